Background: an optimization exercise with open tools, aiming at small area, a short achievable clock period and few clock cycles per item. Do not read the settings as production practice.
Where RTL was checked, it was by simulation tests only, not by an equivalence proof against the original.
Order is by start time. A run may have started before the one above it ended, and the first run may already hold edits.
Not every run is shown, and edits may drop behaviour that the tests do not exercise.
For run 1, only the layout was checked, not whether the RTL still works.

===== run.sh =====
#!/bin/bash
# synth_recipe.tcl (not shown) runs the flow's synth.tcl, then flattens the netlist and writes it again
# the make line also repeats each setting of config.mk as NAME=value (left out here)
make -C /OpenROAD-flow-scripts/flow DESIGN_CONFIG=/design/flow/config.mk WORK_HOME=/design/flow/orfs CLKGATE_MAP_FILE= SYNTH_SCRIPT=/design/flow/synth_recipe.tcl finish

===== config.mk =====
export PLATFORM = sky130hd
export DESIGN_NAME = dmem_ctrl
export DESIGN_NICKNAME = dmem_ctrl
export VERILOG_FILES = /design/flow/design.v
export SDC_FILE = /design/flow/constraint.sdc
export NUM_CORES = 4
export LEC_CHECK = 0
export CAP_MARGIN = 20
export CORE_MARGIN = 2
export CORE_UTILIZATION = 40
export SLEW_MARGIN = 20

===== constraint.sdc =====
create_clock -name core_clock -period 5.0 [get_ports {clk}]
set_input_delay 1.0000 -clock core_clock [delete_from_list [all_inputs] [get_ports {clk}]]
set_output_delay 1.0000 -clock core_clock [all_outputs]
set_load 0.01 [all_outputs]

===== design.v =====
`default_nettype none
package dmem_ctrl_pkg;
  localparam logic [2:0] F3_B  = 3'b000;
  localparam logic [2:0] F3_H  = 3'b001;
  localparam logic [2:0] F3_W  = 3'b010;
  localparam logic [2:0] F3_BU = 3'b100;
  localparam logic [2:0] F3_HU = 3'b101;
  localparam int STATE_W = 2;
  localparam logic [STATE_W-1:0] S_IDLE = 2'd0;
  localparam logic [STATE_W-1:0] S_WAIT = 2'd1;
  localparam logic [STATE_W-1:0] S_RESP = 2'd2;
endpackage
`default_nettype wire
`default_nettype none
import dmem_ctrl_pkg::*;
module dmem_lane_fmt
(
  input  logic        we,
  input  logic [2:0]  funct3,
  input  logic [1:0]  addr_lo,
  input  logic [31:0] wdata,
  input  logic [31:0] rdata_raw,
  output logic [3:0]  byte_en,
  output logic [31:0] wdata_lane,
  output logic [31:0] rdata_ext,
  output logic        err
);
  logic [31:0] w_shift;
  logic [7:0]  w_byte;
  logic [15:0] w_half;
  logic        w_illegal;
  logic        w_misaligned;
  always_comb begin
    w_shift      = rdata_raw >> {addr_lo, 3'b000};
    w_byte       = w_shift[7:0];
    w_half       = addr_lo[1] ? rdata_raw[31:16] : rdata_raw[15:0];
    w_illegal    = 1'b0;
    w_misaligned = 1'b0;
    byte_en      = 4'b0000;
    wdata_lane   = wdata;
    rdata_ext    = 32'h0;
    case (funct3)
      F3_B: begin
        byte_en    = 4'b0001 << addr_lo;
        wdata_lane = {4{wdata[7:0]}};
        rdata_ext  = {{24{w_byte[7]}}, w_byte};
      end
      F3_H: begin
        w_misaligned = addr_lo[0];
        byte_en      = addr_lo[1] ? 4'b1100 : 4'b0011;
        wdata_lane   = {2{wdata[15:0]}};
        rdata_ext    = {{16{w_half[15]}}, w_half};
      end
      F3_W: begin
        w_misaligned = |addr_lo;
        byte_en      = 4'b1111;
        rdata_ext    = rdata_raw;
      end
      F3_BU: begin
        w_illegal = we;
        rdata_ext = {24'h0, w_byte};
      end
      F3_HU: begin
        w_illegal    = we;
        w_misaligned = addr_lo[0];
        rdata_ext    = {16'h0, w_half};
      end
      default: w_illegal = 1'b1;
    endcase
    err = w_illegal | w_misaligned;
    if (err || !we) byte_en = 4'b0000;
    if (err || we) rdata_ext = 32'h0;
  end
endmodule
`default_nettype wire
`default_nettype none
import dmem_ctrl_pkg::*;
module dmem_ctrl
#(
  parameter  int DEPTH       = 64,
  parameter  int WAIT_STATES = 0,
  localparam int ADDR_W      = $clog2(DEPTH) + 2
) (
  input  logic              clk,
  input  logic              rst_n,
  input  logic              req_valid,
  output logic              req_ready,
  input  logic              req_we,
  input  logic [2:0]        req_funct3,
  input  logic [ADDR_W-1:0] req_addr,
  input  logic [31:0]       req_wdata,
  output logic              rsp_valid,
  input  logic              rsp_ready,
  output logic [31:0]       rsp_rdata,
  output logic              rsp_err
);
  localparam int         IDX_W     = ADDR_W - 2;
  localparam logic [3:0] WAIT_LAST = 4'(WAIT_STATES > 0 ? WAIT_STATES - 1 : 0);
  logic [STATE_W-1:0] r_state;
  logic [STATE_W-1:0] w_state_nxt;
  logic [3:0]         r_cnt;
  logic               r_we;
  logic [2:0]         r_funct3;
  logic [ADDR_W-1:0]  r_addr;
  logic [31:0]        r_wdata;
  logic [31:0]        r_rdata;
  logic               r_err;
  logic [31:0]        r_mem [0:DEPTH-1];
  logic               w_accept;
  logic               w_enter_resp;
  logic               w_wr;
  logic               w_cur_we;
  logic [2:0]         w_cur_funct3;
  logic [ADDR_W-1:0]  w_cur_addr;
  logic [31:0]        w_cur_wdata;
  logic [IDX_W-1:0]   w_idx;
  logic [3:0]         w_byte_en;
  logic [31:0]        w_wdata_lane;
  logic [31:0]        w_rdata_ext;
  logic               w_err;
  always_ff @(posedge clk or negedge rst_n) begin
    if (!rst_n) r_state <= S_IDLE;
    else        r_state <= w_state_nxt;
  end
  always_comb begin
    w_state_nxt = r_state;
    case (r_state)
      S_IDLE:  if (w_accept) w_state_nxt = (WAIT_STATES > 0) ? S_WAIT : S_RESP;
      S_WAIT:  if (r_cnt == WAIT_LAST) w_state_nxt = S_RESP;
      S_RESP:  if (rsp_ready) w_state_nxt = S_IDLE;
      default: w_state_nxt = S_IDLE;
    endcase
  end
  always_comb begin
    req_ready = (r_state == S_IDLE);
    rsp_valid = (r_state == S_RESP);
    rsp_rdata = r_rdata;
    rsp_err   = r_err;
  end
  assign w_accept     = req_valid & req_ready;
  assign w_enter_resp = (w_state_nxt == S_RESP) && (r_state != S_RESP);
  assign w_cur_we     = (r_state == S_IDLE) ? req_we     : r_we;
  assign w_cur_funct3 = (r_state == S_IDLE) ? req_funct3 : r_funct3;
  assign w_cur_addr   = (r_state == S_IDLE) ? req_addr   : r_addr;
  assign w_cur_wdata  = (r_state == S_IDLE) ? req_wdata  : r_wdata;
  assign w_idx        = w_cur_addr[ADDR_W-1:2];
  assign w_wr         = w_enter_resp & rst_n;
  dmem_lane_fmt u_lane_fmt (
    .we         (w_cur_we),
    .funct3     (w_cur_funct3),
    .addr_lo    (w_cur_addr[1:0]),
    .wdata      (w_cur_wdata),
    .rdata_raw  (r_mem[w_idx]),
    .byte_en    (w_byte_en),
    .wdata_lane (w_wdata_lane),
    .rdata_ext  (w_rdata_ext),
    .err        (w_err)
  );
  always_ff @(posedge clk or negedge rst_n) begin
    if (!rst_n) begin
      r_we     <= 1'b0;
      r_funct3 <= 3'b000;
      r_addr   <= '0;
      r_wdata  <= 32'h0;
      r_cnt    <= 4'd0;
      r_rdata  <= 32'h0;
      r_err    <= 1'b0;
    end else begin
      if (w_accept) begin
        r_we     <= req_we;
        r_funct3 <= req_funct3;
        r_addr   <= req_addr;
        r_wdata  <= req_wdata;
      end
      if (r_state == S_WAIT) r_cnt <= r_cnt + 4'd1;
      else                   r_cnt <= 4'd0;
      if (w_enter_resp) begin
        r_rdata <= w_rdata_ext;
        r_err   <= w_err;
      end
    end
  end
  always_ff @(posedge clk) begin
    for (int b = 0; b < 4; b++) begin
      if (w_wr && w_byte_en[b]) r_mem[w_idx][8*b +: 8] <= w_wdata_lane[8*b +: 8];
    end
  end
endmodule
`default_nettype wire

==> results.sh, run 1 <==
export IMPL_overflow=0
export IMPL_die_w_um=457
export IMPL_synth_cell_types=86
export IMPL_drcViolationCount=0
export IMPL_cts_resized=0
export IMPL_path_class="register to register"
export IMPL_grtUsageTotal_pct=26.0
export IMPL_vias_per_cell=6.17
export IMPL_start_util_pct=40.2
export IMPL_cpPeakStageDelay_ns=0.70
export IMPL_place_ws_ns=-0.138
export IMPL_synth_top_cell_by_area="edfxtp_1"
export IMPL_place_congestion=0.922
export IMPL_arrival_ns=5.40
export IMPL_rrSetupSlack_ns=0.29
export IMPL_fillCellCount=17300
export IMPL_synth_most_common_cell="edfxtp_1"
export IMPL_setup_slack_ns=0.293
export IMPL_clock_tree_root_cell="clkbuf_16"
export IMPL_holdCritPathClass="primary input to async pin"
export IMPL_grt_pass1_vias=52600
export IMPL_hold_viol=0
export IMPL_reg2reg_from="r_state[1]"
export IMPL_grt_max_degree=67
export IMPL_synth_seq_area_share_pct=77.6
export IMPL_cts_sinks=2131
export IMPL_fmax_ghz=0.212
export IMPL_die_h_um=457
export IMPL_placed_cell_area_mm2=0.0912
export IMPL_critPathCaptureType="register"
export IMPL_synth_top_area_share_pct=75.0
export IMPL_final_nets=6092
export IMPL_ys_ff_latch=2131
export IMPL_netlist_area_mm2=0.0820
export IMPL_ant_nets=0
export IMPL_start_kind="register"
export IMPL_synth_main_ff_cell="edfxtp_1"
export IMPL_cap_violations=0
export IMPL_dr_pass1_iters=6
export IMPL_syn_to_final_growth_pct=19.2
export IMPL_antenna_found_initial=7
export IMPL_multiInputGateArea_mm2=0.0170
export IMPL_cts_buffer_depth=3
export IMPL_ys_async_sr_fraction_pct=3.89
export IMPL_wl_per_cell_um=31.3
export IMPL_rr_worst_depth=15
export IMPL_slew_headroom_pct=21.4
export IMPL_fin_skew_ns=0.0559
export IMPL_htree_levels=4
export IMPL_dp_hpwl_um=177000
export IMPL_rsz0062_at_grt="false"
export IMPL_seqCellArea_mm2=0.0636
export IMPL_totalWireLength_um=279000
export IMPL_syn_instance_count=5442
export IMPL_ios=83
export IMPL_grt_pass1_wl_um=393000
export IMPL_crit_chain="or2_4 > buf_4 > a31oi_1 > buf_4 > nor2_1 > buf_4 > o211ai_1 > nand4_1 > nor4_1 > buf_4 > a2bb2oi_1 > buf_4 > nor3_4 > a41oi_2 > o211ai_1"
export IMPL_path_clk_slew_ns=0.06
export IMPL_cts_tree="built"
export IMPL_cp_max_fo=42
export IMPL_clk_latency_ns=0.87
export IMPL_die_area_mm2=0.209
export IMPL_outcome="finished clean"
export IMPL_r2r_end="r_rdata[31]"
export IMPL_crit_slowest_cell="buf_4"
export IMPL_port_buffer_count=82
export IMPL_syn_nets=5492
export IMPL_crit_required_ns=5.70
export IMPL_core_mm2=0.204
export IMPL_numCtsBuffers=208
export IMPL_synthTopCellsByCount="2048 x edfxtp_1, 642 x o22ai_1, 605 x nand2_1"
export IMPL_post_route_cells_drive_above_1_share_pct=18.2
export IMPL_synth_edff_count=2048
export IMPL_synth_area_top_cells="edfxtp_1 75%, o22ai_1 4.9%, nand2_1 2.8%"
export IMPL_stdcell_area_mm2=0.0977
export IMPL_cpMostUsedCell="buf_4"
export IMPL_worst_slew_pin_slew_ns=1.17
export IMPL_period_share_pct=94.1
export IMPL_drt_initial_drc_count=8540
export IMPL_vias=54900
export IMPL_avgSynthCellArea_um2=15.1
export IMPL_layout_min_cycle_time_ns=4.71
export IMPL_slew_violations=0
export IMPL_rows=166
export IMPL_postCtsSetupBuffers=0
export IMPL_setup_violations=0
export IMPL_yosysWarnings=2
export IMPL_postCtsHoldBufs=0
## kinds of logic after synthesis
group	count (synthesis)	synth area share, %
flops	2131	77.6
simple gates	1384	7.35
compound gates	1367	10.9
buf+inv	418	2.36
mux	138	1.82
xor+xnor	2	0.0214
fa+ha+maj	2	0.0305
## layer usage
layer | GRT usage (%) | part of all wire, % | vias to the layer above | wire [um]
li1 | - | - | 22800 | -
met1 | 35.8 | 39 | 27800 | 108000
met2 | 40.4 | 46 | 3644 | 127000
met3 | 5.55 | 11 | 606 | 31200
met4 | 10.5 | 4.5 | 4 | 12500
met5 | 0 | 0.010 | - | 28
## per-stage QoR
step	std cells	setup TNS, ns	hold slack, ns	utilization, %
2_1_floorplan	5442	0	0.454	-
6_report	8901	0	0.217	47.8
3_5_place_dp	8520	-1.71	0.488	44.7
4_1_cts	8898	0	0.196	47.8
3_3_place_gp	8519	-9.75	0.467	44.6
5_1_grt	8898	0	0.239	47.8
## state kept, by name, indices dropped and copies added, names as in the netlist
name      flops
r_cnt         4
r_state       2
r_err         1
r_addr        8
r_rdata      32
r_mem      2048
r_wdata      32
r_funct3      3
r_we          1
## worst max-delay path, delay by kind of cell, from the launching register on
family                 cells  cell delay (ns)
AOI/OAI and AO/OA          5             1.29
DFF                        1             0.35
and+or+nand+nor            5             1.19
buffers and inverters      5             1.64
## area by class of cell
| cell class | count | area share, % |
|---|---|---|
| flip-flops and latches | 2131 | 65.1 |
| multi-input cells | 2893 | 17.4 |
| repair buffers | 788 | 7.31 |
| clock buffers | 252 | 5.50 |
| well taps | 2688 | 3.44 |
| clock inverters | 126 | 1.16 |
| inverters | 20 | 0.0794 |
| diodes | 3 | 0.00769 |
## how the worst max path moves through the flow
stage / start / endpoint
detailed placement: req_addr[4] / r_rdata[5]
CTS: r_state[1] / r_rdata[31]
floorplan: r_state[0] / r_mem[0][24]
finish: r_state[1] / r_rdata[31]
global placement: req_addr[3] / r_rdata[1]
global route: r_state[1] / r_rdata[29]
## cell usage in the layout (no fill, tap or decap), types with 17 or more instances in the layout
cell and instances:
clkbuf_1 44, clkbuf_16 208, a31oi_4 20, nand2_1 599
o211ai_1 34, o221ai_1 37, nor3_1 255, a31oi_1 116
a32oi_1 51, dfrtp_1 83, nor4_1 37, o22ai_1 640
mux2_2 43, clkinv_2 38, buf_12 82, edfxtp_1 2048
nor2_1 309, o2111ai_1 17, nand3_1 85, buf_4 625
clkdlybuf4s50_1 81, a21oi_1 163, o21ai_0 119, mux2i_1 88
clkinv_1 54
Power of run 1 is not shown: the default activity estimate is doubtful for this run.
==> inputs of run 2 (changes only) <==
==> design.v (replaced) <==
`default_nettype none
package dmem_ctrl_pkg;
  localparam logic [2:0] F3_B  = 3'b000;
  localparam logic [2:0] F3_H  = 3'b001;
  localparam logic [2:0] F3_W  = 3'b010;
  localparam logic [2:0] F3_BU = 3'b100;
  localparam logic [2:0] F3_HU = 3'b101;
  localparam int STATE_W = 2;
  localparam logic [STATE_W-1:0] S_IDLE = 2'd0;
  localparam logic [STATE_W-1:0] S_WAIT = 2'd1;
  localparam logic [STATE_W-1:0] S_RESP = 2'd2;
endpackage
`default_nettype wire
`default_nettype none
import dmem_ctrl_pkg::*;
module dmem_lane_fmt
(
  input  logic        we,
  input  logic [2:0]  funct3,
  input  logic [1:0]  addr_lo,
  input  logic [31:0] wdata,
  output logic [3:0]  byte_en,
  output logic [31:0] wdata_lane,
  output logic        err
);
  logic w_illegal;
  logic w_misaligned;
  always_comb begin
    w_illegal    = 1'b0;
    w_misaligned = 1'b0;
    byte_en      = 4'b0000;
    wdata_lane   = wdata;
    case (funct3)
      F3_B: begin
        byte_en    = 4'b0001 << addr_lo;
        wdata_lane = {4{wdata[7:0]}};
      end
      F3_H: begin
        w_misaligned = addr_lo[0];
        byte_en      = addr_lo[1] ? 4'b1100 : 4'b0011;
        wdata_lane   = {2{wdata[15:0]}};
      end
      F3_W: begin
        w_misaligned = |addr_lo;
        byte_en      = 4'b1111;
      end
      F3_BU: w_illegal = we;
      F3_HU: begin
        w_illegal    = we;
        w_misaligned = addr_lo[0];
      end
      default: w_illegal = 1'b1;
    endcase
    err = w_illegal | w_misaligned;
    if (err || !we) byte_en = 4'b0000;
  end
endmodule
module dmem_load_ext
(
  input  logic        zero,
  input  logic [2:0]  funct3,
  input  logic [1:0]  addr_lo,
  input  logic [31:0] rdata_raw,
  output logic [31:0] rdata_ext
);
  logic [7:0]  w_byte;
  logic [15:0] w_half;
  always_comb begin
    case (addr_lo)
      2'd0: w_byte = rdata_raw[7:0];
      2'd1: w_byte = rdata_raw[15:8];
      2'd2: w_byte = rdata_raw[23:16];
      default: w_byte = rdata_raw[31:24];
    endcase
    w_half = addr_lo[1] ? rdata_raw[31:16] : rdata_raw[15:0];
    case (funct3)
      F3_B:    rdata_ext = {{24{w_byte[7]}}, w_byte};
      F3_H:    rdata_ext = {{16{w_half[15]}}, w_half};
      F3_BU:   rdata_ext = {24'h0, w_byte};
      F3_HU:   rdata_ext = {16'h0, w_half};
      default: rdata_ext = rdata_raw;
    endcase
    if (zero) rdata_ext = 32'h0;
  end
endmodule
`default_nettype wire
`default_nettype none
import dmem_ctrl_pkg::*;
module dmem_ctrl
#(
  parameter  int DEPTH       = 64,
  parameter  int WAIT_STATES = 0,
  localparam int ADDR_W      = $clog2(DEPTH) + 2
) (
  input  logic              clk,
  input  logic              rst_n,
  input  logic              req_valid,
  output logic              req_ready,
  input  logic              req_we,
  input  logic [2:0]        req_funct3,
  input  logic [ADDR_W-1:0] req_addr,
  input  logic [31:0]       req_wdata,
  output logic              rsp_valid,
  input  logic              rsp_ready,
  output logic [31:0]       rsp_rdata,
  output logic              rsp_err
);
  localparam int IDX_W = ADDR_W - 2;
  logic               s1_v;
  logic               s1_we;
  logic [2:0]         s1_f3;
  logic [ADDR_W-1:0]  s1_addr;
  logic [31:0]        s1_wdata;
  logic               s2_v;
  logic               s2_zero;
  logic               s2_err;
  logic [2:0]         s2_f3;
  logic [1:0]         s2_lo;
  logic [31:0]        s2_raw;
  logic               s3_v;
  logic               s3_err;
  logic [31:0]        s3_rdata;
  logic [31:0]        r_mem [0:DEPTH-1];
  logic               w_adv;
  logic [IDX_W-1:0]   w_idx;
  logic [3:0]         w_byte_en;
  logic [31:0]        w_wdata_lane;
  logic               w_err;
  logic [31:0]        w_rdata_ext;
  assign w_adv     = !s3_v || rsp_ready;
  assign req_ready = w_adv;
  assign rsp_valid = s3_v;
  assign rsp_rdata = s3_rdata;
  assign rsp_err   = s3_err;
  always_ff @(posedge clk or negedge rst_n) begin
    if (!rst_n) begin
      s1_v <= 1'b0;
      s2_v <= 1'b0;
      s3_v <= 1'b0;
    end else if (w_adv) begin
      s1_v <= req_valid;
      s2_v <= s1_v;
      s3_v <= s2_v;
    end
  end
  always_ff @(posedge clk) begin
    if (w_adv) begin
      s1_we    <= req_we;
      s1_f3    <= req_funct3;
      s1_addr  <= req_addr;
      s1_wdata <= req_wdata;
    end
  end
  assign w_idx = s1_addr[ADDR_W-1:2];
  dmem_lane_fmt u_lane_fmt (
    .we         (s1_we),
    .funct3     (s1_f3),
    .addr_lo    (s1_addr[1:0]),
    .wdata      (s1_wdata),
    .byte_en    (w_byte_en),
    .wdata_lane (w_wdata_lane),
    .err        (w_err)
  );
  always_ff @(posedge clk) begin
    for (int b = 0; b < 4; b++) begin
      if (s1_v && w_byte_en[b]) r_mem[w_idx][8*b +: 8] <= w_wdata_lane[8*b +: 8];
    end
  end
  always_ff @(posedge clk) begin
    if (w_adv) begin
      s2_raw  <= r_mem[w_idx];
      s2_err  <= w_err;
      s2_zero <= w_err | s1_we;
      s2_f3   <= s1_f3;
      s2_lo   <= s1_addr[1:0];
    end
  end
  dmem_load_ext u_load_ext (
    .zero      (s2_zero),
    .funct3    (s2_f3),
    .addr_lo   (s2_lo),
    .rdata_raw (s2_raw),
    .rdata_ext (w_rdata_ext)
  );
  always_ff @(posedge clk) begin
    if (w_adv) begin
      s3_rdata <= w_rdata_ext;
      s3_err   <= s2_err;
    end
  end
endmodule
`default_nettype wire
==> run 2 against run 1 <==
  * Still clean on timing, DRC and antenna
  * Via count hardly changed
  * Global-route usage is 2.8 points higher
  * Synthesized cell count is 8.8% lower
  * Synthesized area is 1.3% higher
  * Critical path depth is 7 lower
  * Routed wire length is 12% higher
  * Count of clock-buffer cells in the layout is 8 higher
  * Register-to-register slack better by 0.49 ns
  * Fmax is 11% higher
  * Clock skew is 0.0024 ns higher
  * Worst hold slack better by 0.088 ns
  * Cell area is 1.9% lower
  * Critical path type unchanged
==> results.sh, run 2 <==
export IMPL_fmax_ghz=0.237
export IMPL_netlist_area_mm2=0.0830
export IMPL_finalSetupTns_ns=0
export IMPL_core_mm2=0.207
export IMPL_synthTopCellsByCount="2164 x edfxtp_1, 451 x nor2_1, 399 x a22oi_1"
export IMPL_slew_headroom_pct=15.5
export IMPL_vias=54900
export IMPL_hold_viol=0
export IMPL_place_congestion=1.01
export IMPL_rsz0062_at_grt="false"
export IMPL_wl_per_cell_um=38.3
export IMPL_arrival_ns=4.81
export IMPL_final_nets=5322
export IMPL_postCtsSetupBuffers=0
export IMPL_worst_slew_pin_slew_ns=1.26
export IMPL_syn_instance_count=4965
export IMPL_overflow=0
export IMPL_drt_initial_drc_count=11100
export IMPL_rr_worst_depth=8
export IMPL_synth_area_top_cells="edfxtp_1 78%, a221oi_1 3.6%, a22oi_1 3.6%"
export IMPL_totalWireLength_um=312000
export IMPL_dp_hpwl_um=202000
export IMPL_synth_top_cell_by_area="edfxtp_1"
export IMPL_largest_register="r_mem"
export IMPL_dr_pass1_iters=7
export IMPL_die_area_mm2=0.211
export IMPL_drcViolationCount=0
export IMPL_start_util_pct=40.2
export IMPL_ant_nets=0
export IMPL_grt_pass1_vias=50800
export IMPL_post_route_cells_drive_above_1_share_pct=15.2
export IMPL_period_share_pct=84.4
export IMPL_grtUsageTotal_pct=28.8
export IMPL_cap_violations=0
export IMPL_die_h_um=460
export IMPL_crit_required_ns=5.59
export IMPL_clk_latency_ns=0.89
export IMPL_synth_seq_area_share_pct=78.4
export IMPL_grt_pass1_wl_um=421000
export IMPL_synth_most_common_cell="edfxtp_1"
export IMPL_stdcell_area_mm2=0.0958
export IMPL_ios=83
export IMPL_largest_register_ffs=2048
export IMPL_yosysWarnings=3
export IMPL_grt_max_degree=89
export IMPL_die_w_um=460
export IMPL_final_common_cell="edfxtp_1"
export IMPL_syn_to_final_growth_pct=15.5
export IMPL_postCtsHoldBufs=0
export IMPL_avgSynthCellArea_um2=16.7
export IMPL_holdCritPathClass="primary input to async pin"
export IMPL_htree_levels=4
export IMPL_critPathCaptureType="register"
export IMPL_synth_cell_types=60
export IMPL_port_buffer_count=82
export IMPL_path_clk_slew_ns=0.06
export IMPL_cp_max_fo=88
export IMPL_rows=167
export IMPL_clock_tree_root_cell="clkbuf_16"
export IMPL_layout_min_cycle_time_ns=4.22
export IMPL_fin_util_pct=46.4
export IMPL_antenna_found_initial=23
export IMPL_start_kind="register"
export IMPL_synth_top_area_share_pct=78.3
export IMPL_synth_main_ff_cell="edfxtp_1"
export IMPL_fin_skew_ns=0.0583
export IMPL_cts_buffer_depth=3
export IMPL_syn_nets=5013
export IMPL_cts_sinks=2167
export IMPL_numCtsBuffers=210
export IMPL_path_class="register to register"
export IMPL_outcome="finished clean"
export IMPL_setup_violations=0
export IMPL_ys_async_sr_fraction_pct=0.138
export IMPL_layout_common_cells="2164 x edfxtp_1, 440 x nor2_1, 399 x a22oi_1"
export IMPL_cts_tree="built"
export IMPL_placed_cell_area_mm2=0.0892
export IMPL_cts_resized=0
export IMPL_place_ws_ns=1.12
export IMPL_vias_per_cell=6.73
export IMPL_synth_edff_count=2164
export IMPL_slew_violations=0
export IMPL_setup_slack_ns=0.779
export IMPL_ys_ff_latch=2167
export IMPL_fillCellCount=17500
[run 2: final timing paths]
check / from / to / slack (ns)
worst max-delay path: s1_addr[2] / s2_raw[4] / 0.78
worst min-delay path: rst_n / s3_v / 0.31
worst max register to register: s1_addr[2] / s2_raw[4] / 0.78
worst min register to register: s2_err / s3_err / 0.44
max in group asynchronous: rst_n / s2_v / 4.55
min in group core_clock: s2_err / s3_err / 0.44
[run 2: worst max-delay path: stages (launching register included)]
cell	delay, ns
edfxtp_1	0.42
buf_12	0.57
nor2_4	0.36
buf_4	0.38
a221oi_1	0.32
nor2_1	0.09
o21ai_0	0.78
nand4_1	0.35
or3_1	0.53
[run 2: area by class of cell]
cell class	instances	area, um^2	area share [%]
Sequential cell	2167	65100	67.9
Multi-Input combinational cell	2400	16500	17.2
Clock buffer	260	5500	5.73
Timing Repair Buffer	482	4190	4.37
Tap cell	2704	3380	3.53
Clock inverter	116	1130	1.18
Inverter	13	60.1	0.0627
Antenna cell	15	37.5	0.0392
[run 2: metal layers]
layer  routed length (um)  track usage, %  vias to the layer above
li1                     -               -                    21100
met1               112000            37.6                    27900
met2               133000            41.4                     4796
met3                47800            11.3                     1007
met4                20000            15.2                       28
met5                  174           0.459                        -
[run 2: per-stage QoR]
| step | instances | hold WS, ns |
|---|---|---|
| after floorplan | 4965 | 0.400 |
| after global placement | 7764 | 0.405 |
| after detailed placement | 7765 | 0.420 |
| after CTS | 8141 | 0.268 |
| after global routing | 8145 | 0.286 |
| final | 8157 | 0.305 |
[run 2: kinds of logic after synthesis]
group,after synthesis,share of synthesized area [%]
and+or+nand+nor,790,4.07
buffers and inverters,398,2.13
DFF,2167,78.4
muxes,208,2.94
AOI/OAI and AO/OA,1402,12.5
Testbench counts for the RTL of run 2, summed over its fixed seeds: cycles 16,024, items 16,000.
Power of run 2 is not shown: the default activity estimate is doubtful for this run.
==> inputs of run 3 (changes only) <==
--- a/design.v
+++ b/design.v
@@ -107,9 +107,4 @@
 );
   localparam int IDX_W = ADDR_W - 2;
-  logic               s1_v;
-  logic               s1_we;
-  logic [2:0]         s1_f3;
-  logic [ADDR_W-1:0]  s1_addr;
-  logic [31:0]        s1_wdata;
   logic               s2_v;
   logic               s2_zero;
@@ -123,10 +118,14 @@
   logic [31:0]        r_mem [0:DEPTH-1];
   logic               w_adv;
+  logic               w_accept;
   logic [IDX_W-1:0]   w_idx;
   logic [3:0]         w_byte_en;
   logic [31:0]        w_wdata_lane;
   logic               w_err;
+  logic [DEPTH-1:0]   w_sel;
+  logic [31:0]        w_rd;
   logic [31:0]        w_rdata_ext;
   assign w_adv     = !s3_v || rsp_ready;
+  assign w_accept  = req_valid && w_adv && rst_n;
   assign req_ready = w_adv;
   assign rsp_valid = s3_v;
@@ -135,43 +134,42 @@
   always_ff @(posedge clk or negedge rst_n) begin
     if (!rst_n) begin
-      s1_v <= 1'b0;
       s2_v <= 1'b0;
       s3_v <= 1'b0;
     end else if (w_adv) begin
-      s1_v <= req_valid;
-      s2_v <= s1_v;
+      s2_v <= req_valid;
       s3_v <= s2_v;
+    end
+  end
+  assign w_idx = req_addr[ADDR_W-1:2];
+  dmem_lane_fmt u_lane_fmt (
+    .we         (req_we),
+    .funct3     (req_funct3),
+    .addr_lo    (req_addr[1:0]),
+    .wdata      (req_wdata),
+    .byte_en    (w_byte_en),
+    .wdata_lane (w_wdata_lane),
+    .err        (w_err)
+  );
+  always_comb begin
+    w_rd = 32'h0;
+    for (int i = 0; i < DEPTH; i++) begin
+      w_sel[i] = (w_idx == IDX_W'(i));
+      w_rd     = w_rd | (r_mem[i] & {32{w_sel[i]}});
+    end
+  end
+  always_ff @(posedge clk) begin
+    for (int i = 0; i < DEPTH; i++) begin
+      for (int b = 0; b < 4; b++) begin
+        if (w_accept && w_sel[i] && w_byte_en[b]) r_mem[i][8*b +: 8] <= w_wdata_lane[8*b +: 8];
+      end
     end
   end
   always_ff @(posedge clk) begin
     if (w_adv) begin
-      s1_we    <= req_we;
-      s1_f3    <= req_funct3;
-      s1_addr  <= req_addr;
-      s1_wdata <= req_wdata;
-    end
-  end
-  assign w_idx = s1_addr[ADDR_W-1:2];
-  dmem_lane_fmt u_lane_fmt (
-    .we         (s1_we),
-    .funct3     (s1_f3),
-    .addr_lo    (s1_addr[1:0]),
-    .wdata      (s1_wdata),
-    .byte_en    (w_byte_en),
-    .wdata_lane (w_wdata_lane),
-    .err        (w_err)
-  );
-  always_ff @(posedge clk) begin
-    for (int b = 0; b < 4; b++) begin
-      if (s1_v && w_byte_en[b]) r_mem[w_idx][8*b +: 8] <= w_wdata_lane[8*b +: 8];
-    end
-  end
-  always_ff @(posedge clk) begin
-    if (w_adv) begin
-      s2_raw  <= r_mem[w_idx];
+      s2_raw  <= w_rd;
       s2_err  <= w_err;
-      s2_zero <= w_err | s1_we;
-      s2_f3   <= s1_f3;
-      s2_lo   <= s1_addr[1:0];
+      s2_zero <= w_err | req_we;
+      s2_f3   <= req_funct3;
+      s2_lo   <= req_addr[1:0];
     end
   end
--- a/config.mk
+++ b/config.mk
@@ -9,3 +9,4 @@
 export CORE_MARGIN = 2
 export CORE_UTILIZATION = 40
+export SETUP_SLACK_MARGIN = 2.3
 export SLEW_MARGIN = 20
==> run 3 against run 2 <==
  * Clock skew is 0.015 ns lower
  * Count of clock-buffer cells in the layout is 7 higher
  * Critical path type is now primary input to register
  * Global-route usage is 5.3 points higher
  * Critical endpoint is now r_mem[42][27]
  * Synthesized cell count is 7.1% lower
  * Register-to-register slack better by 1.5 ns
  * Cell count is 1.9% lower
  * Sequential cell count is 45 lower
  * Largest cell class unchanged
  * Utilization is 3.9 points higher
  * Setup slack better by 1.4 ns
  * Fmax is 50% higher
  * First-iteration DRC count is 7.6% lower
  * Synthesized area is 5.2% lower
==> results.sh, run 3 <==
export IMPL_ant_nets=0
export IMPL_synthTopCellsByCount="2120 x edfxtp_1, 910 x a22oi_1, 392 x nor2_1"
export IMPL_numCtsBuffers=205
export IMPL_yosysWarnings=4
export IMPL_synth_main_ff_cell="edfxtp_1"
export IMPL_cts_tree="built"
export IMPL_finalSetupTns_ns=0
export IMPL_port_buffer_count=82
export IMPL_worst_slew_pin_slew_ns=1.08
export IMPL_largest_register="r_mem"
export IMPL_critPathCaptureType="register"
export IMPL_post_route_cells_drive_above_1_share_pct=25.8
export IMPL_dr_pass1_iters=6
export IMPL_layout_common_cells="2120 x edfxtp_1, 884 x a22oi_1, 388 x buf_4"
export IMPL_period_share_pct=56.2
export IMPL_postCtsHoldBufs=0
export IMPL_grtUsageTotal_pct=34.1
export IMPL_cpMostUsedCell="buf_4"
export IMPL_grt_pass1_vias=48500
export IMPL_start_kind="primary input"
export IMPL_synth_seq_area_share_pct=80.9
export IMPL_grt_max_degree=66
export IMPL_crit_end="r_mem[42][27]"
export IMPL_path_class="primary input to register"
export IMPL_grt_pass1_wl_um=450000
export IMPL_path_delay_family="buffers and inverters"
export IMPL_rr_worst_depth=7
export IMPL_crit_chain="clkdlybuf4s50_1 > and3_1 > buf_4 > nand3_1 > nor2_1 > buf_4"
export IMPL_final_common_cell="edfxtp_1"
export IMPL_slew_violations=0
export IMPL_fmax_ghz=0.356
export IMPL_netlist_area_mm2=0.0787
export IMPL_seqCellArea_mm2=0.0637
export IMPL_ios=83
export IMPL_fillCellCount=15700
export IMPL_crit_required_ns=5.55
export IMPL_cap_violations=0
export IMPL_cts_buffer_depth=3
export IMPL_antenna_found_initial=19
export IMPL_layout_min_cycle_time_ns=2.81
export IMPL_cts_sinks=2122
export IMPL_totalWireLength_um=348000
export IMPL_cpPeakStageDelay_ns=0.55
export IMPL_largest_register_ffs=2048
export IMPL_rrSetupSlack_ns=2.26
export IMPL_slew_headroom_pct=27.5
export IMPL_place_congestion=1.04
export IMPL_crit_slowest_cell="clkdlybuf4s50_1"
export IMPL_drcViolationCount=0
export IMPL_fin_skew_ns=0.0431
export IMPL_vias_per_cell=6.73
export IMPL_cp_depth=6
export IMPL_final_nets=5255
export IMPL_syn_nets=4660
export IMPL_reg_top3="r_mem: 2048 flops, s2_raw: 32 flops, s3_rdata: 32 flops"
export IMPL_synth_cell_types=61
export IMPL_die_w_um=448
export IMPL_crit_start="rst_n"
export IMPL_r2r_end="r_mem[42][27]"
export IMPL_overflow=0
export IMPL_synth_area_top_cells="edfxtp_1 81%, a22oi_1 8.7%, nor2_1 1.9%"
export IMPL_path_clk_slew_ns=0.06
export IMPL_synth_edff_count=2120
export IMPL_arrival_ns=3.36
export IMPL_drt_initial_drc_count=10200
export IMPL_die_h_um=448
export IMPL_synth_top_cell_by_area="edfxtp_1"
export IMPL_start_util_pct=40.3
export IMPL_cp_max_fo=16
export IMPL_die_area_mm2=0.200
export IMPL_reg2reg_from="s3_v"
export IMPL_avgSynthCellArea_um2=17.1
export IMPL_holdCritPathClass="primary input to async pin"
export IMPL_syn_instance_count=4612
export IMPL_dp_hpwl_um=222000
export IMPL_hold_viol=0
export IMPL_htree_levels=4
export IMPL_multiInputGateArea_mm2=0.0173
export IMPL_synth_top_area_share_pct=80.9
export IMPL_vias=53800
export IMPL_rsz0062_at_grt="true"
export IMPL_core_mm2=0.195
export IMPL_wl_per_cell_um=43.5
export IMPL_ys_async_sr_fraction_pct=0.0943
export IMPL_syn_to_final_growth_pct=24.6
export IMPL_fin_util_pct=50.3
export IMPL_clk_latency_ns=0.90
export IMPL_rows=162
export IMPL_clock_tree_root_cell="clkbuf_16"
export IMPL_synth_most_common_cell="edfxtp_1"
export IMPL_outcome="finished clean"
export IMPL_ys_ff_latch=2122
export IMPL_setup_violations=0
export IMPL_path_buf_inv=3
-- run 3: cell types whose count changed after synthesis, moves of 67 or more --
cell	before	now
a21oi_1	118	47
o21ai_0	148	11
nand2_1	165	274
mux2i_1	111	44
o22ai_1	154	0
a22oi_1	399	910
a221oi_1	343	12
nand4_1	16	140
-- run 3: worst min-delay path by stage --
stage | startpoint | endpoint | slack (ns) | cells after the start
floorplan | s2_err | s3_err | 0.40 | 0
global placement | s2_err | s3_err | 0.40 | 0
detailed placement | s2_err | s3_err | 0.41 | 0
CTS | rst_n | s3_v | 0.27 | 1
global route | rst_n | s3_v | 0.30 | 1
finish | rst_n | s3_v | 0.30 | 1
-- run 3: logic make-up after synthesis --
family          synth area share, %
xor+xnor                     0.0111
flops                          80.9
compound gates                 10.1
buf+inv                        1.64
simple gates                   6.22
mux                            1.06
-- run 3: area by class of cell --
cell class                      instances  area share (%)
Clock buffer                          267            5.49
Multi-Input combinational cell       2201            17.6
Clock inverter                        105           0.940
Inverter                               11          0.0421
Sequential cell                      2122            64.9
Timing Repair Buffer                  666            7.64
Antenna cell                            8          0.0204
Tap cell                             2624            3.35
-- run 3: metal layers --
layer  share of wire, %  global-route usage [%]  up-vias
met2                 43                    49.4     5422
met5              0.039                  0.0977        -
met3                 16                    11.5     1107
met1                 34                    44.0    27300
met4                7.6                    21.2       14
li1                   -                       -    20000
-- run 3: metrics by stage --
stage	std cells	area (um^2)	hold slack [ns]	setup slack [ns]
2_1_floorplan	4612	81500	0.400	1.99
3_3_place_gp	7312	86800	0.402	0.197
3_5_place_dp	7316	86900	0.411	0.191
4_1_cts	7896	96400	0.271	2.08
5_1_grt	7996	98100	0.301	2.18
6_report	8004	98100	0.300	2.19
-- run 3: repair_timing --
item	CTS	global route
setup buffers	204	94
gates resized for setup	139	83
pin swaps	116	56
endpoints found under the setup margin	2276	1242
gates cloned	4	6
Testbench counts for the RTL of run 3, summed over its fixed seeds: cycles 16,016, items 16,000.
Power of run 3 is not shown: the default activity estimate is doubtful for this run.
==> inputs of run 4 (changes only) <==
--- a/design.v
+++ b/design.v
@@ -116,7 +116,17 @@
   logic               s3_err;
   logic [31:0]        s3_rdata;
+  logic               sk_v;
+  logic               sk_err;
+  logic [31:0]        sk_rdata;
+  logic               r_ready;
   logic [31:0]        r_mem [0:DEPTH-1];
-  logic               w_adv;
+  logic               w_take;
   logic               w_accept;
+  logic               w_s2_move;
+  logic               w_s3_load;
+  logic               w_sk_load;
+  logic               w_s2_v_nxt;
+  logic               w_s3_v_nxt;
+  logic               w_sk_v_nxt;
   logic [IDX_W-1:0]   w_idx;
   logic [3:0]         w_byte_en;
@@ -126,17 +136,35 @@
   logic [31:0]        w_rd;
   logic [31:0]        w_rdata_ext;
-  assign w_adv     = !s3_v || rsp_ready;
-  assign w_accept  = req_valid && w_adv && rst_n;
-  assign req_ready = w_adv;
+  assign req_ready = r_ready;
   assign rsp_valid = s3_v;
   assign rsp_rdata = s3_rdata;
   assign rsp_err   = s3_err;
+  assign w_take    = s3_v && rsp_ready;
+  assign w_accept  = req_valid && r_ready && rst_n;
+  assign w_s2_move = s2_v && !(s3_v && sk_v && !w_take);
+  assign w_s3_load = !s3_v || w_take;
+  assign w_sk_load = w_s2_move && (sk_v || (s3_v && !w_take));
+  always_comb begin
+    w_s3_v_nxt = s3_v;
+    w_sk_v_nxt = sk_v;
+    if (w_s3_load) begin
+      w_s3_v_nxt = sk_v || s2_v;
+      w_sk_v_nxt = sk_v && s2_v;
+    end else if (w_s2_move) begin
+      w_sk_v_nxt = 1'b1;
+    end
+    w_s2_v_nxt = w_accept || (s2_v && !w_s2_move);
+  end
   always_ff @(posedge clk or negedge rst_n) begin
     if (!rst_n) begin
-      s2_v <= 1'b0;
-      s3_v <= 1'b0;
-    end else if (w_adv) begin
-      s2_v <= req_valid;
-      s3_v <= s2_v;
+      s2_v    <= 1'b0;
+      s3_v    <= 1'b0;
+      sk_v    <= 1'b0;
+      r_ready <= 1'b0;
+    end else begin
+      s2_v    <= w_s2_v_nxt;
+      s3_v    <= w_s3_v_nxt;
+      sk_v    <= w_sk_v_nxt;
+      r_ready <= !(w_s2_v_nxt && w_s3_v_nxt && w_sk_v_nxt);
     end
   end
@@ -166,5 +194,5 @@
   end
   always_ff @(posedge clk) begin
-    if (w_adv) begin
+    if (w_accept) begin
       s2_raw  <= w_rd;
       s2_err  <= w_err;
@@ -182,7 +210,11 @@
   );
   always_ff @(posedge clk) begin
-    if (w_adv) begin
-      s3_rdata <= w_rdata_ext;
-      s3_err   <= s2_err;
+    if (w_s3_load) begin
+      s3_rdata <= sk_v ? sk_rdata : w_rdata_ext;
+      s3_err   <= sk_v ? sk_err   : s2_err;
+    end
+    if (w_sk_load) begin
+      sk_rdata <= w_rdata_ext;
+      sk_err   <= s2_err;
     end
   end
--- a/config.mk
+++ b/config.mk
@@ -9,4 +9,6 @@
 export CORE_MARGIN = 2
 export CORE_UTILIZATION = 40
-export SETUP_SLACK_MARGIN = 2.3
+export CTS_CLUSTER_DIAMETER = 80
+export CTS_CLUSTER_SIZE = 25
+export SETUP_SLACK_MARGIN = 2.4
 export SLEW_MARGIN = 20
==> run 4 against run 3 <==
  * Synthesized area up 0.42%
  * Non-clock buffer count grew 281
  * Still clean on timing, DRC and antenna
  * Critical path type unchanged
  * Sequential share of layout area is 1.3 points lower
  * Synthesized cell count shrank 8.2%
  * Fmax shrank 1.0%
  * Die area up 0.42%
  * Sequential cell count rose by 35
  * Largest cell class unchanged
  * Setup slack got worse by 0.029 ns
  * Cell count fell by 3.4%
==> results.sh, run 4 <==
export IMPL_clk_latency_ns=0.82
export IMPL_yosys_area_share_adder_pct=0.0127
export IMPL_layout_min_cycle_time_ns=2.84
export IMPL_arrival_ns=3.38
export IMPL_numCtsBuffers=101
export IMPL_totalWireLength_um=359000
export IMPL_syn_to_final_growth_pct=28.8
export IMPL_drt_initial_drc_count=11300
export IMPL_dp_hpwl_um=218000
export IMPL_wl_per_cell_um=46.5
export IMPL_synthTopCellsByCount="2153 x edfxtp_1, 510 x a221oi_1, 509 x a22o_1"
export IMPL_outcome="finished clean"
export IMPL_htree_levels=3
export IMPL_synth_seq_area_share_pct=81.9
export IMPL_synth_cell_types=47
export IMPL_path_class="primary input to register"
export IMPL_ant_nets=0
export IMPL_die_w_um=449
export IMPL_dr_pass1_iters=7
export IMPL_synth_compound_area_share_pct=11.8
export IMPL_cts_buffer_depth=3
export IMPL_cts_tree="built"
export IMPL_slew_headroom_pct=32.4
export IMPL_overflow=0
export IMPL_rows=163
export IMPL_post_route_cells_drive_above_1_share_pct=36.7
export IMPL_largest_register="r_mem"
export IMPL_ys_async_sr_fraction_pct=0.185
export IMPL_cpPeakStageDelay_ns=0.60
export IMPL_stdcell_area_mm2=0.102
export IMPL_fillCellCount=15300
export IMPL_ys_ff_latch=2157
export IMPL_synth_top_area_share_pct=81.8
export IMPL_place_congestion=1.01
export IMPL_start_util_pct=40.2
export IMPL_muxShareOfSynthArea_pct=0.967
export IMPL_holdCritPathClass="primary input to async pin"
export IMPL_clock_tree_root_cell="clkbuf_16"
export IMPL_path_delay_family="simple AND/OR/NAND/NOR gates"
export IMPL_finalSetupTns_ns=0
export IMPL_synth_top_cell_by_area="edfxtp_1"
export IMPL_synth_area_top_cells="edfxtp_1 82%, a221oi_1 5.6%, a22o_1 5.6%"
export IMPL_hold_viol=0
export IMPL_final_nets=5077
export IMPL_drcViolationCount=0
export IMPL_grt_pass1_vias=48800
export IMPL_antenna_found_initial=23
export IMPL_slew_violations=0
export IMPL_ios=83
export IMPL_vias_per_cell=6.96
export IMPL_grtUsageTotal_pct=34.6
export IMPL_vias=53800
export IMPL_fin_util_pct=51.7
export IMPL_synth_main_ff_cell="edfxtp_1"
export IMPL_critPathCaptureType="register"
export IMPL_layout_common_cells="2153 x edfxtp_1, 480 x a22o_1, 457 x buf_4"
export IMPL_avgSynthCellArea_um2=18.7
export IMPL_crit_required_ns=5.54
export IMPL_synthSimpleGateAreaFrac_pct=3.78
export IMPL_placed_cell_area_mm2=0.0879
export IMPL_grt_max_degree=66
export IMPL_final_common_cell="edfxtp_1"
export IMPL_largest_register_ffs=2048
export IMPL_path_clk_slew_ns=0.10
export IMPL_syn_nets=4280
export IMPL_cap_violations=0
export IMPL_rrSetupSlack_ns=2.34
export IMPL_port_buffer_count=82
export IMPL_synth_most_common_cell="edfxtp_1"
export IMPL_crit_chain="buf_12 > nand2b_4 > buf_12 > buf_12 > buf_12 > nor2_4 > buf_12 > a22o_1 > a221oi_2 > nand4_1 > or4_1"
export IMPL_rsz0062_at_grt="true"
export IMPL_die_h_um=449
export IMPL_cpMostUsedCell="buf_12"
export IMPL_period_share_pct=56.8
export IMPL_setup_violations=0
export IMPL_fin_skew_ns=0.0402
export IMPL_worst_slew_pin_slew_ns=1.01
export IMPL_fmax_ghz=0.352
export IMPL_seqCellArea_mm2=0.0648
export IMPL_core_mm2=0.197
export IMPL_yosysWarnings=4
export IMPL_cts_sinks=2157
export IMPL_die_area_mm2=0.201
export IMPL_synth_edff_count=2153
export IMPL_syn_instance_count=4232
export IMPL_multiInputGateArea_mm2=0.0190
export IMPL_cp_max_fo=7
export IMPL_start_kind="primary input"
export IMPL_netlist_area_mm2=0.0791
export IMPL_path_buf_inv=5
export IMPL_synth_xor_area_share_pct=0.0222
export IMPL_synth_comb_area_leader="compound AO/OA/AOI/OAI gates"
export IMPL_grt_pass1_wl_um=464000
export IMPL_crit_slowest_cell="or4_1"
## run 4: final timing paths
kind / to / cells after the start / start
worst max-delay path: s2_raw[6] / 11 / req_addr[6]
worst min-delay path: s2_v / 1 / rst_n
worst max register to register: s2_raw[12] / 7 / r_mem[61][12]
worst min register to register: sk_err / 0 / s2_err
max in group asynchronous: s3_v / 1 / rst_n
min in group core_clock: sk_err / 0 / s2_err
## run 4: cell families after synthesis
logic type | Yosys count
AO/OA/AOI/OAI | 1087
flip-flops | 2157
XOR/XNOR | 2
multiplexers | 68
buffers and inverters | 282
adder cells (fa/ha/maj) | 1
AND/OR/NAND/NOR | 635
## run 4: per-stage QoR
stage               hold slack, ns  setup slack, ns  std cells
floorplan                    0.422             2.13       4232
global placement             0.439            0.142       7011
detailed placement           0.442            0.114       7016
CTS                          0.411             2.28       7632
global route                0.0412             2.26       7711
finish                      0.0513             2.16       7728
## run 4: what timing repair did
| item | in CTS | in global routing |
|---|---|---|
| gates resized for setup | 537 | 214 |
| setup buffers | 458 | 71 |
| cloned | 15 | 6 |
| pin swaps | 299 | 111 |
| endpoints found under the hold margin | 0 | 0 |
| setup endpoints to repair | 3628 | 1537 |
| hold buffers | 0 | 0 |
## run 4: routing by layer
layer / vias up / share of wire (%) / GRT usage, %
li1: 19500 / - / -
met1: 27500 / 33 / 44.3
met2: 5562 / 42 / 49.2
met3: 1178 / 17 / 14.3
met4: 20 / 7.9 / 20.2
met5: - / 0.068 / 0
## run 4: final cells by class
class	count	area share, %
flip-flops and latches	2157	63.6
multi-input cells	1798	18.7
inverters	24	0.0934
well taps	2640	3.24
clock buffers	116	2.60
repair buffers	947	11.4
diodes	19	0.0467
clock inverters	27	0.299
Testbench counts for the RTL of run 4, summed over its fixed seeds: cycles 16,016, items 16,000.
Power of run 4 is not shown: the default activity estimate is doubtful for this run.
==> inputs of run 5 (changes only) <==
--- a/design.v
+++ b/design.v
@@ -82,4 +82,68 @@
     endcase
     if (zero) rdata_ext = 32'h0;
+  end
+endmodule
+`default_nettype wire
+`default_nettype none
+module dmem_g_aoi222 (input logic a1, a2, b1, b2, c1, c2, output logic y);
+  assign y = !((a1 & a2) | (b1 & b2) | (c1 & c2));
+endmodule
+module dmem_g_nand4 (input logic a, b, c, d, output logic y);
+  assign y = !(a & b & c & d);
+endmodule
+module dmem_g_nand3 (input logic a, b, c, output logic y);
+  assign y = !(a & b & c);
+endmodule
+module dmem_g_nand2 (input logic a, b, output logic y);
+  assign y = !(a & b);
+endmodule
+module dmem_g_nor2 (input logic a, b, output logic y);
+  assign y = !(a | b);
+endmodule
+module dmem_rd_bit
+(
+  input  logic [63:0] d,
+  input  logic [63:0] sel,
+  output logic        y
+);
+  logic [21:0] l1;    
+  logic [5:0]  l2;    
+  logic [2:0]  l3;
+  for (genvar k = 0; k < 21; k++) begin : g_l1
+    dmem_g_aoi222 u (.a1(d[3*k]), .a2(sel[3*k]), .b1(d[3*k+1]), .b2(sel[3*k+1]),
+                     .c1(d[3*k+2]), .c2(sel[3*k+2]), .y(l1[k]));
+  end
+  dmem_g_nand2 u_l1 (.a(d[63]), .b(sel[63]), .y(l1[21]));
+  for (genvar j = 0; j < 5; j++) begin : g_l2
+    dmem_g_nand4 u (.a(l1[4*j]), .b(l1[4*j+1]), .c(l1[4*j+2]), .d(l1[4*j+3]), .y(l2[j]));
+  end
+  dmem_g_nand2 u_l2 (.a(l1[20]), .b(l1[21]), .y(l2[5]));
+  for (genvar j = 0; j < 3; j++) begin : g_l3
+    dmem_g_nor2 u (.a(l2[2*j]), .b(l2[2*j+1]), .y(l3[j]));
+  end
+  dmem_g_nand3 u_l4 (.a(l3[0]), .b(l3[1]), .c(l3[2]), .y(y));
+endmodule
+module dmem_sel
+(
+  input  logic [5:0]   idx,
+  input  logic [3:0]   wbe_n,
+  output logic [63:0]  sel,
+  output logic [255:0] we
+);
+  logic [7:0]  lo;
+  logic [7:0]  hi;
+  logic [63:0] sel_n;
+  always_comb begin
+    for (int k = 0; k < 8; k++) begin
+      lo[k] = (idx[2:0] == 3'(k));
+      hi[k] = (idx[5:3] == 3'(k));
+    end
+  end
+  for (genvar i = 0; i < 64; i++) begin : g_w
+    dmem_g_nand2 u_sn (.a(hi[i/8]), .b(lo[i%8]), .y(sel_n[i]));
+    dmem_g_nor2  u_s  (.a(!hi[i/8]), .b(!lo[i%8]), .y(sel[i]));
+    for (genvar b = 0; b < 4; b++) begin : g_b
+      dmem_g_nor2 u_we (.a(sel_n[i]), .b(wbe_n[b]), .y(we[4*i+b]));
+    end
   end
 endmodule
@@ -133,5 +197,4 @@
   logic [31:0]        w_wdata_lane;
   logic               w_err;
-  logic [DEPTH-1:0]   w_sel;
   logic [31:0]        w_rd;
   logic [31:0]        w_rdata_ext;
@@ -141,5 +204,5 @@
   assign rsp_err   = s3_err;
   assign w_take    = s3_v && rsp_ready;
-  assign w_accept  = req_valid && r_ready && rst_n;
+  assign w_accept  = req_valid && r_ready;
   assign w_s2_move = s2_v && !(s3_v && sk_v && !w_take);
   assign w_s3_load = !s3_v || w_take;
@@ -179,15 +242,25 @@
     .err        (w_err)
   );
-  always_comb begin
-    w_rd = 32'h0;
-    for (int i = 0; i < DEPTH; i++) begin
-      w_sel[i] = (w_idx == IDX_W'(i));
-      w_rd     = w_rd | (r_mem[i] & {32{w_sel[i]}});
-    end
+  logic [63:0]      w_sel;
+  logic [255:0]     w_we;
+  logic [3:0]       w_wbe_n;
+  assign w_wbe_n = ~(w_byte_en & {4{w_accept}});
+  dmem_sel u_sel (
+    .idx   (w_idx),
+    .wbe_n (w_wbe_n),
+    .sel   (w_sel),
+    .we    (w_we)
+  );
+  for (genvar b = 0; b < 32; b++) begin : g_rd
+    logic [63:0] d;
+    for (genvar i = 0; i < DEPTH; i++) begin : g_d
+      assign d[i] = r_mem[i][b];
+    end
+    dmem_rd_bit u_rd (.d(d), .sel(w_sel), .y(w_rd[b]));
   end
   always_ff @(posedge clk) begin
     for (int i = 0; i < DEPTH; i++) begin
       for (int b = 0; b < 4; b++) begin
-        if (w_accept && w_sel[i] && w_byte_en[b]) r_mem[i][8*b +: 8] <= w_wdata_lane[8*b +: 8];
+        if (w_we[4*i+b]) r_mem[i][8*b +: 8] <= w_wdata_lane[8*b +: 8];
       end
     end
--- a/config.mk
+++ b/config.mk
@@ -11,4 +11,5 @@
 export CTS_CLUSTER_DIAMETER = 80
 export CTS_CLUSTER_SIZE = 25
-export SETUP_SLACK_MARGIN = 2.4
+export SETUP_SLACK_MARGIN = 2.6
 export SLEW_MARGIN = 20
+export SYNTH_HIERARCHICAL = 1
==> run 5 against run 4 <==
  * Still clean on timing, DRC and antenna
  * Die area shrank 2.7%
  * Worst hold slack better by 0.34 ns
  * Sequential cell count stayed put
  * Fmax fell by 4.8%
  * Non-clock buffer count is 289 lower
  * Critical endpoint is now s2_raw[4]
  * Highest routed layer is now met4
==> results.sh, run 5 <==
export IMPL_synth_edff_count=2153
export IMPL_syn_instance_count=3861
export IMPL_slew_violations=0
export IMPL_arrival_ns=3.52
export IMPL_synth_xor_area_share_pct=0.0228
export IMPL_die_w_um=443
export IMPL_slew_headroom_pct=31.7
export IMPL_grtUsageTotal_pct=24.8
export IMPL_ys_async_sr_fraction_pct=0.185
export IMPL_place_ws_ns=-0.115
export IMPL_layout_common_cells="2153 x edfxtp_1, 672 x a222oi_1, 342 x buf_4"
export IMPL_rows=160
export IMPL_ios=83
export IMPL_grt_pass1_wl_um=344000
export IMPL_holdCritPathClass="primary input to async pin"
export IMPL_vias=46400
export IMPL_vias_per_cell=6.49
export IMPL_totalWireLength_um=252000
export IMPL_fin_skew_ns=0.0765
export IMPL_grt_max_degree=67
export IMPL_largest_register="r_mem"
export IMPL_antenna_found_initial=10
export IMPL_period_share_pct=59.6
export IMPL_numCtsBuffers=102
export IMPL_path_clk_slew_ns=0.10
export IMPL_rsz0062_at_grt="true"
export IMPL_cap_violations=0
export IMPL_synth_main_ff_cell="edfxtp_1"
export IMPL_final_common_cell="edfxtp_1"
export IMPL_synth_cell_types=59
export IMPL_layout_min_cycle_time_ns=2.98
export IMPL_core_mm2=0.191
export IMPL_synth_compound_area_share_pct=9.46
export IMPL_yosysWarnings=11
export IMPL_die_area_mm2=0.196
export IMPL_clock_tree_root_cell="clkbuf_16"
export IMPL_fmax_ghz=0.335
export IMPL_ant_nets=0
export IMPL_hold_viol=0
export IMPL_wl_per_cell_um=35.3
export IMPL_start_kind="primary input"
export IMPL_cp_max_fo=32
export IMPL_crit_slowest_cell="nor2_1"
export IMPL_dr_pass1_iters=13
export IMPL_setup_slack_ns=2.02
export IMPL_htree_levels=3
export IMPL_cts_tree="built"
export IMPL_synth_top_area_share_pct=84.0
export IMPL_overflow=0
export IMPL_largest_register_ffs=2048
export IMPL_cts_buffer_depth=3
export IMPL_drt_initial_drc_count=9824
export IMPL_drcViolationCount=0
export IMPL_avgSynthCellArea_um2=19.9
export IMPL_synth_comb_area_leader="compound AO/OA/AOI/OAI gates"
export IMPL_die_h_um=443
export IMPL_worst_slew_pin_slew_ns=1.02
export IMPL_synth_top_cell_by_area="edfxtp_1"
export IMPL_outcome="finished clean"
export IMPL_muxShareOfSynthArea_pct=0.969
export IMPL_setup_violations=0
export IMPL_synthTopCellsByCount="2153 x edfxtp_1, 672 x a222oi_1, 425 x nor2_1"
export IMPL_netlist_area_mm2=0.0769
export IMPL_final_nets=4638
export IMPL_yosys_area_share_adder_pct=0.0277
export IMPL_synth_area_top_cells="edfxtp_1 84%, a222oi_1 8.7%, nor2_1 2.1%"
export IMPL_synth_seq_area_share_pct=84.2
export IMPL_crit_chain="buf_12 > buf_12 > nand3b_1 > buf_6 > buf_4 > nor2_2 > buf_6 > a222oi_1 > nand4_1 > nor2_1 > nand3_1"
export IMPL_cts_sinks=2157
export IMPL_port_buffer_count=82
export IMPL_critPathCaptureType="register"
export IMPL_crit_required_ns=5.54
export IMPL_grt_pass1_vias=43500
export IMPL_cpPeakStageDelay_ns=0.62
export IMPL_synth_most_common_cell="edfxtp_1"
export IMPL_ys_ff_latch=2157
export IMPL_clk_latency_ns=0.81
export IMPL_dp_hpwl_um=150000
export IMPL_syn_to_final_growth_pct=21.0
export IMPL_place_congestion=0.888
export IMPL_rrSetupSlack_ns=2.61
export IMPL_path_class="primary input to register"
export IMPL_start_util_pct=40.4
export IMPL_synthSimpleGateAreaFrac_pct=4.89
export IMPL_syn_nets=3909
export IMPL_post_route_cells_drive_above_1_share_pct=26.3
## run 5: area by class of cell
| cell class | instances | area [um^2] |
|---|---|---|
| Fill cell | 15300 | 97500 |
| Sequential cell | 2157 | 64800 |
| Multi-Input combinational cell | 1649 | 14400 |
| Timing Repair Buffer | 658 | 7650 |
| Tap cell | 2511 | 3140 |
| Clock buffer | 118 | 2660 |
| Clock inverter | 33 | 417 |
| Inverter | 22 | 86.3 |
| Antenna cell | 5 | 12.5 |
## run 5: worst max-delay path, delay by kind of cell
family                 cells  cell delay [ns]
AOI/OAI and AO/OA          1             0.52
and+or+nand+nor            5             1.30
buffers and inverters      5             0.64
## run 5: kinds of logic after synthesis
family          Yosys count
compound gates          752
xor+xnor                  2
fa+ha+maj                 2
buf+inv                  61
flops                  2157
mux                      67
simple gates            820
## run 5: metal layers
layer | GRT usage (%) | up-vias | share of wire, %
li1 | - | 18600 | -
met5 | 0 | - | 0
met1 | 34.1 | 23900 | 37
met3 | 4.78 | 486 | 12
met2 | 38.4 | 3407 | 46
met4 | 11.5 | 0 | 5.4
## run 5: metrics by stage
| step | cells | utilization [%] | instance area, um^2 | hold slack, ns | setup TNS, ns |
|---|---|---|---|---|---|
| 2_1_floorplan | 3861 | - | 78400 | 0.422 | 0 |
| 3_3_place_gp | 6706 | 44.3 | 84400 | 0.435 | -0.0781 |
| 3_5_place_dp | 6706 | 44.3 | 84400 | 0.438 | -0.184 |
| 4_1_cts | 7091 | 48.3 | 92100 | 0.351 | 0 |
| 5_1_grt | 7149 | 48.9 | 93100 | 0.396 | 0 |
| 6_report | 7153 | 48.9 | 93100 | 0.388 | 0 |
## run 5: worst paths after layout
| kind | from | endpoint | depth (start not counted) |
|---|---|---|---|
| min | rst_n | s3_v | 1 |
| max reg2reg | s2_lo[0] | s3_rdata[5] | 6 |
| min in group core_clock | s2_err | sk_err | 0 |
| min reg2reg | s2_err | sk_err | 0 |
| max | req_addr[5] | s2_raw[4] | 11 |
| max in group asynchronous | rst_n | sk_v | 1 |
## run 5: Yosys stat by module (local to each module, per instance), excerpt
module         flip-flops and latches  cell area [um^2]  cells inside
dmem_lane_fmt                       0               598            72
dmem_g_nand4                        0              6.26             1
dmem_g_nand2                        0              3.75             1
dmem_g_aoi222                       0              10.0             1
dmem_sel                            0               315            38
dmem_g_nand3                        0              5.00             1
dmem_load_ext                       0               803           132
dmem_g_nor2                         0              3.75             1
dmem_ctrl                        2157             65300          2211
## run 5: timing repair
item / 4_1_cts / 5_1_grt
resized for setup: 572 / 102
hold buffers: 0 / 0
gates cloned: 34 / 7
pin swaps: 214 / 138
setup buffers: 200 / 50
setup endpoints to repair: 3635 / 1103
Testbench counts for the RTL of run 5, summed over its fixed seeds: cycles 16,016, items 16,000.
Power of run 5 is not shown: the default activity estimate is doubtful for this run.
==> inputs of run 6 (changes only) <==
--- a/design.v
+++ b/design.v
@@ -86,6 +86,9 @@
 `default_nettype wire
 `default_nettype none
-module dmem_g_aoi222 (input logic a1, a2, b1, b2, c1, c2, output logic y);
-  assign y = !((a1 & a2) | (b1 & b2) | (c1 & c2));
+module dmem_g_oai22 (input logic a1, a2, b1, b2, output logic y);
+  assign y = !((a1 | a2) & (b1 | b2));
+endmodule
+module dmem_g_nor4 (input logic a, b, c, d, output logic y);
+  assign y = !(a | b | c | d);
 endmodule
 module dmem_g_nand4 (input logic a, b, c, d, output logic y);
@@ -104,23 +107,20 @@
 (
   input  logic [63:0] d,
-  input  logic [63:0] sel,
+  input  logic [63:0] sel_n,
   output logic        y
 );
-  logic [21:0] l1;    
-  logic [5:0]  l2;    
-  logic [2:0]  l3;
-  for (genvar k = 0; k < 21; k++) begin : g_l1
-    dmem_g_aoi222 u (.a1(d[3*k]), .a2(sel[3*k]), .b1(d[3*k+1]), .b2(sel[3*k+1]),
-                     .c1(d[3*k+2]), .c2(sel[3*k+2]), .y(l1[k]));
-  end
-  dmem_g_nand2 u_l1 (.a(d[63]), .b(sel[63]), .y(l1[21]));
-  for (genvar j = 0; j < 5; j++) begin : g_l2
-    dmem_g_nand4 u (.a(l1[4*j]), .b(l1[4*j+1]), .c(l1[4*j+2]), .d(l1[4*j+3]), .y(l2[j]));
-  end
-  dmem_g_nand2 u_l2 (.a(l1[20]), .b(l1[21]), .y(l2[5]));
-  for (genvar j = 0; j < 3; j++) begin : g_l3
-    dmem_g_nor2 u (.a(l2[2*j]), .b(l2[2*j+1]), .y(l3[j]));
-  end
-  dmem_g_nand3 u_l4 (.a(l3[0]), .b(l3[1]), .c(l3[2]), .y(y));
+  logic [31:0] l1;
+  logic [15:0] l2;
+  logic [3:0]  l3;
+  for (genvar k = 0; k < 32; k++) begin : g_l1
+    dmem_g_oai22 u (.a1(d[2*k]), .a2(sel_n[2*k]), .b1(d[2*k+1]), .b2(sel_n[2*k+1]), .y(l1[k]));
+  end
+  for (genvar j = 0; j < 16; j++) begin : g_l2
+    dmem_g_nor2 u (.a(l1[2*j]), .b(l1[2*j+1]), .y(l2[j]));
+  end
+  for (genvar j = 0; j < 4; j++) begin : g_l3
+    dmem_g_nand4 u (.a(l2[4*j]), .b(l2[4*j+1]), .c(l2[4*j+2]), .d(l2[4*j+3]), .y(l3[j]));
+  end
+  dmem_g_nor4 u_l4 (.a(l3[0]), .b(l3[1]), .c(l3[2]), .d(l3[3]), .y(y));
 endmodule
 module dmem_sel
@@ -128,10 +128,9 @@
   input  logic [5:0]   idx,
   input  logic [3:0]   wbe_n,
-  output logic [63:0]  sel,
+  output logic [63:0]  sel_n,
   output logic [255:0] we
 );
-  logic [7:0]  lo;
-  logic [7:0]  hi;
-  logic [63:0] sel_n;
+  logic [7:0] lo;
+  logic [7:0] hi;
   always_comb begin
     for (int k = 0; k < 8; k++) begin
@@ -142,5 +141,4 @@
   for (genvar i = 0; i < 64; i++) begin : g_w
     dmem_g_nand2 u_sn (.a(hi[i/8]), .b(lo[i%8]), .y(sel_n[i]));
-    dmem_g_nor2  u_s  (.a(!hi[i/8]), .b(!lo[i%8]), .y(sel[i]));
     for (genvar b = 0; b < 4; b++) begin : g_b
       dmem_g_nor2 u_we (.a(sel_n[i]), .b(wbe_n[b]), .y(we[4*i+b]));
@@ -242,5 +240,5 @@
     .err        (w_err)
   );
-  logic [63:0]      w_sel;
+  logic [63:0]      w_sel_n;
   logic [255:0]     w_we;
   logic [3:0]       w_wbe_n;
@@ -249,5 +247,5 @@
     .idx   (w_idx),
     .wbe_n (w_wbe_n),
-    .sel   (w_sel),
+    .sel_n (w_sel_n),
     .we    (w_we)
   );
@@ -257,5 +255,5 @@
       assign d[i] = r_mem[i][b];
     end
-    dmem_rd_bit u_rd (.d(d), .sel(w_sel), .y(w_rd[b]));
+    dmem_rd_bit u_rd (.d(d), .sel_n(w_sel_n), .y(w_rd[b]));
   end
   always_ff @(posedge clk) begin
--- a/config.mk
+++ b/config.mk
@@ -8,5 +8,5 @@
 export CAP_MARGIN = 20
 export CORE_MARGIN = 2
-export CORE_UTILIZATION = 40
+export CORE_UTILIZATION = 60
 export CTS_CLUSTER_DIAMETER = 80
 export CTS_CLUSTER_SIZE = 25
==> run 6 against run 5 <==
  * Sequential share of layout area is 2.3 points higher
  * Setup slack better by 0.35 ns
  * Die area is 33% lower
  * Utilization is 22 points higher
  * Count of clock-buffer cells in the layout is 8 lower
  * Routed wire length is 13% lower
  * Non-clock buffer count is 235 lower
  * Critical path depth stayed put
  * Cell area is 3.2% lower
  * Fmax is 13% higher
  * Via count is 0.95% lower
  * Cell count is 6.8% lower
  * Highest routed layer unchanged
==> results.sh, run 6 <==
export IMPL_worst_hold_slack_ns=0.471
export IMPL_ys_ff_latch=2157
export IMPL_synth_edff_count=2153
export IMPL_wl_per_cell_um=33.1
export IMPL_finalSetupTns_ns=0
export IMPL_syn_nets=4488
export IMPL_path_class="primary input to register"
export IMPL_rsz0062_at_grt="true"
export IMPL_synthTopCellsByCount="2153 x edfxtp_1, 1026 x o22ai_1, 778 x nor2_1"
export IMPL_period_share_pct=52.6
export IMPL_cpPeakStageDelay_ns=0.46
export IMPL_holdCritPathClass="primary input to async pin"
export IMPL_cap_violations=0
export IMPL_crit_start="req_addr[6]"
export IMPL_synth_top_area_share_pct=83.5
export IMPL_rows=131
export IMPL_syn_instance_count=4440
export IMPL_totalWireLength_um=220000
export IMPL_synth_seq_area_share_pct=83.6
export IMPL_ios=83
export IMPL_die_h_um=363
export IMPL_slew_headroom_pct=34.1
export IMPL_synth_most_common_cell="edfxtp_1"
export IMPL_synth_main_ff_cell="edfxtp_1"
export IMPL_place_congestion=0.867
export IMPL_dr_pass1_iters=5
export IMPL_crit_chain="buf_12 > nor3b_4 > buf_12 > buf_12 > buf_12 > nand2_8 > buf_12 > o22ai_1 > nor2_2 > nand4_1 > nor4_2"
export IMPL_syn_to_final_growth_pct=16.4
export IMPL_final_common_cell="edfxtp_1"
export IMPL_die_area_mm2=0.132
export IMPL_cts_tree="built"
export IMPL_fin_skew_ns=0.0258
export IMPL_antenna_cells=0
export IMPL_grtUsageTotal_pct=32.4
export IMPL_final_cells=6665
export IMPL_die_w_um=363
export IMPL_path_clk_slew_ns=0.10
export IMPL_ant_nets=0
export IMPL_vias_per_cell=6.90
export IMPL_vias=46000
export IMPL_crit_required_ns=5.54
export IMPL_outcome="finished clean"
export IMPL_slew_violations=0
export IMPL_dp_hpwl_um=124000
export IMPL_ys_async_sr_fraction_pct=0.185
export IMPL_netlist_area_mm2=0.0774
export IMPL_setup_slack_ns=2.37
export IMPL_cts_sinks=2157
export IMPL_clock_tree_root_cell="clkbuf_16"
export IMPL_layout_min_cycle_time_ns=2.63
export IMPL_hold_viol=0
export IMPL_fmax_ghz=0.380
export IMPL_cts_buffer_depth=3
export IMPL_cpMostUsedCell="buf_12"
export IMPL_crit_slowest_cell="nand4_1"
export IMPL_avgSynthCellArea_um2=17.4
export IMPL_post_route_cells_drive_above_1_share_pct=20.2
export IMPL_largest_register_ffs=2048
export IMPL_cp_max_fo=8
export IMPL_final_nets=5028
export IMPL_overflow=0
export IMPL_grt_pass1_vias=42500
export IMPL_synth_cell_types=54
export IMPL_worst_slew_pin_slew_ns=0.978
export IMPL_grt_pass1_wl_um=305000
export IMPL_grt_max_degree=67
export IMPL_seqCellArea_mm2=0.0648
export IMPL_synth_top_cell_by_area="edfxtp_1"
export IMPL_antenna_found_initial=2
export IMPL_reg2reg_from="s2_raw[7]"
export IMPL_synth_area_top_cells="edfxtp_1 83%, o22ai_1 8.3%, nor2_1 3.8%"
export IMPL_critPathCaptureType="register"
export IMPL_start_util_pct=60.6
export IMPL_arrival_ns=3.17
export IMPL_start_kind="primary input"
export IMPL_drcViolationCount=0
export IMPL_place_ws_ns=0.594
export IMPL_core_mm2=0.128
export IMPL_layout_common_cells="2153 x edfxtp_1, 1016 x o22ai_1, 521 x nor2_1"
export IMPL_path_delay_family="simple AND/OR/NAND/NOR gates"
export IMPL_largest_register="r_mem"
export IMPL_path_buf_inv=5
export IMPL_htree_levels=3
export IMPL_setup_violations=0
export IMPL_drt_initial_drc_count=6970
export IMPL_multiInputGateArea_mm2=0.0158
export IMPL_port_buffer_count=82
export IMPL_clk_latency_ns=0.74
export IMPL_yosysWarnings=11
export IMPL_placed_cells=6314
export IMPL_numCtsBuffers=98
export IMPL_fillCellCount=8148
run 6: cell types whose count changed after synthesis, moves of 7 or more:
cell and change:
a21oi_1 -14, o21ai_0 +7, nor2_1 +353, a21oi_2 -11, inv_1 -16, nand2_1 -29
o22ai_1 +1025, a222oi_1 -672, nand3_1 -40, nor4_2 +32, a22o_1 -8, nand4_1 -32
run 6: layer usage:
layer	share of wire [%]	vias up	wire length (um)	GRT usage, %
met4	2.7	0	5990	7.06
met3	10	302	22500	4.94
li1	-	19400	-	-
met5	0	-	0	0
met2	47	2602	105000	50.5
met1	40	23600	87300	49.3
run 6: worst paths after layout:
check                                to  slack, ns  depth (start not counted)
setup / recovery             s2_raw[25]       2.37                         11
max in group asynchronous          sk_v       4.34                          1
hold / removal                     s3_v       0.47                          1
setup reg to reg           s3_rdata[11]       2.66                          5
min in group core_clock          sk_err       0.47                          0
hold reg to reg                  sk_err       0.47                          0
run 6: repair_timing:
item,CTS,global route
pin swaps,153,78
hold buffers,0,0
resized for setup,542,121
gates cloned,53,19
setup endpoints to repair,3657,1278
setup buffers,87,69
hold endpoints to repair,0,0
run 6: layout make-up:
class	count	share of cell area [%]
clock buffers	110	2.84
repair buffers	423	5.33
clock inverters	13	0.124
flip-flops and latches	2157	71.8
inverters	5	0.0208
well taps	1662	2.31
multi-input cells	2295	17.6
run 6: cell families after synthesis:
| family | share of synthesized area, % |
|---|---|
| AOI/OAI and AO/OA | 8.74 |
| xor gates and xnor gates | 0.0226 |
| adders and majority gates | 0.0275 |
| buffers and inverters | 0.309 |
| DFF | 83.6 |
| muxes | 0.981 |
| and+or+nand+nor | 6.30 |
run 6: per-stage QoR:
step / cell area, um^2 / utilization [%]
2_1_floorplan: 78700 / -
3_3_place_gp: 82700 / 64.7
3_5_place_dp: 82700 / 64.7
4_1_cts: 88700 / 69.4
5_1_grt: 90200 / 70.5
6_report: 90200 / 70.5
run 6: Yosys stat by module, one instance, submodules excluded, excerpt:
module,cells inside,flops+latches,copies in the design,area (um^2)
dmem_ctrl,2211,2157,1,65300
dmem_g_nand2,1,0,64,3.75
dmem_g_nand4,1,0,128,6.26
dmem_g_nor2,1,0,768,3.75
dmem_g_nor4,1,0,32,12.5
dmem_g_oai22,1,0,1024,6.26
dmem_lane_fmt,72,0,1,598
dmem_load_ext,125,0,1,702
dmem_sel,16,0,1,130
Testbench counts for the RTL of run 6, summed over its fixed seeds: cycles 16,016, items 16,000.
Power of run 6 is not shown: the default activity estimate is doubtful for this run.
==> inputs of run 7 (changes only) <==
--- a/design.v
+++ b/design.v
@@ -106,5 +106,5 @@
 module dmem_rd_bit
 (
-  input  logic [63:0] d,
+  input  logic [63:0] d_n,
   input  logic [63:0] sel_n,
   output logic        y
@@ -112,15 +112,19 @@
   logic [31:0] l1;
   logic [15:0] l2;
-  logic [3:0]  l3;
+  logic [7:0]  l3;
+  logic [3:0]  l4;
   for (genvar k = 0; k < 32; k++) begin : g_l1
-    dmem_g_oai22 u (.a1(d[2*k]), .a2(sel_n[2*k]), .b1(d[2*k+1]), .b2(sel_n[2*k+1]), .y(l1[k]));
+    dmem_g_oai22 u (.a1(d_n[2*k]), .a2(sel_n[2*k]), .b1(d_n[2*k+1]), .b2(sel_n[2*k+1]), .y(l1[k]));
   end
   for (genvar j = 0; j < 16; j++) begin : g_l2
     dmem_g_nor2 u (.a(l1[2*j]), .b(l1[2*j+1]), .y(l2[j]));
   end
-  for (genvar j = 0; j < 4; j++) begin : g_l3
-    dmem_g_nand4 u (.a(l2[4*j]), .b(l2[4*j+1]), .c(l2[4*j+2]), .d(l2[4*j+3]), .y(l3[j]));
-  end
-  dmem_g_nor4 u_l4 (.a(l3[0]), .b(l3[1]), .c(l3[2]), .d(l3[3]), .y(y));
+  for (genvar j = 0; j < 8; j++) begin : g_l3
+    dmem_g_nand2 u (.a(l2[2*j]), .b(l2[2*j+1]), .y(l3[j]));
+  end
+  for (genvar j = 0; j < 4; j++) begin : g_l4
+    dmem_g_nor2 u (.a(l3[2*j]), .b(l3[2*j+1]), .y(l4[j]));
+  end
+  dmem_g_nand4 u_l5 (.a(l4[0]), .b(l4[1]), .c(l4[2]), .d(l4[3]), .y(y));
 endmodule
 module dmem_sel
@@ -128,5 +132,5 @@
   input  logic [5:0]   idx,
   input  logic [3:0]   wbe_n,
-  output logic [63:0]  sel_n,
+  output logic [255:0] sel_n,
   output logic [255:0] we
 );
@@ -140,7 +144,7 @@
   end
   for (genvar i = 0; i < 64; i++) begin : g_w
-    dmem_g_nand2 u_sn (.a(hi[i/8]), .b(lo[i%8]), .y(sel_n[i]));
     for (genvar b = 0; b < 4; b++) begin : g_b
-      dmem_g_nor2 u_we (.a(sel_n[i]), .b(wbe_n[b]), .y(we[4*i+b]));
+      dmem_g_nand2 u_sn (.a(hi[i/8]), .b(lo[i%8]), .y(sel_n[4*i+b]));
+      dmem_g_nor2  u_we (.a(sel_n[4*i+b]), .b(wbe_n[b]), .y(we[4*i+b]));
     end
   end
@@ -182,5 +186,5 @@
   logic [31:0]        sk_rdata;
   logic               r_ready;
-  logic [31:0]        r_mem [0:DEPTH-1];
+  logic [31:0]        r_mem_n [0:DEPTH-1];    
   logic               w_take;
   logic               w_accept;
@@ -240,5 +244,5 @@
     .err        (w_err)
   );
-  logic [63:0]      w_sel_n;
+  logic [255:0]     w_sel_n;
   logic [255:0]     w_we;
   logic [3:0]       w_wbe_n;
@@ -252,13 +256,15 @@
   for (genvar b = 0; b < 32; b++) begin : g_rd
     logic [63:0] d;
+    logic [63:0] s;
     for (genvar i = 0; i < DEPTH; i++) begin : g_d
-      assign d[i] = r_mem[i][b];
-    end
-    dmem_rd_bit u_rd (.d(d), .sel_n(w_sel_n), .y(w_rd[b]));
+      assign d[i] = r_mem_n[i][b];
+      assign s[i] = w_sel_n[4*i + b/8];
+    end
+    dmem_rd_bit u_rd (.d_n(d), .sel_n(s), .y(w_rd[b]));
   end
   always_ff @(posedge clk) begin
     for (int i = 0; i < DEPTH; i++) begin
       for (int b = 0; b < 4; b++) begin
-        if (w_we[4*i+b]) r_mem[i][8*b +: 8] <= w_wdata_lane[8*b +: 8];
+        if (w_we[4*i+b]) r_mem_n[i][8*b +: 8] <= ~w_wdata_lane[8*b +: 8];
       end
     end
==> run 7 against run 6 <==
  * Worst hold slack improved by 0.076 ns
  * Critical path depth decreased by 10
  * Count of clock-buffer cells in the layout increased by 8
==> results.sh, run 7 <==
export IMPL_layout_common_cells="2153 x edfxtp_1, 1024 x o22ai_1, 610 x nor2_1"
export IMPL_path_delay_family="flip-flops"
export IMPL_largest_register_ffs=2048
export IMPL_r2r_end="s3_rdata[20]"
export IMPL_cap_violations=0
export IMPL_syn_instance_count=4927
export IMPL_drcViolationCount=0
export IMPL_grt_busiest_layer="met1"
export IMPL_hold_start="s2_err"
export IMPL_grt_pass1_vias=44500
export IMPL_ios=83
export IMPL_grtUsageTotal_pct=30.8
export IMPL_cts_tree="built"
export IMPL_setup_violations=0
export IMPL_syn_to_final_growth_pct=14.3
export IMPL_place_congestion=0.862
export IMPL_start_kind="register"
export IMPL_hold_path_depth=0
export IMPL_holdCritPathClass="register to register"
export IMPL_crit_required_ns=4.00
export IMPL_htree_levels=3
export IMPL_yosysWarnings=11
export IMPL_dp_hpwl_um=120000
export IMPL_crit_chain="buf_2"
export IMPL_overflow=0
export IMPL_die_area_mm2=0.134
export IMPL_path_buf_inv=1
export IMPL_synth_most_common_cell="edfxtp_1"
export IMPL_synth_seq_area_share_pct=82.1
export IMPL_synth_top_area_share_pct=82.0
export IMPL_synthTopCellsByCount="2153 x edfxtp_1, 1025 x o22ai_1, 905 x nor2_1"
export IMPL_grt_use_met2_pct=47.1
export IMPL_synth_main_ff_cell="edfxtp_1"
export IMPL_crit_slowest_cell="edfxtp_1"
export IMPL_rows=132
export IMPL_period_share_pct=50.7
export IMPL_final_cells=7102
export IMPL_cpPeakStageDelay_ns=0.57
export IMPL_clk_latency_ns=0.74
export IMPL_antenna_found_initial=6
export IMPL_outcome="finished clean"
export IMPL_synth_top_cell_by_area="edfxtp_1"
export IMPL_netlist_area_mm2=0.0788
export IMPL_worst_slew_pin_slew_ns=1.05
export IMPL_cts_sinks=2157
export IMPL_start_util_pct=60.6
export IMPL_fin_skew_ns=0.0221
export IMPL_hold_path_endpoint="sk_err"
export IMPL_layout_min_cycle_time_ns=2.53
export IMPL_fin_util_pct=69.3
export IMPL_wl_per_cell_um=29.4
export IMPL_drt_initial_drc_count=6840
export IMPL_dr_pass1_iters=5
export IMPL_post_route_cells_drive_above_1_share_pct=19.2
export IMPL_rr_worst_depth=6
export IMPL_die_h_um=366
export IMPL_critPathCaptureType="output pin"
export IMPL_fillCellCount=8672
export IMPL_path_class="register to output pin"
export IMPL_finalSetupTns_ns=0
export IMPL_final_nets=5372
export IMPL_core_mm2=0.130
export IMPL_arrival_ns=1.53
export IMPL_ant_nets=0
export IMPL_placed_cells=6854
export IMPL_path_clk_slew_ns=0.10
export IMPL_grt_max_degree=65
export IMPL_avgSynthCellArea_um2=16.0
export IMPL_setup_slack_ns=2.47
export IMPL_ys_async_sr_fraction_pct=0.185
export IMPL_reg2reg_from="s2_raw[23]"
export IMPL_port_buffer_count=82
export IMPL_clock_tree_root_cell="clkbuf_16"
export IMPL_synth_edff_count=2153
export IMPL_ys_ff_latch=2157
export IMPL_rrSetupSlack_ns=2.68
export IMPL_use_met1_pct=47.3
export IMPL_largest_register="r_mem_n"
export IMPL_rsz0062_at_grt="true"
export IMPL_final_common_cell="edfxtp_1"
export IMPL_numCtsBuffers=100
export IMPL_totalWireLength_um=209000
export IMPL_hold_viol=0
export IMPL_use_met3_pct=4.84
export IMPL_die_w_um=366
export IMPL_fmax_ghz=0.395
export IMPL_vias_per_cell=6.55
export IMPL_synth_area_top_cells="edfxtp_1 82%, o22ai_1 8.1%, nor2_1 4.3%"
export IMPL_vias=46500
export IMPL_slew_headroom_pct=29.8
export IMPL_synth_cell_types=56
export IMPL_cp_max_fo=1
export IMPL_slew_violations=0
export IMPL_cts_buffer_depth=3
export IMPL_syn_nets=4975
export IMPL_grt_pass1_wl_um=301000
export IMPL_place_ws_ns=0.648
==> run 7: cell types whose count changed after synthesis, sizes merged, moves of 6 or more <==
cell	before	now
nand4	128	32
nor4	33	1
nand2	110	523
nor2	778	905
nand3	0	6
inv	5	53
a21oi	9	34
a22o	1	9
==> run 7: layer usage <==
metal  up-vias  part of all wire (%)
li1      20300                     -
met2      2428                    46
met1     23500                    41
met3       290                    11
met4         4                   2.5
met5         -                 0.013
==> run 7: how the worst max path moves through the flow <==
stage                 startpoint               to  slack, ns  cells after the start
finish              s3_rdata[24]    rsp_rdata[24]       2.47                      1
CTS                 s3_rdata[24]    rsp_rdata[24]       2.39                      1
floorplan            req_addr[2]  r_mem_n[42][24]       1.83                      3
detailed placement   req_addr[5]  r_mem_n[29][17]       0.65                      5
global route        s3_rdata[24]    rsp_rdata[24]       2.42                      1
global placement     req_addr[5]  r_mem_n[29][17]       0.73                      5
==> run 7: cells by family (layout without fill, tap and decap cells) <==
logic type | Yosys count | after routing | share of synthesized area, %
xor gates and xnor gates | 2 | 2 | 0.0222
AOI/OAI and AO/OA | 1104 | 1104 | 8.82
muxes | 67 | 67 | 0.946
buffers and inverters | 87 | 502 | 0.546
and+or+nand+nor | 1508 | 1524 | 7.49
DFF | 2157 | 2157 | 82.1
adders and majority gates | 2 | 2 | 0.0270
other | 0 | 2 | 0
==> run 7: per-stage QoR <==
stage               hold WS [ns]  area [um^2]
detailed placement         0.503        84700
finish                     0.547        90100
global placement           0.501        84600
CTS                        0.527        89700
global route               0.551        90100
floorplan                  0.422        80600
==> run 7: what timing repair did <==
| item | 4_1_cts | 5_1_grt |
|---|---|---|
| endpoints found under the hold margin | 0 | 0 |
| setup endpoints to repair | 3659 | 454 |
| setup buffers | 63 | 11 |
| resized for setup | 464 | 126 |
| pin swaps | 50 | 17 |
| cloned | 35 | 1 |
| hold buffers | 0 | 0 |
==> run 7: layout make-up <==
type	count	area [um^2]	area share [%]
tap	1742	2180	2.42
clock inverter	18	176	0.196
multi-input combinational	2699	16700	18.6
antenna	2	5.00	0.00556
clock buffer	118	2680	2.97
timing repair buffer	299	3160	3.50
sequential	2157	64800	71.9
inverter	54	302	0.335
timing repair inverter	13	90.1	0.100
==> run 7: Yosys stat by module, one instance, submodules excluded, a selection <==
module / times used / cells inside / flip-flops and latches / cell area [um^2]
dmem_ctrl: 1 / 2243 / 2157 / 65400
dmem_g_nand2: 512 / 1 / 0 / 3.75
dmem_g_nand4: 32 / 1 / 0 / 6.26
dmem_g_nor2: 896 / 1 / 0 / 3.75
dmem_lane_fmt: 1 / 72 / 0 / 598
dmem_load_ext: 1 / 132 / 0 / 803
dmem_sel: 1 / 16 / 0 / 130
Testbench counts for the RTL of run 7, summed over its fixed seeds: cycles 16,016, items 16,000.
Power of run 7 is not shown: the default activity estimate is doubtful for this run.
==> inputs of run 8 (changes only) <==
--- a/design.v
+++ b/design.v
@@ -286,9 +286,14 @@
     .rdata_ext (w_rdata_ext)
   );
-  always_ff @(posedge clk) begin
-    if (w_s3_load) begin
+  always_ff @(posedge clk or negedge rst_n) begin
+    if (!rst_n) begin
+      s3_rdata <= 32'h0;
+      s3_err   <= 1'b0;
+    end else if (w_s3_load) begin
       s3_rdata <= sk_v ? sk_rdata : w_rdata_ext;
       s3_err   <= sk_v ? sk_err   : s2_err;
     end
+  end
+  always_ff @(posedge clk) begin
     if (w_sk_load) begin
       sk_rdata <= w_rdata_ext;
==> run 8 against run 7 <==
  * Still clean
  * Sequential share of layout area shrank 0.69 points
  * First-iteration DRC count shrank 2.9%
  * Fmax grew 4.2%
  * Sequential cell count is the same
  * Routed wire length grew 1.7%
  * Non-clock buffer count grew 30
  * Synthesized area grew 0.17%
  * Synthesized cell count grew 1.5%
  * Utilization is essentially flat
  * Via count grew 0.69%
  * Critical path type is now primary input to register
==> results.sh, run 8 <==
export IMPL_layout_common_cells="2120 x edfxtp_1, 1024 x o22ai_1, 636 x nor2_1"
export IMPL_ys_ff_latch=2157
export IMPL_path_clk_slew_ns=0.10
export IMPL_dp_hpwl_um=122000
export IMPL_rr_worst_depth=7
export IMPL_worst_slew_pin_slew_ns=0.972
export IMPL_crit_required_ns=5.28
export IMPL_totalWireLength_um=212000
export IMPL_synth_top_cell_by_area="edfxtp_1"
export IMPL_post_route_cells_drive_above_1_share_pct=17.9
export IMPL_drcViolationCount=0
export IMPL_syn_nets=5048
export IMPL_yosysWarnings=11
export IMPL_numCtsBuffers=101
export IMPL_fmax_ghz=0.411
export IMPL_grt_max_degree=72
export IMPL_crit_start="req_funct3[0]"
export IMPL_postCtsHoldBufs=0
export IMPL_cp_max_fo=12
export IMPL_fillCellCount=8763
export IMPL_cts_tree="built"
export IMPL_syn_to_final_growth_pct=14.9
export IMPL_avgSynthCellArea_um2=15.8
export IMPL_start_util_pct=60.3
export IMPL_clock_tree_root_cell="clkbuf_16"
export IMPL_synth_edff_count=2120
export IMPL_reg2reg_from="s2_raw[15]"
export IMPL_clk_latency_ns=0.76
export IMPL_overflow=0
export IMPL_dr_pass1_iters=5
export IMPL_fin_util_pct=69.3
export IMPL_final_cells=7222
export IMPL_highest_layer="met5"
export IMPL_slew_headroom_pct=35.2
export IMPL_synthTopCellsByCount="2120 x edfxtp_1, 1025 x o22ai_1, 905 x nor2_1"
export IMPL_cap_violations=0
export IMPL_slew_violations=0
export IMPL_setup_violations=0
export IMPL_path_class="primary input to register"
export IMPL_fin_skew_ns=0.0318
export IMPL_drt_initial_drc_count=6640
export IMPL_met1_length_um=87500
export IMPL_die_area_mm2=0.135
export IMPL_cts_buffer_depth=3
export IMPL_placed_cell_area_mm2=0.0848
export IMPL_cts_sinks=2157
export IMPL_rows=133
export IMPL_ys_async_sr_fraction_pct=1.72
export IMPL_vias_per_cell=6.49
export IMPL_die_w_um=367
export IMPL_final_common_cell="edfxtp_1"
export IMPL_final_nets=5470
export IMPL_finalSetupTns_ns=0
export IMPL_largest_register="r_mem_n"
export IMPL_htree_levels=3
export IMPL_crit_end="r_mem_n[29][12]"
export IMPL_wl_per_cell_um=29.4
export IMPL_r2r_end="s3_rdata[21]"
export IMPL_grt_pass1_vias=44600
export IMPL_largest_register_ffs=2048
export IMPL_grtUsageTotal_pct=31.2
export IMPL_synth_main_ff_cell="edfxtp_1"
export IMPL_core_mm2=0.131
export IMPL_vias=46800
export IMPL_grt_pass1_wl_um=304000
export IMPL_synth_seq_area_share_pct=81.8
export IMPL_die_h_um=367
export IMPL_synth_most_common_cell="edfxtp_1"
export IMPL_dr_wl_met2_um=98600
export IMPL_rrSetupSlack_ns=2.74
export IMPL_ios=83
export IMPL_antenna_cells=0
export IMPL_layout_min_cycle_time_ns=2.43
export IMPL_port_buffer_count=82
export IMPL_syn_instance_count=5000
export IMPL_synth_cell_types=55
export IMPL_antenna_found_initial=5
export IMPL_netlist_area_mm2=0.0790
export IMPL_placed_cells=6921
export IMPL_arrival_ns=2.71
export IMPL_hold_viol=0
export IMPL_critPathCaptureType="register"
export IMPL_synth_top_area_share_pct=80.6
export IMPL_period_share_pct=48.6
export IMPL_synth_area_top_cells="edfxtp_1 81%, o22ai_1 8.1%, nor2_1 4.3%"
export IMPL_stdcell_area_mm2=0.0907
export IMPL_met3WireLength_um=21000
export IMPL_place_congestion=0.894
export IMPL_ant_nets=0
export IMPL_rsz0062_at_grt="true"
export IMPL_holdCritPathClass="primary input to async pin"
export IMPL_start_kind="primary input"
export IMPL_outcome="finished clean"
==> run 8: metal layers <==
| metal | vias to the layer above | GRT usage, % |
|---|---|---|
| met5 | - | 0 |
| met4 | 6 | 8.02 |
| met3 | 280 | 4.93 |
| met2 | 2294 | 47.8 |
| met1 | 23700 | 47.5 |
| li1 | 20600 | - |
==> run 8: worst max-delay path: stages <==
cell and delay, ns:
clkdlybuf4s15_2 0.29, buf_4 0.35, nor3_4 0.07, buf_12 0.16
mux2_4 0.26, clkinvlp_2 0.56
==> run 8: final cells by class <==
| cell class | count | area, um^2 | share of cell area [%] |
|---|---|---|---|
| inverters | 53 | 302 | 0.332 |
| multi-input cells | 2765 | 16800 | 18.6 |
| flip-flops and latches | 2157 | 64600 | 71.2 |
| repair buffers | 329 | 3640 | 4.01 |
| clock buffers | 123 | 2710 | 2.98 |
| repair inverters | 15 | 108 | 0.119 |
| clock inverters | 25 | 342 | 0.377 |
| well taps | 1755 | 2200 | 2.42 |
==> run 8: how the worst min path moves through the flow <==
| stage | startpoint | endpoint | slack, ns | cells after the start |
|---|---|---|---|---|
| after floorplan | s2_err | sk_err | 0.43 | 0 |
| after CTS | rst_n | s3_rdata[18] | 0.34 | 1 |
| final | rst_n | s3_rdata[24] | 0.36 | 1 |
| after global placement | s2_err | sk_err | 0.44 | 0 |
| after global routing | rst_n | s3_rdata[18] | 0.42 | 1 |
| after detailed placement | s2_err | sk_err | 0.46 | 0 |
==> run 8: logic make-up after synthesis <==
kind of cell	synth area share, %
AND/OR/NAND/NOR	7.63
multiplexers	0.892
flip-flops	81.8
adder cells (fa/ha/maj)	0.0285
XOR/XNOR	0.0222
AO/OA/AOI/OAI	9.01
buffers and inverters	0.607
==> run 8: what timing repair did <==
action	CTS	global route
gates resized for setup	436	97
setup endpoints to repair	3658	1621
pin swaps	47	16
gates cloned	35	4
endpoints found under the hold margin	0	0
setup buffers	91	23
==> run 8: per-module statistics from Yosys (local to each module, per instance), a selection <==
module         cells  flip-flops and latches  cell area (um^2)
dmem_g_nor2        1                       0              3.75
dmem_load_ext    132                       0               803
dmem_lane_fmt     72                       0               598
dmem_g_oai22       1                       0              6.26
dmem_g_nand4       1                       0              6.26
dmem_sel          16                       0               130
dmem_ctrl       2316                    2157             65500
dmem_g_nand2       1                       0              3.75
==> run 8: per-stage QoR <==
step                setup WS (ns)  hold WS (ns)
floorplan                    1.83         0.426
global placement            0.728         0.442
detailed placement          0.689         0.457
CTS                          2.57         0.339
global route                 2.55         0.423
finish                       2.57         0.364
Testbench counts for the RTL of run 8, summed over its fixed seeds: cycles 16,016, items 16,000.
Power of run 8 is not shown: the default activity estimate is doubtful for this run.
==> inputs of run 9 (changes only) <==
--- a/design.v
+++ b/design.v
@@ -182,17 +182,7 @@
   logic               s3_err;
   logic [31:0]        s3_rdata;
-  logic               sk_v;
-  logic               sk_err;
-  logic [31:0]        sk_rdata;
-  logic               r_ready;
   logic [31:0]        r_mem_n [0:DEPTH-1];    
-  logic               w_take;
+  logic               w_adv;
   logic               w_accept;
-  logic               w_s2_move;
-  logic               w_s3_load;
-  logic               w_sk_load;
-  logic               w_s2_v_nxt;
-  logic               w_s3_v_nxt;
-  logic               w_sk_v_nxt;
   logic [IDX_W-1:0]   w_idx;
   logic [3:0]         w_byte_en;
@@ -201,35 +191,17 @@
   logic [31:0]        w_rd;
   logic [31:0]        w_rdata_ext;
-  assign req_ready = r_ready;
+  assign w_adv     = !s3_v || rsp_ready;
+  assign w_accept  = req_valid && w_adv;
+  assign req_ready = w_adv;
   assign rsp_valid = s3_v;
   assign rsp_rdata = s3_rdata;
   assign rsp_err   = s3_err;
-  assign w_take    = s3_v && rsp_ready;
-  assign w_accept  = req_valid && r_ready;
-  assign w_s2_move = s2_v && !(s3_v && sk_v && !w_take);
-  assign w_s3_load = !s3_v || w_take;
-  assign w_sk_load = w_s2_move && (sk_v || (s3_v && !w_take));
-  always_comb begin
-    w_s3_v_nxt = s3_v;
-    w_sk_v_nxt = sk_v;
-    if (w_s3_load) begin
-      w_s3_v_nxt = sk_v || s2_v;
-      w_sk_v_nxt = sk_v && s2_v;
-    end else if (w_s2_move) begin
-      w_sk_v_nxt = 1'b1;
-    end
-    w_s2_v_nxt = w_accept || (s2_v && !w_s2_move);
-  end
   always_ff @(posedge clk or negedge rst_n) begin
     if (!rst_n) begin
-      s2_v    <= 1'b0;
-      s3_v    <= 1'b0;
-      sk_v    <= 1'b0;
-      r_ready <= 1'b0;
-    end else begin
-      s2_v    <= w_s2_v_nxt;
-      s3_v    <= w_s3_v_nxt;
-      sk_v    <= w_sk_v_nxt;
-      r_ready <= !(w_s2_v_nxt && w_s3_v_nxt && w_sk_v_nxt);
+      s2_v <= 1'b0;
+      s3_v <= 1'b0;
+    end else if (w_adv) begin
+      s2_v <= req_valid;
+      s3_v <= s2_v;
     end
   end
@@ -271,5 +243,5 @@
   end
   always_ff @(posedge clk) begin
-    if (w_accept) begin
+    if (w_adv) begin
       s2_raw  <= w_rd;
       s2_err  <= w_err;
@@ -290,15 +262,9 @@
       s3_rdata <= 32'h0;
       s3_err   <= 1'b0;
-    end else if (w_s3_load) begin
-      s3_rdata <= sk_v ? sk_rdata : w_rdata_ext;
-      s3_err   <= sk_v ? sk_err   : s2_err;
-    end
-  end
-  always_ff @(posedge clk) begin
-    if (w_sk_load) begin
-      sk_rdata <= w_rdata_ext;
-      sk_err   <= s2_err;
-    end
-  end
-endmodule
-`default_nettype wire
+    end else if (w_adv) begin
+      s3_rdata <= w_rdata_ext;
+      s3_err   <= s2_err;
+    end
+  end
+endmodule
+`default_nettype wire
==> run 9 against run 8 <==
  * Die area down 1.6%
  * Cell count decreased by 0.69%
  * Utilization is 0.24 points higher
  * Synthesized area decreased by 1.6%
  * Cell area down 1.2%
==> results.sh, run 9 <==
export IMPL_layout_min_cycle_time_ns=2.50
export IMPL_start_kind="primary input"
export IMPL_dr_pass1_iters=5
export IMPL_highest_layer="met5"
export IMPL_cts_tree="built"
export IMPL_synth_top_cell_by_area="edfxtp_1"
export IMPL_crit_required_ns=5.43
export IMPL_synth_area_top_cells="edfxtp_1 81%, o22ai_1 8.3%, nor2_1 4.4%"
export IMPL_path_buf_inv=3
export IMPL_ys_async_sr_fraction_pct=1.65
export IMPL_cp_max_fo=44
export IMPL_path_delay_family="buffers and inverters"
export IMPL_worst_slew_pin_slew_ns=1.06
export IMPL_htree_levels=3
export IMPL_dr_wl_met2_um=95900
export IMPL_totalWireLength_um=207000
export IMPL_synth_top_area_share_pct=80.7
export IMPL_post_route_cells_drive_above_1_share_pct=19.4
export IMPL_avgSynthCellArea_um2=15.9
export IMPL_reg_top3="r_mem_n: 2048 flops, s2_raw: 32 flops, s3_rdata: 32 flops"
export IMPL_crit_chain="clkdlybuf4s50_1 > mux2_4 > clkinvlp_4 > buf_12"
export IMPL_vias=45900
export IMPL_met1_length_um=87000
export IMPL_dp_hpwl_um=122000
export IMPL_holdCritPathClass="primary input to async pin"
export IMPL_largest_register_ffs=2048
export IMPL_overflow=0
export IMPL_grtUsageTotal_pct=31.2
export IMPL_period_share_pct=50.0
export IMPL_cap_violations=0
export IMPL_hold_viol=0
export IMPL_ys_ff_latch=2122
export IMPL_antenna_found_initial=3
export IMPL_synth_seq_area_share_pct=81.8
export IMPL_wl_per_cell_um=28.9
export IMPL_start_util_pct=60.2
export IMPL_drcViolationCount=0
export IMPL_numCtsBuffers=99
export IMPL_final_nets=5420
export IMPL_synth_cell_types=50
export IMPL_port_buffer_count=82
export IMPL_synthTopCellsByCount="2087 x edfxtp_1, 1025 x o22ai_1, 905 x nor2_1"
export IMPL_finalSetupTns_ns=0
export IMPL_die_h_um=364
export IMPL_outcome="finished clean"
export IMPL_slew_headroom_pct=29.0
export IMPL_cts_buffer_depth=3
export IMPL_crit_slowest_cell="clkdlybuf4s50_1"
export IMPL_met3WireLength_um=18900
export IMPL_clock_tree_root_cell="clkbuf_16"
export IMPL_grt_pass1_vias=43800
export IMPL_ios=83
export IMPL_setup_violations=0
export IMPL_synth_main_ff_cell="edfxtp_1"
export IMPL_fin_skew_ns=0.0248
export IMPL_rsz0062_at_grt="true"
export IMPL_grt_max_degree=65
export IMPL_clk_latency_ns=0.74
export IMPL_netlist_area_mm2=0.0777
export IMPL_die_area_mm2=0.132
export IMPL_ant_nets=0
export IMPL_slew_violations=0
export IMPL_place_congestion=0.847
export IMPL_rows=132
export IMPL_fmax_ghz=0.400
export IMPL_grt_pass1_wl_um=297000
export IMPL_vias_per_cell=6.40
export IMPL_syn_instance_count=4883
export IMPL_layout_common_cells="2087 x edfxtp_1, 1024 x o22ai_1, 619 x nor2_1"
export IMPL_syn_to_final_growth_pct=15.4
export IMPL_synth_most_common_cell="edfxtp_1"
export IMPL_die_w_um=364
export IMPL_critPathCaptureType="register"
export IMPL_final_common_cell="edfxtp_1"
export IMPL_syn_nets=4931
export IMPL_yosysWarnings=11
export IMPL_largest_register="r_mem_n"
export IMPL_postCtsHoldBufs=0
export IMPL_cpPeakStageDelay_ns=0.81
export IMPL_arrival_ns=2.94
export IMPL_cts_sinks=2122
export IMPL_drt_initial_drc_count=5906
export IMPL_core_mm2=0.129
export IMPL_synth_edff_count=2087
export IMPL_path_clk_slew_ns=0.10
export IMPL_path_class="primary input to register"
run 9: cell types whose count changed after synthesis, sizes merged, moves of 2 or more:
cell	change
nand2	-37
mux2	+34
edfxtp	-33
mux2i	-33
o21ai	-33
buf	-7
nand3	+4
and2	-2
clkbuf	-2
dfrtp	-2
maj3	-2
nand2b	+2
run 9: cells by family (layout without fill, tap and decap cells):
family / count (synthesis) / after routing / synth area share (%)
AND/OR/NAND/NOR: 1505 / 1508 / 7.59
other: 0 / 1 / 0
buffers and inverters: 85 / 628 / 0.548
XOR/XNOR: 1 / 1 / 0.0113
multiplexers: 68 / 68 / 1.14
AO/OA/AOI/OAI: 1102 / 1102 / 8.92
flip-flops: 2122 / 2122 / 81.8
run 9: what timing repair did:
item                       4_1_cts  5_1_grt
gates resized for setup        722      110
hold endpoints to repair         0        0
setup endpoints to repair     3705     1398
setup buffers                   83       17
gates cloned                    30        4
pin swaps                       45       22
run 9: worst reg2reg max path: stages, from the launching register on:
cell and delay [ns]:
dfrtp_2 0.45, buf_6 0.13, nand2b_4 0.06, buf_4 0.37
nand3_4 0.16, buf_12 0.33, nor2_2 0.58
run 9: worst paths after layout:
path / startpoint / endpoint / depth (start not counted) / slack [ns]
setup / recovery: req_wdata[6] / r_mem_n[46][14] / 4 / 2.50
hold / removal: rst_n / s3_rdata[31] / 1 / 0.43
setup reg to reg: s3_v / r_mem_n[55][6] / 6 / 2.59
hold reg to reg: s2_err / s3_err / 1 / 0.49
max in group asynchronous: rst_n / s3_rdata[15] / 1 / 3.79
min in group core_clock: s2_err / s3_err / 1 / 0.49
run 9: Yosys stat by module (local to each module, per instance), excerpt:
module	flip-flops and latches	area, um^2
dmem_ctrl	2122	64300
dmem_load_ext	0	803
dmem_lane_fmt	0	598
dmem_sel	0	130
dmem_g_nand4	0	6.26
dmem_g_oai22	0	6.26
dmem_g_nand2	0	3.75
dmem_g_nor2	0	3.75
run 9: cell type report:
type / instances / area (um^2)
Antenna cell: 1 / 2.50
Clock buffer: 140 / 2760
Clock inverter: 18 / 169
Fill cell: 8594 / 39300
Inverter: 53 / 289
Multi-Input combinational cell: 2679 / 16400
Sequential cell: 2122 / 63600
Tap cell: 1742 / 2180
Timing Repair Buffer: 400 / 4220
Timing Repair inverter: 17 / 115
run 9: metrics by stage:
step	area (um^2)	setup WS (ns)	utilization, %	instances	hold WS [ns]
3_3_place_gp	83300	0.591	64.6	6879	0.459
6_report	89700	2.50	69.5	7172	0.431
3_5_place_dp	83300	0.572	64.6	6879	0.476
5_1_grt	89700	2.48	69.5	7171	0.449
2_1_floorplan	78500	1.80	-	4883	0.435
4_1_cts	89100	2.44	69.0	7150	0.416
run 9: routing by layer:
layer / track usage [%] / vias to the layer above
li1: - / 20300
met1: 47.2 / 23300
met2: 48.4 / 2025
met3: 5.29 / 272
met4: 7.18 / 2
met5: 0 / -
Testbench counts for the RTL of run 9, summed over its fixed seeds: cycles 16,016, items 16,000.
Power of run 9 is not shown: the default activity estimate is doubtful for this run.
==> inputs of run 10 (changes only) <==
==> design.v: back to that of run 8 <==
--- a/config.mk
+++ b/config.mk
@@ -8,5 +8,5 @@
 export CAP_MARGIN = 20
 export CORE_MARGIN = 2
-export CORE_UTILIZATION = 60
+export CORE_UTILIZATION = 70
 export CTS_CLUSTER_DIAMETER = 80
 export CTS_CLUSTER_SIZE = 25
==> run 10 against run 9 <==
  * Still clean
  * Setup slack improved by 0.042 ns
  * Count of clock-buffer cells in the layout is 5 lower
  * Cell count is 3.4% lower
  * Non-clock buffer count fell by 102
  * Worst hold slack lost 0.036 ns
  * Global-route usage up 3.9 points
  * Critical path type unchanged
  * Highest routed layer unchanged
==> results.sh, run 10 <==
export IMPL_post_route_cells_drive_above_1_share_pct=18.0
export IMPL_path_delay_family="buffers and inverters"
export IMPL_ys_async_sr_fraction_pct=1.72
export IMPL_htree_levels=3
export IMPL_place_congestion=0.902
export IMPL_dp_hpwl_um=116000
export IMPL_clk_latency_ns=0.72
export IMPL_cts_tree="built"
export IMPL_ios=83
export IMPL_path_clk_slew_ns=0.10
export IMPL_syn_nets=5048
export IMPL_ys_ff_latch=2157
export IMPL_fmax_ghz=0.407
export IMPL_critPathCaptureType="register"
export IMPL_path_class="primary input to register"
export IMPL_die_w_um=340
export IMPL_path_buf_inv=6
export IMPL_crit_slowest_cell="or2_4"
export IMPL_grtUsageTotal_pct=35.1
export IMPL_setup_violations=0
export IMPL_rows=123
export IMPL_layout_common_cells="2120 x edfxtp_1, 1024 x o22ai_1, 627 x nor2_1"
export IMPL_port_buffer_count=82
export IMPL_slew_headroom_pct=41.6
export IMPL_syn_instance_count=5000
export IMPL_final_common_cell="edfxtp_1"
export IMPL_antenna_found_initial=4
export IMPL_totalWireLength_um=205000
export IMPL_outcome="finished clean"
export IMPL_synth_edff_count=2120
export IMPL_worst_slew_pin_slew_ns=0.876
export IMPL_hold_viol=0
export IMPL_yosysWarnings=11
export IMPL_die_area_mm2=0.115
export IMPL_drcViolationCount=0
export IMPL_cp_max_fo=34
export IMPL_largest_register="r_mem_n"
export IMPL_synth_main_ff_cell="edfxtp_1"
export IMPL_synth_area_top_cells="edfxtp_1 81%, o22ai_1 8.1%, nor2_1 4.3%"
export IMPL_fin_skew_ns=0.0218
export IMPL_vias=47800
export IMPL_grt_max_degree=72
export IMPL_period_share_pct=49.2
export IMPL_synth_seq_area_share_pct=81.8
export IMPL_syn_to_final_growth_pct=13.6
export IMPL_ant_nets=0
export IMPL_synth_top_area_share_pct=80.6
export IMPL_avgSynthCellArea_um2=15.8
export IMPL_vias_per_cell=6.89
export IMPL_holdCritPathClass="primary input to async pin"
export IMPL_cpPeakStageDelay_ns=0.33
export IMPL_slew_violations=0
export IMPL_start_util_pct=70.4
export IMPL_dr_pass1_iters=5
export IMPL_core_mm2=0.112
export IMPL_overflow=0
export IMPL_synth_cell_types=55
export IMPL_rsz0062_at_grt="true"
export IMPL_arrival_ns=2.91
export IMPL_numCtsBuffers=96
export IMPL_crit_required_ns=5.45
export IMPL_clock_tree_root_cell="clkbuf_16"
export IMPL_fillCellCount=5929
export IMPL_largest_register_ffs=2048
export IMPL_grt_pass1_wl_um=294000
export IMPL_fin_util_pct=79.9
export IMPL_postCtsHoldBufs=0
export IMPL_cts_sinks=2157
export IMPL_synth_top_cell_by_area="edfxtp_1"
export IMPL_wl_per_cell_um=29.6
export IMPL_drt_initial_drc_count=7533
export IMPL_synthTopCellsByCount="2120 x edfxtp_1, 1025 x o22ai_1, 905 x nor2_1"
export IMPL_synth_most_common_cell="edfxtp_1"
export IMPL_die_h_um=340
export IMPL_finalSetupTns_ns=0
export IMPL_grt_pass1_vias=45500
export IMPL_start_kind="primary input"
export IMPL_cap_violations=0
export IMPL_crit_chain="dlygate4sd2_1 > buf_4 > or2_4 > buf_4 > o21ai_4 > clkinvlp_4 > buf_12 > buf_12"
export IMPL_cts_buffer_depth=3
export IMPL_netlist_area_mm2=0.0790
export IMPL_layout_min_cycle_time_ns=2.46
export IMPL_final_nets=5437
[run 10: cell type report]
type,instances,area (um^2),share of cell area [%]
Multi-Input combinational cell,2768,17000,19.0
Sequential cell,2157,64600,72.0
Antenna cell,2,5.00,0.00558
Clock buffer,135,2570,2.87
Timing Repair inverter,15,110,0.123
Timing Repair Buffer,298,3160,3.52
Inverter,53,293,0.327
Tap cell,1500,1880,2.09
Clock inverter,3,48.8,0.0544
[run 10: cell families (layout without fill, tap and decap cells)]
kind of cell,after synthesis,after routing,synth area share (%)
other,0,2,0
AOI/OAI and AO/OA,1137,1137,9.01
muxes,67,67,0.892
DFF,2157,2157,81.8
and+or+nand+nor,1541,1560,7.63
xor gates and xnor gates,2,2,0.0222
buffers and inverters,94,504,0.607
adders and majority gates,2,2,0.0285
[run 10: repair_timing]
item / CTS / global route
cloned: 33 / 4
endpoints found under the setup margin: 3695 / 1957
pin swaps: 47 / 14
setup buffers: 92 / 33
resized for setup: 452 / 143
endpoints found under the hold margin: 0 / 0
[run 10: stage by stage]
step	setup WS (ns)	instance area, um^2	cells	hold slack (ns)
floorplan	1.83	80700	5000	0.426
global placement	0.667	84000	6628	0.450
detailed placement	0.675	84100	6629	0.458
CTS	2.60	88900	6892	0.395
global route	2.54	89700	6929	0.450
finish	2.54	89700	6931	0.395
[run 10: Yosys stat by module, one instance, submodules excluded, a selection]
module | cells | area (um^2) | flip-flops and latches
dmem_g_nand4 | 1 | 6.26 | 0
dmem_g_nor2 | 1 | 3.75 | 0
dmem_lane_fmt | 72 | 598 | 0
dmem_g_nand2 | 1 | 3.75 | 0
dmem_sel | 16 | 130 | 0
dmem_ctrl | 2316 | 65500 | 2157
dmem_g_oai22 | 1 | 6.26 | 0
dmem_load_ext | 132 | 803 | 0
[run 10: per-layer routing]
layer / global-route usage [%] / vias to the layer above / share of wire [%]
met3: 6.63 / 406 / 12
met1: 51.7 / 23700 / 37
met5: 0 / - / 0.016
li1: - / 20500 / -
met2: 54.2 / 3116 / 47
met4: 12.2 / 6 / 3.8
[run 10: final timing paths]
path,start,to,slack (ns),depth (start not counted)
worst max-delay path,req_funct3[2],r_mem_n[1][28],2.54,8
worst min-delay path,rst_n,s3_err,0.40,1
worst max register to register,s2_raw[15],s3_rdata[28],2.78,7
worst min register to register,s2_err,sk_err,0.48,0
max in group asynchronous,rst_n,sk_v,3.96,1
min in group core_clock,s2_err,sk_err,0.48,0
Testbench counts for the RTL of run 10, summed over its fixed seeds: cycles 16,016, items 16,000.
Power of run 10 is not shown: the default activity estimate is doubtful for this run.
==> inputs of run 11 (changes only) <==
==> flow/run.sh (new file) <==
#!/bin/bash
# Own layout flow: the standard flow (standard.sh), unchanged, except that
# after the standard synthesis the delay cells (clkdlybuf4s*, dlygate4sd*,
# dlymetal6s*) are added to the platform's don't-use list, so port buffering
# and timing repair use plain buffers instead of slow delay cells.
# Every port still gets a buffer; synthesis is run first, on its own, exactly
# as standard.sh does it.
set -euo pipefail
bash standard.sh synth > synth.log 2>&1
# the platform's own don't-use list (platforms/sky130hd/config.mk) ...
DU="sky130_fd_sc_hd__probe_p_8 sky130_fd_sc_hd__probec_p_8 sky130_fd_sc_hd__lpflow_bleeder_1 sky130_fd_sc_hd__lpflow_clkbufkapwr_1 sky130_fd_sc_hd__lpflow_clkbufkapwr_16 sky130_fd_sc_hd__lpflow_clkbufkapwr_2 sky130_fd_sc_hd__lpflow_clkbufkapwr_4 sky130_fd_sc_hd__lpflow_clkbufkapwr_8 sky130_fd_sc_hd__lpflow_clkinvkapwr_1 sky130_fd_sc_hd__lpflow_clkinvkapwr_16 sky130_fd_sc_hd__lpflow_clkinvkapwr_2 sky130_fd_sc_hd__lpflow_clkinvkapwr_4 sky130_fd_sc_hd__lpflow_clkinvkapwr_8 sky130_fd_sc_hd__lpflow_decapkapwr_12 sky130_fd_sc_hd__lpflow_decapkapwr_3 sky130_fd_sc_hd__lpflow_decapkapwr_4 sky130_fd_sc_hd__lpflow_decapkapwr_6 sky130_fd_sc_hd__lpflow_decapkapwr_8 sky130_fd_sc_hd__lpflow_inputiso0n_1 sky130_fd_sc_hd__lpflow_inputiso0p_1 sky130_fd_sc_hd__lpflow_inputiso1n_1 sky130_fd_sc_hd__lpflow_inputiso1p_1 sky130_fd_sc_hd__lpflow_inputisolatch_1 sky130_fd_sc_hd__lpflow_isobufsrc_1 sky130_fd_sc_hd__lpflow_isobufsrc_16 sky130_fd_sc_hd__lpflow_isobufsrc_2 sky130_fd_sc_hd__lpflow_isobufsrc_4 sky130_fd_sc_hd__lpflow_isobufsrc_8 sky130_fd_sc_hd__lpflow_isobufsrckapwr_16 sky130_fd_sc_hd__lpflow_lsbuf_lh_hl_isowell_tap_1 sky130_fd_sc_hd__lpflow_lsbuf_lh_hl_isowell_tap_2 sky130_fd_sc_hd__lpflow_lsbuf_lh_hl_isowell_tap_4 sky130_fd_sc_hd__lpflow_lsbuf_lh_isowell_4 sky130_fd_sc_hd__lpflow_lsbuf_lh_isowell_tap_1 sky130_fd_sc_hd__lpflow_lsbuf_lh_isowell_tap_2 sky130_fd_sc_hd__lpflow_lsbuf_lh_isowell_tap_4 "
# ... plus the delay cells
DU="$DU sky130_fd_sc_hd__clkdlybuf4s15_1 sky130_fd_sc_hd__clkdlybuf4s15_2"
DU="$DU sky130_fd_sc_hd__clkdlybuf4s18_1 sky130_fd_sc_hd__clkdlybuf4s18_2"
DU="$DU sky130_fd_sc_hd__clkdlybuf4s25_1 sky130_fd_sc_hd__clkdlybuf4s25_2"
DU="$DU sky130_fd_sc_hd__clkdlybuf4s50_1 sky130_fd_sc_hd__clkdlybuf4s50_2"
DU="$DU sky130_fd_sc_hd__dlygate4sd1_1 sky130_fd_sc_hd__dlygate4sd2_1 sky130_fd_sc_hd__dlygate4sd3_1"
DU="$DU sky130_fd_sc_hd__dlymetal6s2s_1 sky130_fd_sc_hd__dlymetal6s4s_1 sky130_fd_sc_hd__dlymetal6s6s_1"
bash standard.sh "DONT_USE_CELLS=$DU" finish > layout.log 2>&1
==> standard.sh (new file) <==
#!/bin/bash
# synth_recipe.tcl (not shown) runs the flow's synth.tcl, then flattens the netlist and writes it again
# the make line also repeats each setting of config.mk as NAME=value (left out here)
make -C /OpenROAD-flow-scripts/flow DESIGN_CONFIG=/design/flow/config.mk WORK_HOME=/design/flow/orfs CLKGATE_MAP_FILE= SYNTH_SCRIPT=/design/flow/synth_recipe.tcl "${@:-finish}"
--- a/config.mk
+++ b/config.mk
@@ -8,5 +8,5 @@
 export CAP_MARGIN = 20
 export CORE_MARGIN = 2
-export CORE_UTILIZATION = 70
+export CORE_UTILIZATION = 60
 export CTS_CLUSTER_DIAMETER = 80
 export CTS_CLUSTER_SIZE = 25
removed: run.sh
==> run 11 against run 10 <==
  * Fmax fell by 0.46%
  * Critical endpoint is now s2_raw[7]
  * Routed wire length increased by 3.2%
  * First-iteration DRC count shrank 10%
  * Cell count increased by 4.3%
==> results.sh, run 11 <==
export IMPL_r2r_end="s3_rdata[21]"
export IMPL_critPathCaptureType="register"
export IMPL_cp_max_fo=11
export IMPL_ios=83
export IMPL_dp_hpwl_um=122000
export IMPL_cts_buffer_depth=3
export IMPL_fin_skew_ns=0.0263
export IMPL_fillCellCount=8903
export IMPL_start_util_pct=60.3
export IMPL_synthTopCellsByCount="2120 x edfxtp_1, 1025 x o22ai_1, 905 x nor2_1"
export IMPL_yosysWarnings=11
export IMPL_largest_register="r_mem_n"
export IMPL_synth_most_common_cell="edfxtp_1"
export IMPL_drt_initial_drc_count=6754
export IMPL_antenna_found_initial=17
export IMPL_slew_violations=0
export IMPL_die_area_mm2=0.135
export IMPL_setup_violations=0
export IMPL_syn_instance_count=5000
export IMPL_hold_viol=0
export IMPL_final_common_cell="edfxtp_1"
export IMPL_largest_register_ffs=2048
export IMPL_grtUsageTotal_pct=31.2
export IMPL_wl_per_cell_um=29.3
export IMPL_arrival_ns=2.94
export IMPL_vias_per_cell=6.52
export IMPL_synth_top_cell_by_area="edfxtp_1"
export IMPL_grt_pass1_wl_um=303000
export IMPL_htree_levels=3
export IMPL_synth_main_ff_cell="edfxtp_1"
export IMPL_clock_tree_root_cell="clkbuf_16"
export IMPL_path_class="primary input to register"
export IMPL_ys_async_sr_fraction_pct=1.72
export IMPL_holdCritPathClass="primary input to async pin"
export IMPL_finalSetupTns_ns=0
export IMPL_numCtsBuffers=102
export IMPL_totalWireLength_um=212000
export IMPL_rrSetupSlack_ns=2.71
export IMPL_die_w_um=367
export IMPL_fmax_ghz=0.405
export IMPL_setup_slack_ns=2.53
export IMPL_dr_pass1_iters=6
export IMPL_seqCellArea_mm2=0.0646
export IMPL_core_mm2=0.131
export IMPL_worst_slew_pin_slew_ns=1.00
export IMPL_layout_min_cycle_time_ns=2.47
export IMPL_path_clk_slew_ns=0.10
export IMPL_die_h_um=367
export IMPL_ant_nets=0
export IMPL_placed_cells=6892
export IMPL_netlist_area_mm2=0.0790
export IMPL_synth_area_top_cells="edfxtp_1 81%, o22ai_1 8.1%, nor2_1 4.3%"
export IMPL_place_ws_ns=0.845
export IMPL_crit_required_ns=5.47
export IMPL_outcome="finished clean"
export IMPL_port_buffer_count=82
export IMPL_synth_seq_area_share_pct=81.8
export IMPL_ys_ff_latch=2157
export IMPL_period_share_pct=49.4
export IMPL_post_route_cells_drive_above_1_share_pct=17.1
export IMPL_final_nets=5473
export IMPL_grt_max_degree=65
export IMPL_place_congestion=0.856
export IMPL_reg2reg_from="s2_raw[23]"
export IMPL_cts_sinks=2157
export IMPL_vias=47100
export IMPL_start_kind="primary input"
export IMPL_crit_start="req_addr[4]"
export IMPL_worst_hold_slack_ns=0.363
export IMPL_final_cells=7232
export IMPL_synth_top_area_share_pct=80.6
export IMPL_rsz0062_at_grt="true"
export IMPL_rr_worst_depth=7
export IMPL_clk_latency_ns=0.75
export IMPL_grt_pass1_vias=44600
export IMPL_syn_nets=5048
export IMPL_synth_cell_types=55
export IMPL_crit_end="s2_raw[7]"
export IMPL_cap_violations=0
export IMPL_multiInputGateArea_mm2=0.0168
export IMPL_syn_to_final_growth_pct=13.6
export IMPL_drcViolationCount=0
export IMPL_cts_tree="built"
export IMPL_overflow=0
export IMPL_avgSynthCellArea_um2=15.8
export IMPL_layout_common_cells="2120 x edfxtp_1, 1020 x o22ai_1, 617 x nor2_1"
export IMPL_rows=133
export IMPL_slew_headroom_pct=33.1
export IMPL_synth_edff_count=2120
==> run 11: changes by cell type in the layout (fill, tap and decap cells not counted), moves of 24 or more <==
cell | before | now
nand2_1 | 342 | 381
clkdlybuf4s50_1 | 32 | 0
buf_6 | 22 | 60
buf_4 | 145 | 36
buf_12 | 52 | 22
nand2_2 | 182 | 156
buf_2 | 11 | 52
buf_1 | 0 | 130
clkbuf_1 | 38 | 14
==> run 11: worst max-delay path: stages <==
cell and delay [ns]:
buf_4 0.25, and3b_4 0.37, buf_1 0.19, nand2_1 0.25, o22ai_1 0.16, nor2_1 0.15
nand2_1 0.08, nor2_1 0.35, nand4_1 0.14
==> run 11: what timing repair did <==
item | CTS | global route
setup endpoints to repair | 3599 | 1598
gates resized for setup | 330 | 111
hold buffers | 0 | 0
cloned | 33 | 2
pin swaps | 44 | 36
setup buffers | 109 | 40
==> run 11: through the flow <==
stage | instance area [um^2] | utilization (%)
5_1_grt | 89700 | 68.5
2_1_floorplan | 80700 | -
3_3_place_gp | 83600 | 63.8
4_1_cts | 89000 | 68.0
3_5_place_dp | 83600 | 63.8
6_report | 89700 | 68.5
==> run 11: routing by layer <==
metal | global-route usage [%] | part of all wire [%]
met5 | 0 | 0.018
met4 | 7.91 | 2.6
met3 | 4.69 | 9.9
met2 | 48.1 | 46
met1 | 47.7 | 41
==> run 11: worst min-delay path by stage <==
stage	to	start	cells after the start	slack (ns)
final	s3_v	rst_n	1	0.36
after floorplan	sk_err	s2_err	0	0.43
after detailed placement	sk_err	s2_err	0	0.45
after global routing	s3_rdata[19]	rst_n	1	0.40
after CTS	s3_rdata[19]	rst_n	1	0.34
after global placement	sk_err	s2_err	0	0.44
==> run 11: cell type report <==
class	instances	share of cell area [%]
diodes	6	0.0167
clock buffers	122	3.05
clock inverters	28	0.343
inverters	53	0.318
multi-input cells	2762	18.8
flip-flops and latches	2157	72.0
well taps	1755	2.45
repair buffers	330	2.86
repair inverters	19	0.145
==> run 11: cells by family after synthesis <==
| group | count (synthesis) | share of synthesized area [%] |
|---|---|---|
| AO/OA/AOI/OAI | 1137 | 9.01 |
| adder cells (fa/ha/maj) | 2 | 0.0285 |
| buffers and inverters | 94 | 0.607 |
| flip-flops | 2157 | 81.8 |
| AND/OR/NAND/NOR | 1541 | 7.63 |
| multiplexers | 67 | 0.892 |
| XOR/XNOR | 2 | 0.0222 |
==> run 11: Yosys stat by module (local to each module, per instance), excerpt <==
module | area (um^2) | flops+latches | cells inside | copies in the design
dmem_ctrl | 65500 | 2157 | 2316 | 1
dmem_load_ext | 803 | 0 | 132 | 1
dmem_lane_fmt | 598 | 0 | 72 | 1
dmem_sel | 130 | 0 | 16 | 1
dmem_g_nand4 | 6.26 | 0 | 1 | 32
dmem_g_oai22 | 6.26 | 0 | 1 | 1024
dmem_g_nand2 | 3.75 | 0 | 1 | 512
Power of run 11 is not shown: the default activity estimate is doubtful for this run.
==> inputs of run 12 (changes only) <==
==> design.v: back to that of run 9 <==
==> run 12 against run 11 <==
  * Sequential share of layout area up 0.27 points
  * Critical path depth decreased by 5
  * Cell area shrank 2.0%
==> results.sh, run 12 <==
export IMPL_outcome="finished clean"
export IMPL_rows=132
export IMPL_worst_slew_pin_slew_ns=1.03
export IMPL_final_common_cell="edfxtp_1"
export IMPL_syn_nets=4931
export IMPL_synth_edff_count=2087
export IMPL_layout_min_cycle_time_ns=2.53
export IMPL_placed_cell_area_mm2=0.0815
export IMPL_post_route_cells_drive_above_1_share_pct=16.5
export IMPL_critPathCaptureType="output pin"
export IMPL_dp_hpwl_um=122000
export IMPL_grtUsageTotal_pct=30.5
export IMPL_stdcell_area_mm2=0.0879
export IMPL_syn_to_final_growth_pct=13.1
export IMPL_crit_start="rsp_ready"
export IMPL_hold_viol=0
export IMPL_netlist_area_mm2=0.0777
export IMPL_syn_instance_count=4883
export IMPL_cts_tree="built"
export IMPL_synth_main_ff_cell="edfxtp_1"
export IMPL_start_util_pct=60.2
export IMPL_path_clk_slew_ns=0.09
export IMPL_postCtsHoldBufs=0
export IMPL_synth_top_cell_by_area="edfxtp_1"
export IMPL_rr_worst_depth=5
export IMPL_die_area_mm2=0.132
export IMPL_totalWireLength_um=208000
export IMPL_avgSynthCellArea_um2=15.9
export IMPL_ys_ff_latch=2122
export IMPL_synth_most_common_cell="edfxtp_1"
export IMPL_cts_buffer_depth=3
export IMPL_overflow=0
export IMPL_final_nets=5308
export IMPL_arrival_ns=1.53
export IMPL_yosysWarnings=11
export IMPL_cts_sinks=2122
export IMPL_cap_violations=0
export IMPL_synth_seq_area_share_pct=81.8
export IMPL_reg2reg_from="s2_f3[0]"
export IMPL_port_buffer_count=82
export IMPL_finalSetupTns_ns=0
export IMPL_ys_async_sr_fraction_pct=1.65
export IMPL_period_share_pct=50.7
export IMPL_path_class="primary input to output pin"
export IMPL_dr_pass1_iters=6
export IMPL_htree_levels=3
export IMPL_rsz0062_at_grt="true"
export IMPL_fmax_ghz=0.395
export IMPL_vias=45500
export IMPL_synth_top_area_share_pct=80.7
export IMPL_reg_top3="r_mem_n: 2048 flops, s2_raw: 32 flops, s3_rdata: 32 flops"
export IMPL_ios=83
export IMPL_drt_initial_drc_count=6249
export IMPL_clk_latency_ns=0.74
export IMPL_slew_violations=0
export IMPL_largest_register_ffs=2048
export IMPL_fin_skew_ns=0.0201
export IMPL_ant_nets=0
export IMPL_numCtsBuffers=99
export IMPL_fin_util_pct=68.1
export IMPL_setup_violations=0
export IMPL_wl_per_cell_um=29.4
export IMPL_antenna_found_initial=7
export IMPL_vias_per_cell=6.43
export IMPL_place_congestion=0.859
export IMPL_grt_pass1_vias=43600
export IMPL_slew_headroom_pct=31.3
export IMPL_clock_tree_root_cell="clkbuf_16"
export IMPL_cp_max_fo=2
export IMPL_start_kind="primary input"
export IMPL_holdCritPathClass="primary input to async pin"
export IMPL_largest_register="r_mem_n"
export IMPL_crit_end="req_ready"
export IMPL_layout_common_cells="2087 x edfxtp_1, 1024 x o22ai_1, 626 x nor2_1"
export IMPL_die_h_um=364
export IMPL_grt_max_degree=65
export IMPL_grt_pass1_wl_um=289000
export IMPL_die_w_um=364
export IMPL_r2r_end="s3_rdata[3]"
export IMPL_synth_cell_types=50
export IMPL_drcViolationCount=0
export IMPL_synthTopCellsByCount="2087 x edfxtp_1, 1025 x o22ai_1, 905 x nor2_1"
export IMPL_rrSetupSlack_ns=2.61
export IMPL_synth_area_top_cells="edfxtp_1 81%, o22ai_1 8.3%, nor2_1 4.4%"
export IMPL_crit_required_ns=4.00
export IMPL_core_mm2=0.129
run 12: cells by family after synthesis:
group | after synthesis | share of synthesized area, %
compound gates | 1102 | 8.92
xor+xnor | 1 | 0.0113
mux | 68 | 1.14
flops | 2122 | 81.8
simple gates | 1505 | 7.59
buf+inv | 85 | 0.548
run 12: how the worst min path moves through the flow:
stage,start,to,slack [ns],depth (start not counted)
finish,rst_n,s3_v,0.42,1
global placement,s3_rdata[1],s3_rdata[1],0.50,1
CTS,rst_n,s3_rdata[26],0.39,1
floorplan,s2_v,s3_v,0.43,1
global route,rst_n,s3_rdata[24],0.44,1
detailed placement,s3_rdata[15],s3_rdata[15],0.49,1
run 12: cell type report:
cell class,instances,area (um^2)
Clock inverter,20,229
Inverter,53,302
Sequential cell,2122,63600
Tap cell,1742,2180
Timing Repair Buffer,286,2360
Clock buffer,151,2730
Multi-Input combinational cell,2682,16400
Antenna cell,3,7.51
Fill cell,8767,41100
Timing Repair inverter,16,92.6
run 12: metal layers:
metal | vias up | global-route usage [%] | share of wire [%]
li1 | 20100 | - | -
met1 | 22900 | 44.4 | 40
met2 | 2124 | 48.2 | 47
met3 | 315 | 5.41 | 9.8
met4 | 6 | 8.74 | 2.9
met5 | - | 0 | 0.017
run 12: what timing repair did:
| action | in CTS | in global routing |
|---|---|---|
| pin swaps | 36 | 12 |
| gates cloned | 17 | 15 |
| resized for setup | 535 | 187 |
| endpoints found under the setup margin | 3694 | 1752 |
| setup buffers | 58 | 24 |
run 12: per-module statistics from Yosys (local to each module, per instance), a selection:
module / area [um^2] / cells inside / times used
dmem_g_nand2: 3.75 / 1 / 512
dmem_ctrl: 64300 / 2199 / 1
dmem_lane_fmt: 598 / 72 / 1
dmem_g_nor2: 3.75 / 1 / 896
dmem_sel: 130 / 16 / 1
dmem_load_ext: 803 / 132 / 1
dmem_g_nand4: 6.26 / 1 / 32
dmem_g_oai22: 6.26 / 1 / 1024
run 12: critical path, cell delays in order:
cell and delay [ns]:
buf_6 0.13, nand2b_4 0.16, buf_12 0.12, clkbuf_2 0.11
run 12: through the flow:
step                      std cells  hold slack, ns  setup WS [ns]
after CTS                      7033           0.387           1.96
after global placement         6785           0.497          0.915
after global routing           7072           0.439           2.45
final                          7075           0.424           2.47
after detailed placement       6787           0.492          0.888
after floorplan                4883           0.435           1.80
Testbench counts for the RTL of run 12, summed over its fixed seeds: cycles 16,016, items 16,000.
Power of run 12 is not shown: the default activity estimate is doubtful for this run.
==> inputs of run 13 (changes only) <==
--- a/design.v
+++ b/design.v
@@ -30,14 +30,15 @@
     w_misaligned = 1'b0;
     byte_en      = 4'b0000;
-    wdata_lane   = wdata;
+    wdata_lane[7:0]   = wdata[7:0];
+    wdata_lane[15:8]  = addr_lo[0] ? wdata[7:0] : wdata[15:8];
+    wdata_lane[23:16] = addr_lo[1] ? wdata[7:0] : wdata[23:16];
+    wdata_lane[31:24] = addr_lo[1] ? (addr_lo[0] ? wdata[7:0] : wdata[15:8]) : wdata[31:24];
     case (funct3)
       F3_B: begin
         byte_en    = 4'b0001 << addr_lo;
-        wdata_lane = {4{wdata[7:0]}};
       end
       F3_H: begin
         w_misaligned = addr_lo[0];
         byte_en      = addr_lo[1] ? 4'b1100 : 4'b0011;
-        wdata_lane   = {2{wdata[15:0]}};
       end
       F3_W: begin
@@ -131,14 +132,22 @@
 (
   input  logic [5:0]   idx,
-  input  logic [3:0]   wbe_n,
+  input  logic [3:0]   wbe,
   output logic [255:0] sel_n,
   output logic [255:0] we
 );
-  logic [7:0] lo;
-  logic [7:0] hi;
+  logic [7:0]  lo;
+  logic [7:0]  hi;
+  logic [7:0]  hi_n;
+  logic [31:0] lw_n;
   always_comb begin
     for (int k = 0; k < 8; k++) begin
-      lo[k] = (idx[2:0] == 3'(k));
-      hi[k] = (idx[5:3] == 3'(k));
+      lo[k]   = (idx[2:0] == 3'(k));
+      hi[k]   = (idx[5:3] == 3'(k));
+      hi_n[k] = (idx[5:3] != 3'(k));
+    end
+  end
+  for (genvar k = 0; k < 8; k++) begin : g_lw
+    for (genvar b = 0; b < 4; b++) begin : g_b
+      dmem_g_nand2 u_lw (.a(lo[k]), .b(wbe[b]), .y(lw_n[4*k+b]));
     end
   end
@@ -146,5 +155,5 @@
     for (genvar b = 0; b < 4; b++) begin : g_b
       dmem_g_nand2 u_sn (.a(hi[i/8]), .b(lo[i%8]), .y(sel_n[4*i+b]));
-      dmem_g_nor2  u_we (.a(sel_n[4*i+b]), .b(wbe_n[b]), .y(we[4*i+b]));
+      dmem_g_nor2  u_we (.a(hi_n[i/8]), .b(lw_n[4*(i%8)+b]), .y(we[4*i+b]));
     end
   end
@@ -182,7 +191,17 @@
   logic               s3_err;
   logic [31:0]        s3_rdata;
+  logic               sk_v;
+  logic               sk_err;
+  logic [31:0]        sk_rdata;
+  logic               r_ready;
   logic [31:0]        r_mem_n [0:DEPTH-1];    
-  logic               w_adv;
+  logic               w_take;
   logic               w_accept;
+  logic               w_s2_move;
+  logic               w_s3_load;
+  logic               w_sk_load;
+  logic               w_s2_v_nxt;
+  logic               w_s3_v_nxt;
+  logic               w_sk_v_nxt;
   logic [IDX_W-1:0]   w_idx;
   logic [3:0]         w_byte_en;
@@ -191,17 +210,35 @@
   logic [31:0]        w_rd;
   logic [31:0]        w_rdata_ext;
-  assign w_adv     = !s3_v || rsp_ready;
-  assign w_accept  = req_valid && w_adv;
-  assign req_ready = w_adv;
+  assign req_ready = r_ready;
   assign rsp_valid = s3_v;
   assign rsp_rdata = s3_rdata;
   assign rsp_err   = s3_err;
+  assign w_take    = s3_v && rsp_ready;
+  assign w_accept  = req_valid && r_ready;
+  assign w_s2_move = s2_v && !(s3_v && sk_v && !w_take);
+  assign w_s3_load = !s3_v || w_take;
+  assign w_sk_load = w_s2_move && (sk_v || (s3_v && !w_take));
+  always_comb begin
+    w_s3_v_nxt = s3_v;
+    w_sk_v_nxt = sk_v;
+    if (w_s3_load) begin
+      w_s3_v_nxt = sk_v || s2_v;
+      w_sk_v_nxt = sk_v && s2_v;
+    end else if (w_s2_move) begin
+      w_sk_v_nxt = 1'b1;
+    end
+    w_s2_v_nxt = w_accept || (s2_v && !w_s2_move);
+  end
   always_ff @(posedge clk or negedge rst_n) begin
     if (!rst_n) begin
-      s2_v <= 1'b0;
-      s3_v <= 1'b0;
-    end else if (w_adv) begin
-      s2_v <= req_valid;
-      s3_v <= s2_v;
+      s2_v    <= 1'b0;
+      s3_v    <= 1'b0;
+      sk_v    <= 1'b0;
+      r_ready <= 1'b0;
+    end else begin
+      s2_v    <= w_s2_v_nxt;
+      s3_v    <= w_s3_v_nxt;
+      sk_v    <= w_sk_v_nxt;
+      r_ready <= !(w_s2_v_nxt && w_s3_v_nxt && w_sk_v_nxt);
     end
   end
@@ -218,9 +255,9 @@
   logic [255:0]     w_sel_n;
   logic [255:0]     w_we;
-  logic [3:0]       w_wbe_n;
-  assign w_wbe_n = ~(w_byte_en & {4{w_accept}});
+  logic [3:0]       w_wbe;
+  assign w_wbe = w_byte_en & {4{w_accept}};
   dmem_sel u_sel (
     .idx   (w_idx),
-    .wbe_n (w_wbe_n),
+    .wbe   (w_wbe),
     .sel_n (w_sel_n),
     .we    (w_we)
@@ -243,5 +280,5 @@
   end
   always_ff @(posedge clk) begin
-    if (w_adv) begin
+    if (w_accept) begin
       s2_raw  <= w_rd;
       s2_err  <= w_err;
@@ -262,7 +299,13 @@
       s3_rdata <= 32'h0;
       s3_err   <= 1'b0;
-    end else if (w_adv) begin
-      s3_rdata <= w_rdata_ext;
-      s3_err   <= s2_err;
+    end else if (w_s3_load) begin
+      s3_rdata <= sk_v ? sk_rdata : w_rdata_ext;
+      s3_err   <= sk_v ? sk_err   : s2_err;
+    end
+  end
+  always_ff @(posedge clk) begin
+    if (w_sk_load) begin
+      sk_rdata <= w_rdata_ext;
+      sk_err   <= s2_err;
     end
   end
--- a/config.mk
+++ b/config.mk
@@ -8,5 +8,5 @@
 export CAP_MARGIN = 20
 export CORE_MARGIN = 2
-export CORE_UTILIZATION = 60
+export CORE_UTILIZATION = 70
 export CTS_CLUSTER_DIAMETER = 80
 export CTS_CLUSTER_SIZE = 25
==> run 13 against run 12 <==
  * First-iteration DRC count increased by 24%
  * Global-route usage increased by 7.0 points
  * Count of clock-buffer cells in the layout decreased by 15
  * Die area decreased by 13%
  * Critical path type is now primary input to register
  * Routed wire length increased by 4.8%
  * Via count increased by 6.8%
  * Register-to-register slack about the same
  * Non-clock buffer count increased by 4
  * Sequential cell count increased by 35
==> results.sh, run 13 <==
export IMPL_die_area_mm2=0.116
export IMPL_dr_pass1_iters=6
export IMPL_rsz0062_at_grt="true"
export IMPL_holdCritPathClass="primary input to async pin"
export IMPL_overflow=0
export IMPL_numCtsBuffers=96
export IMPL_place_congestion=0.979
export IMPL_yosysWarnings=11
export IMPL_cp_max_fo=14
export IMPL_synth_edff_count=2120
export IMPL_outcome="finished clean"
export IMPL_start_util_pct=70.5
export IMPL_start_kind="primary input"
export IMPL_avgSynthCellArea_um2=15.7
export IMPL_synthTopCellsByCount="2120 x edfxtp_1, 1024 x o22ai_1, 905 x nor2_1"
export IMPL_stdcell_area_mm2=0.0882
export IMPL_drcViolationCount=0
export IMPL_clock_tree_root_cell="clkbuf_16"
export IMPL_layout_common_cells="2120 x edfxtp_1, 1023 x o22ai_1, 638 x nor2_1"
export IMPL_clk_latency_ns=0.75
export IMPL_cpPeakStageDelay_ns=0.46
export IMPL_path_class="primary input to register"
export IMPL_final_cells=6946
export IMPL_cap_violations=0
export IMPL_antenna_cells=0
export IMPL_syn_instance_count=5023
export IMPL_worst_slew_pin_slew_ns=1.17
export IMPL_slew_headroom_pct=21.8
export IMPL_die_h_um=340
export IMPL_cts_tree="built"
export IMPL_final_nets=5451
export IMPL_rr_worst_depth=3
export IMPL_path_clk_slew_ns=0.09
export IMPL_path_delay_family="buffers and inverters"
export IMPL_cpMostUsedCell="mux2_2"
export IMPL_synth_most_common_cell="edfxtp_1"
export IMPL_fmax_ghz=0.392
export IMPL_rows=123
export IMPL_fin_util_pct=78.6
export IMPL_reg2reg_from="r_ready"
export IMPL_fillCellCount=6173
export IMPL_placed_cells=6668
export IMPL_netlist_area_mm2=0.0791
export IMPL_die_w_um=340
export IMPL_layout_min_cycle_time_ns=2.55
export IMPL_slew_violations=0
export IMPL_crit_chain="clkbuf_2 > mux2_2 > mux2_2 > clkinvlp_4 > buf_2"
export IMPL_critPathCaptureType="register"
export IMPL_grtUsageTotal_pct=37.6
export IMPL_cts_buffer_depth=3
export IMPL_largest_register="r_mem_n"
export IMPL_drt_initial_drc_count=7728
export IMPL_grt_pass1_wl_um=309000
export IMPL_port_buffer_count=82
export IMPL_ys_async_sr_fraction_pct=1.72
export IMPL_post_route_cells_drive_above_1_share_pct=14.7
export IMPL_vias=48600
export IMPL_fin_skew_ns=0.0398
export IMPL_ys_ff_latch=2157
export IMPL_rrSetupSlack_ns=2.60
export IMPL_r2r_end="s2_raw[0]"
export IMPL_ant_nets=0
export IMPL_core_mm2=0.112
export IMPL_synth_area_top_cells="edfxtp_1 81%, o22ai_1 8.1%, nor2_1 4.3%"
export IMPL_largest_register_ffs=2048
export IMPL_dp_hpwl_um=131000
export IMPL_arrival_ns=3.00
export IMPL_synth_cell_types=58
export IMPL_syn_nets=5071
export IMPL_setup_violations=0
export IMPL_cts_sinks=2157
export IMPL_ios=83
export IMPL_crit_required_ns=5.44
export IMPL_grt_pass1_vias=46200
export IMPL_antenna_found_initial=10
export IMPL_postCtsHoldBufs=0
export IMPL_crit_slowest_cell="mux2_2"
export IMPL_placed_cell_area_mm2=0.0828
export IMPL_hold_viol=0
export IMPL_synth_main_ff_cell="edfxtp_1"
export IMPL_syn_to_final_growth_pct=11.6
export IMPL_period_share_pct=51.0
export IMPL_synth_top_cell_by_area="edfxtp_1"
export IMPL_totalWireLength_um=218000
export IMPL_path_buf_inv=3
export IMPL_synth_seq_area_share_pct=81.7
export IMPL_htree_levels=3
export IMPL_final_common_cell="edfxtp_1"
export IMPL_synth_top_area_share_pct=80.5
export IMPL_finalSetupTns_ns=0
export IMPL_vias_per_cell=7.00
export IMPL_grt_max_degree=72
export IMPL_wl_per_cell_um=31.4
-- run 13: cell count changes after synthesis, sizes merged, moves of 5 or more --
cell / change
and3: +5
buf: +9
edfxtp: +33
mux2: -26
mux2i: +25
nand2: +65
o21ai: +17
-- run 13: cells by family (layout without fill, tap and decap cells) --
family	after synthesis	count (layout)	share of synthesized area (%)
XOR/XNOR	2	2	0.0222
multiplexers	67	67	0.894
adder cells (fa/ha/maj)	2	2	0.0285
buffers and inverters	94	510	0.606
flip-flops	2157	2157	81.7
AND/OR/NAND/NOR	1580	1587	7.86
AO/OA/AOI/OAI	1121	1121	8.90
-- run 13: worst max-delay path by stage --
stage                     cells after the start              end    startpoint
after floorplan                               7  r_mem_n[48][24]   req_addr[0]
after global placement                        9       s2_raw[21]   req_addr[6]
after detailed placement                      5   r_mem_n[32][5]   req_addr[0]
after CTS                                     4    r_mem_n[6][9]  req_wdata[1]
after global routing                          9       s2_raw[22]   req_addr[2]
final                                         5  r_mem_n[30][25]  req_wdata[1]
-- run 13: routing by layer --
metal	vias to the layer above	share of wire, %	global-route usage, %
met5	-	0.067	0.654
met4	8	4.9	15.6
met3	537	15	10.2
met2	3466	45	55.6
met1	24100	35	54.0
li1	20500	-	-
-- run 13: final cells by class --
cell class / count / area, um^2 / area share [%]
clock buffers: 136 / 2590 / 2.94
clock inverters: 5 / 53.8 / 0.0610
inverters: 53 / 289 / 0.328
multi-input cells: 2779 / 16600 / 18.8
flip-flops and latches: 2157 / 64600 / 73.2
well taps: 1500 / 1880 / 2.13
repair buffers: 290 / 2050 / 2.32
repair inverters: 26 / 170 / 0.193
-- run 13: stage by stage --
step           setup slack (ns)  hold slack, ns
5_1_grt                    2.53           0.419
3_5_place_dp              0.895           0.468
2_1_floorplan              1.94           0.426
4_1_cts                    2.32           0.361
3_3_place_gp              0.814           0.465
6_report                   2.45           0.394
-- run 13: what timing repair did --
| item | in CTS | in global routing |
|---|---|---|
| setup endpoints to repair | 3484 | 1847 |
| setup buffers | 69 | 33 |
| cloned | 29 | 4 |
| pin swaps | 40 | 27 |
| resized for setup | 396 | 122 |
-- run 13: per-module statistics from Yosys (local to each module, per instance), a selection --
module	cell area, um^2	flip-flops and latches	copies in the design	cells
dmem_ctrl	65500	2157	1	2315
dmem_g_nand2	3.75	0	544	1
dmem_g_nand4	6.26	0	32	1
dmem_g_nor2	3.75	0	896	1
dmem_g_oai22	6.26	0	1024	1
dmem_lane_fmt	495	0	1	53
dmem_load_ext	803	0	1	132
dmem_sel	218	0	1	27
Testbench counts for the RTL of run 13, summed over its fixed seeds: cycles 16,016, items 16,000.
Power of run 13 is not shown: the default activity estimate is doubtful for this run.
==> inputs of run 14 (changes only) <==
--- a/design.v
+++ b/design.v
@@ -131,20 +131,12 @@
 module dmem_sel
 (
-  input  logic [5:0]   idx,
+  input  logic [7:0]   hi,
+  input  logic [7:0]   hi_n,
+  input  logic [7:0]   lo,
   input  logic [3:0]   wbe,
   output logic [255:0] sel_n,
   output logic [255:0] we
 );
-  logic [7:0]  lo;
-  logic [7:0]  hi;
-  logic [7:0]  hi_n;
   logic [31:0] lw_n;
-  always_comb begin
-    for (int k = 0; k < 8; k++) begin
-      lo[k]   = (idx[2:0] == 3'(k));
-      hi[k]   = (idx[5:3] == 3'(k));
-      hi_n[k] = (idx[5:3] != 3'(k));
-    end
-  end
   for (genvar k = 0; k < 8; k++) begin : g_lw
     for (genvar b = 0; b < 4; b++) begin : g_b
@@ -181,5 +173,14 @@
   output logic              rsp_err
 );
-  localparam int IDX_W = ADDR_W - 2;
+  logic               s1_v;
+  logic [7:0]         s1_hi;
+  logic [7:0]         s1_hi_n;
+  logic [7:0]         s1_lo;
+  logic [3:0]         s1_wbe;
+  logic [31:0]        s1_lane_n;
+  logic               s1_zero;
+  logic               s1_err;
+  logic [2:0]         s1_f3;
+  logic [1:0]         s1_alo;
   logic               s2_v;
   logic               s2_zero;
@@ -198,11 +199,13 @@
   logic               w_take;
   logic               w_accept;
+  logic               w_s1_move;
+  logic               w_s1_load;
   logic               w_s2_move;
   logic               w_s3_load;
   logic               w_sk_load;
+  logic               w_s1_v_nxt;
   logic               w_s2_v_nxt;
   logic               w_s3_v_nxt;
   logic               w_sk_v_nxt;
-  logic [IDX_W-1:0]   w_idx;
   logic [3:0]         w_byte_en;
   logic [31:0]        w_wdata_lane;
@@ -217,4 +220,6 @@
   assign w_accept  = req_valid && r_ready;
   assign w_s2_move = s2_v && !(s3_v && sk_v && !w_take);
+  assign w_s1_move = s1_v && (!s2_v || w_s2_move);
+  assign w_s1_load = w_accept || w_s1_move;
   assign w_s3_load = !s3_v || w_take;
   assign w_sk_load = w_s2_move && (sk_v || (s3_v && !w_take));
@@ -228,20 +233,24 @@
       w_sk_v_nxt = 1'b1;
     end
-    w_s2_v_nxt = w_accept || (s2_v && !w_s2_move);
+    w_s2_v_nxt = w_s1_move || (s2_v && !w_s2_move);
+    w_s1_v_nxt = w_accept || (s1_v && !w_s1_move);
   end
   always_ff @(posedge clk or negedge rst_n) begin
     if (!rst_n) begin
+      s1_v    <= 1'b0;
       s2_v    <= 1'b0;
       s3_v    <= 1'b0;
       sk_v    <= 1'b0;
       r_ready <= 1'b0;
+      s1_wbe  <= 4'b0000;
     end else begin
+      s1_v    <= w_s1_v_nxt;
       s2_v    <= w_s2_v_nxt;
       s3_v    <= w_s3_v_nxt;
       sk_v    <= w_sk_v_nxt;
-      r_ready <= !(w_s2_v_nxt && w_s3_v_nxt && w_sk_v_nxt);
+      r_ready <= !(w_s1_v_nxt && w_s2_v_nxt && w_s3_v_nxt && w_sk_v_nxt);
+      if (w_s1_load) s1_wbe <= w_accept ? w_byte_en : 4'b0000;
     end
   end
-  assign w_idx = req_addr[ADDR_W-1:2];
   dmem_lane_fmt u_lane_fmt (
     .we         (req_we),
@@ -253,11 +262,25 @@
     .err        (w_err)
   );
+  always_ff @(posedge clk) begin
+    if (w_accept) begin
+      for (int k = 0; k < 8; k++) begin
+        s1_hi[k]   <= (req_addr[7:5] == 3'(k));
+        s1_hi_n[k] <= (req_addr[7:5] != 3'(k));
+        s1_lo[k]   <= (req_addr[4:2] == 3'(k));
+      end
+      s1_lane_n <= ~w_wdata_lane;
+      s1_err    <= w_err;
+      s1_zero   <= w_err | req_we;
+      s1_f3     <= req_funct3;
+      s1_alo    <= req_addr[1:0];
+    end
+  end
   logic [255:0]     w_sel_n;
   logic [255:0]     w_we;
-  logic [3:0]       w_wbe;
-  assign w_wbe = w_byte_en & {4{w_accept}};
   dmem_sel u_sel (
-    .idx   (w_idx),
-    .wbe   (w_wbe),
+    .hi    (s1_hi),
+    .hi_n  (s1_hi_n),
+    .lo    (s1_lo),
+    .wbe   (s1_wbe),
     .sel_n (w_sel_n),
     .we    (w_we)
@@ -275,15 +298,15 @@
     for (int i = 0; i < DEPTH; i++) begin
       for (int b = 0; b < 4; b++) begin
-        if (w_we[4*i+b]) r_mem_n[i][8*b +: 8] <= ~w_wdata_lane[8*b +: 8];
+        if (w_we[4*i+b]) r_mem_n[i][8*b +: 8] <= s1_lane_n[8*b +: 8];
       end
     end
   end
   always_ff @(posedge clk) begin
-    if (w_accept) begin
+    if (w_s1_move) begin
       s2_raw  <= w_rd;
-      s2_err  <= w_err;
-      s2_zero <= w_err | req_we;
-      s2_f3   <= req_funct3;
-      s2_lo   <= req_addr[1:0];
+      s2_err  <= s1_err;
+      s2_zero <= s1_zero;
+      s2_f3   <= s1_f3;
+      s2_lo   <= s1_alo;
     end
   end
==> run 14 against run 13 <==
  * Die area grew 2.4%
  * Routed wire length shrank 6.4%
  * Critical path depth decreased by 2
  * Sequential cell count is 68 higher
  * Global-route usage shrank 2.9 points
  * Sequential share of layout area rose by 3.2 points
  * Non-clock buffer count shrank 75
  * Fmax increased by 2.3%
  * Register-to-register slack got worse by 0.09 ns
  * Critical path type is now register to register
  * Setup slack improved by 0.058 ns
==> results.sh, run 14 <==
export IMPL_place_congestion=0.934
export IMPL_cts_buffer_depth=3
export IMPL_hold_viol=0
export IMPL_synth_main_ff_cell="edfxtp_1"
export IMPL_synthTopCellsByCount="2183 x edfxtp_1, 1025 x o22ai_1, 906 x nor2_1"
export IMPL_cts_tree="built"
export IMPL_synth_edff_count=2183
export IMPL_path_class="register to register"
export IMPL_path_clk_slew_ns=0.10
export IMPL_arrival_ns=2.86
export IMPL_rsz0062_at_grt="true"
export IMPL_syn_to_final_growth_pct=7.58
export IMPL_setup_violations=0
export IMPL_synth_seq_area_share_pct=82.2
export IMPL_cpPeakStageDelay_ns=0.76
export IMPL_crit_slowest_cell="nor2_1"
export IMPL_antenna_found_initial=14
export IMPL_cap_violations=0
export IMPL_core_mm2=0.115
export IMPL_holdCritPathClass="primary input to async pin"
export IMPL_dr_pass1_iters=6
export IMPL_synth_top_area_share_pct=80.9
export IMPL_clk_latency_ns=0.73
export IMPL_layout_common_cells="2183 x edfxtp_1, 1025 x o22ai_1, 839 x nor2_1"
export IMPL_path_delay_family="simple AND/OR/NAND/NOR gates"
export IMPL_numCtsBuffers=99
export IMPL_post_route_cells_drive_above_1_share_pct=7.14
export IMPL_drcViolationCount=0
export IMPL_fin_skew_ns=0.0275
export IMPL_dp_hpwl_um=130000
export IMPL_drt_initial_drc_count=7943
export IMPL_largest_register="r_mem_n"
export IMPL_netlist_area_mm2=0.0810
export IMPL_period_share_pct=49.9
export IMPL_layout_min_cycle_time_ns=2.49
export IMPL_fmax_ghz=0.401
export IMPL_totalWireLength_um=204000
export IMPL_wl_per_cell_um=29.4
export IMPL_worst_slew_pin_slew_ns=1.13
export IMPL_grtUsageTotal_pct=34.6
export IMPL_slew_headroom_pct=24.5
export IMPL_ios=83
export IMPL_slew_violations=0
export IMPL_ant_nets=0
export IMPL_vias=47700
export IMPL_placed_cells=6731
export IMPL_final_common_cell="edfxtp_1"
export IMPL_yosysWarnings=10
export IMPL_synth_area_top_cells="edfxtp_1 81%, o22ai_1 7.9%, nor2_1 4.2%"
export IMPL_grt_pass1_vias=45600
export IMPL_ys_ff_latch=2225
export IMPL_finalSetupTns_ns=0
export IMPL_synth_top_cell_by_area="edfxtp_1"
export IMPL_port_buffer_count=82
export IMPL_grt_max_degree=65
export IMPL_crit_chain="buf_4 > nand2_1 > nor2_1"
export IMPL_path_buf_inv=1
export IMPL_clock_tree_root_cell="clkbuf_16"
export IMPL_vias_per_cell=6.87
export IMPL_synth_most_common_cell="edfxtp_1"
export IMPL_rows=124
export IMPL_outcome="finished clean"
export IMPL_die_area_mm2=0.118
export IMPL_final_cells=6943
export IMPL_grt_pass1_wl_um=295000
export IMPL_ys_async_sr_fraction_pct=1.89
export IMPL_final_nets=5422
export IMPL_die_h_um=344
export IMPL_start_util_pct=70.7
export IMPL_syn_nets=5144
export IMPL_start_kind="register"
export IMPL_die_w_um=344
export IMPL_critPathCaptureType="register"
export IMPL_avgSynthCellArea_um2=15.9
export IMPL_overflow=0
export IMPL_htree_levels=3
export IMPL_syn_instance_count=5096
export IMPL_cts_sinks=2225
export IMPL_largest_register_ffs=2048
export IMPL_crit_required_ns=5.36
export IMPL_synth_cell_types=58
export IMPL_cp_max_fo=13
==> run 14: final cells by class <==
class | count | area [um^2]
Antenna cell | 8 | 20.0
Clock buffer | 146 | 2780
Clock inverter | 4 | 53.8
Fill cell | 6656 | 27400
Inverter | 46 | 174
Multi-Input combinational cell | 2787 | 14300
Sequential cell | 2225 | 66600
Tap cell | 1512 | 1890
Timing Repair Buffer | 215 | 1310
==> run 14: per-layer routing <==
| layer | GRT usage [%] | up-vias | wire length (um) |
|---|---|---|---|
| met5 | 0 | - | 53 |
| met4 | 12.1 | 8 | 7050 |
| met1 | 52.0 | 23600 | 75700 |
| met2 | 52.7 | 3146 | 94700 |
| met3 | 6.23 | 386 | 26800 |
| li1 | - | 20500 | - |
==> run 14: modules after synthesis (local to each module, per instance), a selection <==
module	flops+latches	area [um^2]	cells	copies in the design
dmem_ctrl	2225	67800	2422	1
dmem_load_ext	0	702	125	1
dmem_lane_fmt	0	495	53	1
dmem_g_nand4	0	6.26	1	32
dmem_g_oai22	0	6.26	1	1024
dmem_g_nand2	0	3.75	1	544
dmem_g_nor2	0	3.75	1	896
==> run 14: path summary, 6_finish.rpt <==
path / to / cells after the start / from / slack (ns)
worst max register to register: r_mem_n[15][2] / 3 / s1_lo[7] / 2.51
worst min-delay path: s3_rdata[12] / 1 / rst_n / 0.40
worst min register to register: s2_f3[1] / 0 / s1_f3[1] / 0.43
min in group core_clock: s2_f3[1] / 0 / s1_f3[1] / 0.43
max in group asynchronous: s3_rdata[20] / 2 / rst_n / 3.57
worst max-delay path: r_mem_n[15][2] / 3 / s1_lo[7] / 2.51
==> run 14: worst register-to-register path: stages (launching register included) <==
cell	delay, ns
edfxtp_1	0.39
buf_4	0.38
nand2_1	0.59
nor2_1	0.77
==> run 14: cells by family after synthesis <==
logic type / Yosys count / share of synthesized area [%]
AND/OR/NAND/NOR: 1613 / 7.76
XOR/XNOR: 2 / 0.0216
multiplexers: 67 / 0.890
adder cells (fa/ha/maj): 1 / 0.0124
buffers and inverters: 84 / 0.544
AO/OA/AOI/OAI: 1104 / 8.53
flip-flops: 2225 / 82.2
==> run 14: stage by stage <==
step           hold slack (ns)  area (um^2)  utilization [%]  setup WS [ns]
2_1_floorplan            0.400        81000                -           2.62
3_3_place_gp             0.402        83400             72.8           1.90
3_5_place_dp             0.412        83500             72.9           1.85
4_1_cts                  0.375        86600             75.7           2.59
5_1_grt                  0.432        87100             76.1           2.51
6_report                 0.402        87100             76.1           2.51
==> run 14: what timing repair did <==
action                                   CTS  global route
hold buffers                               0             0
pin swaps                                  1             0
setup buffers                             38             8
resized for setup                         47            92
endpoints found under the setup margin  2066           593
Testbench counts for the RTL of run 14, summed over its fixed seeds: cycles 16,024, items 16,000.
Power of run 14 is not shown: the default activity estimate is doubtful for this run.
==> inputs of run 15 (changes only) <==
--- a/config.mk
+++ b/config.mk
@@ -11,5 +11,5 @@
 export CTS_CLUSTER_DIAMETER = 80
 export CTS_CLUSTER_SIZE = 25
-export SETUP_SLACK_MARGIN = 2.6
+export SETUP_SLACK_MARGIN = 2.75
 export SLEW_MARGIN = 20
 export SYNTH_HIERARCHICAL = 1
==> run 15 against run 14 <==
  * Still clean on timing, DRC and antenna
  * Fmax up 2.1%
  * Global-route usage up 0.83 points
  * Count of clock-buffer cells in the layout up 18
  * Setup slack better by 0.052 ns
  * Sequential share of layout area down 1.1 points
  * Register-to-register slack better by 0.05 ns
  * Routed wire length up 3.0%
  * Worst hold slack worse by 0.20 ns
  * Synthesized area unchanged
  * Die area unchanged
  * Utilization up 1.1 points
  * Cell count up 0.62%
  * Critical endpoint is now r_mem_n[23][8]
==> results.sh, run 15 <==
export IMPL_drcViolationCount=0
export IMPL_critPathCaptureType="register"
export IMPL_path_class="register to register"
export IMPL_dr_pass1_iters=9
export IMPL_ys_async_sr_fraction_pct=1.89
export IMPL_crit_chain="buf_1 > nand2_1 > nor2_1"
export IMPL_cts_buffer_depth=3
export IMPL_vias=48400
export IMPL_crit_end="r_mem_n[23][8]"
export IMPL_clk_latency_ns=0.75
export IMPL_finalSetupTns_ns=0
export IMPL_fin_skew_ns=0.0218
export IMPL_synthTopCellsByCount="2183 x edfxtp_1, 1025 x o22ai_1, 906 x nor2_1"
export IMPL_vias_per_cell=6.93
export IMPL_rrSetupSlack_ns=2.56
export IMPL_setup_violations=0
export IMPL_grt_max_degree=75
export IMPL_wl_per_cell_um=30.1
export IMPL_drt_initial_drc_count=8045
export IMPL_crit_required_ns=5.37
export IMPL_htree_levels=3
export IMPL_rows=124
export IMPL_ios=83
export IMPL_slew_violations=0
export IMPL_hold_viol=0
export IMPL_largest_register_ffs=2048
export IMPL_die_h_um=344
export IMPL_cpPeakStageDelay_ns=0.79
export IMPL_start_kind="register"
export IMPL_netlist_area_mm2=0.0810
export IMPL_place_congestion=0.903
export IMPL_synth_cell_types=58
export IMPL_fmax_ghz=0.409
export IMPL_final_common_cell="edfxtp_1"
export IMPL_synth_area_top_cells="edfxtp_1 81%, o22ai_1 7.9%, nor2_1 4.2%"
export IMPL_cp_depth=3
export IMPL_syn_nets=5144
export IMPL_largest_register="r_mem_n"
export IMPL_cts_tree="built"
export IMPL_start_util_pct=70.7
export IMPL_clock_tree_root_cell="clkbuf_16"
export IMPL_ant_nets=0
export IMPL_rsz0062_at_grt="true"
export IMPL_cts_sinks=2225
export IMPL_synth_edff_count=2183
export IMPL_arrival_ns=2.81
export IMPL_postCtsHoldBufs=0
export IMPL_cap_violations=0
export IMPL_totalWireLength_um=210000
export IMPL_synth_most_common_cell="edfxtp_1"
export IMPL_ys_ff_latch=2225
export IMPL_antenna_found_initial=2
export IMPL_holdCritPathClass="primary input to async pin"
export IMPL_worst_slew_pin_slew_ns=1.18
export IMPL_dp_hpwl_um=133000
export IMPL_die_w_um=344
export IMPL_crit_slowest_cell="nor2_1"
export IMPL_core_mm2=0.115
export IMPL_syn_instance_count=5096
export IMPL_overflow=0
export IMPL_reg2reg_from="s1_lo[7]"
export IMPL_synth_seq_area_share_pct=82.2
export IMPL_yosysWarnings=10
export IMPL_slew_headroom_pct=21.2
export IMPL_outcome="finished clean"
export IMPL_cp_max_fo=8
export IMPL_grt_pass1_vias=45200
export IMPL_grt_pass1_wl_um=300000
export IMPL_post_route_cells_drive_above_1_share_pct=14.1
export IMPL_synth_main_ff_cell="edfxtp_1"
export IMPL_layout_common_cells="2183 x edfxtp_1, 1025 x o22ai_1, 653 x nor2_1"
export IMPL_avgSynthCellArea_um2=15.9
export IMPL_path_clk_slew_ns=0.10
export IMPL_synth_top_area_share_pct=80.9
export IMPL_synth_top_cell_by_area="edfxtp_1"
export IMPL_grtUsageTotal_pct=35.5
export IMPL_die_area_mm2=0.118
export IMPL_port_buffer_count=82
export IMPL_numCtsBuffers=99
export IMPL_r2r_end="r_mem_n[23][8]"
export IMPL_rr_worst_depth=3
export IMPL_crit_start="s1_lo[7]"
export IMPL_syn_to_final_growth_pct=9.14
export IMPL_path_buf_inv=1
export IMPL_period_share_pct=48.8
export IMPL_layout_min_cycle_time_ns=2.44
export IMPL_worst_hold_slack_ns=0.202
export IMPL_final_nets=5454
export IMPL_path_delay_family="simple AND/OR/NAND/NOR gates"
-- run 15: cell counts after synthesis --
Identical to the previous run, type by type.
-- run 15: area by class of cell --
type,count,area (um^2)
timing repair buffer,246,1540
sequential,2225,66600
multi-input combinational,2788,15300
clock inverter,4,40.0
antenna,1,2.50
inverter,46,175
clock buffer,164,2810
tap,1512,1890
fill,6719,26100
-- run 15: per-stage QoR --
step	std cells	cell area [um^2]	util (%)	setup slack, ns
6_report	6986	88400	77.2	2.56
5_1_grt	6986	88400	77.2	2.57
4_1_cts	6967	87300	76.3	2.63
3_5_place_dp	6732	83400	72.9	1.47
3_3_place_gp	6729	83400	72.8	1.52
2_1_floorplan	5096	81000	-	2.69
-- run 15: worst min path at each step --
stage / from / endpoint / slack, ns / cells after the start
6_report: rst_n / s3_rdata[18] / 0.20 / 1
5_1_grt: rst_n / s3_rdata[14] / 0.24 / 1
4_1_cts: rst_n / s3_rdata[18] / 0.19 / 1
3_5_place_dp: s1_err / s2_err / 0.40 / 0
3_3_place_gp: s1_err / s2_err / 0.40 / 0
2_1_floorplan: s1_err / s2_err / 0.40 / 0
-- run 15: logic make-up (layout without fill, tap and decap cells) --
logic type / count (synthesis) / count (layout) / share of synthesized area [%]
DFF: 2225 / 2225 / 82.2
and+or+nand+nor: 1613 / 1614 / 7.76
AOI/OAI and AO/OA: 1104 / 1104 / 8.53
buffers and inverters: 84 / 460 / 0.544
muxes: 67 / 67 / 0.890
xor gates and xnor gates: 2 / 2 / 0.0216
adders and majority gates: 1 / 1 / 0.0124
other: 0 / 1 / 0
-- run 15: repair_timing --
| item | CTS | global route |
|---|---|---|
| setup buffers | 67 | 15 |
| resized for setup | 273 | 340 |
| gates cloned | 0 | 1 |
| setup endpoints to repair | 2054 | 1305 |
| pin swaps | 2 | 0 |
-- run 15: per-module statistics from Yosys, one instance, submodules excluded, a selection --
module | area (um^2) | flops+latches | cells
dmem_g_nor2 | 3.75 | 0 | 1
dmem_g_nand4 | 6.26 | 0 | 1
dmem_lane_fmt | 495 | 0 | 53
dmem_ctrl | 67800 | 2225 | 2422
dmem_g_oai22 | 6.26 | 0 | 1
dmem_load_ext | 702 | 0 | 125
dmem_g_nand2 | 3.75 | 0 | 1
-- run 15: per-layer routing --
layer	track usage (%)	wire length [um]
met1	52.3	76300
met4	12.8	8590
met2	54.1	98000
met5	0	0
met3	7.24	27400
Power of run 15 is not shown: the default activity estimate is doubtful for this run.
==> inputs of run 16 (changes only) <==
--- a/flow/run.sh
+++ b/flow/run.sh
@@ -1,11 +1,15 @@
 #!/bin/bash
 # Own layout flow: the standard flow (standard.sh), unchanged, except that
-# after the standard synthesis the delay cells (clkdlybuf4s*, dlygate4sd*,
-# dlymetal6s*) are added to the platform's don't-use list, so port buffering
-# and timing repair use plain buffers instead of slow delay cells.
+# - after the standard synthesis, flow/upsize.tcl gives the storage array's
+#   write-enable gates a larger drive strength (same logic), and
+# - the delay cells (clkdlybuf4s*, dlygate4sd*, dlymetal6s*) are added to the
+#   platform's don't-use list, so port buffering and timing repair use plain
+#   buffers instead of slow delay cells.
 # Every port still gets a buffer; synthesis is run first, on its own, exactly
 # as standard.sh does it.
 set -euo pipefail
 bash standard.sh synth > synth.log 2>&1
+SYNTH_ODB=orfs/results/sky130hd/dmem_ctrl/base/1_synth.odb \
+  openroad -no_init -exit flow/upsize.tcl > upsize.log 2>&1
 # the platform's own don't-use list (platforms/sky130hd/config.mk) ...
 DU="sky130_fd_sc_hd__probe_p_8 sky130_fd_sc_hd__probec_p_8 sky130_fd_sc_hd__lpflow_bleeder_1 sky130_fd_sc_hd__lpflow_clkbufkapwr_1 sky130_fd_sc_hd__lpflow_clkbufkapwr_16 sky130_fd_sc_hd__lpflow_clkbufkapwr_2 sky130_fd_sc_hd__lpflow_clkbufkapwr_4 sky130_fd_sc_hd__lpflow_clkbufkapwr_8 sky130_fd_sc_hd__lpflow_clkinvkapwr_1 sky130_fd_sc_hd__lpflow_clkinvkapwr_16 sky130_fd_sc_hd__lpflow_clkinvkapwr_2 sky130_fd_sc_hd__lpflow_clkinvkapwr_4 sky130_fd_sc_hd__lpflow_clkinvkapwr_8 sky130_fd_sc_hd__lpflow_decapkapwr_12 sky130_fd_sc_hd__lpflow_decapkapwr_3 sky130_fd_sc_hd__lpflow_decapkapwr_4 sky130_fd_sc_hd__lpflow_decapkapwr_6 sky130_fd_sc_hd__lpflow_decapkapwr_8 sky130_fd_sc_hd__lpflow_inputiso0n_1 sky130_fd_sc_hd__lpflow_inputiso0p_1 sky130_fd_sc_hd__lpflow_inputiso1n_1 sky130_fd_sc_hd__lpflow_inputiso1p_1 sky130_fd_sc_hd__lpflow_inputisolatch_1 sky130_fd_sc_hd__lpflow_isobufsrc_1 sky130_fd_sc_hd__lpflow_isobufsrc_16 sky130_fd_sc_hd__lpflow_isobufsrc_2 sky130_fd_sc_hd__lpflow_isobufsrc_4 sky130_fd_sc_hd__lpflow_isobufsrc_8 sky130_fd_sc_hd__lpflow_isobufsrckapwr_16 sky130_fd_sc_hd__lpflow_lsbuf_lh_hl_isowell_tap_1 sky130_fd_sc_hd__lpflow_lsbuf_lh_hl_isowell_tap_2 sky130_fd_sc_hd__lpflow_lsbuf_lh_hl_isowell_tap_4 sky130_fd_sc_hd__lpflow_lsbuf_lh_isowell_4 sky130_fd_sc_hd__lpflow_lsbuf_lh_isowell_tap_1 sky130_fd_sc_hd__lpflow_lsbuf_lh_isowell_tap_2 sky130_fd_sc_hd__lpflow_lsbuf_lh_isowell_tap_4 "
==> flow/upsize.tcl (new file) <==
# Give the storage array's select and write-enable gates a drive strength to
# match their loads (8 flip-flop enables, or a row of read-mux gates), in the
# synthesized netlist before floorplanning. Logic is unchanged.
set odb $::env(SYNTH_ODB)
read_db $odb
set blk [ord::get_db_block]
set db [ord::get_db]
proc master {name} { return [$::db findMaster $name] }
set map [list {*u_we.y} sky130_fd_sc_hd__nor2_2 {*u_lw.y} sky130_fd_sc_hd__nand2_4]
array set n {}
foreach net [$blk getNets] {
  set nn [$net getName]
  foreach {pat cell} $map {
    if {[string match $pat $nn]} {
      foreach it [$net getITerms] {
        if {[$it isOutputSignal]} {
          set inst [$it getInst]
          set old [[$inst getMaster] getName]
          set want [master $cell]
          if {$want ne "NULL" && $old ne $cell} { $inst swapMaster $want; incr n($cell) }
        }
      }
    }
  }
}
foreach k [array names n] { puts "swapped $n($k) to $k" }
write_db $odb
--- a/config.mk
+++ b/config.mk
@@ -11,5 +11,5 @@
 export CTS_CLUSTER_DIAMETER = 80
 export CTS_CLUSTER_SIZE = 25
-export SETUP_SLACK_MARGIN = 2.75
+export SETUP_SLACK_MARGIN = 2.6
 export SLEW_MARGIN = 20
 export SYNTH_HIERARCHICAL = 1
==> run 16 against run 15 <==
  * Critical path depth is 5 higher
  * Count of clock-buffer cells in the layout shrank 20
  * Clock skew grew 0.0071 ns
  * Via count is 2.7% lower
  * Non-clock buffer count decreased by 36
  * Critical endpoint is now s2_raw[10]
==> results.sh, run 16 <==
export IMPL_finalSetupTns_ns=0
export IMPL_place_ws_ns=1.91
export IMPL_rrSetupSlack_ns=2.63
export IMPL_htree_levels=3
export IMPL_path_clk_slew_ns=0.10
export IMPL_dr_pass1_iters=7
export IMPL_setup_violations=0
export IMPL_rsz0062_at_grt="true"
export IMPL_worst_hold_slack_ns=0.418
export IMPL_cp_max_fo=16
export IMPL_crit_chain="buf_6 > buf_2 > nand2_1 > o22ai_1 > nor2_1 > nand2_1 > nor2_1 > nand4_1"
export IMPL_postCtsHoldBufs=0
export IMPL_overflow=0
export IMPL_avgSynthCellArea_um2=16.1
export IMPL_fin_skew_ns=0.0289
export IMPL_worst_slew_pin_slew_ns=1.09
export IMPL_ios=83
export IMPL_drt_initial_drc_count=7450
export IMPL_antenna_found_initial=12
export IMPL_arrival_ns=2.82
export IMPL_final_common_cell="edfxtp_1"
export IMPL_numCtsBuffers=100
export IMPL_post_route_cells_drive_above_1_share_pct=10.7
export IMPL_cts_buffer_depth=3
export IMPL_dp_hpwl_um=128000
export IMPL_hold_viol=0
export IMPL_place_congestion=0.940
export IMPL_port_buffer_count=82
export IMPL_drcViolationCount=0
export IMPL_path_buf_inv=2
export IMPL_totalWireLength_um=202000
export IMPL_start_kind="register"
export IMPL_die_w_um=346
export IMPL_vias_per_cell=6.78
export IMPL_outcome="finished clean"
export IMPL_path_class="register to register"
export IMPL_wl_per_cell_um=29.1
export IMPL_critPathCaptureType="register"
export IMPL_syn_to_final_growth_pct=7.17
export IMPL_layout_common_cells="2183 x edfxtp_1, 1025 x o22ai_1, 645 x nor2_1"
export IMPL_grt_max_degree=65
export IMPL_cap_violations=0
export IMPL_final_nets=5418
export IMPL_start_util_pct=70.6
export IMPL_cpPeakStageDelay_ns=0.39
export IMPL_netlist_area_mm2=0.0819
export IMPL_clock_tree_root_cell="clkbuf_16"
export IMPL_largest_register="r_mem_n"
export IMPL_fmax_ghz=0.422
export IMPL_setup_slack_ns=2.63
export IMPL_slew_headroom_pct=27.0
export IMPL_syn_nets=5144
export IMPL_grt_pass1_vias=45300
export IMPL_path_delay_family="simple AND/OR/NAND/NOR gates"
export IMPL_core_mm2=0.116
export IMPL_largest_register_ffs=2048
export IMPL_cts_tree="built"
export IMPL_die_area_mm2=0.120
export IMPL_vias=47100
export IMPL_yosysWarnings=10
export IMPL_syn_instance_count=5096
export IMPL_crit_required_ns=5.45
export IMPL_grtUsageTotal_pct=33.8
export IMPL_ant_nets=0
export IMPL_die_h_um=346
export IMPL_holdCritPathClass="primary input to async pin"
export IMPL_period_share_pct=47.4
export IMPL_rows=125
export IMPL_clk_latency_ns=0.73
export IMPL_grt_pass1_wl_um=294000
export IMPL_fillCellCount=6919
export IMPL_crit_slowest_cell="edfxtp_1"
export IMPL_layout_min_cycle_time_ns=2.37
export IMPL_cts_sinks=2225
export IMPL_slew_violations=0
run 16: cell types whose count changed in the layout (fill, tap and decap cells not counted), sizes merged:
cell      before  now
and2           2    1
buf          227  204
clkbuf       183  150
clkinv         1    3
clkinvlp       2    0
diode          1    5
inv           47   50
run 16: metrics by stage:
stage | cell area [um^2] | util (%) | std cells
global route | 87700 | 75.6 | 6947
finish | 87700 | 75.6 | 6948
global placement | 84300 | 72.6 | 6737
CTS | 87500 | 75.4 | 6933
detailed placement | 84400 | 72.7 | 6745
floorplan | 81900 | - | 5096
run 16: timing repair:
action / CTS / global route
gates resized for setup: 16 / 28
hold endpoints to repair: 0 / 0
setup buffers: 37 / 5
pin swaps: 1 / 0
endpoints found under the setup margin: 1894 / 89
run 16: worst paths after layout:
path                          start           end  cells past startpoint
hold reg to reg            s1_f3[1]      s2_f3[1]                      0
setup / recovery           s1_hi[5]    s2_raw[10]                      8
min in group core_clock    s1_f3[1]      s2_f3[1]                      0
hold / removal                rst_n  s3_rdata[12]                      1
setup reg to reg           s1_hi[5]    s2_raw[10]                      8
max in group asynchronous     rst_n   s3_rdata[8]                      2
run 16: final cells by class:
type                    instances  area (um^2)  area share [%]
diodes                          5         12.5          0.0143
multi-input cells            2787        14900            17.0
flip-flops and latches       2225        66600            75.9
clock buffers                 144         2780            3.17
well taps                    1524         1910            2.17
clock inverters                 7         57.6          0.0656
repair buffers                210         1310            1.49
inverters                      46          175           0.200
run 16: routing by layer:
metal	track usage, %	vias to the layer above	wire length (um)
met5	0	-	53
met4	11.4	8	7340
met3	5.96	395	23700
met2	52.7	2881	94600
met1	49.7	23300	76200
li1	-	20500	-
Power of run 16 is not shown: the default activity estimate is doubtful for this run.
==> inputs of run 17 (changes only) <==
--- a/design.v
+++ b/design.v
@@ -262,6 +262,10 @@
     .err        (w_err)
   );
-  always_ff @(posedge clk) begin
-    if (w_accept) begin
+  always_ff @(posedge clk or negedge rst_n) begin
+    if (!rst_n) begin
+      s1_hi   <= 8'h00;
+      s1_hi_n <= 8'hff;
+      s1_lo   <= 8'h00;
+    end else if (w_accept) begin
       for (int k = 0; k < 8; k++) begin
         s1_hi[k]   <= (req_addr[7:5] == 3'(k));
@@ -269,4 +273,8 @@
         s1_lo[k]   <= (req_addr[4:2] == 3'(k));
       end
+    end
+  end
+  always_ff @(posedge clk) begin
+    if (w_accept) begin
       s1_lane_n <= ~w_wdata_lane;
       s1_err    <= w_err;
--- a/flow/run.sh
+++ b/flow/run.sh
@@ -2,5 +2,6 @@
 # Own layout flow: the standard flow (standard.sh), unchanged, except that
 # - after the standard synthesis, flow/upsize.tcl gives the storage array's
-#   write-enable gates a larger drive strength (same logic), and
+#   write-enable and word-select gates a larger drive strength (same
+#   logic), and
 # - the delay cells (clkdlybuf4s*, dlygate4sd*, dlymetal6s*) are added to the
 #   platform's don't-use list, so port buffering and timing repair use plain
--- a/flow/upsize.tcl
+++ b/flow/upsize.tcl
@@ -24,4 +24,17 @@
   }
 }
+# the read-mux word selects: nand2 gates that drive read-mux o22ai gates
+foreach inst [$blk getInsts] {
+  if {[[$inst getMaster] getName] ne "sky130_fd_sc_hd__nand2_1"} continue
+  set hit 0
+  foreach it [$inst getITerms] {
+    if {[$it isOutputSignal] && [$it getNet] ne "NULL"} {
+      foreach l [[$it getNet] getITerms] {
+        if {[string match "*o22ai*" [[[$l getInst] getMaster] getName]]} { set hit 1 }
+      }
+    }
+  }
+  if {$hit} { $inst swapMaster [master sky130_fd_sc_hd__nand2_2]; incr n(sky130_fd_sc_hd__nand2_2) }
+}
 foreach k [array names n] { puts "swapped $n($k) to $k" }
 write_db $odb
==> run 17 against run 16 <==
  * Synthesized area rose by 0.86%
  * Sequential share of layout area fell by 0.53 points
  * Still clean
  * Fmax fell by 2.2%
  * First-iteration DRC count rose by 0.60%
  * Utilization fell by 0.51 points
  * Critical path depth fell by 7
  * Count of clock-buffer cells in the layout fell by 14
  * Critical endpoint is now req_ready
==> results.sh, run 17 <==
export IMPL_cp_max_fo=2
export IMPL_clock_tree_root_cell="clkbuf_16"
export IMPL_fin_skew_ns=0.0232
export IMPL_post_route_cells_drive_above_1_share_pct=15.8
export IMPL_syn_instance_count=5127
export IMPL_syn_to_final_growth_pct=6.97
export IMPL_htree_levels=3
export IMPL_die_h_um=347
export IMPL_cp_depth=1
export IMPL_hold_viol=0
export IMPL_setup_violations=0
export IMPL_core_mm2=0.118
export IMPL_yosysWarnings=10
export IMPL_dr_pass1_iters=5
export IMPL_postCtsHoldBufs=0
export IMPL_cts_tree="built"
export IMPL_final_common_cell="edfxtp_1"
export IMPL_setup_slack_ns=2.58
export IMPL_rrSetupSlack_ns=2.62
export IMPL_cpPeakStageDelay_ns=0.51
export IMPL_path_clk_slew_ns=0.10
export IMPL_crit_end="req_ready"
export IMPL_crit_slowest_cell="dfrtp_2"
export IMPL_vias=47700
export IMPL_ant_nets=0
export IMPL_path_class="register to output pin"
export IMPL_crit_chain="buf_6"
export IMPL_path_buf_inv=1
export IMPL_slew_headroom_pct=20.5
export IMPL_numCtsBuffers=99
export IMPL_worst_slew_pin_slew_ns=1.19
export IMPL_totalWireLength_um=209000
export IMPL_arrival_ns=1.42
export IMPL_start_util_pct=70.2
export IMPL_drcViolationCount=0
export IMPL_r2r_end="s2_raw[28]"
export IMPL_reg2reg_from="s1_lo[6]"
export IMPL_place_ws_ns=1.85
export IMPL_layout_min_cycle_time_ns=2.42
export IMPL_die_w_um=347
export IMPL_grt_pass1_wl_um=298000
export IMPL_vias_per_cell=6.83
export IMPL_start_kind="register"
export IMPL_wl_per_cell_um=29.9
export IMPL_dp_hpwl_um=122000
export IMPL_outcome="finished clean"
export IMPL_cap_violations=0
export IMPL_rsz0062_at_grt="true"
export IMPL_crit_required_ns=4.00
export IMPL_slew_violations=0
export IMPL_largest_register="r_mem_n"
export IMPL_grt_max_degree=67
export IMPL_place_congestion=0.886
export IMPL_syn_nets=5175
export IMPL_rr_worst_depth=7
export IMPL_rows=126
export IMPL_netlist_area_mm2=0.0826
export IMPL_clk_latency_ns=0.74
export IMPL_finalSetupTns_ns=0
export IMPL_crit_start="r_ready"
export IMPL_holdCritPathClass="primary input to async pin"
export IMPL_period_share_pct=48.5
export IMPL_overflow=0
export IMPL_cts_buffer_depth=3
export IMPL_final_nets=5439
export IMPL_fmax_ghz=0.412
export IMPL_port_buffer_count=82
export IMPL_grt_pass1_vias=44800
export IMPL_ios=83
export IMPL_cts_sinks=2225
export IMPL_largest_register_ffs=2048
export IMPL_worst_hold_slack_ns=0.371
export IMPL_layout_common_cells="2159 x edfxtp_1, 1025 x o22ai_1, 642 x nor2_1"
export IMPL_grtUsageTotal_pct=34.5
export IMPL_die_area_mm2=0.121
export IMPL_antenna_found_initial=21
export IMPL_avgSynthCellArea_um2=16.1
export IMPL_drt_initial_drc_count=7495
export IMPL_critPathCaptureType="output pin"
export IMPL_path_delay_family="flip-flops"
run 17: how the worst min path moves through the flow:
| stage | startpoint | endpoint | slack, ns | cells after the start |
|---|---|---|---|---|
| global route | s1_zero | s2_zero | 0.44 | 0 |
| global placement | s1_alo[0] | s2_lo[0] | 0.40 | 0 |
| CTS | s1_zero | s2_zero | 0.42 | 0 |
| floorplan | s1_err | s2_err | 0.40 | 0 |
| detailed placement | s1_zero | s2_zero | 0.41 | 0 |
| finish | rst_n | s3_rdata[16] | 0.37 | 1 |
run 17: cell type report:
class | instances | area [um^2]
Timing Repair Buffer | 204 | 1180
Multi-Input combinational cell | 2820 | 15700
Antenna cell | 6 | 15.0
Clock buffer | 130 | 2640
Tap cell | 1536 | 1920
Fill cell | 7028 | 29300
Inverter | 41 | 159
Clock inverter | 10 | 134
Sequential cell | 2225 | 66600
run 17: timing repair:
action	CTS	global route
pin swaps	1	0
hold endpoints to repair	0	0
endpoints found under the setup margin	744	147
setup buffers	51	8
gates resized for setup	53	26
gates cloned	2	0
run 17: routing by layer:
layer | GRT usage (%) | share of wire [%] | up-vias
li1 | - | - | 20600
met1 | 51.5 | 38 | 23700
met2 | 52.2 | 46 | 3017
met3 | 6.71 | 13 | 362
met4 | 11.8 | 3.7 | 14
met5 | 0 | 0.038 | -
run 17: metrics by stage:
step           std cells  utilization (%)  area [um^2]
3_5_place_dp        6764             72.2        84900
2_1_floorplan       5127                -        82600
6_report            6972             75.1        88300
4_1_cts             6957             75.0        88200
3_3_place_gp        6763             72.2        84900
5_1_grt             6969             75.1        88300
Testbench counts for the RTL of run 17, summed over its fixed seeds: cycles 16,024, items 16,000.
Power of run 17 is not shown: the default activity estimate is doubtful for this run.
==> inputs of run 18 (changes only) <==
--- a/config.mk
+++ b/config.mk
@@ -11,5 +11,5 @@
 export CTS_CLUSTER_DIAMETER = 80
 export CTS_CLUSTER_SIZE = 25
-export SETUP_SLACK_MARGIN = 2.6
+export SETUP_SLACK_MARGIN = 2.8
 export SLEW_MARGIN = 20
 export SYNTH_HIERARCHICAL = 1
==> run 18 against run 17 <==
  * Still clean on timing, DRC and antenna
  * Non-clock buffer count increased by 62
  * Synthesized cell count unchanged
  * Register-to-register slack improved by 0.17 ns
  * Worst hold slack improved by 0.048 ns
==> results.sh, run 18 <==
export IMPL_outcome="finished clean"
export IMPL_slew_headroom_pct=28.0
export IMPL_final_common_cell="edfxtp_1"
export IMPL_grt_pass1_wl_um=300000
export IMPL_rsz0062_at_grt="true"
export IMPL_crit_slowest_cell="dfrtp_2"
export IMPL_drt_initial_drc_count=7517
export IMPL_die_w_um=347
export IMPL_cts_sinks=2225
export IMPL_clk_latency_ns=0.72
export IMPL_grt_max_degree=65
export IMPL_path_clk_slew_ns=0.10
export IMPL_fillCellCount=6912
export IMPL_largest_register="r_mem_n"
export IMPL_path_delay_family="flip-flops"
export IMPL_slew_violations=0
export IMPL_vias_per_cell=6.78
export IMPL_critPathCaptureType="output pin"
export IMPL_path_buf_inv=1
export IMPL_totalWireLength_um=210000
export IMPL_drcViolationCount=0
export IMPL_use_met1_pct=51.6
export IMPL_use_met3_pct=8.00
export IMPL_syn_instance_count=5127
export IMPL_worst_slew_pin_slew_ns=1.08
export IMPL_reg2reg_from="s1_lo[7]"
export IMPL_die_area_mm2=0.121
export IMPL_layout_min_cycle_time_ns=2.41
export IMPL_overflow=0
export IMPL_seqCellArea_mm2=0.0666
export IMPL_dr_pass1_iters=6
export IMPL_htree_levels=3
export IMPL_crit_chain="buf_6"
export IMPL_arrival_ns=1.41
export IMPL_grt_use_met2_pct=52.3
export IMPL_numCtsBuffers=99
export IMPL_rrSetupSlack_ns=2.79
export IMPL_yosysWarnings=10
export IMPL_clock_tree_root_cell="clkbuf_16"
export IMPL_layout_common_cells="2159 x edfxtp_1, 1025 x o22ai_1, 618 x nor2_1"
export IMPL_netlist_area_mm2=0.0826
export IMPL_setup_violations=0
export IMPL_vias=47800
export IMPL_antenna_found_initial=19
export IMPL_period_share_pct=48.1
export IMPL_syn_nets=5175
export IMPL_ios=83
export IMPL_core_mm2=0.118
export IMPL_cts_tree="built"
export IMPL_rr_worst_depth=4
export IMPL_ant_nets=0
export IMPL_largest_register_ffs=2048
export IMPL_place_congestion=0.890
export IMPL_cp_max_fo=2
export IMPL_cts_buffer_depth=3
export IMPL_syn_to_final_growth_pct=8.12
export IMPL_die_h_um=347
export IMPL_path_class="register to output pin"
export IMPL_rows=126
export IMPL_hold_viol=0
export IMPL_finalSetupTns_ns=0
export IMPL_holdCritPathClass="primary input to async pin"
export IMPL_worst_hold_slack_ns=0.419
export IMPL_grtUsageTotal_pct=34.7
export IMPL_start_kind="register"
export IMPL_start_util_pct=70.2
export IMPL_wl_per_cell_um=29.8
export IMPL_dp_hpwl_um=126000
export IMPL_final_nets=5500
export IMPL_r2r_end="r_mem_n[31][0]"
export IMPL_grt_busiest_layer="met2"
export IMPL_fin_skew_ns=0.0260
export IMPL_grt_pass1_vias=45400
export IMPL_cpPeakStageDelay_ns=0.51
export IMPL_port_buffer_count=82
export IMPL_avgSynthCellArea_um2=16.1
export IMPL_multiInputGateArea_mm2=0.0159
export IMPL_crit_required_ns=4.00
export IMPL_cap_violations=0
export IMPL_post_route_cells_drive_above_1_share_pct=17.0
export IMPL_fmax_ghz=0.416
## run 18: cell types whose count changed in the layout (fill, tap and decap cells not counted), moves of 13 or more
cell and delta:
nand2_2 -13, nor2_2 +17, nor2_1 -24, buf_6 +34, clkbuf_1 +19, nand2_4 +13
## run 18: routing by layer
metal,part of all wire [%],vias to the layer above,routed length [um]
li1,-,20700,-
met1,38,23600,79800
met2,45,2994,95700
met3,13,377,27900
met4,3.3,16,6880
met5,0.049,-,103
## run 18: worst max path at each step
| stage | cells past startpoint | slack (ns) | end | startpoint |
|---|---|---|---|---|
| finish | 1 | 2.59 | req_ready | r_ready |
| CTS | 1 | 2.58 | req_ready | r_ready |
| detailed placement | 5 | 1.82 | s2_err | rsp_ready |
| global route | 1 | 2.59 | rsp_err | s3_err |
| floorplan | 3 | 2.69 | s2_err | rsp_ready |
| global placement | 4 | 1.66 | s2_err | rsp_ready |
## run 18: timing repair
item	CTS	global route
hold buffers	0	0
pin swaps	2	2
gates cloned	0	1
gates resized for setup	130	82
setup endpoints to repair	1813	374
setup buffers	91	21
## run 18: cell type report
type	instances	share of cell area, %
Clock buffer	151	3.11
Sequential cell	2225	74.6
Timing Repair Buffer	266	2.14
Clock inverter	4	0.0378
Antenna cell	7	0.0196
Tap cell	1536	2.15
Multi-Input combinational cell	2819	17.8
Inverter	41	0.186
## run 18: per-stage QoR
stage                     utilization (%)  setup WS [ns]  std cells  instance area [um^2]
after floorplan                         -           2.69       5127                 82600
after global placement               72.2           1.66       6765                 84900
after detailed placement             72.3           1.82       6772                 85000
after CTS                            75.5           2.58       7018                 88800
after global routing                 75.9           2.59       7045                 89300
final                                75.9           2.59       7049                 89300
Power of run 18 is not shown: the default activity estimate is doubtful for this run.
==> inputs of run 19 (changes only) <==
--- a/config.mk
+++ b/config.mk
@@ -8,8 +8,8 @@
 export CAP_MARGIN = 20
 export CORE_MARGIN = 2
-export CORE_UTILIZATION = 70
+export CORE_UTILIZATION = 76
 export CTS_CLUSTER_DIAMETER = 80
 export CTS_CLUSTER_SIZE = 25
-export SETUP_SLACK_MARGIN = 2.8
+export SETUP_SLACK_MARGIN = 2.7
 export SLEW_MARGIN = 20
 export SYNTH_HIERARCHICAL = 1
==> run 19 against run 18 <==
  * Non-clock buffer count shrank 46
  * First-iteration DRC count rose by 13%
  * Still clean
  * Via count grew 2.6%
  * Critical path depth unchanged
  * Die area decreased by 7.8%
  * Cell area decreased by 0.83%
  * Register-to-register slack lost 0.19 ns
  * Count of clock-buffer cells in the layout is 23 higher
  * Sequential cell count is the same
==> results.sh, run 19 <==
export IMPL_largest_register="r_mem_n"
export IMPL_crit_required_ns=4.00
export IMPL_rr_worst_depth=7
export IMPL_grt_max_degree=75
export IMPL_seqCellArea_mm2=0.0666
export IMPL_layout_common_cells="2159 x edfxtp_1, 1025 x o22ai_1, 646 x nor2_1"
export IMPL_path_class="register to output pin"
export IMPL_fmax_ghz=0.412
export IMPL_setup_violations=0
export IMPL_layout_min_cycle_time_ns=2.43
export IMPL_clock_tree_root_cell="clkbuf_16"
export IMPL_cp_depth=1
export IMPL_syn_to_final_growth_pct=7.22
export IMPL_vias=49000
export IMPL_syn_nets=5175
export IMPL_place_ws_ns=1.98
export IMPL_start_util_pct=76.9
export IMPL_wl_per_cell_um=30.2
export IMPL_hold_viol=0
export IMPL_period_share_pct=48.5
export IMPL_slew_violations=0
export IMPL_setup_slack_ns=2.57
export IMPL_vias_per_cell=7.11
export IMPL_dr_pass1_iters=8
export IMPL_cts_sinks=2225
export IMPL_cap_violations=0
export IMPL_port_buffer_count=82
export IMPL_largest_register_ffs=2048
export IMPL_crit_slowest_cell="dfrtp_2"
export IMPL_grt_pass1_vias=46500
export IMPL_arrival_ns=1.43
export IMPL_cp_max_fo=2
export IMPL_cts_tree="built"
export IMPL_final_nets=5454
export IMPL_start_kind="register"
export IMPL_antenna_found_initial=8
export IMPL_htree_levels=3
export IMPL_outcome="finished clean"
export IMPL_ios=83
export IMPL_rsz0062_at_grt="true"
export IMPL_grtUsageTotal_pct=37.3
export IMPL_slew_headroom_pct=22.1
export IMPL_numCtsBuffers=98
export IMPL_totalWireLength_um=208000
export IMPL_final_common_cell="edfxtp_1"
export IMPL_path_buf_inv=1
export IMPL_core_mm2=0.107
export IMPL_die_h_um=334
export IMPL_clk_latency_ns=0.73
export IMPL_avgSynthCellArea_um2=16.1
export IMPL_netlist_area_mm2=0.0826
export IMPL_yosysWarnings=10
export IMPL_grt_pass1_wl_um=298000
export IMPL_cpPeakStageDelay_ns=0.52
export IMPL_cts_buffer_depth=3
export IMPL_place_congestion=0.892
export IMPL_multiInputGateArea_mm2=0.0157
export IMPL_stdcell_area_mm2=0.0885
export IMPL_die_w_um=334
export IMPL_holdCritPathClass="primary input to async pin"
export IMPL_rows=120
export IMPL_overflow=0
export IMPL_path_delay_family="flip-flops"
export IMPL_crit_chain="buf_6"
export IMPL_worst_hold_slack_ns=0.339
export IMPL_fin_skew_ns=0.0296
export IMPL_ant_nets=0
export IMPL_placed_cell_area_mm2=0.0848
export IMPL_syn_instance_count=5127
export IMPL_drcViolationCount=0
export IMPL_postCtsHoldBufs=0
export IMPL_worst_slew_pin_slew_ns=1.17
export IMPL_drt_initial_drc_count=8531
export IMPL_finalSetupTns_ns=0
export IMPL_die_area_mm2=0.111
export IMPL_path_clk_slew_ns=0.10
export IMPL_critPathCaptureType="output pin"
export IMPL_fillCellCount=5237
export IMPL_post_route_cells_drive_above_1_share_pct=15.8
export IMPL_dp_hpwl_um=124000
==> run 19: worst paths after layout <==
check	start	to	slack, ns
max in group asynchronous	rst_n	s3_rdata[30]	3.74
min in group core_clock	s1_zero	s2_zero	0.43
hold reg to reg	s1_zero	s2_zero	0.43
setup / recovery	r_ready	req_ready	2.57
setup reg to reg	s1_hi[2]	s2_raw[14]	2.60
hold / removal	rst_n	s3_rdata[10]	0.34
==> run 19: cell type report <==
type,count,area share [%]
antenna,5,0.0141
sequential,2225,75.2
multi-input combinational,2820,17.8
timing repair buffer,220,1.63
clock inverter,1,0.00989
clock buffer,174,3.21
tap,1403,1.98
inverter,41,0.188
==> run 19: layer usage <==
layer	up-vias	wire length, um	track usage, %
met1	24100	73200	54.1
li1	20700	-	-
met4	6	9270	14.0
met3	556	29600	8.32
met5	-	42	0
met2	3640	95900	57.1
==> run 19: repair_timing <==
action                     CTS  global route
setup buffers               56            12
gates cloned                 1             1
gates resized for setup     74            45
pin swaps                    2             4
setup endpoints to repair  932           279
hold endpoints to repair     0             0
==> run 19: worst register-to-register path: stages (launching register included) <==
cell and delay [ns]:
dfrtp_4 0.67, clkbuf_4 0.40, nand2_2 0.29, o22ai_1 0.13
nor2_1 0.13, nand2_1 0.13, nor2_1 0.26, nand4_1 0.12
==> run 19: stage by stage <==
step	cells	util [%]
after floorplan	5127	-
after global placement	6631	78.9
after detailed placement	6632	79.0
after CTS	6864	82.1
after global routing	6884	82.5
final	6889	82.5
Power of run 19 is not shown: the default activity estimate is doubtful for this run.

## afterwards: timing with drivers on the ports
Ports are ideal in the flow. The routed layouts listed here were re-timed in OpenROAD. Step 1, drivers: a clkbuf_16 drives clk and a buf_2 each remaining input, both assumed. Step 2 moves the port delays by t, midway between the first and last clock arrival at a register: inputs arrive t later, outputs are due t later. That takes back most of the time a late clock gives input paths. Three values: no drivers, after step 1, after step 2; two values: the first two.
| run | shift t [ns] | setup slack, ns | hold slack, ns | worst setup path at the end | latest minus earliest clock arrival (ns) | cell pins on the clock port's net |
|---|---|---|---|---|---|---|
| run 1 | 0.936 | 0.293 / 0.293 / -0.371 | 0.217 / 0.162 / 0.504 | input to register | 0.064 / 0.065 | 1 |
| run 2 | 0.951 | 0.779 / 0.779 / 0.779 | 0.305 / 0.245 / 0.441 | register to register | 0.062 / 0.063 | 1 |
| run 3 | 0.970 | 2.191 / 2.202 / 1.232 | 0.300 / 0.240 / 0.423 | input to register | 0.048 / 0.048 | 1 |
| run 4 | 0.888 | 2.162 / 2.173 / 1.285 | 0.051 / -0.014 / 0.463 | input to register | 0.053 / 0.052 | 1 |
| run 5 | 0.854 | 2.018 / 2.015 / 1.161 | 0.388 / 0.350 / 0.462 | input to register | 0.080 / 0.080 | 1 |
| run 6 | 0.808 | 2.371 / 2.399 / 1.591 | 0.471 / 0.426 / 0.471 | input to register | 0.033 / 0.033 | 1 |
| run 7 | 0.811 | 2.467 / 2.387 / 1.741 | 0.547 / 0.547 / 0.547 | input to register | 0.029 / 0.030 | 1 |
| run 8 | 0.818 | 2.569 / 2.555 / 1.781 | 0.364 / 0.314 / 0.473 | input to register | 0.034 / 0.035 | 1 |
| run 9 | 0.803 | 2.499 / 2.459 / 1.717 | 0.431 / 0.390 / 0.491 | input to register | 0.028 / 0.028 | 1 |
| run 10 | 0.790 | 2.542 / 2.537 / 1.810 | 0.395 / 0.341 / 0.478 | input to register | 0.022 / 0.022 | 1 |
| run 11 | 0.820 | 2.530 / 2.584 / 1.764 | 0.363 / 0.306 / 0.472 | input to register | 0.035 / 0.036 | 1 |
| run 12 | 0.804 | 2.466 / 2.429 / 1.733 | 0.424 / 0.371 / 0.523 | input to register | 0.029 / 0.030 | 1 |
| run 13 | 0.811 | 2.448 / 2.505 / 1.694 | 0.394 / 0.334 / 0.488 | input to register | 0.041 / 0.040 | 1 |
| run 14 | 0.801 | 2.506 / 2.506 / 2.180 | 0.402 / 0.350 / 0.428 | input to register | 0.031 / 0.031 | 1 |
| run 15 | 0.808 | 2.558 / 2.558 / 2.078 | 0.202 / 0.154 / 0.425 | input to register | 0.028 / 0.028 | 1 |
| run 16 | 0.794 | 2.629 / 2.562 / 2.117 | 0.418 / 0.370 / 0.418 | input to register | 0.037 / 0.037 | 1 |
| run 17 | 0.807 | 2.575 / 2.499 / 2.112 | 0.371 / 0.412 / 0.412 | input to register | 0.026 / 0.026 | 1 |
| run 18 | 0.791 | 2.594 / 2.514 / 2.226 | 0.419 / 0.423 / 0.429 | input to register | 0.032 / 0.032 | 1 |
| run 19 | 0.799 | 2.574 / 2.496 / 2.053 | 0.339 / 0.293 / 0.430 | input to register | 0.035 / 0.035 | 1 |
Met with ideal ports but missed after step 2: setup timing in run 1. The setup slack of run 3, which loses most, moves by +0.011 ns with the drivers and by -0.959 ns with both steps.
